This is an optimization exercise on Yosys and OpenROAD, whose aim is small area, a short achievable clock period and few clock cycles, not a production implementation. At most, simulation tests tie the RTL to the original design; equivalence was not proved. Order is by start time. A run may have started before the one above it ended, and the first run may already hold edits. The series may have gaps, and a smaller design here may also do less where the tests do not look. For runs 4 to 7, 10 to 14, 18 and 19, only the layout was checked, not whether the RTL still works.

--- design/flow/run.sh ---
#!/bin/bash
# synth_recipe.tcl (not shown) runs the flow's synth.tcl, then flattens the netlist and writes it again
# the make line also repeats each setting of config.mk as NAME=value (left out here)
make -C /OpenROAD-flow-scripts/flow DESIGN_CONFIG=/design/flow/config.mk WORK_HOME=/design/flow/orfs CLKGATE_MAP_FILE= SYNTH_SCRIPT=/design/flow/synth_recipe.tcl finish
--- design/flow/config.mk ---
export PLATFORM = sky130hd
export DESIGN_NAME = jpeg_huffman_decoder_core
export DESIGN_NICKNAME = jpeg_huffman_decoder_core
export VERILOG_FILES = /design/flow/design.v
export SDC_FILE = /design/flow/constraint.sdc
export NUM_CORES = 4
export LEC_CHECK = 0
export CAP_MARGIN = 30
export CORE_MARGIN = 2
export CORE_UTILIZATION = 45
export PLACE_DENSITY = 0.6
export SLEW_MARGIN = 40
--- design/flow/constraint.sdc ---
create_clock -name core_clock -period 7.0 [get_ports {clk}]
set_input_delay 1.4000 -clock core_clock [delete_from_list [all_inputs] [get_ports {clk}]]
set_output_delay 1.4000 -clock core_clock [all_outputs]
set_load 0.01 [all_outputs]
--- design/flow/design.v ---
package jhd_pkg;
  localparam int NUM_LENGTHS = 16;
  localparam int STORE_DEPTH = 256;
  localparam int MAX_SYMBOLS = 256;
  localparam logic [1:0] OP_CLEAR = 2'd0;
  localparam logic [1:0] OP_BYTE  = 2'd1;
  localparam logic [1:0] OP_BIT   = 2'd2;
  localparam logic [2:0] ST_SYMBOL     = 3'd0;
  localparam logic [2:0] ST_TABLE_DONE = 3'd1;
  localparam logic [2:0] ST_BAD_CODE   = 3'd2;
  localparam logic [2:0] ST_OVERFLOW   = 3'd3;
  localparam logic [2:0] ST_NOT_LOADED = 3'd4;
  typedef struct packed {
    logic [1:0] opcode;
    logic [7:0] table_byte;
    logic       code_bit;
  } in_t;
  typedef struct packed {
    logic [2:0] status;
    logic [7:0] symbol;
    logic [4:0] code_length;
    logic [8:0] bytes_read;
  } out_t;
  typedef enum logic [1:0] {
    K_CLEAR,
    K_BYTE,
    K_BIT
  } kind_t;
  typedef struct packed {
    kind_t      kind;
    logic [7:0] data;
    logic       bit_v;
  } cmd_t;
endpackage
module jhd_front (
  input  logic          clk,
  input  logic          rst_n,
  input  logic          in_valid,
  output logic          in_stall,
  input  jhd_pkg::in_t  in_data,
  output logic          q_valid,
  output jhd_pkg::cmd_t q_cmd,
  input  logic          q_pop
);
  jhd_pkg::cmd_t slot0_r, slot1_r;
  logic          wr_ptr_r, wr_ptr_nxt;
  logic          rd_ptr_r, rd_ptr_nxt;
  logic [1:0]    count_r, count_nxt;
  jhd_pkg::cmd_t cmd;
  logic          keep;
  logic          push;
  always_comb begin
    cmd.data  = in_data.table_byte;
    cmd.bit_v = in_data.code_bit;
    cmd.kind  = jhd_pkg::K_CLEAR;
    keep      = 1'b1;
    unique case (in_data.opcode)
      jhd_pkg::OP_CLEAR: cmd.kind = jhd_pkg::K_CLEAR;
      jhd_pkg::OP_BYTE:  cmd.kind = jhd_pkg::K_BYTE;
      jhd_pkg::OP_BIT:   cmd.kind = jhd_pkg::K_BIT;
      default:           keep = 1'b0;
    endcase
  end
  assign in_stall = (count_r == 2'd2);
  assign push     = in_valid && !in_stall && keep;
  assign q_valid  = (count_r != 2'd0);
  assign q_cmd    = rd_ptr_r ? slot1_r : slot0_r;
  always_comb begin
    wr_ptr_nxt = wr_ptr_r ^ push;
    rd_ptr_nxt = rd_ptr_r ^ q_pop;
    count_nxt  = count_r + {1'b0, push} - {1'b0, q_pop};
  end
  always_ff @(posedge clk) begin
    if (!rst_n) begin
      wr_ptr_r <= 1'b0;
      rd_ptr_r <= 1'b0;
      count_r  <= 2'd0;
    end else begin
      wr_ptr_r <= wr_ptr_nxt;
      rd_ptr_r <= rd_ptr_nxt;
      count_r  <= count_nxt;
    end
  end
  always_ff @(posedge clk) begin
    if (push && !wr_ptr_r) begin
      slot0_r <= cmd;
    end
    if (push && wr_ptr_r) begin
      slot1_r <= cmd;
    end
  end
endmodule
module jhd_back (
  input  logic          clk,
  input  logic          rst_n,
  input  logic          q_valid,
  input  jhd_pkg::cmd_t q_cmd,
  output logic          q_pop,
  output logic          out_valid,
  input  logic          out_stall,
  output jhd_pkg::out_t out_data
);
  logic [7:0]  cnt_r   [jhd_pkg::NUM_LENGTHS];
  logic [16:0] first_r [jhd_pkg::NUM_LENGTHS];
  logic [8:0]  offs_r  [jhd_pkg::NUM_LENGTHS];
  logic [7:0]  sym_mem [jhd_pkg::STORE_DEPTH];
  logic [8:0]  pos_r, pos_nxt;
  logic [17:0] code_r, code_nxt;
  logic [11:0] total_r, total_nxt;
  logic        over_r, over_nxt;
  logic        ready_r, ready_nxt;
  logic        failed_r, failed_nxt;
  logic [15:0] acc_r, acc_nxt;
  logic [4:0]  len_r, len_nxt;
  logic        ov_r;
  logic [2:0]  ost_r;
  logic [4:0]  olen_r;
  logic [8:0]  obytes_r;
  logic        osym_r;
  logic [7:0]  rdata_r;
  logic        fire;
  logic        res_v;
  logic [2:0]  res_st;
  logic [4:0]  res_len;
  logic [8:0]  res_bytes;
  logic        res_sym;
  logic        cnt_we;
  logic        mem_we;
  logic [7:0]  mem_waddr;
  logic        mem_re;
  logic [7:0]  mem_raddr;
  logic [3:0]  cidx;
  logic [17:0] sum;
  logic [17:0] limit;
  logic [11:0] total_add;
  logic        over_now;
  logic [8:0]  pos_inc;
  logic [15:0] acc_sh;
  logic [4:0]  len_inc;
  logic [3:0]  didx;
  logic [17:0] diff;
  logic        hit;
  assign fire  = q_valid && (!ov_r || !out_stall);
  assign q_pop = fire;
  always_comb begin
    cidx      = pos_r[3:0];
    sum       = code_r + {10'd0, q_cmd.data};
    limit     = 18'd2 << cidx;
    total_add = total_r + {4'd0, q_cmd.data};
    over_now  = over_r || (sum > limit);
    pos_inc   = pos_r + 9'd1;
    acc_sh    = {acc_r[14:0], q_cmd.bit_v};
    len_inc   = len_r + 5'd1;
    didx      = len_r[3:0];
    diff      = {2'b00, acc_sh} - {1'b0, first_r[didx]};
    hit       = (cnt_r[didx] != 8'd0) && !diff[17] && (diff[16:0] < {9'd0, cnt_r[didx]});
    mem_raddr = offs_r[didx][7:0] + diff[7:0];
    mem_waddr = pos_r[7:0] - 8'd16;
  end
  always_comb begin
    pos_nxt    = pos_r;
    code_nxt   = code_r;
    total_nxt  = total_r;
    over_nxt   = over_r;
    ready_nxt  = ready_r;
    failed_nxt = failed_r;
    acc_nxt    = acc_r;
    len_nxt    = len_r;
    res_v      = 1'b0;
    res_st     = jhd_pkg::ST_SYMBOL;
    res_len    = 5'd0;
    res_bytes  = 9'd0;
    res_sym    = 1'b0;
    cnt_we     = 1'b0;
    mem_we     = 1'b0;
    mem_re     = 1'b0;
    if (fire) begin
      unique case (q_cmd.kind)
        jhd_pkg::K_CLEAR: begin
          pos_nxt    = 9'd0;
          code_nxt   = 18'd0;
          total_nxt  = 12'd0;
          over_nxt   = 1'b0;
          ready_nxt  = 1'b0;
          failed_nxt = 1'b0;
          acc_nxt    = 16'd0;
          len_nxt    = 5'd0;
        end
        jhd_pkg::K_BYTE: begin
          if (!ready_r && !failed_r) begin
            pos_nxt = pos_inc;
            if (pos_r < 9'(jhd_pkg::NUM_LENGTHS)) begin
              cnt_we    = 1'b1;
              code_nxt  = {sum[16:0], 1'b0};
              total_nxt = total_add;
              over_nxt  = over_now;
              if (cidx == 4'(jhd_pkg::NUM_LENGTHS - 1)) begin
                if (over_now || (total_add > 12'(jhd_pkg::MAX_SYMBOLS))) begin
                  failed_nxt = 1'b1;
                  res_v      = 1'b1;
                  res_st     = jhd_pkg::ST_OVERFLOW;
                  res_bytes  = pos_inc;
                end else if (total_add == 12'd0) begin
                  ready_nxt = 1'b1;
                  res_v     = 1'b1;
                  res_st    = jhd_pkg::ST_TABLE_DONE;
                  res_bytes = pos_inc;
                end
              end
            end else begin
              mem_we = 1'b1;
              if (pos_inc == 9'(jhd_pkg::NUM_LENGTHS) + total_r[8:0]) begin
                ready_nxt = 1'b1;
                res_v     = 1'b1;
                res_st    = jhd_pkg::ST_TABLE_DONE;
                res_bytes = pos_inc;
              end
            end
          end
        end
        jhd_pkg::K_BIT: begin
          res_v = 1'b1;
          if (!ready_r) begin
            res_st = jhd_pkg::ST_NOT_LOADED;
          end else if (hit) begin
            mem_re  = 1'b1;
            res_st  = jhd_pkg::ST_SYMBOL;
            res_sym = 1'b1;
            res_len = len_inc;
            acc_nxt = 16'd0;
            len_nxt = 5'd0;
          end else if (len_inc >= 5'(jhd_pkg::NUM_LENGTHS)) begin
            res_st  = jhd_pkg::ST_BAD_CODE;
            res_len = len_inc;
            acc_nxt = 16'd0;
            len_nxt = 5'd0;
          end else begin
            res_v   = 1'b0;
            acc_nxt = acc_sh;
            len_nxt = len_inc;
          end
        end
        default: begin
          res_v = 1'b0;
        end
      endcase
    end
  end
  always_ff @(posedge clk) begin
    if (!rst_n) begin
      pos_r    <= 9'd0;
      code_r   <= 18'd0;
      total_r  <= 12'd0;
      over_r   <= 1'b0;
      ready_r  <= 1'b0;
      failed_r <= 1'b0;
      acc_r    <= 16'd0;
      len_r    <= 5'd0;
      ov_r     <= 1'b0;
    end else begin
      pos_r    <= pos_nxt;
      code_r   <= code_nxt;
      total_r  <= total_nxt;
      over_r   <= over_nxt;
      ready_r  <= ready_nxt;
      failed_r <= failed_nxt;
      acc_r    <= acc_nxt;
      len_r    <= len_nxt;
      if (fire && res_v) begin
        ov_r <= 1'b1;
      end else if (!out_stall) begin
        ov_r <= 1'b0;
      end
    end
  end
  always_ff @(posedge clk) begin
    if (fire && res_v) begin
      ost_r    <= res_st;
      olen_r   <= res_len;
      obytes_r <= res_bytes;
      osym_r   <= res_sym;
    end
    if (cnt_we) begin
      cnt_r[cidx]   <= q_cmd.data;
      first_r[cidx] <= code_r[16:0];
      offs_r[cidx]  <= total_r[8:0];
    end
  end
  always_ff @(posedge clk) begin
    if (mem_we) begin
      sym_mem[mem_waddr] <= q_cmd.data;
    end
  end
  always_ff @(posedge clk) begin
    if (mem_re) begin
      rdata_r <= sym_mem[mem_raddr];
    end
  end
  assign out_valid            = ov_r;
  assign out_data.status      = ost_r;
  assign out_data.symbol      = osym_r ? rdata_r : 8'd0;
  assign out_data.code_length = olen_r;
  assign out_data.bytes_read  = obytes_r;
endmodule
module jpeg_huffman_decoder_core (
  input  logic          clk,
  input  logic          rst_n,
  input  logic          in_valid,
  output logic          in_stall,
  input  logic [10:0]   in_data,
  output logic          out_valid,
  input  logic          out_stall,
  output logic [24:0]   out_data
);
  logic          q_valid;
  jhd_pkg::out_t out_d;
  logic          q_pop;
  jhd_pkg::cmd_t q_cmd;
  jhd_front u_front (
    .clk      (clk),
    .rst_n    (rst_n),
    .in_valid (in_valid),
    .in_stall (in_stall),
    .in_data  (jhd_pkg::in_t'(in_data)),
    .q_valid  (q_valid),
    .q_cmd    (q_cmd),
    .q_pop    (q_pop)
  );
  jhd_back u_back (
    .clk       (clk),
    .rst_n     (rst_n),
    .q_valid   (q_valid),
    .q_cmd     (q_cmd),
    .q_pop     (q_pop),
    .out_valid (out_valid),
    .out_stall (out_stall),
    .out_data  (out_d)
  );
  assign out_data = out_d;
endmodule
==> results of run 1 <==
stage by stage:
| stage | utilization [%] | hold WS, ns | setup slack, ns |
|---|---|---|---|
| final | 51.6 | 0.507 | 0.814 |
| after global routing | 51.6 | 0.525 | 0.652 |
| after floorplan | - | 0.451 | 0.0745 |
| after CTS | 51.4 | 0.510 | 0.844 |
| after detailed placement | 47.7 | 0.496 | 0.860 |
| after global placement | 47.4 | 0.470 | 0.893 |
cells in the mapped netlist, drive strengths merged (2+ instances only):
library cell,instances
nand4,13
a31oi,3
o21a,7
nand4b,3
and2,12
o21bai,5
a2bb2oi,15
edfxtp,2608
o31a,5
clkbuf,151
inv,54
a21oi,57
xor2,23
nand3,50
a32oi,4
nand2b,8
mux2i,18
o2111ai,3
ha,75
o311a,2
a2111oi,6
nor3,22
o21ai,30
dfxtp,70
a211o,5
nor3b,2
nand2,83
nor2,386
or3,10
a21o,9
and3,20
o211ai,12
o31ai,5
xnor2,31
a22oi,27
a31o,4
nor2b,30
buf,111
fa,4
mux2,10
mux4,823
nor4,4
a211oi,13
or2,4
sequential cells by signal, indices dropped and copies added, names as in the netlist, 2 cells and up, named ones only:
signal,cells
u_back.pos_r,9
u_back.cnt_r,128
u_back.sym_mem,2048
u_front.slot0_r,11
u_back.len_r,5
u_back.olen_r,5
u_back.rdata_r,8
u_back.code_r,17
u_back.first_r,256
u_back.total_r,12
u_back.offs_r,128
u_front.count_r,2
u_front.slot1_r,11
u_back.acc_r,15
u_back.obytes_r,9
u_back.ost_r,3
worst max-delay path, stage by stage, from the launching register on:
cell and delay [ns]:
dfxtp_4 0.67, mux4_2 0.37, mux4_2 0.49, ha_1 0.34, fa_4 0.87, buf_12 0.39, buf_16 0.36, mux4_2 0.42
mux4_2 0.57, mux4_2 0.58, mux2i_1 0.52, a21oi_1 0.15
logic make-up after synthesis:
kind of cell | after synthesis
XOR/XNOR | 54
adder cells (fa/ha/maj) | 79
AO/OA/AOI/OAI | 225
multiplexers | 851
buffers and inverters | 317
AND/OR/NAND/NOR | 648
flip-flops | 2678
final cells by class:
class                      count  area (µm²)  area share, %
sequential                  2678       79700           66.3
multi-input combinational   1857       25500           21.2
clock buffer                 376        7810           6.49
tap                         3132        3920           3.26
timing repair buffer         183        2200           1.83
clock inverter               117         908          0.755
inverter                      55         210          0.175
antenna                        2        5.00        0.00416
final timing paths:
path / endpoint / slack [ns] / depth (start not counted)
setup / recovery: u_back.rdata_r[7] / 0.81 / 11
hold / removal: u_back.code_r[17] / 0.51 / 1
setup reg to reg: u_back.rdata_r[7] / 0.81 / 11
hold reg to reg: u_back.code_r[17] / 0.51 / 1
metal layers:
layer | track usage (%) | wire, µm | vias up
met1 | 31.5 | 110000 | 27300
li1 | - | - | 20800
met3 | 3.87 | 17600 | 288
met2 | 34.7 | 126000 | 1910
met5 | 0 | 0 | -
met4 | 4.63 | 4540 | 0
==> flow_summary.toml, run 1 <==
[floorplanning]
rows = 177
core_um2 = 233000
ioPinCount = 42
initial_core_util_pct = 45.3
die-height_um = 489
die_area_um2 = 239000
fp.dieW_um = 489

[synth]
synth_top_area_cell = "edfxtp_1"
synth_edf_count = 2608
syn_nets = 4946
yosys.area_share.simple_pct = 2.65
synthArstFlopShare_pct = 0
synth_area_leaders = "edfxtp_1, mux4_2, nor2_1"
yosysTopAreaCellShare_pct = 74.1
syn_area_um2 = 106000
synth_comb_area_leader = "multiplexers"
ys_types = 65
synthAdderAreaFrac_pct = 0.963
avgSynthCellArea_um2 = 21.8
synthCells = 4852
yosysSeqAreaShare_pct = 75.4
synth_mux_area_share_pct = 17.8
yosys_warnings = 2
ys.flop_type = "edfxtp_1"
ys_ff_latch = 2678
synth_compound_area_share_pct = 1.48
synth-xor-area-share_pct = 0.447

[grt]
grt_pass1_wl_um = 372000
grtUsageTotal_pct = 21.7
antenna_found_initial = 6
overflow = 0
grt_pass1_vias = 50800
grt_max_degree = 206

[clock_network]
root_buffer = "clkbuf_16"
cts_inserted_buffers = 292
clk_latency_ns = 0.96
path_clk_slew_ns = 0.06
ctsHoldBuffers = 0
cts_resized = 0
clkSinkCount = 2678
cts_tree = "built"
postCtsSetupRepairBufs = 0
htreeDepth = 5
cts_buffer_depth = 4

[critical_path]
start_kind = "flop"
crit_type = "reg2reg"
cp_data_required_time_ns = 7.68
end_kind = "flop"
cp_max_fo = 69
arrival_ns = 6.87

[sta]
finClkSkew_ns = 0.0827
setup_tns_ns = 0
fin_crit_ns = 6.19
clock.fmax_ghz = 0.162
final_max_slew_viol_count = 0
period_share_pct = 88.4
relSlewSlack_pct = 40.5
worst_pin_slew_ns = 0.889
hold_violations = 0
setup_viol = 0
rsz0062_at_grt = "false"

[layout]
final_cell_area_um2 = 120000
final_common_cell = "edfxtp_1"
syn_to_final_growth_pct = 13.7
nNetsFinal = 5161
final_cell_mix = "edfxtp_1, mux4_2, clkbuf_16"
n_fill_cell = 18000
fin_cells = 8400
drive_gt1_share_pct = 29.3

[detailed_routing]
drc_errors = 0
wl_per_cell_um = 30.7
wirelength_um = 258000
postRouteAntennaNets = 0
drtPass1Iterations = 5
routed-via-count = 50300
drtIter0Drc = 5700
viasPerCell = 5.99

[min_path]
hp-class = "reg2reg"
hp-start = "u_back.code_r[17]"

[place]
place.gp.congestion = 0.833
placedCellCount = 7900
portBuffers = 41
placed_cell_area_um2 = 111000
dpl.hpwl_um = 155000

[status]
status = "finished clean"

[job]
maxCapViolations = 0
Testbench counts, summed over its fixed seeds: cycles 47,705.
Power of run 1 is not shown: the default activity estimate is doubtful for this run.
==> inputs of run 2 (changes only) <==
==> design/flow/design.v (replaced) <==
package jhd_pkg;
  localparam int NUM_LENGTHS = 16;
  localparam int MAX_SYMBOLS = 256;
  localparam int NRING = 8;
  localparam int RLEN  = 32;
  localparam logic [1:0] OP_CLEAR = 2'd0;
  localparam logic [1:0] OP_BYTE  = 2'd1;
  localparam logic [1:0] OP_BIT   = 2'd2;
  localparam logic [2:0] ST_SYMBOL     = 3'd0;
  localparam logic [2:0] ST_TABLE_DONE = 3'd1;
  localparam logic [2:0] ST_BAD_CODE   = 3'd2;
  localparam logic [2:0] ST_OVERFLOW   = 3'd3;
  localparam logic [2:0] ST_NOT_LOADED = 3'd4;
endpackage
module jhd_front (
  input  logic        clk,
  input  logic        rst_n,
  input  logic        in_valid,
  output logic        in_stall,
  input  logic [10:0] in_data,
  output logic        h_valid,
  output logic [9:0]  h_cmd,
  input  logic        h_pop
);
  logic       hv_r, sv_r;
  logic [9:0] h_r, s_r;
  logic [9:0] cmd;
  logic       push;
  logic       h_free;
  always_comb begin
    cmd = {in_data[10:9], in_data[8:1]};
    if (in_data[10:9] == jhd_pkg::OP_BIT) cmd[7:0] = {7'd0, in_data[0]};
  end
  assign in_stall = sv_r;
  assign push     = in_valid && !sv_r && (in_data[10:9] != 2'd3);
  assign h_free   = !hv_r || h_pop;
  assign h_valid  = hv_r;
  assign h_cmd    = h_r;
  always_ff @(posedge clk) begin
    if (!rst_n) begin
      hv_r <= 1'b0;
      sv_r <= 1'b0;
    end else begin
      if (h_free) begin
        hv_r <= sv_r || push;
        sv_r <= 1'b0;
      end else if (push) begin
        sv_r <= 1'b1;
      end
    end
  end
  always_ff @(posedge clk) begin
    if (h_free) begin
      h_r <= sv_r ? s_r : cmd;
    end
    if (!h_free && push) begin
      s_r <= cmd;
    end
  end
endmodule
module jhd_back (
  input  logic        clk,
  input  logic        rst_n,
  input  logic        h_valid,
  input  logic [9:0]  h_cmd,
  output logic        h_pop,
  output logic        out_valid,
  input  logic        out_stall,
  output logic [24:0] out_data
);
  localparam int NR = jhd_pkg::NRING;
  localparam int RL = jhd_pkg::RLEN;
  logic [4:0]  p_r;                        
  logic        ready_r, failed_r, cph_r;   
  logic [7:0]  idx_r;                      
  logic [17:0] code_r;
  logic [11:0] total_r;
  logic        over_r;
  logic [3:0]  cexp_r;                     
  logic [4:0]  wexp_r;                     
  logic [4:0]  rot_r;                      
  logic [3:0]  crot_r;                     
  logic [3:0]  nx_r;                       
  logic [8:0]  x_r;                        
  logic [8:0]  offs_r;                     
  logic [3:0]  len_r;
  logic [7:0]  ccur_r;                     
  logic [7:0]  c0_r;                       
  logic          wc_r;
  logic [NR-1:0] ws_r;
  logic [7:0]    wdata_r;
  logic        av_r, bv_r, ov_r;
  logic [2:0]  ast_r, bst_r, ost_r;
  logic [8:0]  aval_r, bval_r;
  logic        asym_r, bsym_r;
  logic [4:0]  aj_r;
  logic [2:0]  aring_r, bring_r;
  logic [NR-1:0][7:0] bcand_r;
  logic [7:0]  osym_r;
  logic [4:0]  olen_r;
  logic [8:0]  obytes_r;
  logic [NR-1:0][7:0] cand;
  logic [16*8-1:0]    crg;
  logic [7:0]         cnx;
  for (genvar r = 0; r < NR; r++) begin : g_ring
    logic [RL*8-1:0] rg;
    always_ff @(posedge clk) begin
      rg <= {rg[RL*8-9:0], ws_r[r] ? wdata_r : rg[RL*8-1 -: 8]};
    end
    assign cand[r] = rg[aj_r*8 +: 8];
  end
  always_ff @(posedge clk) begin
    crg <= {crg[16*8-9:0], wc_r ? wdata_r : crg[16*8-1 -: 8]};
  end
  assign cnx = crg[nx_r*8 +: 8];
  logic [1:0]  op;
  logic [7:0]  d;
  logic        advance;
  logic        go;
  logic        fire;
  logic        is_cnt, is_sym;
  logic [17:0] sum;
  logic [17:0] limit;
  logic [11:0] total_add;
  logic        over_now;
  logic [8:0]  xb;
  logic        hit;
  logic [8:0]  xd;
  logic [7:0]  kidx;
  assign op      = h_cmd[9:8];
  assign d       = h_cmd[7:0];
  assign advance = !(ov_r && out_stall);
  always_comb begin
    is_cnt = (op == jhd_pkg::OP_BYTE) && !ready_r && !failed_r && cph_r;
    is_sym = (op == jhd_pkg::OP_BYTE) && !ready_r && !failed_r && !cph_r;
    go = 1'b1;
    if (is_cnt) go = (idx_r[3:0] == 4'd0) || (p_r[3:0] == cexp_r);
    if (is_sym) go = (idx_r == 8'd0) || (p_r == wexp_r);
  end
  assign fire  = h_valid && advance && go;
  assign h_pop = fire;
  always_comb begin
    sum       = code_r + {10'd0, d};
    limit     = 18'd2 << idx_r[3:0];
    total_add = total_r + {4'd0, d};
    over_now  = over_r || (sum > limit);
    xb        = {x_r[7:0], d[0]};
    hit       = !x_r[8] && !xb[8] && (xb[7:0] < ccur_r);
    xd        = xb - {1'b0, ccur_r};
    kidx      = offs_r[7:0] + xb[7:0];
  end
  logic        res_v;
  logic [2:0]  res_st;
  logic [8:0]  res_val;
  logic        res_sym;
  logic        dec_reset, dec_inc, cnt0;
  always_ff @(posedge clk) begin
    p_r <= rst_n ? p_r + 5'd1 : 5'd0;
  end
  always_comb begin
    res_v     = 1'b0;
    res_st    = jhd_pkg::ST_NOT_LOADED;
    res_val   = 9'd0;
    res_sym   = 1'b0;
    dec_reset = 1'b0;
    dec_inc   = 1'b0;
    cnt0      = 1'b0;
    if (fire) begin
      unique case (op)
        jhd_pkg::OP_CLEAR: dec_reset = 1'b1;
        jhd_pkg::OP_BYTE: begin
          if (is_cnt) begin
            cnt0 = (idx_r[3:0] == 4'd0);
            if (idx_r[3:0] == 4'd15) begin
              if (over_now || (total_add > 12'(jhd_pkg::MAX_SYMBOLS))) begin
                res_v   = 1'b1;
                res_st  = jhd_pkg::ST_OVERFLOW;
                res_val = 9'd16;
              end else if (total_add == 12'd0) begin
                res_v   = 1'b1;
                res_st  = jhd_pkg::ST_TABLE_DONE;
                res_val = 9'd16;
              end
            end
          end else if (is_sym) begin
            if ({1'b0, idx_r} + 9'd1 == total_r[8:0]) begin
              res_v   = 1'b1;
              res_st  = jhd_pkg::ST_TABLE_DONE;
              res_val = total_r[8:0] + 9'd16;
            end
          end
        end
        jhd_pkg::OP_BIT: begin
          res_v = 1'b1;
          if (!ready_r) begin
            res_st = jhd_pkg::ST_NOT_LOADED;
          end else if (hit) begin
            res_st    = jhd_pkg::ST_SYMBOL;
            res_val   = {5'd0, len_r} + 9'd1;
            res_sym   = 1'b1;
            dec_reset = 1'b1;
          end else if (len_r == 4'd15) begin
            res_st    = jhd_pkg::ST_BAD_CODE;
            res_val   = 9'd16;
            dec_reset = 1'b1;
          end else begin
            res_v   = 1'b0;
            dec_inc = 1'b1;
          end
        end
        default: ;
      endcase
    end
  end
  always_ff @(posedge clk) begin
    if (!rst_n) begin
      ready_r  <= 1'b0;
      failed_r <= 1'b0;
      cph_r    <= 1'b1;
      idx_r    <= 8'd0;
      code_r   <= 18'd0;
      total_r  <= 12'd0;
      over_r   <= 1'b0;
      x_r      <= 9'd0;
      offs_r   <= 9'd0;
      len_r    <= 4'd0;
      wc_r     <= 1'b0;
      ws_r     <= '0;
    end else begin
      wc_r <= fire && is_cnt;
      ws_r <= '0;
      if (fire && is_sym) ws_r[idx_r[7:5]] <= 1'b1;
      if (fire && op == jhd_pkg::OP_CLEAR) begin
        ready_r  <= 1'b0;
        failed_r <= 1'b0;
        cph_r    <= 1'b1;
        idx_r    <= 8'd0;
        code_r   <= 18'd0;
        total_r  <= 12'd0;
        over_r   <= 1'b0;
      end
      if (fire && is_cnt) begin
        code_r  <= {sum[16:0], 1'b0};
        total_r <= total_add;
        over_r  <= over_now;
        idx_r   <= {4'd0, idx_r[3:0] + 4'd1};
        if (idx_r[3:0] == 4'd15) begin
          cph_r <= 1'b0;
          if (over_now || (total_add > 12'(jhd_pkg::MAX_SYMBOLS))) failed_r <= 1'b1;
          else if (total_add == 12'd0) ready_r <= 1'b1;
        end
      end
      if (fire && is_sym) begin
        idx_r <= idx_r + 8'd1;
        if ({1'b0, idx_r} + 9'd1 == total_r[8:0]) ready_r <= 1'b1;
      end
      if (dec_reset) begin
        x_r    <= 9'd0;
        offs_r <= 9'd0;
        len_r  <= 4'd0;
      end else if (dec_inc) begin
        x_r    <= {x_r[8] | xd[8], xd[7:0]};
        offs_r <= offs_r + {1'b0, ccur_r};
        len_r  <= len_r + 4'd1;
      end
    end
  end
  always_ff @(posedge clk) begin
    wdata_r <= d;
    crot_r  <= crot_r + 4'd1;
    rot_r   <= rot_r + 5'd1;
    if (fire && is_cnt) cexp_r <= p_r[3:0] + 4'd1;
    if (fire && is_sym) wexp_r <= p_r + 5'd1;
    if (fire && is_sym && idx_r == 8'd0) rot_r <= 5'd31;
    if (cnt0) begin
      crot_r <= 4'd15;
      nx_r   <= 4'd14;
      c0_r   <= d;
      ccur_r <= d;
    end else if (dec_reset) begin
      nx_r   <= crot_r;
      ccur_r <= c0_r;
    end else if (dec_inc) begin
      ccur_r <= cnx;
    end else begin
      nx_r   <= nx_r + 4'd1;
    end
  end
  always_ff @(posedge clk) begin
    if (!rst_n) begin
      av_r <= 1'b0;
      bv_r <= 1'b0;
      ov_r <= 1'b0;
    end else if (advance) begin
      av_r <= res_v;
      bv_r <= av_r;
      ov_r <= bv_r;
    end
  end
  always_ff @(posedge clk) begin
    if (advance) begin
      ast_r    <= res_st;
      aval_r   <= res_val;
      asym_r   <= res_sym;
      aj_r     <= rot_r + 5'd1 - kidx[4:0];
      aring_r  <= kidx[7:5];
      bst_r    <= ast_r;
      bval_r   <= aval_r;
      bsym_r   <= asym_r;
      bring_r  <= aring_r;
      bcand_r  <= cand;
      ost_r    <= bst_r;
      osym_r   <= bsym_r ? bcand_r[bring_r] : 8'd0;
      olen_r   <= (bst_r == jhd_pkg::ST_SYMBOL || bst_r == jhd_pkg::ST_BAD_CODE) ? bval_r[4:0] : 5'd0;
      obytes_r <= (bst_r == jhd_pkg::ST_TABLE_DONE || bst_r == jhd_pkg::ST_OVERFLOW) ? bval_r : 9'd0;
    end else begin
      aj_r     <= aj_r + 5'd1;
    end
  end
  assign out_valid = ov_r;
  assign out_data  = {ost_r, osym_r, olen_r, obytes_r};
endmodule
module jpeg_huffman_decoder_core (
  input  logic          clk,
  input  logic          rst_n,
  input  logic          in_valid,
  output logic          in_stall,
  input  logic [10:0]   in_data,
  output logic          out_valid,
  input  logic          out_stall,
  output logic [24:0]   out_data
);
  logic       h_valid;
  logic [9:0] h_cmd;
  logic       h_pop;
  jhd_front u_front (
    .clk      (clk),
    .rst_n    (rst_n),
    .in_valid (in_valid),
    .in_stall (in_stall),
    .in_data  (in_data),
    .h_valid  (h_valid),
    .h_cmd    (h_cmd),
    .h_pop    (h_pop)
  );
  jhd_back u_back (
    .clk       (clk),
    .rst_n     (rst_n),
    .h_valid   (h_valid),
    .h_cmd     (h_cmd),
    .h_pop     (h_pop),
    .out_valid (out_valid),
    .out_stall (out_stall),
    .out_data  (out_data)
  );
endmodule
==> flow_summary.toml, run 2 <==
[layout]
n_fill_cell = 13000
syn_to_final_growth_pct = 14.2
largest_reg_flops = 2048
final_cell_mix = "dfxtp_1, mux4_2, clkbuf_16"
final_common_cell = "dfxtp_1"
drive_gt1_share_pct = 28.4
multi_input_area_um2 = 22300
seq_area_um2 = 50700
largest-register = "u_back.g_ring.rg"
reg_top3 = "u_back.g_ring.rg (2048), u_back.crg (128), u_back.bcand_r (64)"
nNetsFinal = 4464
diodes = 0

[clock_network]
cts_inserted_buffers = 229
cts_buffer_depth = 3
path_clk_slew_ns = 0.06
clkSinkCount = 2449
ctsHoldBuffers = 0
postCtsSetupRepairBufs = 0
cts_resized = 0
cts_tree = "built"
root_buffer = "clkbuf_16"
htreeDepth = 4
clk_latency_ns = 0.83

[critical_path]
start_kind = "flop"
reg2reg_slack_ns = 2.51
rr_worst_depth = 17
r2r_start = "u_front.h_r[2]"
arrival_ns = 5.24
rr_endpoint = "u_back.ready_r"
cp_max_fo = 6
crit_type = "reg2reg"
end_kind = "flop"
cp_data_required_time_ns = 7.75

[detailed_routing]
wirelength_um = 133000
wl_per_cell_um = 19.7
drtIter0Drc = 1690
postRouteAntennaNets = 0
routed-via-count = 34600
viasPerCell = 5.13
drc_errors = 0
drtPass1Iterations = 5

[synth]
ys.flop_type = "dfxtp_1"
synthCells = 4267
synth_top_area_cell = "dfxtp_1"
synthArstFlopShare_pct = 0
ys_ff_latch = 2449
synth_top_cells_by_count = "dfxtp_1, mux4_2, edfxtp_1"
syn_nets = 4365
yosysSeqAreaShare_pct = 68.5
synth.most_common_cell = "dfxtp_1"
ys_types = 65
synth_area_leaders = "dfxtp_1, mux4_2, edfxtp_1"
avgSynthCellArea_um2 = 17.4
synth_edf_count = 166
yosysTopAreaCellShare_pct = 61.7
yosys_warnings = 2
syn_area_um2 = 74000

[sta]
period_share_pct = 64.2
setup_tns_ns = 0
final_max_slew_viol_count = 0
hold_violations = 0
worst_pin_slew_ns = 0.897
rsz0062_at_grt = "false"
clock.fmax_ghz = 0.223
fin_crit_ns = 4.49
finClkSkew_ns = 0.0217
relSlewSlack_pct = 40.2
setup_viol = 0

[grt]
grtUsageTotal_pct = 16.1
antenna_found_initial = 4
grt_max_degree = 121
overflow = 0
grt_pass1_wl_um = 214000
grt_pass1_vias = 37300

[min_path]
hp-class = "reg2reg"
hold_path_end = "u_back.g_ring[3].rg[195]"
hp-start = "u_back.g_ring[3].rg[187]"
hold_depth = 0

[place]
dpl.hpwl_um = 76400
place.gp.congestion = 0.800
portBuffers = 41

[floorplanning]
rows = 148
die_area_um2 = 168000
fp.dieW_um = 410
die-height_um = 410
core_um2 = 163000
initial_core_util_pct = 45.4
ioPinCount = 42

[status]
status = "finished clean"

[job]
maxCapViolations = 0
run 2: critical path: stages, from the launching register on:
cell      delay [ns]
edfxtp_1        0.53
ha_1            0.34
a21o_1          0.11
a21oi_1         0.09
nor2b_1         0.17
nor4_1          0.08
nor4b_1         0.76
nand4_1         0.20
xnor2_1         0.23
ha_1            0.29
and3_1          0.15
o21ai_0         0.20
a21oi_1         0.10
a211oi_1        0.17
o211ai_1        0.17
or2_2           0.33
or3_1           0.35
a21oi_1         0.15
run 2: area by class of cell:
class	instances	share of cell area [%]
tap	2175	3.22
sequential	2449	60.0
timing repair buffer	74	1.01
clock inverter	95	1.10
inverter	42	0.186
clock buffer	338	8.11
multi-input combinational	1570	26.4
run 2: through the flow:
stage / utilization [%] / setup WS [ns] / hold WS (ns) / std cells / cell area (µm²)
global placement: 47.0 / 2.38 / 0.327 / 6307 / 76700
CTS: 51.9 / 2.52 / 0.329 / 6743 / 84600
finish: 51.9 / 2.51 / 0.330 / 6743 / 84600
detailed placement: 47.1 / 2.43 / 0.331 / 6310 / 76800
global route: 51.9 / 2.21 / 0.334 / 6743 / 84600
floorplan: - / 1.46 / 0.326 / 4267 / 74000
run 2: routing by layer:
layer  share of wire (%)  GRT usage, %  up-vias
met3                 3.8          3.01      211
met5                   0             0        -
met4                 2.3          4.84        0
li1                    -             -    16100
met2                  45          24.9      547
met1                  49          23.2    17800
run 2: how the worst max path moves through the flow:
stage	endpoint	slack [ns]	start	depth (start not counted)
after floorplan	u_back.aj_r[0]	1.46	out_stall	3
after global placement	u_front.s_r[1]	2.38	out_stall	5
after detailed placement	u_back.ccur_r[1]	2.43	out_stall	7
after CTS	u_back.ready_r	2.52	u_front.h_r[2]	17
after global routing	u_back.ready_r	2.21	u_front.h_r[2]	17
final	u_back.ready_r	2.51	u_front.h_r[2]	17
run 2: kinds of logic after synthesis:
kind of cell,count (synthesis),synth area share [%]
AOI/OAI and AO/OA,205,1.72
xor gates and xnor gates,82,0.970
adders and majority gates,83,1.46
buffers and inverters,248,1.40
DFF,2449,68.5
muxes,860,23.6
and+or+nand+nor,340,2.36
Testbench counts for the RTL of run 2, summed over its fixed seeds: cycles 47,721.
Power of run 2 is not shown: the default activity estimate is doubtful for this run.
==> inputs of run 3 (changes only) <==
--- a/design/flow/design.v
+++ b/design/flow/design.v
@@ -74,6 +74,6 @@
   logic        ready_r, failed_r, cph_r;   
   logic [7:0]  idx_r;                      
-  logic [17:0] code_r;
-  logic [11:0] total_r;
+  logic [9:0]  room_r;                     
+  logic [9:0]  total_r;                    
   logic        over_r;
   logic [3:0]  cexp_r;                     
@@ -90,17 +90,30 @@
   logic [NR-1:0] ws_r;
   logic [7:0]    wdata_r;
-  logic        av_r, bv_r, ov_r;
-  logic [2:0]  ast_r, bst_r, ost_r;
-  logic [8:0]  aval_r, bval_r;
-  logic        asym_r, bsym_r;
+  logic        av_r, ov_r;
+  logic [2:0]  ast_r, ost_r;
+  logic [8:0]  aval_r;
+  logic        asym_r;
   logic [4:0]  aj_r;
-  logic [2:0]  aring_r, bring_r;
-  logic [NR-1:0][7:0] bcand_r;
+  logic [2:0]  aring_r;
   logic [7:0]  osym_r;
   logic [4:0]  olen_r;
   logic [8:0]  obytes_r;
   logic [NR-1:0][7:0] cand;
+  logic [NR-1:0]      ring_oh;
+  logic [7:0]         sym;
   logic [16*8-1:0]    crg;
   logic [7:0]         cnx;
+  logic [RL-1:0] aj_oh;
+  logic [15:0]   nx_oh;
+  always_comb begin
+    aj_oh = '0;
+    aj_oh[aj_r] = 1'b1;
+    nx_oh = '0;
+    nx_oh[nx_r] = 1'b1;
+    ring_oh = '0;
+    ring_oh[aring_r] = 1'b1;
+    sym = '0;
+    for (int r = 0; r < NR; r++) sym = sym | (cand[r] & {8{ring_oh[r]}});
+  end
   for (genvar r = 0; r < NR; r++) begin : g_ring
     logic [RL*8-1:0] rg;
@@ -108,10 +121,22 @@
       rg <= {rg[RL*8-9:0], ws_r[r] ? wdata_r : rg[RL*8-1 -: 8]};
     end
-    assign cand[r] = rg[aj_r*8 +: 8];
+    for (genvar b = 0; b < 8; b++) begin : g_bit
+      logic [RL-1:0] col;
+      for (genvar j = 0; j < RL; j++) begin : g_e
+        assign col[j] = rg[j*8+b];
+      end
+      assign cand[r][b] = |(col & aj_oh);
+    end
   end
   always_ff @(posedge clk) begin
     crg <= {crg[16*8-9:0], wc_r ? wdata_r : crg[16*8-1 -: 8]};
   end
-  assign cnx = crg[nx_r*8 +: 8];
+  for (genvar b = 0; b < 8; b++) begin : g_cbit
+    logic [15:0] col;
+    for (genvar j = 0; j < 16; j++) begin : g_e
+      assign col[j] = crg[j*8+b];
+    end
+    assign cnx[b] = |(col & nx_oh);
+  end
   logic [1:0]  op;
   logic [7:0]  d;
@@ -120,7 +145,6 @@
   logic        fire;
   logic        is_cnt, is_sym;
-  logic [17:0] sum;
-  logic [17:0] limit;
-  logic [11:0] total_add;
+  logic [8:0]  rem;
+  logic [9:0]  total_add;
   logic        over_now;
   logic [8:0]  xb;
@@ -141,8 +165,8 @@
   assign h_pop = fire;
   always_comb begin
-    sum       = code_r + {10'd0, d};
-    limit     = 18'd2 << idx_r[3:0];
-    total_add = total_r + {4'd0, d};
-    over_now  = over_r || (sum > limit);
+    rem       = room_r[8:0] - {1'b0, d};
+    total_add = {1'b0, total_r[8:0]} + {2'd0, d};
+    total_add[9] = total_r[9] || (total_add > 10'(jhd_pkg::MAX_SYMBOLS));
+    over_now  = over_r || (!room_r[9] && ({1'b0, d} > room_r[8:0]));
     xb        = {x_r[7:0], d[0]};
     hit       = !x_r[8] && !xb[8] && (xb[7:0] < ccur_r);
@@ -173,9 +197,9 @@
             cnt0 = (idx_r[3:0] == 4'd0);
             if (idx_r[3:0] == 4'd15) begin
-              if (over_now || (total_add > 12'(jhd_pkg::MAX_SYMBOLS))) begin
+              if (over_now || total_add[9]) begin
                 res_v   = 1'b1;
                 res_st  = jhd_pkg::ST_OVERFLOW;
                 res_val = 9'd16;
-              end else if (total_add == 12'd0) begin
+              end else if (total_add == 10'd0) begin
                 res_v   = 1'b1;
                 res_st  = jhd_pkg::ST_TABLE_DONE;
@@ -219,6 +243,6 @@
       cph_r    <= 1'b1;
       idx_r    <= 8'd0;
-      code_r   <= 18'd0;
-      total_r  <= 12'd0;
+      room_r   <= 10'd2;
+      total_r  <= 10'd0;
       over_r   <= 1'b0;
       x_r      <= 9'd0;
@@ -236,10 +260,10 @@
         cph_r    <= 1'b1;
         idx_r    <= 8'd0;
-        code_r   <= 18'd0;
-        total_r  <= 12'd0;
+        room_r   <= 10'd2;
+        total_r  <= 10'd0;
         over_r   <= 1'b0;
       end
       if (fire && is_cnt) begin
-        code_r  <= {sum[16:0], 1'b0};
+        if (!room_r[9]) room_r <= {rem, 1'b0};
         total_r <= total_add;
         over_r  <= over_now;
@@ -247,6 +271,6 @@
         if (idx_r[3:0] == 4'd15) begin
           cph_r <= 1'b0;
-          if (over_now || (total_add > 12'(jhd_pkg::MAX_SYMBOLS))) failed_r <= 1'b1;
-          else if (total_add == 12'd0) ready_r <= 1'b1;
+          if (over_now || total_add[9]) failed_r <= 1'b1;
+          else if (total_add == 10'd0) ready_r <= 1'b1;
         end
       end
@@ -290,10 +314,8 @@
     if (!rst_n) begin
       av_r <= 1'b0;
-      bv_r <= 1'b0;
       ov_r <= 1'b0;
     end else if (advance) begin
       av_r <= res_v;
-      bv_r <= av_r;
-      ov_r <= bv_r;
+      ov_r <= av_r;
     end
   end
@@ -305,13 +327,8 @@
       aj_r     <= rot_r + 5'd1 - kidx[4:0];
       aring_r  <= kidx[7:5];
-      bst_r    <= ast_r;
-      bval_r   <= aval_r;
-      bsym_r   <= asym_r;
-      bring_r  <= aring_r;
-      bcand_r  <= cand;
-      ost_r    <= bst_r;
-      osym_r   <= bsym_r ? bcand_r[bring_r] : 8'd0;
-      olen_r   <= (bst_r == jhd_pkg::ST_SYMBOL || bst_r == jhd_pkg::ST_BAD_CODE) ? bval_r[4:0] : 5'd0;
-      obytes_r <= (bst_r == jhd_pkg::ST_TABLE_DONE || bst_r == jhd_pkg::ST_OVERFLOW) ? bval_r : 9'd0;
+      ost_r    <= ast_r;
+      osym_r   <= asym_r ? sym : 8'd0;
+      olen_r   <= (ast_r == jhd_pkg::ST_SYMBOL || ast_r == jhd_pkg::ST_BAD_CODE) ? aval_r[4:0] : 5'd0;
+      obytes_r <= (ast_r == jhd_pkg::ST_TABLE_DONE || ast_r == jhd_pkg::ST_OVERFLOW) ? aval_r : 9'd0;
     end else begin
       aj_r     <= aj_r + 5'd1;
--- a/design/flow/config.mk
+++ b/design/flow/config.mk
@@ -10,3 +10,4 @@
 export CORE_UTILIZATION = 45
 export PLACE_DENSITY = 0.6
+export SETUP_SLACK_MARGIN = 3.8
 export SLEW_MARGIN = 40
==> flow_summary.toml, run 3 <==
[status]
status = "finished clean"

[detailed_routing]
drtPass1Iterations = 10
drtIter0Drc = 6862
wl_per_cell_um = 31.6
viasPerCell = 6.20
wirelength_um = 252000
drc_errors = 0
postRouteAntennaNets = 0
routed-via-count = 49300

[sta]
period_share_pct = 56.0
rsz0062_at_grt = "true"
setup_viol = 0
relSlewSlack_pct = 33.2
final_max_slew_viol_count = 0
fin_crit_ns = 3.92
clock.fmax_ghz = 0.255
finClkSkew_ns = 0.0587
worst_pin_slew_ns = 0.996
hold_violations = 0
setup_tns_ns = 0

[clock_network]
htreeDepth = 4
ctsHoldBuffers = 0
root_buffer = "clkbuf_16"
clkSinkCount = 2359
clk_latency_ns = 0.86
cts_buffer_depth = 3
cts_tree = "built"
cts_inserted_buffers = 216
path_clk_slew_ns = 0.07

[critical_path]
r2r_start = "u_back.aj_r[4]"
cp_slowest_cell = "or4_1"
crit_type = "reg2reg"
crit_path_start = "u_back.aj_r[4]"
arrival_ns = 4.50
cp_data_required_time_ns = 7.58
end_kind = "flop"
start_kind = "flop"
crit_chain = "or4_1, nand2_1, buf_4, a21oi_1, a21oi_1, nand3_1, a222oi_1, o2111ai_1, o31ai_2, a41oi_1"
cp_common_cell = "a21oi_1"
cp_max_fo = 17
cpPeakStageDelay_ns = 0.69

[synth]
avgSynthCellArea_um2 = 12.6
ys_ff_latch = 2359
synth_area_leaders = "dfxtp_1, a22oi_1, edfxtp_1"
yosysTopAreaCellShare_pct = 66.6
yosys_warnings = 2
synth_top_cells_by_count = "dfxtp_1, a22oi_1, nand2_1"
yosysSeqAreaShare_pct = 70.4
synthCells = 5421
synth.most_common_cell = "dfxtp_1"
ys_types = 92
syn_nets = 5511
syn_area_um2 = 68300
synth_edf_count = 86
ys.flop_type = "dfxtp_1"
synthArstFlopShare_pct = 0
synth_top_area_cell = "dfxtp_1"

[place]
dpl.hpwl_um = 138000
portBuffers = 41
place.gp.congestion = 0.881
placed_cell_area_um2 = 71900

[floorplanning]
rows = 142
die-height_um = 394
initial_core_util_pct = 45.5
die_area_um2 = 155000
ioPinCount = 42
fp.dieW_um = 394
core_um2 = 150000

[grt]
grt_pass1_vias = 48000
overflow = 0
grt_max_degree = 49
grt_pass1_wl_um = 349000
antenna_found_initial = 19
grtUsageTotal_pct = 31.0

[layout]
n_fill_cell = 12400
final_common_cell = "dfxtp_1"
largest-register = "u_back.g_ring.rg"
largest_reg_flops = 2048
nNetsFinal = 5839
final_cell_mix = "dfxtp_1, a22oi_1, nand2_1"
syn_to_final_growth_pct = 22.2
reg_top3 = "u_back.g_ring.rg (2048), u_back.crg (128)"
post-route-util_pct = 55.5
final_cell_area_um2 = 83500
drive_gt1_share_pct = 17.8

[min_path]
hp-class = "reg2reg"
hp-start = "u_back.g_ring[5].rg[151]"

[job]
maxCapViolations = 0
-- run 3: cell types whose count changed in the layout (fill, tap and decap cells not counted), moves of 80 or more --
cell,previous run,this run
a22o_1,20,105
nand2_1,80,359
a221oi_1,0,97
edfxtp_1,166,86
a222oi_1,0,123
a21oi_1,71,157
mux4_2,696,0
buf_4,15,230
a22oi_1,2,475
-- run 3: worst paths after layout --
kind / endpoint / slack [ns] / cells past startpoint
max: u_back.osym_r[6] / 3.08 / 10
max reg2reg: u_back.osym_r[6] / 3.08 / 10
min: u_back.g_ring[5].rg[159] / 0.30 / 0
min reg2reg: u_back.g_ring[5].rg[159] / 0.30 / 0
-- run 3: stage by stage --
stage / hold slack (ns) / std cells / worst slack [ns]
3_5_place_dp: 0.329 / 7303 / 1.79
5_1_grt: 0.295 / 7954 / 3.05
2_1_floorplan: 0.323 / 5421 / 3.66
6_report: 0.296 / 7958 / 3.08
4_1_cts: 0.292 / 7884 / 3.10
3_3_place_gp: 0.327 / 7299 / 1.73
-- run 3: critical path: cells and delay by family (launching register included) --
kind | cells | cell delay, ns
AND/OR/NAND/NOR | 3 | 1.10
AO/OA/AOI/OAI | 6 | 1.66
flip-flops | 1 | 0.44
buffers and inverters | 1 | 0.40
-- run 3: logic make-up (layout without fill, tap and decap cells) --
group	Yosys count	in the layout	synth area share (%)
compound gates	1470	1470	16.2
xor+xnor	77	77	0.987
simple gates	933	940	6.63
other cells	0	5	0
buf+inv	375	884	2.22
fa+ha+maj	75	75	1.44
mux	132	132	2.10
flops	2359	2359	70.4
-- run 3: cell type report --
class | count | area, µm² | area share, %
antenna | 5 | 12.5 | 0.0150
clock buffer | 324 | 6390 | 7.66
clock inverter | 82 | 1090 | 1.30
inverter | 66 | 274 | 0.328
multi-input combinational | 2694 | 20400 | 24.5
sequential | 2359 | 48100 | 57.7
tap | 2016 | 2520 | 3.02
timing repair buffer | 410 | 4630 | 5.55
timing repair inverter | 2 | 15.0 | 0.0180
-- run 3: timing repair --
item                                    in CTS  in global routing
endpoints found under the setup margin     111                 65
cloned                                      19                  7
pin swaps                                   66                 70
resized for setup                          247                122
setup buffers                              156                 61
-- run 3: layer usage --
layer	global-route usage (%)	routed length (µm)
met5	0	95
met3	8.05	29200
met1	40.7	98500
met2	46.8	109000
met4	16.8	15200
Testbench counts for the RTL of run 3, summed over its fixed seeds: cycles 47,713.
Power of run 3 is not shown: the default activity estimate is doubtful for this run.
==> inputs of run 4 (changes only) <==
--- a/design/flow/design.v
+++ b/design/flow/design.v
@@ -20,15 +20,17 @@
   input  logic [10:0] in_data,
   output logic        h_valid,
-  output logic [9:0]  h_cmd,
+  output logic [10:0] h_cmd,
   input  logic        h_pop
 );
   logic       hv_r, sv_r;
-  logic [9:0] h_r, s_r;
-  logic [9:0] cmd;
+  logic [10:0] h_r, s_r;
+  logic [10:0] cmd;
   logic       push;
   logic       h_free;
   always_comb begin
-    cmd = {in_data[10:9], in_data[8:1]};
-    if (in_data[10:9] == jhd_pkg::OP_BIT) cmd[7:0] = {7'd0, in_data[0]};
+    cmd[10]  = (in_data[10:9] == jhd_pkg::OP_BIT);
+    cmd[9]   = (in_data[10:9] == jhd_pkg::OP_BYTE);
+    cmd[8]   = (in_data[10:9] == jhd_pkg::OP_CLEAR);
+    cmd[7:0] = cmd[10] ? {7'd0, in_data[0]} : in_data[8:1];
   end
   assign in_stall = sv_r;
@@ -54,5 +56,5 @@
       h_r <= sv_r ? s_r : cmd;
     end
-    if (!h_free && push) begin
+    if (!sv_r) begin
       s_r <= cmd;
     end
@@ -63,5 +65,5 @@
   input  logic        rst_n,
   input  logic        h_valid,
-  input  logic [9:0]  h_cmd,
+  input  logic [10:0] h_cmd,
   output logic        h_pop,
   output logic        out_valid,
@@ -71,15 +73,12 @@
   localparam int NR = jhd_pkg::NRING;
   localparam int RL = jhd_pkg::RLEN;
-  logic [4:0]  p_r;                        
-  logic        ready_r, failed_r, cph_r;   
+  logic        lcnt_r, lsym_r, ready_r;    
   logic [7:0]  idx_r;                      
   logic [9:0]  room_r;                     
   logic [9:0]  total_r;                    
   logic        over_r;
-  logic [3:0]  cexp_r;                     
-  logic [4:0]  wexp_r;                     
   logic [4:0]  rot_r;                      
   logic [3:0]  crot_r;                     
-  logic [3:0]  nx_r;                       
+  logic [3:0]  nx;                         
   logic [8:0]  x_r;                        
   logic [8:0]  offs_r;                     
@@ -94,25 +93,29 @@
   logic [8:0]  aval_r;
   logic        asym_r;
-  logic [4:0]  aj_r;
-  logic [2:0]  aring_r;
+  logic [RL-1:0] aj_r;                     
+  logic [NR-1:0] aring_r;                  
   logic [7:0]  osym_r;
   logic [4:0]  olen_r;
   logic [8:0]  obytes_r;
   logic [NR-1:0][7:0] cand;
-  logic [NR-1:0]      ring_oh;
   logic [7:0]         sym;
   logic [16*8-1:0]    crg;
   logic [7:0]         cnx;
+  logic [7:0]    kidx;                     
   logic [RL-1:0] aj_oh;
+  logic [NR-1:0] ring_oh;
+  logic [4:0]    aj;
   logic [15:0]   nx_oh;
+  assign nx = crot_r - len_r - 4'd3;
   always_comb begin
+    aj = rot_r - 5'd1 - kidx[4:0];
     aj_oh = '0;
-    aj_oh[aj_r] = 1'b1;
-    nx_oh = '0;
-    nx_oh[nx_r] = 1'b1;
+    aj_oh[aj] = 1'b1;
     ring_oh = '0;
-    ring_oh[aring_r] = 1'b1;
+    ring_oh[kidx[7:5]] = 1'b1;
+    nx_oh = '0;
+    nx_oh[nx] = 1'b1;
     sym = '0;
-    for (int r = 0; r < NR; r++) sym = sym | (cand[r] & {8{ring_oh[r]}});
+    for (int r = 0; r < NR; r++) sym = sym | (cand[r] & {8{aring_r[r]}});
   end
   for (genvar r = 0; r < NR; r++) begin : g_ring
@@ -126,5 +129,5 @@
         assign col[j] = rg[j*8+b];
       end
-      assign cand[r][b] = |(col & aj_oh);
+      assign cand[r][b] = |(col & aj_r);
     end
   end
@@ -139,5 +142,5 @@
     assign cnx[b] = |(col & nx_oh);
   end
-  logic [1:0]  op;
+  logic        k_clear, k_byte, k_bit;
   logic [7:0]  d;
   logic        advance;
@@ -151,14 +154,15 @@
   logic        hit;
   logic [8:0]  xd;
-  logic [7:0]  kidx;
-  assign op      = h_cmd[9:8];
+  assign k_bit   = h_cmd[10];
+  assign k_byte  = h_cmd[9];
+  assign k_clear = h_cmd[8];
   assign d       = h_cmd[7:0];
   assign advance = !(ov_r && out_stall);
   always_comb begin
-    is_cnt = (op == jhd_pkg::OP_BYTE) && !ready_r && !failed_r && cph_r;
-    is_sym = (op == jhd_pkg::OP_BYTE) && !ready_r && !failed_r && !cph_r;
+    is_cnt = k_byte && lcnt_r;
+    is_sym = k_byte && lsym_r;
     go = 1'b1;
-    if (is_cnt) go = (idx_r[3:0] == 4'd0) || (p_r[3:0] == cexp_r);
-    if (is_sym) go = (idx_r == 8'd0) || (p_r == wexp_r);
+    if (is_cnt) go = (idx_r[3:0] == 4'd0) || (crot_r == idx_r[3:0]);
+    if (is_sym) go = (idx_r == 8'd0) || (rot_r == idx_r[4:0]);
   end
   assign fire  = h_valid && advance && go;
@@ -179,7 +183,4 @@
   logic        res_sym;
   logic        dec_reset, dec_inc, cnt0;
-  always_ff @(posedge clk) begin
-    p_r <= rst_n ? p_r + 5'd1 : 5'd0;
-  end
   always_comb begin
     res_v     = 1'b0;
@@ -191,7 +192,6 @@
     cnt0      = 1'b0;
     if (fire) begin
-      unique case (op)
-        jhd_pkg::OP_CLEAR: dec_reset = 1'b1;
-        jhd_pkg::OP_BYTE: begin
+      if (k_clear) dec_reset = 1'b1;
+      if (k_byte) begin
           if (is_cnt) begin
             cnt0 = (idx_r[3:0] == 4'd0);
@@ -214,6 +214,6 @@
             end
           end
-        end
-        jhd_pkg::OP_BIT: begin
+      end
+      if (k_bit) begin
           res_v = 1'b1;
           if (!ready_r) begin
@@ -232,14 +232,12 @@
             dec_inc = 1'b1;
           end
-        end
-        default: ;
-      endcase
+      end
     end
   end
   always_ff @(posedge clk) begin
     if (!rst_n) begin
+      lcnt_r   <= 1'b1;
+      lsym_r   <= 1'b0;
       ready_r  <= 1'b0;
-      failed_r <= 1'b0;
-      cph_r    <= 1'b1;
       idx_r    <= 8'd0;
       room_r   <= 10'd2;
@@ -255,8 +253,8 @@
       ws_r <= '0;
       if (fire && is_sym) ws_r[idx_r[7:5]] <= 1'b1;
-      if (fire && op == jhd_pkg::OP_CLEAR) begin
+      if (fire && k_clear) begin
+        lcnt_r   <= 1'b1;
+        lsym_r   <= 1'b0;
         ready_r  <= 1'b0;
-        failed_r <= 1'b0;
-        cph_r    <= 1'b1;
         idx_r    <= 8'd0;
         room_r   <= 10'd2;
@@ -270,12 +268,17 @@
         idx_r   <= {4'd0, idx_r[3:0] + 4'd1};
         if (idx_r[3:0] == 4'd15) begin
-          cph_r <= 1'b0;
-          if (over_now || total_add[9]) failed_r <= 1'b1;
-          else if (total_add == 10'd0) ready_r <= 1'b1;
+          lcnt_r <= 1'b0;
+          if (!over_now && !total_add[9]) begin
+            if (total_add == 10'd0) ready_r <= 1'b1;
+            else                    lsym_r  <= 1'b1;
+          end
         end
       end
       if (fire && is_sym) begin
         idx_r <= idx_r + 8'd1;
-        if ({1'b0, idx_r} + 9'd1 == total_r[8:0]) ready_r <= 1'b1;
+        if ({1'b0, idx_r} + 9'd1 == total_r[8:0]) begin
+          lsym_r  <= 1'b0;
+          ready_r <= 1'b1;
+        end
       end
       if (dec_reset) begin
@@ -294,19 +297,13 @@
     crot_r  <= crot_r + 4'd1;
     rot_r   <= rot_r + 5'd1;
-    if (fire && is_cnt) cexp_r <= p_r[3:0] + 4'd1;
-    if (fire && is_sym) wexp_r <= p_r + 5'd1;
-    if (fire && is_sym && idx_r == 8'd0) rot_r <= 5'd31;
+    if (fire && is_sym && idx_r == 8'd0) rot_r <= 5'd1;
     if (cnt0) begin
-      crot_r <= 4'd15;
-      nx_r   <= 4'd14;
+      crot_r <= 4'd1;
       c0_r   <= d;
       ccur_r <= d;
     end else if (dec_reset) begin
-      nx_r   <= crot_r;
       ccur_r <= c0_r;
     end else if (dec_inc) begin
       ccur_r <= cnx;
-    end else begin
-      nx_r   <= nx_r + 4'd1;
     end
   end
@@ -325,6 +322,6 @@
       aval_r   <= res_val;
       asym_r   <= res_sym;
-      aj_r     <= rot_r + 5'd1 - kidx[4:0];
-      aring_r  <= kidx[7:5];
+      aj_r     <= aj_oh;
+      aring_r  <= ring_oh;
       ost_r    <= ast_r;
       osym_r   <= asym_r ? sym : 8'd0;
@@ -332,5 +329,5 @@
       obytes_r <= (ast_r == jhd_pkg::ST_TABLE_DONE || ast_r == jhd_pkg::ST_OVERFLOW) ? aval_r : 9'd0;
     end else begin
-      aj_r     <= aj_r + 5'd1;
+      aj_r     <= {aj_r[RL-2:0], aj_r[RL-1]};
     end
   end
@@ -349,5 +346,5 @@
 );
   logic       h_valid;
-  logic [9:0] h_cmd;
+  logic [10:0] h_cmd;
   logic       h_pop;
   jhd_front u_front (
--- a/design/flow/config.mk
+++ b/design/flow/config.mk
@@ -9,4 +9,6 @@
 export CORE_MARGIN = 2
 export CORE_UTILIZATION = 45
+export CTS_CLUSTER_DIAMETER = 70
+export CTS_CLUSTER_SIZE = 24
 export PLACE_DENSITY = 0.6
 export SETUP_SLACK_MARGIN = 3.8
==> flow_summary.toml, run 4 <==
[clock_network]
htreeDepth = 3
clkSinkCount = 2375
clk_latency_ns = 0.79
cts_inserted_buffers = 118
path_clk_slew_ns = 0.09
root_buffer = "clkbuf_16"
ctsHoldBuffers = 0
cts_buffer_depth = 3
cts_tree = "built"

[floorplanning]
rows = 141
ioPinCount = 42
fp.dieW_um = 388
initial_core_util_pct = 45.1
die-height_um = 388
core_um2 = 147000
die_area_um2 = 151000

[synth]
synth_edf_count = 73
syn_area_um2 = 66500
synth_top_area_cell = "dfxtp_1"
yosys_warnings = 2
avgSynthCellArea_um2 = 13.2
ys_types = 87
ys_ff_latch = 2375
synth.most_common_cell = "dfxtp_1"
synthCells = 5031
yosysTopAreaCellShare_pct = 69.3
synth_top_cells_by_count = "dfxtp_1, a22oi_1, clkbuf_1"
ys.flop_type = "dfxtp_1"
syn_nets = 5117
synthArstFlopShare_pct = 0
yosysSeqAreaShare_pct = 72.6
synth_area_leaders = "dfxtp_1, a22oi_1, edfxtp_1"

[grt]
overflow = 0
grt_pass1_vias = 42200
grt_max_degree = 54
antenna_found_initial = 3
grtUsageTotal_pct = 25.6
grt_pass1_wl_um = 288000

[layout]
nNetsFinal = 5138
final_cell_mix = "dfxtp_1, a22oi_1, nand3_1"
final_common_cell = "dfxtp_1"
final_cell_area_um2 = 74000
largest-register = "u_back.g_ring.rg"
reg_top3 = "u_back.g_ring.rg (2048), u_back.crg (128), u_back.aj_r (32)"
syn_to_final_growth_pct = 11.3
drive_gt1_share_pct = 11.4
largest_reg_flops = 2048

[sta]
clock.fmax_ghz = 0.293
whs_ns = 0.326
finClkSkew_ns = 0.0432
hold_violations = 0
period_share_pct = 48.7
rsz0062_at_grt = "true"
worst_pin_slew_ns = 0.926
setup_tns_ns = 0
relSlewSlack_pct = 37.8
fin_crit_ns = 3.41
final_max_slew_viol_count = 0
setup_viol = 0

[critical_path]
arrival_ns = 3.94
crit_type = "reg2reg"
cp_num_buf_inv = 6
worst-path-stages = 15
start_kind = "flop"
cpPeakStageDelay_ns = 0.48
crit_family = "compound AO/OA/AOI/OAI gates"
crit_chain = "inv_2, ha_4, inv_4, ha_4, inv_2, fa_2, buf_12, xnor2_4, buf_4, buf_6, nor3_2, a221o_1, a2111o_1, o41ai_2, a21oi_1"
cp_data_required_time_ns = 7.53
cp_slowest_cell = "fa_2"
end_kind = "flop"
rr_worst_depth = 15
reg2reg_slack_ns = 3.59
cp_max_fo = 5

[detailed_routing]
drtPass1Iterations = 6
wl_per_cell_um = 28.3
viasPerCell = 6.01
wirelength_um = 199000
drtIter0Drc = 4144
postRouteAntennaNets = 0
routed-via-count = 42200
drc_errors = 0

[status]
status = "finished clean"

[min_path]
hold_depth = 0
hp-class = "reg2reg"

[place]
dpl.hpwl_um = 114000
portBuffers = 41
placed_cell_area_um2 = 69100
place.gp.congestion = 0.846

[job]
maxCapViolations = 0
run 4: cell types whose count changed after synthesis, sizes merged, moves of 53 or more:
cell,before,now
a21oi,187,64
a222oi,123,4
a22oi,480,781
nand2,378,130
nand3,110,180
nand4,72,156
nor2,122,69
o22ai,57,3
o41ai,2,75
run 4: stage by stage:
| stage | utilization (%) | cells | setup slack [ns] |
|---|---|---|---|
| CTS | 49.9 | 7003 | 3.68 |
| finish | 50.3 | 7025 | 3.59 |
| detailed placement | 46.9 | 6792 | 2.40 |
| floorplan | - | 5031 | 3.79 |
| global route | 50.3 | 7024 | 3.48 |
| global placement | 46.9 | 6787 | 2.49 |
run 4: cell type report:
cell class / instances / area, µm²
multi-input combinational: 2318 / 17900
clock buffer: 134 / 3060
fill: 12500 / 73300
inverter: 56 / 239
antenna: 1 / 2.50
sequential: 2375 / 48400
timing repair buffer: 183 / 1600
tap: 1930 / 2410
clock inverter: 28 / 422
run 4: kinds of logic (layout without fill, tap and decap cells):
kind of cell / count (synthesis) / in the layout / synth area share (%)
buffers and inverters: 341 / 401 / 1.95
AOI/OAI and AO/OA: 1380 / 1380 / 16.0
DFF: 2375 / 2375 / 72.6
and+or+nand+nor: 709 / 711 / 5.65
muxes: 80 / 80 / 1.35
adders and majority gates: 71 / 71 / 1.41
other: 0 / 1 / 0
xor gates and xnor gates: 75 / 76 / 1.04
run 4: final timing paths:
path,startpoint,to
setup / recovery,u_back.crot_r[1],u_back.ccur_r[4]
hold / removal,u_back.g_ring[5].rg[158],u_back.g_ring[5].rg[166]
setup reg to reg,u_back.crot_r[1],u_back.ccur_r[4]
hold reg to reg,u_back.g_ring[5].rg[158],u_back.g_ring[5].rg[166]
run 4: timing repair:
item / 4_1_cts / 5_1_grt
gates cloned: 3 / 1
gates resized for setup: 129 / 85
endpoints found under the setup margin: 134 / 100
pin swaps: 61 / 61
setup buffers: 46 / 20
run 4: layer usage:
metal / routed length, µm / part of all wire, % / vias up / global-route usage, %
met5: 13 / 0.0065 / - / 0
met4: 6760 / 3.4 / 2 / 8.62
met3: 13100 / 6.6 / 385 / 3.27
met2: 91800 / 46 / 1679 / 41.5
met1: 87300 / 44 / 21400 / 35.3
li1: - / - / 18800 / -
Power of run 4 is not shown: the default activity estimate is doubtful for this run.
==> inputs of run 5 (changes only) <==
--- a/design/flow/config.mk
+++ b/design/flow/config.mk
@@ -12,4 +12,4 @@
 export CTS_CLUSTER_SIZE = 24
 export PLACE_DENSITY = 0.6
-export SETUP_SLACK_MARGIN = 3.8
+export SETUP_SLACK_MARGIN = 4.3
 export SLEW_MARGIN = 40
==> flow_summary.toml, run 5 <==
[layout]
final_cell_mix = "dfxtp_1, a22oi_1, nand3_1"
seq_area_um2 = 48400
reg_top3 = "u_back.g_ring.rg (2048), u_back.crg (128), u_back.aj_r (32)"
multi_input_area_um2 = 18700
syn_to_final_growth_pct = 14.6
largest-register = "u_back.g_ring.rg"
largest_reg_flops = 2048
n_fill_cell = 12300
final_common_cell = "dfxtp_1"
nNetsFinal = 5225
drive_gt1_share_pct = 15.2
diodes = 0

[min_path]
hp-class = "reg2reg"

[synth]
yosys_warnings = 2
synth_mux_area_share_pct = 1.35
synth_top_area_cell = "dfxtp_1"
avgSynthCellArea_um2 = 13.2
syn_area_um2 = 66500
yosysTopAreaCellShare_pct = 69.3
synthArstFlopShare_pct = 0
synth_comb_area_leader = "compound AO/OA/AOI/OAI gates"
synth_top_cells_by_count = "dfxtp_1, a22oi_1, clkbuf_1"
synthCells = 5031
syn_nets = 5117
synthAdderAreaFrac_pct = 1.41
synth_area_leaders = "dfxtp_1, a22oi_1, edfxtp_1"
ys.flop_type = "dfxtp_1"
synth_compound_area_share_pct = 16.0
ys_types = 87
ys_ff_latch = 2375
synth.most_common_cell = "dfxtp_1"
yosys.area_share.simple_pct = 5.65
yosysSeqAreaShare_pct = 72.6
synth-xor-area-share_pct = 1.04
synth_edf_count = 73

[sta]
hold_violations = 0
whs_ns = 0.332
setup_viol = 0
setup_tns_ns = 0
finClkSkew_ns = 0.0328
fin_crit_ns = 3.38
period_share_pct = 48.2
rsz0062_at_grt = "true"
clock.fmax_ghz = 0.296
relSlewSlack_pct = 38.4
final_max_slew_viol_count = 0
worst_pin_slew_ns = 0.923

[detailed_routing]
drtIter0Drc = 4877
wirelength_um = 212000
viasPerCell = 6.09
postRouteAntennaNets = 0
drtPass1Iterations = 6
drc_errors = 0
routed-via-count = 43300
wl_per_cell_um = 29.9

[place]
portBuffers = 41
dpl.hpwl_um = 113000
place.gp.congestion = 0.861

[clock_network]
clk_latency_ns = 0.80
cts_tree = "built"
cts_inserted_buffers = 117
clkSinkCount = 2375
htreeDepth = 3
root_buffer = "clkbuf_16"
path_clk_slew_ns = 0.09
cts_buffer_depth = 3
ctsHoldBuffers = 0

[critical_path]
cp_max_fo = 5
cp_data_required_time_ns = 7.53
start_kind = "flop"
arrival_ns = 3.91
crit_type = "reg2reg"
end_kind = "flop"

[grt]
grt_pass1_vias = 43200
grt_max_degree = 42
grt_pass1_wl_um = 300000
antenna_found_initial = 7
overflow = 0
grtUsageTotal_pct = 27.1

[floorplanning]
ioPinCount = 42
die-height_um = 388
core_um2 = 147000
initial_core_util_pct = 45.1
die_area_um2 = 151000
fp.dieW_um = 388
rows = 141

[status]
status = "finished clean"

[job]
maxCapViolations = 0
run 5: cell counts after synthesis:
Identical to the previous run, type by type.
run 5: final cells by class:
type                       instances  area share, %
clock buffer                     136           4.03
inverter                          56          0.322
timing repair buffer             267           3.83
clock inverter                    27          0.491
sequential                      2375           63.5
tap                             1930           3.17
multi-input combinational       2321           24.6
timing repair inverter             1         0.0213
run 5: logic make-up after synthesis:
logic type | after synthesis
multiplexers | 80
AND/OR/NAND/NOR | 709
AO/OA/AOI/OAI | 1380
flip-flops | 2375
XOR/XNOR | 75
adder cells (fa/ha/maj) | 71
buffers and inverters | 341
run 5: per-stage QoR:
| stage | setup WS (ns) | utilization (%) | cells | cell area, µm² |
|---|---|---|---|---|
| 6_report | 3.62 | 51.7 | 7113 | 76200 |
| 5_1_grt | 3.51 | 51.7 | 7113 | 76200 |
| 4_1_cts | 3.60 | 51.0 | 7068 | 75100 |
| 3_5_place_dp | 2.42 | 47.1 | 6787 | 69400 |
| 3_3_place_gp | 2.47 | 46.9 | 6773 | 69100 |
| 2_1_floorplan | 3.80 | - | 5031 | 66900 |
run 5: path summary, 6_finish.rpt:
kind / cells past startpoint / startpoint / end / slack [ns]
hold / removal: 0 / u_back.g_ring[4].rg[166] / u_back.g_ring[4].rg[174] / 0.33
setup / recovery: 14 / u_back.len_r[0] / u_back.ccur_r[1] / 3.62
hold reg to reg: 0 / u_back.g_ring[4].rg[166] / u_back.g_ring[4].rg[174] / 0.33
setup reg to reg: 14 / u_back.len_r[0] / u_back.ccur_r[1] / 3.62
run 5: worst max-delay path, stage by stage, from the launching register on:
cell,delay (ns)
dfxtp_2,0.39
inv_2,0.08
ha_2,0.20
ha_4,0.16
inv_2,0.05
fa_2,0.53
buf_12,0.18
xor2_4,0.17
buf_4,0.16
a32o_1,0.25
a211oi_2,0.20
a2bb2oi_1,0.18
nand4_1,0.20
o41ai_2,0.25
a21oi_1,0.12
run 5: layer usage:
metal | GRT usage, % | wire (µm)
met5 | 0 | 0
met2 | 42.9 | 96100
met1 | 36.7 | 90300
met4 | 11.6 | 9220
met3 | 4.40 | 16800
run 5: timing repair:
item	CTS	global route
setup buffers	111	40
pin swaps	83	75
endpoints found under the setup margin	198	165
gates resized for setup	373	141
gates cloned	7	5
Power of run 5 is not shown: the default activity estimate is doubtful for this run.
==> inputs of run 6 (changes only) <==
--- a/design/flow/design.v
+++ b/design/flow/design.v
@@ -80,5 +80,5 @@
   logic [4:0]  rot_r;                      
   logic [3:0]  crot_r;                     
-  logic [3:0]  nx;                         
+  logic [3:0]  nx_r;                       
   logic [8:0]  x_r;                        
   logic [8:0]  offs_r;                     
@@ -102,18 +102,8 @@
   logic [16*8-1:0]    crg;
   logic [7:0]         cnx;
-  logic [7:0]    kidx;                     
-  logic [RL-1:0] aj_oh;
-  logic [NR-1:0] ring_oh;
-  logic [4:0]    aj;
   logic [15:0]   nx_oh;
-  assign nx = crot_r - len_r - 4'd3;
   always_comb begin
-    aj = rot_r - 5'd1 - kidx[4:0];
-    aj_oh = '0;
-    aj_oh[aj] = 1'b1;
-    ring_oh = '0;
-    ring_oh[kidx[7:5]] = 1'b1;
     nx_oh = '0;
-    nx_oh[nx] = 1'b1;
+    nx_oh[nx_r] = 1'b1;
     sym = '0;
     for (int r = 0; r < NR; r++) sym = sym | (cand[r] & {8{aring_r[r]}});
@@ -151,7 +141,14 @@
   logic [9:0]  total_add;
   logic        over_now;
-  logic [8:0]  xb;
+  logic        b;
+  logic [9:0]  sub0, sub1;
   logic        hit;
   logic [8:0]  xd;
+  logic [7:0]  s0, s1;
+  logic [4:0]  q;
+  logic [RL-1:0] q_oh, aj_oh;
+  logic [NR-1:0] r0_oh, r1_oh, ring_oh;
+  logic [9:0]  tleft;
+  logic        big_now;
   assign k_bit   = h_cmd[10];
   assign k_byte  = h_cmd[9];
@@ -170,11 +167,24 @@
   always_comb begin
     rem       = room_r[8:0] - {1'b0, d};
-    total_add = {1'b0, total_r[8:0]} + {2'd0, d};
-    total_add[9] = total_r[9] || (total_add > 10'(jhd_pkg::MAX_SYMBOLS));
     over_now  = over_r || (!room_r[9] && ({1'b0, d} > room_r[8:0]));
-    xb        = {x_r[7:0], d[0]};
-    hit       = !x_r[8] && !xb[8] && (xb[7:0] < ccur_r);
-    xd        = xb - {1'b0, ccur_r};
-    kidx      = offs_r[7:0] + xb[7:0];
+    tleft     = 10'(jhd_pkg::MAX_SYMBOLS) - {1'b0, total_r[8:0]};
+    big_now   = total_r[9] || ({2'd0, d} > tleft);
+    total_add = {big_now, total_r[8:0] + {1'b0, d}};
+    b         = d[0];
+    sub0      = {1'b0, x_r[7:0], 1'b0} - {2'd0, ccur_r};
+    sub1      = {1'b0, x_r[7:0], 1'b1} - {2'd0, ccur_r};
+    hit       = !x_r[8] && (b ? sub1[9] : sub0[9]);
+    xd        = b ? sub1[8:0] : sub0[8:0];
+    s0        = offs_r[7:0] + {x_r[6:0], 1'b0};
+    s1        = s0 + 8'd1;
+    q         = rot_r - 5'd1 - s0[4:0];
+    q_oh      = '0;
+    q_oh[q]   = 1'b1;
+    aj_oh     = b ? {q_oh[0], q_oh[RL-1:1]} : q_oh;
+    r0_oh     = '0;
+    r0_oh[s0[7:5]] = 1'b1;
+    r1_oh     = '0;
+    r1_oh[s1[7:5]] = 1'b1;
+    ring_oh   = b ? r1_oh : r0_oh;
   end
   logic        res_v;
@@ -201,5 +211,5 @@
                 res_st  = jhd_pkg::ST_OVERFLOW;
                 res_val = 9'd16;
-              end else if (total_add == 10'd0) begin
+              end else if (total_r == 10'd0 && d == 8'd0) begin
                 res_v   = 1'b1;
                 res_st  = jhd_pkg::ST_TABLE_DONE;
@@ -270,5 +280,5 @@
           lcnt_r <= 1'b0;
           if (!over_now && !total_add[9]) begin
-            if (total_add == 10'd0) ready_r <= 1'b1;
+            if (total_r == 10'd0 && d == 8'd0) ready_r <= 1'b1;
             else                    lsym_r  <= 1'b1;
           end
@@ -300,10 +310,14 @@
     if (cnt0) begin
       crot_r <= 4'd1;
+      nx_r   <= 4'd14;
       c0_r   <= d;
       ccur_r <= d;
     end else if (dec_reset) begin
+      nx_r   <= crot_r - 4'd2;
       ccur_r <= c0_r;
     end else if (dec_inc) begin
       ccur_r <= cnx;
+    end else begin
+      nx_r   <= nx_r + 4'd1;
     end
   end
--- a/design/flow/config.mk
+++ b/design/flow/config.mk
@@ -12,4 +12,4 @@
 export CTS_CLUSTER_SIZE = 24
 export PLACE_DENSITY = 0.6
-export SETUP_SLACK_MARGIN = 4.3
+export SETUP_SLACK_MARGIN = 4.0
 export SLEW_MARGIN = 40
==> flow_summary.toml, run 6 <==
[synth]
ys_ff_latch = 2379
avgSynthCellArea_um2 = 13.1
synth_area_leaders = "dfxtp_1, a22oi_1, edfxtp_1"
synthCells = 5154
syn_nets = 5249
ys_types = 94
synthArstFlopShare_pct = 0
yosysTopAreaCellShare_pct = 68.3
synth_top_cells_by_count = "dfxtp_1, a22oi_1, clkbuf_1"
yosysSeqAreaShare_pct = 71.5
ys.flop_type = "dfxtp_1"
synth_top_area_cell = "dfxtp_1"
synth_edf_count = 73
syn_area_um2 = 67600
synth.most_common_cell = "dfxtp_1"
yosys_warnings = 2

[detailed_routing]
drtIter0Drc = 4382
postRouteAntennaNets = 0
wirelength_um = 205000
drtPass1Iterations = 6
wl_met1_um = 90000
dr_wl_met3_um = 14300
routed-via-count = 43400
wl_met2_um = 93900
wl_per_cell_um = 28.4
viasPerCell = 6.01
drc_errors = 0
highest_layer = "met4"

[sta]
worst_pin_slew_ns = 0.907
setup_viol = 0
clock.fmax_ghz = 0.311
finClkSkew_ns = 0.0428
whs_ns = 0.313
rsz0062_at_grt = "true"
hold_violations = 0
final_max_slew_viol_count = 0
fin_crit_ns = 3.21
period_share_pct = 45.9
relSlewSlack_pct = 38.8
setup_tns_ns = 0

[floorplanning]
ioPinCount = 42
die_area_um2 = 153000
fp.dieW_um = 392
rows = 142
die-height_um = 392
initial_core_util_pct = 45.2
core_um2 = 149000

[critical_path]
r2r_start = "u_back.x_r[1]"
crit_chain = "ha_1, a21o_1, a21oi_4, o21a_1, o311ai_4, ha_4, inv_2, or4_4, a31oi_4, xor2_4, inv_2, o211a_1"
arrival_ns = 3.73
start_kind = "flop"
cp_data_required_time_ns = 7.52
rr_endpoint = "u_back.aring_r[6]"
end_kind = "flop"
cpPeakStageDelay_ns = 0.55
rr_worst_depth = 12
reg2reg_slack_ns = 3.79
crit_type = "reg2reg"
cp_common_cell = "inv_2"
cp_slowest_cell = "or4_4"
cp_max_fo = 6

[layout]
reg_top3 = "u_back.g_ring.rg (2048), u_back.crg (128), u_back.aj_r (32)"
fin_cells = 7219
syn_to_final_growth_pct = 11.5
final_cell_mix = "dfxtp_1, a22oi_1, nand3_1"
n_fill_cell = 12900
largest-register = "u_back.g_ring.rg"
largest_reg_flops = 2048
final_common_cell = "dfxtp_1"
drive_gt1_share_pct = 10.9
nNetsFinal = 5251

[grt]
grtUsageTotal_pct = 25.9
overflow = 0
grt_pass1_wl_um = 294000
grt_max_degree = 55
antenna_found_initial = 5
grt_pass1_vias = 43000

[clock_network]
clk_latency_ns = 0.79
cts_tree = "built"
cts_buffer_depth = 3
root_buffer = "clkbuf_16"
htreeDepth = 3
clkSinkCount = 2379
cts_inserted_buffers = 118
path_clk_slew_ns = 0.09

[place]
place.gp.congestion = 0.818
portBuffers = 41
placedCellCount = 6991
dpl.hpwl_um = 116000

[min_path]
hp-start = "u_back.g_ring[1].rg[201]"
hold_path_end = "u_back.g_ring[1].rg[209]"
hold_depth = 0
hp-class = "reg2reg"

[job]
maxCapViolations = 0

[status]
status = "finished clean"
[run 6: changes by cell type after synthesis, moves of 12 or more]
cell      delta
nor2_1      +41
and3_1      -19
mux2i_1     +24
a221oi_1    +13
nand2_1     -12
a21oi_1     -14
a22o_1      +20
[run 6: how the worst max path moves through the flow]
stage | slack, ns | startpoint | cells past startpoint | endpoint
after floorplan | 3.74 | u_back.x_r[0] | 15 | u_back.aring_r[6]
after global placement | 2.69 | out_stall | 9 | u_back.ccur_r[2]
after detailed placement | 2.63 | out_stall | 9 | u_back.ccur_r[7]
after CTS | 3.77 | u_back.x_r[0] | 14 | u_back.aring_r[5]
after global routing | 3.63 | u_back.x_r[0] | 14 | u_back.aring_r[5]
final | 3.79 | u_back.x_r[1] | 12 | u_back.aring_r[6]
[run 6: logic make-up after synthesis]
group           synth area share, %
buf+inv                        2.16
compound gates                 16.5
flops                          71.5
mux                            1.68
xor+xnor                       1.17
simple gates                   5.42
fa+ha+maj                      1.56
[run 6: layout make-up]
| class | instances | area, µm² | area share (%) |
|---|---|---|---|
| Timing Repair Buffer | 185 | 1830 | 2.43 |
| Antenna cell | 1 | 2.50 | 0.00332 |
| Sequential cell | 2379 | 48500 | 64.4 |
| Tap cell | 2016 | 2520 | 3.35 |
| Clock buffer | 143 | 3170 | 4.21 |
| Timing Repair inverter | 1 | 5.00 | 0.00664 |
| Inverter | 62 | 244 | 0.324 |
| Multi-Input combinational cell | 2409 | 18700 | 24.7 |
| Clock inverter | 23 | 429 | 0.569 |
[run 6: worst max-delay path, delay by kind of cell, from the launching register on]
kind                     cells  cell delay [ns]
AND/OR/NAND/NOR              1             0.55
XOR/XNOR                     1             0.21
adder cells (fa/ha/maj)      2             0.51
flip-flops                   1             0.35
buffers and inverters        2             0.14
AO/OA/AOI/OAI                6             1.20
[run 6: what timing repair did]
action / CTS / global route
setup buffers: 38 / 18
cloned: 3 / 1
setup endpoints to repair: 141 / 102
endpoints found under the hold margin: 0 / 0
pin swaps: 41 / 27
resized for setup: 167 / 69
hold buffers: 0 / 0
[run 6: metrics by stage]
stage | worst slack [ns] | cell area [µm²] | utilization [%]
floorplan | 3.74 | 67700 | -
global placement | 2.69 | 70100 | 46.9
detailed placement | 2.63 | 70300 | 47.0
CTS | 3.77 | 74800 | 50.1
global route | 3.63 | 75400 | 50.5
finish | 3.79 | 75400 | 50.5
[run 6: per-layer routing]
layer  global-route usage (%)  vias up
li1                         -    19200
met4                     7.93        0
met3                     3.57      350
met2                     41.5     1759
met1                     36.2    22100
met5                        0        -
Power of run 6 is not shown: the default activity estimate is doubtful for this run.
==> inputs of run 7 (changes only) <==
--- a/design/flow/config.mk
+++ b/design/flow/config.mk
@@ -6,10 +6,10 @@
 export NUM_CORES = 4
 export LEC_CHECK = 0
-export CAP_MARGIN = 30
+export CAP_MARGIN = 20
 export CORE_MARGIN = 2
-export CORE_UTILIZATION = 45
+export CORE_UTILIZATION = 35
 export CTS_CLUSTER_DIAMETER = 70
 export CTS_CLUSTER_SIZE = 24
 export PLACE_DENSITY = 0.6
 export SETUP_SLACK_MARGIN = 4.0
-export SLEW_MARGIN = 40
+export SLEW_MARGIN = 20
==> flow_summary.toml, run 7 <==
[synth]
syn_nets = 5249
ys.flop_type = "dfxtp_1"
ys_ff_latch = 2379
yosysTopAreaCellShare_pct = 68.3
ys_types = 94
synth_edf_count = 73
synthCells = 5154
synth_top_area_cell = "dfxtp_1"
syn_area_um2 = 67600
synth_area_leaders = "dfxtp_1, a22oi_1, edfxtp_1"
yosys_warnings = 2
synth_top_cells_by_count = "dfxtp_1, a22oi_1, clkbuf_1"
avgSynthCellArea_um2 = 13.1
yosysSeqAreaShare_pct = 71.5
synth.most_common_cell = "dfxtp_1"
synthArstFlopShare_pct = 0

[job]
maxCapViolations = 0

[clock_network]
cts_buffer_depth = 3
cts_inserted_buffers = 116
clkSinkCount = 2379
cts_tree = "built"
clk_latency_ns = 0.81
htreeDepth = 3
root_buffer = "clkbuf_16"
path_clk_slew_ns = 0.09

[layout]
largest_reg_flops = 2048
final_common_cell = "dfxtp_1"
nNetsFinal = 5249
drive_gt1_share_pct = 11.0
syn_to_final_growth_pct = 12.1
n_fill_cell = 18100
largest-register = "u_back.g_ring.rg"
seq_area_um2 = 48500
final_cell_mix = "dfxtp_1, a22oi_1, nand3_1"
reg_top3 = "u_back.g_ring.rg (2048), u_back.crg (128), u_back.aj_r (32)"
final_cell_area_um2 = 75800
diodes = 0
multi_input_area_um2 = 18700

[grt]
grt_max_degree = 57
grt_pass1_vias = 43500
overflow = 0
antenna_found_initial = 8
grt_pass1_wl_um = 298000
grtUsageTotal_pct = 20.2

[detailed_routing]
wl_per_cell_um = 26.8
drtPass1Iterations = 8
viasPerCell = 5.64
drc_errors = 0
routed-via-count = 43600
wirelength_um = 207000
drtIter0Drc = 4715
postRouteAntennaNets = 0

[sta]
setup_viol = 0
worst_pin_slew_ns = 1.26
setup_tns_ns = 0
finClkSkew_ns = 0.0893
rsz0062_at_grt = "true"
clock.fmax_ghz = 0.304
hold_violations = 0
relSlewSlack_pct = 16.1
fin_crit_ns = 3.28
period_share_pct = 46.9
final_max_slew_viol_count = 0

[critical_path]
cp_max_fo = 4
crit_end = "u_back.aring_r[5]"
end_kind = "flop"
r2r_start = "u_back.x_r[0]"
cp_data_required_time_ns = 7.51
crit_path_start = "u_back.x_r[0]"
crit_type = "reg2reg"
rr_worst_depth = 14
start_kind = "flop"
rr_endpoint = "u_back.aring_r[5]"
reg2reg_slack_ns = 3.72
arrival_ns = 3.79

[place]
placed_cell_area_um2 = 70700
place.gp.congestion = 0.839
dpl.hpwl_um = 115000
portBuffers = 41

[floorplanning]
initial_core_util_pct = 35.2
die-height_um = 443
ioPinCount = 42
die_area_um2 = 197000
fp.dieW_um = 443
core_um2 = 192000
rows = 161

[status]
status = "finished clean"

[min_path]
hp-class = "reg2reg"
[run 7: cell families after synthesis]
kind of cell | Yosys count | synth area share, %
multiplexers | 103 | 1.68
flip-flops | 2379 | 71.5
buffers and inverters | 369 | 2.16
AND/OR/NAND/NOR | 698 | 5.42
XOR/XNOR | 88 | 1.17
AO/OA/AOI/OAI | 1437 | 16.5
adder cells (fa/ha/maj) | 80 | 1.56
[run 7: worst max-delay path, stage by stage (launching register included)]
cell	delay [ns]
dfxtp_4	0.36
ha_4	0.16
inv_2	0.05
fa_2	0.46
nor4_4	0.26
inv_2	0.09
nor2_4	0.10
nand2_2	0.07
xnor2_2	0.13
ha_2	0.19
or4_4	0.42
a31oi_4	0.20
xor2_2	0.27
buf_4	0.18
nor3_2	0.03
[run 7: timing repair]
| action | 4_1_cts | 5_1_grt |
|---|---|---|
| gates resized for setup | 182 | 91 |
| pin swaps | 47 | 42 |
| cloned | 4 | 2 |
| setup buffers | 50 | 20 |
| endpoints found under the setup margin | 200 | 106 |
| hold buffers | 0 | 0 |
| endpoints found under the hold margin | 0 | 0 |
[run 7: cell type report]
cell class / instances / share of cell area (%)
timing repair inverter: 1 / 0.00661
clock buffer: 132 / 3.97
timing repair buffer: 185 / 2.27
clock inverter: 22 / 0.565
sequential: 2379 / 64.1
inverter: 62 / 0.344
multi-input combinational: 2409 / 24.6
tap: 2526 / 4.17
[run 7: how the worst min path moves through the flow]
stage,start,endpoint,slack (ns),cells past startpoint
finish,u_back.g_ring[3].rg[70],u_back.g_ring[3].rg[78],0.30,0
global route,u_back.g_ring[2].rg[40],u_back.g_ring[2].rg[48],0.30,0
CTS,u_back.g_ring[2].rg[40],u_back.g_ring[2].rg[48],0.29,0
detailed placement,u_back.g_ring[7].rg[15],u_back.g_ring[7].rg[23],0.34,0
global placement,u_back.crg[31],u_back.crg[39],0.33,0
floorplan,u_back.crg[29],u_back.crg[37],0.32,0
[run 7: stage by stage]
| step | hold WS, ns | util (%) | instances | setup WS (ns) |
|---|---|---|---|---|
| after floorplan | 0.323 | - | 5154 | 3.74 |
| after global placement | 0.332 | 36.8 | 7485 | 1.71 |
| after detailed placement | 0.336 | 36.8 | 7485 | 1.54 |
| after CTS | 0.292 | 39.1 | 7693 | 3.76 |
| after global routing | 0.298 | 39.4 | 7716 | 3.56 |
| final | 0.296 | 39.4 | 7716 | 3.72 |
[run 7: routing by layer]
metal / GRT usage (%) / wire [µm] / vias to the layer above
met3: 3.32 / 15200 / 372
met4: 6.46 / 6920 / 2
met1: 28.0 / 91600 / 22100
li1: - / - / 19200
met2: 32.2 / 93400 / 1901
met5: 0 / 13 / -
Power of run 7 is not shown: the default activity estimate is doubtful for this run.
==> inputs of run 8 (changes only) <==
--- a/design/flow/design.v
+++ b/design/flow/design.v
@@ -73,8 +73,20 @@
   localparam int NR = jhd_pkg::NRING;
   localparam int RL = jhd_pkg::RLEN;
+  function automatic logic gt9(input logic [8:0] a, input logic [8:0] b);
+    logic [8:0] g, l;
+    logic [2:0] gg, ge;
+    g = a & ~b;
+    l = ~a & b;
+    for (int i = 0; i < 3; i++) begin
+      gg[i] = g[3*i+2] | (~l[3*i+2] & g[3*i+1]) | (~l[3*i+2] & ~l[3*i+1] & g[3*i]);
+      ge[i] = ~(g[3*i+2] | l[3*i+2]) & ~(g[3*i+1] | l[3*i+1]) & ~(g[3*i] | l[3*i]);
+    end
+    gt9 = gg[2] | (ge[2] & gg[1]) | (ge[2] & ge[1] & gg[0]);
+  endfunction
   logic        lcnt_r, lsym_r, ready_r;    
   logic [7:0]  idx_r;                      
   logic [9:0]  room_r;                     
-  logic [9:0]  total_r;                    
+  logic [8:0]  tl_r;                       
+  logic        tlbig_r;                    
   logic        over_r;
   logic [4:0]  rot_r;                      
@@ -89,23 +101,25 @@
   logic [NR-1:0] ws_r;
   logic [7:0]    wdata_r;
-  logic        av_r, ov_r;
-  logic [2:0]  ast_r, ost_r;
-  logic [8:0]  aval_r;
-  logic        asym_r;
-  logic [RL-1:0] aj_r;                     
-  logic [NR-1:0] aring_r;                  
-  logic [7:0]  osym_r;
-  logic [4:0]  olen_r;
-  logic [8:0]  obytes_r;
+  logic          av_r, bv_r, ov_r;
+  logic [2:0]    ast_r, bst_r, ost_r;
+  logic [8:0]    aval_r, bval_r;
+  logic          asym_r, bsym_r;
+  logic [7:0]    as0_r;                    
+  logic          ab_r;                     
+  logic [RL-1:0] bj_r;                     
+  logic [NR-1:0] bring_r;                  
+  logic [7:0]    osym_r;
+  logic [4:0]    olen_r;
+  logic [8:0]    obytes_r;
   logic [NR-1:0][7:0] cand;
   logic [7:0]         sym;
   logic [16*8-1:0]    crg;
   logic [7:0]         cnx;
-  logic [15:0]   nx_oh;
+  logic [15:0]        nx_oh;
   always_comb begin
     nx_oh = '0;
     nx_oh[nx_r] = 1'b1;
     sym = '0;
-    for (int r = 0; r < NR; r++) sym = sym | (cand[r] & {8{aring_r[r]}});
+    for (int r = 0; r < NR; r++) sym = sym | (cand[r] & {8{bring_r[r]}});
   end
   for (genvar r = 0; r < NR; r++) begin : g_ring
@@ -119,5 +133,5 @@
         assign col[j] = rg[j*8+b];
       end
-      assign cand[r][b] = |(col & aj_r);
+      assign cand[r][b] = |(col & bj_r);
     end
   end
@@ -134,4 +148,5 @@
   logic        k_clear, k_byte, k_bit;
   logic [7:0]  d;
+  logic        b;
   logic        advance;
   logic        go;
@@ -139,20 +154,16 @@
   logic        is_cnt, is_sym;
   logic [8:0]  rem;
-  logic [9:0]  total_add;
+  logic [8:0]  tl_sub;
   logic        over_now;
-  logic        b;
+  logic        big_now;
+  logic        zero_now;
+  logic        hit0, hit1, hit;
   logic [9:0]  sub0, sub1;
-  logic        hit;
   logic [8:0]  xd;
-  logic [7:0]  s0, s1;
-  logic [4:0]  q;
-  logic [RL-1:0] q_oh, aj_oh;
-  logic [NR-1:0] r0_oh, r1_oh, ring_oh;
-  logic [9:0]  tleft;
-  logic        big_now;
   assign k_bit   = h_cmd[10];
   assign k_byte  = h_cmd[9];
   assign k_clear = h_cmd[8];
   assign d       = h_cmd[7:0];
+  assign b       = h_cmd[0];
   assign advance = !(ov_r && out_stall);
   always_comb begin
@@ -166,25 +177,15 @@
   assign h_pop = fire;
   always_comb begin
-    rem       = room_r[8:0] - {1'b0, d};
-    over_now  = over_r || (!room_r[9] && ({1'b0, d} > room_r[8:0]));
-    tleft     = 10'(jhd_pkg::MAX_SYMBOLS) - {1'b0, total_r[8:0]};
-    big_now   = total_r[9] || ({2'd0, d} > tleft);
-    total_add = {big_now, total_r[8:0] + {1'b0, d}};
-    b         = d[0];
-    sub0      = {1'b0, x_r[7:0], 1'b0} - {2'd0, ccur_r};
-    sub1      = {1'b0, x_r[7:0], 1'b1} - {2'd0, ccur_r};
-    hit       = !x_r[8] && (b ? sub1[9] : sub0[9]);
-    xd        = b ? sub1[8:0] : sub0[8:0];
-    s0        = offs_r[7:0] + {x_r[6:0], 1'b0};
-    s1        = s0 + 8'd1;
-    q         = rot_r - 5'd1 - s0[4:0];
-    q_oh      = '0;
-    q_oh[q]   = 1'b1;
-    aj_oh     = b ? {q_oh[0], q_oh[RL-1:1]} : q_oh;
-    r0_oh     = '0;
-    r0_oh[s0[7:5]] = 1'b1;
-    r1_oh     = '0;
-    r1_oh[s1[7:5]] = 1'b1;
-    ring_oh   = b ? r1_oh : r0_oh;
+    rem      = room_r[8:0] - {1'b0, d};
+    over_now = over_r || (!room_r[9] && gt9({1'b0, d}, room_r[8:0]));
+    tl_sub   = tl_r - {1'b0, d};
+    big_now  = tlbig_r || gt9({1'b0, d}, tl_r);
+    zero_now = !tlbig_r && (tl_r == 9'(jhd_pkg::MAX_SYMBOLS)) && (d == 8'd0);
+    hit0     = gt9({1'b0, ccur_r}, {x_r[7:0], 1'b0});
+    hit1     = gt9({1'b0, ccur_r}, {x_r[7:0], 1'b1});
+    hit      = !x_r[8] && (b ? hit1 : hit0);
+    sub0     = {1'b0, x_r[7:0], 1'b0} - {2'd0, ccur_r};
+    sub1     = {1'b0, x_r[7:0], 1'b1} - {2'd0, ccur_r};
+    xd       = b ? sub1[8:0] : sub0[8:0];
   end
   logic        res_v;
@@ -203,43 +204,42 @@
     if (fire) begin
       if (k_clear) dec_reset = 1'b1;
-      if (k_byte) begin
-          if (is_cnt) begin
-            cnt0 = (idx_r[3:0] == 4'd0);
-            if (idx_r[3:0] == 4'd15) begin
-              if (over_now || total_add[9]) begin
-                res_v   = 1'b1;
-                res_st  = jhd_pkg::ST_OVERFLOW;
-                res_val = 9'd16;
-              end else if (total_r == 10'd0 && d == 8'd0) begin
-                res_v   = 1'b1;
-                res_st  = jhd_pkg::ST_TABLE_DONE;
-                res_val = 9'd16;
-              end
-            end
-          end else if (is_sym) begin
-            if ({1'b0, idx_r} + 9'd1 == total_r[8:0]) begin
-              res_v   = 1'b1;
-              res_st  = jhd_pkg::ST_TABLE_DONE;
-              res_val = total_r[8:0] + 9'd16;
-            end
+      if (is_cnt) begin
+        cnt0 = (idx_r[3:0] == 4'd0);
+        if (idx_r[3:0] == 4'd15) begin
+          if (over_now || big_now) begin
+            res_v   = 1'b1;
+            res_st  = jhd_pkg::ST_OVERFLOW;
+            res_val = 9'd16;
+          end else if (zero_now) begin
+            res_v   = 1'b1;
+            res_st  = jhd_pkg::ST_TABLE_DONE;
+            res_val = 9'd16;
           end
+        end
+      end
+      if (is_sym) begin
+        if (tl_r == 9'd1) begin
+          res_v   = 1'b1;
+          res_st  = jhd_pkg::ST_TABLE_DONE;
+          res_val = {1'b0, idx_r} + 9'd17;
+        end
       end
       if (k_bit) begin
-          res_v = 1'b1;
-          if (!ready_r) begin
-            res_st = jhd_pkg::ST_NOT_LOADED;
-          end else if (hit) begin
-            res_st    = jhd_pkg::ST_SYMBOL;
-            res_val   = {5'd0, len_r} + 9'd1;
-            res_sym   = 1'b1;
-            dec_reset = 1'b1;
-          end else if (len_r == 4'd15) begin
-            res_st    = jhd_pkg::ST_BAD_CODE;
-            res_val   = 9'd16;
-            dec_reset = 1'b1;
-          end else begin
-            res_v   = 1'b0;
-            dec_inc = 1'b1;
-          end
+        res_v = 1'b1;
+        if (!ready_r) begin
+          res_st = jhd_pkg::ST_NOT_LOADED;
+        end else if (hit) begin
+          res_st    = jhd_pkg::ST_SYMBOL;
+          res_val   = {5'd0, len_r} + 9'd1;
+          res_sym   = 1'b1;
+          dec_reset = 1'b1;
+        end else if (len_r == 4'd15) begin
+          res_st    = jhd_pkg::ST_BAD_CODE;
+          res_val   = 9'd16;
+          dec_reset = 1'b1;
+        end else begin
+          res_v   = 1'b0;
+          dec_inc = 1'b1;
+        end
       end
     end
@@ -252,5 +252,6 @@
       idx_r    <= 8'd0;
       room_r   <= 10'd2;
-      total_r  <= 10'd0;
+      tl_r     <= 9'(jhd_pkg::MAX_SYMBOLS);
+      tlbig_r  <= 1'b0;
       over_r   <= 1'b0;
       x_r      <= 9'd0;
@@ -269,17 +270,20 @@
         idx_r    <= 8'd0;
         room_r   <= 10'd2;
-        total_r  <= 10'd0;
+        tl_r     <= 9'(jhd_pkg::MAX_SYMBOLS);
+        tlbig_r  <= 1'b0;
         over_r   <= 1'b0;
       end
       if (fire && is_cnt) begin
         if (!room_r[9]) room_r <= {rem, 1'b0};
-        total_r <= total_add;
+        tl_r    <= tl_sub;
+        tlbig_r <= big_now;
         over_r  <= over_now;
         idx_r   <= {4'd0, idx_r[3:0] + 4'd1};
         if (idx_r[3:0] == 4'd15) begin
           lcnt_r <= 1'b0;
-          if (!over_now && !total_add[9]) begin
-            if (total_r == 10'd0 && d == 8'd0) ready_r <= 1'b1;
-            else                    lsym_r  <= 1'b1;
+          tl_r   <= 9'(jhd_pkg::MAX_SYMBOLS) - tl_sub;
+          if (!over_now && !big_now) begin
+            if (zero_now) ready_r <= 1'b1;
+            else          lsym_r  <= 1'b1;
           end
         end
@@ -287,5 +291,6 @@
       if (fire && is_sym) begin
         idx_r <= idx_r + 8'd1;
-        if ({1'b0, idx_r} + 9'd1 == total_r[8:0]) begin
+        tl_r  <= tl_r - 9'd1;
+        if (tl_r == 9'd1) begin
           lsym_r  <= 1'b0;
           ready_r <= 1'b1;
@@ -322,11 +327,28 @@
     end
   end
+  logic [4:0]    q;
+  logic [7:0]    s1;
+  logic [RL-1:0] q_oh, j_oh;
+  logic [NR-1:0] r0_oh, r1_oh;
+  always_comb begin
+    q            = rot_r - 5'd1 - as0_r[4:0];
+    q_oh         = '0;
+    q_oh[q]      = 1'b1;
+    j_oh         = ab_r ? {q_oh[0], q_oh[RL-1:1]} : q_oh;
+    s1           = as0_r + 8'd1;
+    r0_oh        = '0;
+    r0_oh[as0_r[7:5]] = 1'b1;
+    r1_oh        = '0;
+    r1_oh[s1[7:5]] = 1'b1;
+  end
   always_ff @(posedge clk) begin
     if (!rst_n) begin
       av_r <= 1'b0;
+      bv_r <= 1'b0;
       ov_r <= 1'b0;
     end else if (advance) begin
       av_r <= res_v;
-      ov_r <= av_r;
+      bv_r <= av_r;
+      ov_r <= bv_r;
     end
   end
@@ -336,12 +358,17 @@
       aval_r   <= res_val;
       asym_r   <= res_sym;
-      aj_r     <= aj_oh;
-      aring_r  <= ring_oh;
-      ost_r    <= ast_r;
-      osym_r   <= asym_r ? sym : 8'd0;
-      olen_r   <= (ast_r == jhd_pkg::ST_SYMBOL || ast_r == jhd_pkg::ST_BAD_CODE) ? aval_r[4:0] : 5'd0;
-      obytes_r <= (ast_r == jhd_pkg::ST_TABLE_DONE || ast_r == jhd_pkg::ST_OVERFLOW) ? aval_r : 9'd0;
+      as0_r    <= offs_r[7:0] + {x_r[6:0], 1'b0};
+      ab_r     <= b;
+      bst_r    <= ast_r;
+      bval_r   <= aval_r;
+      bsym_r   <= asym_r;
+      bj_r     <= j_oh;
+      bring_r  <= ab_r ? r1_oh : r0_oh;
+      ost_r    <= bst_r;
+      osym_r   <= bsym_r ? sym : 8'd0;
+      olen_r   <= (bst_r == jhd_pkg::ST_SYMBOL || bst_r == jhd_pkg::ST_BAD_CODE) ? bval_r[4:0] : 5'd0;
+      obytes_r <= (bst_r == jhd_pkg::ST_TABLE_DONE || bst_r == jhd_pkg::ST_OVERFLOW) ? bval_r : 9'd0;
     end else begin
-      aj_r     <= {aj_r[RL-2:0], aj_r[RL-1]};
+      bj_r     <= {bj_r[RL-2:0], bj_r[RL-1]};
     end
   end
==> design/flow/config.mk (replaced) <==
export PLATFORM = sky130hd
export DESIGN_NAME = jpeg_huffman_decoder_core
export DESIGN_NICKNAME = jpeg_huffman_decoder_core
export VERILOG_FILES = /design/flow/design.v
export SDC_FILE = /design/flow/constraint.sdc
export NUM_CORES = 4
export LEC_CHECK = 0
export CAP_MARGIN = 30
export CORE_MARGIN = 2
export CORE_UTILIZATION = 45
export CTS_CLUSTER_DIAMETER = 70
export CTS_CLUSTER_SIZE = 30
export PLACE_DENSITY = 0.6
export SETUP_SLACK_MARGIN = 4.1
export SLEW_MARGIN = 40
==> flow_summary.toml, run 8 <==
[sta]
setup_viol = 0
worst_pin_slew_ns = 0.932
relSlewSlack_pct = 37.8
clock.fmax_ghz = 0.337
final_max_slew_viol_count = 0
fin_crit_ns = 2.97
hold_violations = 0
period_share_pct = 42.4
setup_tns_ns = 0
rsz0062_at_grt = "true"
finClkSkew_ns = 0.0577

[clock_network]
cts_tree = "built"
htreeDepth = 3
ctsHoldBuffers = 0
cts_buffer_depth = 3
clk_latency_ns = 0.81
cts_inserted_buffers = 114
root_buffer = "clkbuf_16"
clkSinkCount = 2402
path_clk_slew_ns = 0.10

[layout]
multi_input_area_um2 = 18900
n_fill_cell = 12900
syn_to_final_growth_pct = 11.3
largest-register = "u_back.g_ring.rg"
nNetsFinal = 5383
seq_area_um2 = 49200
largest_reg_flops = 2048
reg_top3 = "u_back.g_ring.rg (2048), u_back.crg (128), u_back.bj_r (32)"
final_common_cell = "dfxtp_1"
drive_gt1_share_pct = 10.6
final_cell_mix = "dfxtp_1, a22oi_1, nand3_1"

[critical_path]
rr_endpoint = "u_back.osym_r[3]"
crit_chain = "buf_2"
start_kind = "flop"
cp_num_buf_inv = 1
r2r_start = "u_back.bj_r[4]"
cp_max_fo = 1
worst-path-stages = 1
rr_worst_depth = 7
cp_slowest_cell = "edfxtp_1"
end_kind = "output pin"
cp_data_required_time_ns = 5.60
cpPeakStageDelay_ns = 0.56
crit_type = "reg2out"
arrival_ns = 1.57
reg2reg_slack_ns = 4.07
crit_family = "flip-flops"

[synth]
ys_types = 91
syn_area_um2 = 68800
synthArstFlopShare_pct = 0
synth.most_common_cell = "dfxtp_1"
synth_comb_area_leader = "compound AO/OA/AOI/OAI gates"
ys_ff_latch = 2402
synth_compound_area_share_pct = 16.3
synthAdderAreaFrac_pct = 1.80
yosysSeqAreaShare_pct = 71.2
synth_area_leaders = "dfxtp_1, a22oi_1, edfxtp_1"
yosysTopAreaCellShare_pct = 67.1
ys.flop_type = "dfxtp_1"
synth_edf_count = 95
synth-xor-area-share_pct = 1.01
synthCells = 5309
syn_nets = 5419
synth_top_cells_by_count = "dfxtp_1, a22oi_1, clkbuf_1"
synth_top_area_cell = "dfxtp_1"
yosys_warnings = 2
avgSynthCellArea_um2 = 13.0
yosys.area_share.simple_pct = 5.97
synth_mux_area_share_pct = 1.46

[grt]
grt_max_degree = 44
grt_pass1_wl_um = 302000
grtUsageTotal_pct = 26.0
overflow = 0
grt_pass1_vias = 44100
antenna_found_initial = 6

[floorplanning]
core_um2 = 152000
die-height_um = 395
fp.dieW_um = 395
die_area_um2 = 156000
rows = 143
initial_core_util_pct = 45.3
ioPinCount = 42

[min_path]
hold_path_end = "u_back.g_ring[3].rg[105]"
hp-class = "reg2reg"
hold_depth = 0
hp-start = "u_back.g_ring[3].rg[97]"

[status]
status = "finished clean"

[job]
maxCapViolations = 0

[detailed_routing]
drtPass1Iterations = 6
routed-via-count = 44700
viasPerCell = 6.04
drc_errors = 0
drtIter0Drc = 4553
wirelength_um = 210000
postRouteAntennaNets = 0
wl_per_cell_um = 28.4

[place]
portBuffers = 41
dpl.hpwl_um = 119000
place.gp.congestion = 0.887
-- run 8: cell types whose count changed in the layout (fill, tap and decap cells not counted), moves of 12 or more --
cell,previous run,this run
a21oi_1,41,77
a221oi_1,149,137
a22oi_1,788,811
buf_4,103,77
dlygate4sd2_1,19,6
edfxtp_1,73,95
ha_1,65,87
inv_1,53,89
inv_6,2,15
mux2i_1,28,15
nand2_1,109,140
nor3_1,12,30
or3_1,3,15
-- run 8: timing repair --
item	4_1_cts	5_1_grt
gates cloned	2	0
setup endpoints to repair	118	139
setup buffers	12	21
pin swaps	4	2
gates resized for setup	144	51
-- run 8: cell type report --
| type | instances | area share, % |
|---|---|---|
| clock buffer | 131 | 3.95 |
| tap | 2030 | 3.31 |
| timing repair buffer | 157 | 2.02 |
| sequential | 2402 | 64.2 |
| multi-input combinational | 2506 | 24.6 |
| inverter | 92 | 0.462 |
| clock inverter | 77 | 1.44 |
| antenna | 1 | 0.00327 |
-- run 8: metal layers --
metal | GRT usage, % | wire length (µm) | share of wire (%) | vias up
met4 | 8.64 | 7510 | 3.6 | 0
met5 | 0 | 0 | 0 | -
li1 | - | - | - | 19700
met3 | 3.91 | 16100 | 7.7 | 428
met1 | 36.5 | 91200 | 43 | 22500
met2 | 41.1 | 95200 | 45 | 2040
-- run 8: kinds of logic after synthesis --
kind of cell               after synthesis
adders and majority gates               95
xor gates and xnor gates                79
muxes                                   90
and+or+nand+nor                        773
buffers and inverters                  403
DFF                                   2402
AOI/OAI and AO/OA                     1467
-- run 8: through the flow --
step / hold WS, ns / area, µm² / std cells / setup WS [ns] / util (%)
5_1_grt: 0.324 / 76600 / 7395 / 3.94 / 50.4
2_1_floorplan: 0.325 / 69000 / 5309 / 3.04 / -
3_3_place_gp: 0.332 / 71400 / 7143 / 2.75 / 47.0
3_5_place_dp: 0.335 / 71600 / 7152 / 2.70 / 47.1
4_1_cts: 0.326 / 76200 / 7374 / 3.99 / 50.2
6_report: 0.323 / 76600 / 7396 / 4.03 / 50.4
-- run 8: how the worst max path moves through the flow --
stage / slack [ns] / to / startpoint
after floorplan: 3.04 / u_back.ccur_r[0] / out_stall
after global placement: 2.75 / u_back.ccur_r[3] / out_stall
after detailed placement: 2.70 / u_back.ccur_r[3] / out_stall
after CTS: 3.99 / out_data[20] / u_back.osym_r[6]
after global routing: 3.94 / out_data[20] / u_back.osym_r[6]
final: 4.03 / out_data[20] / u_back.osym_r[6]
Testbench counts for the RTL of run 8, summed over its fixed seeds: cycles 47,721.
Power of run 8 is not shown: the default activity estimate is doubtful for this run.
==> inputs of run 9 (changes only) <==
--- a/design/flow/config.mk
+++ b/design/flow/config.mk
@@ -10,5 +10,5 @@
 export CORE_UTILIZATION = 45
 export CTS_CLUSTER_DIAMETER = 70
-export CTS_CLUSTER_SIZE = 30
+export CTS_CLUSTER_SIZE = 24
 export PLACE_DENSITY = 0.6
 export SETUP_SLACK_MARGIN = 4.1
==> flow_summary.toml, run 9 <==
[synth]
synth_top_area_cell = "dfxtp_1"
ys_types = 91
yosysTopAreaCellShare_pct = 67.1
ys.flop_type = "dfxtp_1"
synthCells = 5309
synth_top_cells_by_count = "dfxtp_1, a22oi_1, clkbuf_1"
syn_nets = 5419
yosys_warnings = 2
syn_area_um2 = 68800
yosysSeqAreaShare_pct = 71.2
synth.most_common_cell = "dfxtp_1"
synth_edf_count = 95
synth_area_leaders = "dfxtp_1, a22oi_1, edfxtp_1"
avgSynthCellArea_um2 = 13.0
synthArstFlopShare_pct = 0
ys_ff_latch = 2402

[place]
placedCellCount = 7152
place.gp.congestion = 0.887
dpl.hpwl_um = 119000
portBuffers = 41

[floorplanning]
core_um2 = 152000
initial_core_util_pct = 45.3
rows = 143
fp.dieW_um = 395
die-height_um = 395
ioPinCount = 42
die_area_um2 = 156000

[critical_path]
cp_num_buf_inv = 1
crit_end = "out_data[20]"
end_kind = "output pin"
worst-path-stages = 1
reg2reg_slack_ns = 4.11
rr_worst_depth = 8
crit_path_start = "u_back.osym_r[6]"
crit_type = "reg2out"
cpPeakStageDelay_ns = 0.61
r2r_start = "u_back.nx_r[3]"
rr_endpoint = "u_back.ccur_r[6]"
crit_family = "flip-flops"
cp_slowest_cell = "edfxtp_1"
cp_max_fo = 1
arrival_ns = 1.61
crit_chain = "buf_2"
cp_data_required_time_ns = 5.60
start_kind = "flop"

[sta]
relSlewSlack_pct = 36.9
final_max_slew_viol_count = 0
fin_crit_ns = 3.01
hold_violations = 0
setup_viol = 0
finClkSkew_ns = 0.0729
clock.fmax_ghz = 0.332
period_share_pct = 43.0
worst_pin_slew_ns = 0.946
setup_tns_ns = 0
rsz0062_at_grt = "true"

[detailed_routing]
drc_errors = 0
viasPerCell = 6.07
wirelength_um = 211000
drtIter0Drc = 4538
drtPass1Iterations = 6
routed-via-count = 44700
wl_per_cell_um = 28.6
postRouteAntennaNets = 0

[layout]
fin_cells = 7360
diodes = 0
final_cell_mix = "dfxtp_1, a22oi_1, nand3_1"
largest_reg_flops = 2048
reg_top3 = "u_back.g_ring.rg (2048), u_back.crg (128), u_back.bj_r (32)"
final_common_cell = "dfxtp_1"
n_fill_cell = 13000
syn_to_final_growth_pct = 10.7
largest-register = "u_back.g_ring.rg"
drive_gt1_share_pct = 9.83
nNetsFinal = 5393

[clock_network]
htreeDepth = 3
clkSinkCount = 2402
root_buffer = "clkbuf_16"
path_clk_slew_ns = 0.09
cts_buffer_depth = 3
ctsHoldBuffers = 0
cts_inserted_buffers = 120
cts_tree = "built"
clk_latency_ns = 0.81

[grt]
grtUsageTotal_pct = 25.9
overflow = 0
antenna_found_initial = 5
grt_max_degree = 44
grt_pass1_vias = 44000
grt_pass1_wl_um = 302000

[job]
maxCapViolations = 0

[status]
status = "finished clean"

[min_path]
hp-class = "reg2reg"
run 9: repair_timing:
| item | 4_1_cts | 5_1_grt |
|---|---|---|
| resized for setup | 121 | 60 |
| pin swaps | 3 | 7 |
| endpoints found under the setup margin | 121 | 172 |
| gates cloned | 3 | 0 |
| setup buffers | 7 | 29 |
run 9: cell type report:
cell class                      instances  area, µm²  share of cell area [%]
Sequential cell                      2402      49200                    64.6
Multi-Input combinational cell       2507      18900                    24.8
Clock buffer                          138       3210                    4.21
Tap cell                             2030       2540                    3.33
Timing Repair Buffer                  160       1580                    2.07
Clock inverter                         31        467                   0.613
Inverter                               92        349                   0.458
run 9: logic make-up (layout without fill, tap and decap cells):
| group | after synthesis | count (layout) | share of synthesized area [%] |
|---|---|---|---|
| compound gates | 1467 | 1467 | 16.3 |
| xor+xnor | 79 | 79 | 1.01 |
| fa+ha+maj | 95 | 95 | 1.80 |
| buf+inv | 403 | 421 | 2.28 |
| flops | 2402 | 2402 | 71.2 |
| mux | 90 | 90 | 1.46 |
| simple gates | 773 | 776 | 5.97 |
run 9: worst min path at each step:
| stage | start | to | slack [ns] | depth (start not counted) |
|---|---|---|---|---|
| floorplan | u_back.crg[40] | u_back.crg[48] | 0.32 | 0 |
| global placement | u_back.g_ring[3].rg[157] | u_back.g_ring[3].rg[165] | 0.33 | 0 |
| detailed placement | u_back.g_ring[3].rg[130] | u_back.g_ring[3].rg[138] | 0.34 | 0 |
| CTS | u_back.g_ring[3].rg[14] | u_back.g_ring[3].rg[22] | 0.32 | 0 |
| global route | u_back.g_ring[3].rg[14] | u_back.g_ring[3].rg[22] | 0.33 | 0 |
| finish | u_back.g_ring[3].rg[14] | u_back.g_ring[3].rg[22] | 0.32 | 0 |
run 9: stage by stage:
stage / hold WS (ns) / area [µm²] / worst slack, ns / util (%)
detailed placement: 0.335 / 71600 / 2.70 / 47.1
global route: 0.328 / 76200 / 3.94 / 50.2
global placement: 0.332 / 71400 / 2.75 / 47.0
CTS: 0.322 / 75600 / 3.89 / 49.8
floorplan: 0.325 / 69000 / 3.04 / -
finish: 0.321 / 76200 / 3.99 / 50.2
run 9: routing by layer:
layer	track usage, %	vias up	share of wire [%]
li1	-	19700	-
met1	36.1	22500	43
met2	40.8	2093	45
met3	4.53	454	7.8
met4	8.82	2	3.8
met5	0	-	0.0095
Power of run 9 is not shown: the default activity estimate is doubtful for this run.
==> inputs of run 10 (changes only) <==
--- a/design/flow/design.v
+++ b/design/flow/design.v
@@ -365,12 +365,18 @@
       bj_r     <= j_oh;
       bring_r  <= ab_r ? r1_oh : r0_oh;
-      ost_r    <= bst_r;
-      osym_r   <= bsym_r ? sym : 8'd0;
-      olen_r   <= (bst_r == jhd_pkg::ST_SYMBOL || bst_r == jhd_pkg::ST_BAD_CODE) ? bval_r[4:0] : 5'd0;
-      obytes_r <= (bst_r == jhd_pkg::ST_TABLE_DONE || bst_r == jhd_pkg::ST_OVERFLOW) ? bval_r : 9'd0;
     end else begin
       bj_r     <= {bj_r[RL-2:0], bj_r[RL-1]};
     end
   end
+  logic [24:0] o_new, o_r, oh_r;
+  assign o_new = {bst_r,
+                  bsym_r ? sym : 8'd0,
+                  (bst_r == jhd_pkg::ST_SYMBOL || bst_r == jhd_pkg::ST_BAD_CODE) ? bval_r[4:0] : 5'd0,
+                  (bst_r == jhd_pkg::ST_TABLE_DONE || bst_r == jhd_pkg::ST_OVERFLOW) ? bval_r : 9'd0};
+  always_ff @(posedge clk) begin
+    o_r  <= advance ? o_new : oh_r;
+    oh_r <= advance ? o_new : o_r;
+  end
+  assign {ost_r, osym_r, olen_r, obytes_r} = o_r;
   assign out_valid = ov_r;
   assign out_data  = {ost_r, osym_r, olen_r, obytes_r};
--- a/design/flow/config.mk
+++ b/design/flow/config.mk
@@ -12,4 +12,4 @@
 export CTS_CLUSTER_SIZE = 24
 export PLACE_DENSITY = 0.6
-export SETUP_SLACK_MARGIN = 4.1
+export SETUP_SLACK_MARGIN = 4.2
 export SLEW_MARGIN = 40
==> flow_summary.toml, run 10 <==
[synth]
synth-xor-area-share_pct = 0.979
synth.most_common_cell = "dfxtp_1"
ys_types = 79
synthAdderAreaFrac_pct = 1.82
synthCells = 5317
synthArstFlopShare_pct = 0
ys_ff_latch = 2427
synth_area_leaders = "dfxtp_1, a22oi_1, edfxtp_1"
synth_mux_area_share_pct = 1.24
syn_nets = 5428
synth_top_area_cell = "dfxtp_1"
ys.flop_type = "dfxtp_1"
yosysTopAreaCellShare_pct = 68.5
yosys.area_share.simple_pct = 5.87
synth_compound_area_share_pct = 16.3
synth_edf_count = 70
synth_comb_area_leader = "compound AO/OA/AOI/OAI gates"
avgSynthCellArea_um2 = 13.0
yosysSeqAreaShare_pct = 71.5
syn_area_um2 = 68900
synth_top_cells_by_count = "dfxtp_1, a22oi_1, nand4_1"
yosys_warnings = 2

[grt]
antenna_found_initial = 6
grt_pass1_vias = 45300
grt_max_degree = 52
grtUsageTotal_pct = 27.3
overflow = 0
grt_pass1_wl_um = 314000

[sta]
clock.fmax_ghz = 0.341
final_max_slew_viol_count = 0
setup_viol = 0
finClkSkew_ns = 0.0465
hold_violations = 0
rsz0062_at_grt = "true"
fin_crit_ns = 2.94
relSlewSlack_pct = 40.6
period_share_pct = 42.0
setup_tns_ns = 0
worst_pin_slew_ns = 0.890

[floorplanning]
core_um2 = 152000
rows = 143
fp.dieW_um = 395
die_area_um2 = 156000
die-height_um = 395
initial_core_util_pct = 45.3
ioPinCount = 42

[clock_network]
path_clk_slew_ns = 0.09
cts_tree = "built"
clkSinkCount = 2427
root_buffer = "clkbuf_16"
clk_latency_ns = 0.80
cts_buffer_depth = 3
htreeDepth = 3
cts_inserted_buffers = 120

[critical_path]
cpPeakStageDelay_ns = 0.57
crit_chain = "buf_4, bufbuf_16, a22oi_1, nand3_1, o41ai_4, nand4_1, o211a_1, a21o_1"
rr_worst_depth = 8
rr_endpoint = "u_back.o_r[15]"
end_kind = "flop"
cp_data_required_time_ns = 7.68
cp_slowest_cell = "nand4_1"
cp_num_buf_inv = 2
crit_family = "compound AO/OA/AOI/OAI gates"
crit_type = "reg2reg"
worst-path-stages = 8
start_kind = "flop"
r2r_start = "u_back.bj_r[11]"
arrival_ns = 3.62
cp_max_fo = 19
reg2reg_slack_ns = 4.06
crit_path_start = "u_back.bj_r[11]"
crit_end = "u_back.o_r[15]"

[layout]
largest_reg_flops = 2048
diodes = 0
drive_gt1_share_pct = 14.4
final_common_cell = "dfxtp_1"
n_fill_cell = 12900
largest-register = "u_back.g_ring.rg"
nNetsFinal = 5573
final_cell_mix = "dfxtp_1, a22oi_1, nand4_1"
syn_to_final_growth_pct = 14.7
reg_top3 = "u_back.g_ring.rg (2048), u_back.crg (128), u_back.bj_r (32)"

[detailed_routing]
routed-via-count = 46300
wirelength_um = 224000
postRouteAntennaNets = 0
drc_errors = 0
viasPerCell = 6.15
drtPass1Iterations = 8
drtIter0Drc = 5728
wl_per_cell_um = 29.8

[place]
dpl.hpwl_um = 121000
portBuffers = 41
place.gp.congestion = 0.855

[min_path]
hp-class = "reg2reg"

[status]
status = "finished clean"

[job]
maxCapViolations = 0
run 10: cells by family (layout without fill, tap and decap cells):
kind of cell / after synthesis / in the layout
buffers and inverters: 404 / 580
AOI/OAI and AO/OA: 1471 / 1471
adders and majority gates: 96 / 96
muxes: 76 / 76
DFF: 2427 / 2427
xor gates and xnor gates: 77 / 77
and+or+nand+nor: 766 / 770
run 10: area by class of cell:
class,instances,area (µm²),area share [%]
clock inverters,27,390,0.494
well taps,2030,2540,3.21
flip-flops and latches,2427,49500,62.6
inverters,100,388,0.491
clock buffers,130,3090,3.91
multi-input cells,2490,19300,24.5
repair buffers,323,3810,4.82
run 10: worst min path at each step:
| stage | startpoint | end | slack, ns | cells after the start |
|---|---|---|---|---|
| 6_report | u_back.g_ring[4].rg[39] | u_back.g_ring[4].rg[47] | 0.33 | 0 |
| 5_1_grt | u_back.g_ring[4].rg[39] | u_back.g_ring[4].rg[47] | 0.34 | 0 |
| 4_1_cts | u_back.g_ring[4].rg[102] | u_back.g_ring[4].rg[110] | 0.34 | 0 |
| 3_5_place_dp | u_back.crg[89] | u_back.crg[97] | 0.33 | 0 |
| 3_3_place_gp | u_back.crg[89] | u_back.crg[97] | 0.33 | 0 |
| 2_1_floorplan | u_back.crg[65] | u_back.crg[73] | 0.32 | 0 |
run 10: metrics by stage:
step	setup WS [ns]	utilization [%]	area [µm²]	hold WS, ns	instances
after CTS	4.11	51.0	77500	0.336	7444
after detailed placement	2.72	47.2	71800	0.333	7178
after global placement	1.98	47.1	71600	0.331	7172
after floorplan	4.20	-	69000	0.323	5317
final	4.06	52.0	79000	0.325	7527
after global routing	4.03	52.0	79000	0.340	7527
run 10: routing by layer:
layer / global-route usage, % / wire length, µm / part of all wire [%] / up-vias
li1: - / - / - / 20100
met1: 38.6 / 97400 / 43 / 23400
met2: 41.1 / 97000 / 43 / 2353
met3: 5.04 / 19900 / 8.9 / 514
met4: 11.1 / 10000 / 4.5 / 2
met5: 0 / 11 / 0.0049 / -
run 10: what timing repair did:
action | 4_1_cts | 5_1_grt
pin swaps | 47 | 76
setup buffers | 103 | 67
gates resized for setup | 333 | 151
hold buffers | 0 | 0
gates cloned | 6 | 16
endpoints found under the setup margin | 204 | 160
Power of run 10 is not shown: the default activity estimate is doubtful for this run.
==> inputs of run 11 (changes only) <==
--- a/design/flow/design.v
+++ b/design/flow/design.v
@@ -84,4 +84,27 @@
     gt9 = gg[2] | (ge[2] & gg[1]) | (ge[2] & ge[1] & gg[0]);
   endfunction
+  function automatic logic [9:0] sub9(input logic [8:0] a, input logic [8:0] b);
+    logic [9:0] g, p, gn, pn;
+    g[0] = 1'b1;
+    p[0] = 1'b0;
+    for (int i = 0; i < 9; i++) begin
+      g[i+1] = a[i] & ~b[i];
+      p[i+1] = ~(a[i] ^ b[i]);
+    end
+    for (int lv = 0; lv < 4; lv++) begin
+      gn = g;
+      pn = p;
+      for (int k = 0; k < 10; k++) begin
+        if (k >= (1 << lv)) begin
+          gn[k] = g[k] | (p[k] & g[k - (1 << lv)]);
+          pn[k] = p[k] & p[k - (1 << lv)];
+        end
+      end
+      g = gn;
+      p = pn;
+    end
+    for (int i = 0; i < 9; i++) sub9[i] = ~(a[i] ^ b[i]) ^ g[i];
+    sub9[9] = g[9];
+  endfunction
   logic        lcnt_r, lsym_r, ready_r;    
   logic [7:0]  idx_r;                      
@@ -158,6 +181,6 @@
   logic        big_now;
   logic        zero_now;
-  logic        hit0, hit1, hit;
-  logic [9:0]  sub0, sub1;
+  logic        hit;
+  logic [9:0]  sub;
   logic [8:0]  xd;
   assign k_bit   = h_cmd[10];
@@ -182,10 +205,7 @@
     big_now  = tlbig_r || gt9({1'b0, d}, tl_r);
     zero_now = !tlbig_r && (tl_r == 9'(jhd_pkg::MAX_SYMBOLS)) && (d == 8'd0);
-    hit0     = gt9({1'b0, ccur_r}, {x_r[7:0], 1'b0});
-    hit1     = gt9({1'b0, ccur_r}, {x_r[7:0], 1'b1});
-    hit      = !x_r[8] && (b ? hit1 : hit0);
-    sub0     = {1'b0, x_r[7:0], 1'b0} - {2'd0, ccur_r};
-    sub1     = {1'b0, x_r[7:0], 1'b1} - {2'd0, ccur_r};
-    xd       = b ? sub1[8:0] : sub0[8:0];
+    sub      = sub9({x_r[7:0], b}, {1'b0, ccur_r});
+    hit      = !x_r[8] && !sub[9];
+    xd       = sub[8:0];
   end
   logic        res_v;
--- a/design/flow/config.mk
+++ b/design/flow/config.mk
@@ -12,4 +12,4 @@
 export CTS_CLUSTER_SIZE = 24
 export PLACE_DENSITY = 0.6
-export SETUP_SLACK_MARGIN = 4.2
+export SETUP_SLACK_MARGIN = 4.1
 export SLEW_MARGIN = 40
==> flow_summary.toml, run 11 <==
[status]
status = "finished clean"

[grt]
overflow = 0
grt_pass1_vias = 44300
grt_pass1_wl_um = 312000
grt_max_degree = 59
antenna_found_initial = 6
grtUsageTotal_pct = 27.2

[synth]
ys_ff_latch = 2427
syn_area_um2 = 68600
synth_top_cells_by_count = "dfxtp_1, a22oi_1, nand4_1"
synthArstFlopShare_pct = 0
yosysSeqAreaShare_pct = 71.9
avgSynthCellArea_um2 = 13.1
yosys_warnings = 2
synth.most_common_cell = "dfxtp_1"
synth_area_leaders = "dfxtp_1, a22oi_1, edfxtp_1"
ys.flop_type = "dfxtp_1"
yosysTopAreaCellShare_pct = 68.8
synthCells = 5241
syn_nets = 5345
synth_top_area_cell = "dfxtp_1"
ys_types = 77
synth_edf_count = 70

[detailed_routing]
postRouteAntennaNets = 0
drtIter0Drc = 5172
drtPass1Iterations = 6
wirelength_um = 227000
wl_per_cell_um = 30.4
routed-via-count = 45800
drc_errors = 0
viasPerCell = 6.14

[layout]
syn_to_final_growth_pct = 14.7
final_common_cell = "dfxtp_1"
reg_top3 = "u_back.g_ring.rg (2048), u_back.crg (128), u_back.bj_r (32)"
largest-register = "u_back.g_ring.rg"
post-route-util_pct = 51.9
drive_gt1_share_pct = 13.3
final_cell_mix = "dfxtp_1, a22oi_1, nand4_1"
nNetsFinal = 5492
largest_reg_flops = 2048

[floorplanning]
fp.dieW_um = 394
die_area_um2 = 156000
core_um2 = 152000
ioPinCount = 42
initial_core_util_pct = 45.2
rows = 143
die-height_um = 394

[sta]
hold_violations = 0
rsz0062_at_grt = "true"
setup_tns_ns = 0
fin_crit_ns = 3.04
relSlewSlack_pct = 36.2
worst_pin_slew_ns = 0.945
period_share_pct = 43.5
setup_viol = 0
clock.fmax_ghz = 0.329
final_max_slew_viol_count = 0
finClkSkew_ns = 0.0518

[job]
maxCapViolations = 0

[min_path]
hp-class = "reg2reg"

[clock_network]
cts_tree = "built"
clk_latency_ns = 0.80
clkSinkCount = 2427
path_clk_slew_ns = 0.10
cts_buffer_depth = 3
cts_inserted_buffers = 120
ctsHoldBuffers = 0
root_buffer = "clkbuf_16"
htreeDepth = 3

[place]
portBuffers = 41
dpl.hpwl_um = 122000
place.gp.congestion = 0.841

[critical_path]
end_kind = "flop"
cp_num_buf_inv = 2
cpPeakStageDelay_ns = 0.88
arrival_ns = 3.75
cp_max_fo = 17
crit_type = "reg2reg"
crit_chain = "buf_4, buf_4, a22oi_1, nand4_1, o41ai_1, nand4_1, o211a_1, a21o_1"
start_kind = "flop"
cp_slowest_cell = "o41ai_1"
crit_family = "compound AO/OA/AOI/OAI gates"
cp_data_required_time_ns = 7.71
==> run 11: path summary, 6_finish.rpt <==
path	to	start	cells after the start	slack [ns]
worst min register to register	u_back.g_ring[3].rg[238]	u_back.g_ring[3].rg[230]	0	0.32
worst max register to register	u_back.o_r[19]	u_back.bj_r[16]	8	3.96
worst min-delay path	u_back.g_ring[3].rg[238]	u_back.g_ring[3].rg[230]	0	0.32
worst max-delay path	u_back.o_r[19]	u_back.bj_r[16]	8	3.96
==> run 11: through the flow <==
| step | cells | instance area [µm²] | hold slack [ns] | setup slack [ns] |
|---|---|---|---|---|
| floorplan | 5241 | 68600 | 0.323 | 4.12 |
| global placement | 7085 | 71100 | 0.332 | 2.65 |
| detailed placement | 7090 | 71200 | 0.333 | 2.63 |
| CTS | 7336 | 76600 | 0.319 | 4.09 |
| global route | 7457 | 78700 | 0.321 | 4.02 |
| finish | 7461 | 78700 | 0.322 | 3.96 |
==> run 11: cell type report <==
cell class | instances | area (µm²)
clock inverters | 28 | 435
inverters | 87 | 327
diodes | 4 | 10.0
repair buffers | 322 | 4040
clock buffers | 133 | 3150
flip-flops and latches | 2427 | 49500
well taps | 2030 | 2540
multi-input cells | 2430 | 18700
fillers | 12900 | 73000
==> run 11: per-layer routing <==
metal | track usage [%] | part of all wire, % | up-vias
met3 | 6.24 | 10 | 400
met5 | 0 | 0.0093 | -
met2 | 41.1 | 43 | 2446
met1 | 38.0 | 43 | 23100
met4 | 10.4 | 3.7 | 4
li1 | - | - | 19800
==> run 11: repair_timing <==
action / CTS / global route
gates resized for setup: 223 / 137
setup buffers: 80 / 100
endpoints found under the setup margin: 193 / 139
pin swaps: 25 / 67
gates cloned: 5 / 20
==> run 11: cell families (layout without fill, tap and decap cells) <==
family,count (synthesis),after routing,share of synthesized area [%]
AO/OA/AOI/OAI,1471,1471,16.4
XOR/XNOR,76,76,0.971
adder cells (fa/ha/maj),89,89,1.68
buffers and inverters,389,570,2.22
flip-flops,2427,2427,71.9
multiplexers,81,81,1.32
other,0,4,0
AND/OR/NAND/NOR,708,713,5.54
==> run 11: worst reg2reg max path, cell delays in order, from the launching register on <==
cell,delay [ns]
dfxtp_4,0.40
buf_4,0.22
buf_4,0.31
a22oi_1,0.23
nand4_1,0.14
o41ai_1,0.88
nand4_1,0.29
o211a_1,0.33
a21o_1,0.16
Power of run 11 is not shown: the default activity estimate is doubtful for this run.
==> inputs of run 12 (changes only) <==
--- a/design/flow/config.mk
+++ b/design/flow/config.mk
@@ -6,5 +6,5 @@
 export NUM_CORES = 4
 export LEC_CHECK = 0
-export CAP_MARGIN = 30
+export CAP_MARGIN = 20
 export CORE_MARGIN = 2
 export CORE_UTILIZATION = 45
@@ -12,4 +12,4 @@
 export CTS_CLUSTER_SIZE = 24
 export PLACE_DENSITY = 0.6
-export SETUP_SLACK_MARGIN = 4.1
-export SLEW_MARGIN = 40
+export SETUP_SLACK_MARGIN = 4.0
+export SLEW_MARGIN = 20
==> flow_summary.toml, run 12 <==
[detailed_routing]
wl_per_cell_um = 29.0
drtIter0Drc = 5014
drc_errors = 0
postRouteAntennaNets = 0
viasPerCell = 6.05
drtPass1Iterations = 6
wirelength_um = 213000
routed-via-count = 44300

[grt]
top_usage_layer = "met2"
grtUsageTotal_pct = 26.2
grtUsageMet1_pct = 36.4
grt_pass1_vias = 43500
met2_usage_pct = 41.4
grt_pass1_wl_um = 302000
overflow = 0
antenna_found_initial = 7
grt_use_met3_pct = 4.19
grt_max_degree = 59

[synth]
synth_top_cells_by_count = "dfxtp_1, a22oi_1, nand4_1"
yosysTopAreaCellShare_pct = 68.8
synthArstFlopShare_pct = 0
syn_area_um2 = 68600
yosysSeqAreaShare_pct = 71.9
ys.flop_type = "dfxtp_1"
synth_area_leaders = "dfxtp_1, a22oi_1, edfxtp_1"
synth_edf_count = 70
synth.most_common_cell = "dfxtp_1"
avgSynthCellArea_um2 = 13.1
synth_top_area_cell = "dfxtp_1"
ys_types = 77
synthCells = 5241
yosys_warnings = 2
ys_ff_latch = 2427
syn_nets = 5345

[status]
status = "finished clean"

[clock_network]
clkSinkCount = 2427
cts_tree = "built"
path_clk_slew_ns = 0.09
cts_inserted_buffers = 119
root_buffer = "clkbuf_16"
cts_buffer_depth = 3
htreeDepth = 3
clk_latency_ns = 0.80

[sta]
setup_viol = 0
fin_crit_ns = 3.06
worst_pin_slew_ns = 1.18
final_max_slew_viol_count = 0
setup_slack_ns = 3.94
clock.fmax_ghz = 0.327
setup_tns_ns = 0
relSlewSlack_pct = 21.5
rsz0062_at_grt = "true"
finClkSkew_ns = 0.0494
hold_violations = 0
period_share_pct = 43.7

[place]
portBuffers = 41
pre_cts_ws_ns = 2.66
place.gp.congestion = 0.837
dpl.hpwl_um = 120000
placedCellCount = 7093

[critical_path]
rr_endpoint = "u_back.oh_r[17]"
cp_num_buf_inv = 1
crit_family = "compound AO/OA/AOI/OAI gates"
arrival_ns = 3.76
cp_common_cell = "nand4_1"
r2r_start = "u_back.bj_r[18]"
cp_slowest_cell = "nand4_1"
start_kind = "flop"
cpPeakStageDelay_ns = 0.61
crit_chain = "buf_6, a22oi_1, nand4_1, o41ai_4, nand4_1, o211a_1, a21o_1"
rr_worst_depth = 7
end_kind = "flop"
crit_type = "reg2reg"
reg2reg_slack_ns = 3.94
cp_max_fo = 30
cp_data_required_time_ns = 7.70

[job]
maxCapViolations = 0

[min_path]
hp-class = "reg2reg"
hold_path_end = "u_back.g_ring[1].rg[46]"
hold_depth = 0
hp-start = "u_back.g_ring[1].rg[38]"

[layout]
drive_gt1_share_pct = 9.87
reg_top3 = "u_back.g_ring.rg (2048), u_back.crg (128), u_back.bj_r (32)"
post-route-util_pct = 50.2
syn_to_final_growth_pct = 11.1
largest_reg_flops = 2048
nNetsFinal = 5351
final_cell_mix = "dfxtp_1, a22oi_1, nand4_1"
fin_cells = 7322
final_common_cell = "dfxtp_1"
largest-register = "u_back.g_ring.rg"

[floorplanning]
die_area_um2 = 156000
initial_core_util_pct = 45.2
core_um2 = 152000
rows = 143
fp.dieW_um = 394
ioPinCount = 42
die-height_um = 394
-- run 12: cell counts after synthesis --
Identical to the previous run, type by type.
-- run 12: worst register-to-register path, stage by stage (launching register included) --
cell     delay (ns)
dfxtp_4        0.48
buf_6          0.31
a22oi_1        0.32
nand4_1        0.16
o41ai_4        0.43
nand4_1        0.61
o211a_1        0.49
a21o_1         0.16
-- run 12: per-stage QoR --
stage | area, µm² | hold slack, ns
floorplan | 68600 | 0.323
detailed placement | 71200 | 0.334
CTS | 75600 | 0.333
global placement | 71200 | 0.332
finish | 76200 | 0.334
global route | 76200 | 0.344
-- run 12: worst max-delay path by stage --
stage,cells after the start,slack [ns],from,to
floorplan,8,4.03,out_stall,u_back.ccur_r[0]
global placement,7,2.78,out_stall,u_back.o_r[1]
detailed placement,8,2.66,out_stall,u_back.ccur_r[6]
CTS,1,3.71,u_front.sv_r,in_stall
global route,10,3.97,u_front.h_r[0],u_back.ccur_r[4]
finish,7,3.94,u_back.bj_r[18],u_back.oh_r[17]
-- run 12: cells by family (layout without fill, tap and decap cells) --
logic type,after synthesis,count (layout),synth area share (%)
xor+xnor,76,76,0.971
fa+ha+maj,89,89,1.68
simple gates,708,711,5.54
other cells,0,1,0
compound gates,1471,1471,16.4
buf+inv,389,436,2.22
flops,2427,2427,71.9
mux,81,81,1.32
-- run 12: repair_timing --
| item | 4_1_cts | 5_1_grt |
|---|---|---|
| pin swaps | 15 | 20 |
| cloned | 5 | 1 |
| hold buffers | 0 | 0 |
| setup buffers | 21 | 36 |
| resized for setup | 159 | 58 |
| setup endpoints to repair | 129 | 120 |
-- run 12: per-layer routing --
layer / vias up / wire, µm
met4: 4 / 7610
met3: 401 / 16900
li1: 19500 / -
met1: 22300 / 92100
met5: - / 34
met2: 2051 / 95900
-- run 12: area by class of cell --
class	count	area [µm²]
Antenna cell	1	2.50
Clock buffer	134	3080
Clock inverter	31	420
Fill cell	13200	75500
Inverter	87	327
Multi-Input combinational cell	2428	18400
Sequential cell	2427	49400
Tap cell	2030	2540
Timing Repair Buffer	184	2060
Power of run 12 is not shown: the default activity estimate is doubtful for this run.
==> inputs of run 13 (changes only) <==
--- a/design/flow/design.v
+++ b/design/flow/design.v
@@ -24,5 +24,5 @@
 );
   logic       hv_r, sv_r;
-  logic [10:0] h_r, s_r;
+  logic [10:0] h_r, h2_r, s_r;
   logic [10:0] cmd;
   logic       push;
@@ -53,7 +53,6 @@
   end
   always_ff @(posedge clk) begin
-    if (h_free) begin
-      h_r <= sv_r ? s_r : cmd;
-    end
+    h_r  <= h_free ? (sv_r ? s_r : cmd) : h2_r;
+    h2_r <= h_free ? (sv_r ? s_r : cmd) : h_r;
     if (!sv_r) begin
       s_r <= cmd;
@@ -119,5 +118,5 @@
   logic [8:0]  offs_r;                     
   logic [3:0]  len_r;
-  logic [7:0]  ccur_r;                     
+  logic [7:0]  ccur_r, ccur2_r;            
   logic [7:0]  c0_r;                       
   logic          wc_r;
@@ -337,14 +336,21 @@
       nx_r   <= 4'd14;
       c0_r   <= d;
-      ccur_r <= d;
     end else if (dec_reset) begin
       nx_r   <= crot_r - 4'd2;
-      ccur_r <= c0_r;
-    end else if (dec_inc) begin
-      ccur_r <= cnx;
-    end else begin
+    end else if (!dec_inc) begin
       nx_r   <= nx_r + 4'd1;
     end
   end
+  logic [7:0] ccur_nxt;
+  always_comb begin
+    ccur_nxt = ccur2_r;
+    if (cnt0)           ccur_nxt = d;
+    else if (dec_reset) ccur_nxt = c0_r;
+    else if (dec_inc)   ccur_nxt = cnx;
+  end
+  always_ff @(posedge clk) begin
+    ccur_r  <= ccur_nxt;
+    ccur2_r <= (cnt0 || dec_reset || dec_inc) ? ccur_nxt : ccur_r;
+  end
   logic [4:0]    q;
   logic [7:0]    s1;
--- a/design/flow/config.mk
+++ b/design/flow/config.mk
@@ -6,5 +6,5 @@
 export NUM_CORES = 4
 export LEC_CHECK = 0
-export CAP_MARGIN = 20
+export CAP_MARGIN = 30
 export CORE_MARGIN = 2
 export CORE_UTILIZATION = 45
@@ -13,3 +13,3 @@
 export PLACE_DENSITY = 0.6
 export SETUP_SLACK_MARGIN = 4.0
-export SLEW_MARGIN = 20
+export SLEW_MARGIN = 40
==> flow_summary.toml, run 13 <==
[status]
status = "finished clean"

[synth]
synth.most_common_cell = "dfxtp_1"
ys_types = 87
synth_edf_count = 51
synth_top_area_cell = "dfxtp_1"
yosysTopAreaCellShare_pct = 68.2
yosysSeqAreaShare_pct = 70.3
syn_area_um2 = 70300
avgSynthCellArea_um2 = 12.7
syn_nets = 5624
yosys_warnings = 2
synth_top_cells_by_count = "dfxtp_1, a22oi_1, nand4_1"
ys_ff_latch = 2446
synthCells = 5520
synth_area_leaders = "dfxtp_1, a22oi_1, edfxtp_1"
synthArstFlopShare_pct = 0
ys.flop_type = "dfxtp_1"

[critical_path]
start_kind = "flop"
arrival_ns = 3.72
rr_endpoint = "u_back.oh_r[19]"
worst-path-stages = 8
cp_data_required_time_ns = 7.69
cp_max_fo = 24
r2r_start = "u_back.bj_r[23]"
reg2reg_slack_ns = 3.98
rr_worst_depth = 8
cp_common_cell = "nand4_1"
crit_type = "reg2reg"
cpPeakStageDelay_ns = 0.51
crit_chain = "buf_8, buf_6, a22oi_1, nand4_1, o41ai_2, nand4_1, o211a_1, a21o_1"
crit_path_start = "u_back.bj_r[23]"
end_kind = "flop"
cp_slowest_cell = "dfxtp_4"
cp_num_buf_inv = 2
crit_family = "compound AO/OA/AOI/OAI gates"

[clock_network]
root_buffer = "clkbuf_16"
cts_tree = "built"
ctsHoldBuffers = 0
path_clk_slew_ns = 0.10
cts_inserted_buffers = 132
clkSinkCount = 2446
cts_buffer_depth = 3
clk_latency_ns = 0.79
htreeDepth = 4

[sta]
rsz0062_at_grt = "true"
whs_ns = 0.333
final_max_slew_viol_count = 0
relSlewSlack_pct = 36.2
hold_violations = 0
setup_viol = 0
period_share_pct = 43.2
fin_crit_ns = 3.02
setup_slack_ns = 3.98
worst_pin_slew_ns = 0.955
clock.fmax_ghz = 0.331
setup_tns_ns = 0
finClkSkew_ns = 0.0247

[detailed_routing]
wl_per_cell_um = 29.0
wl_met1_um = 95900
highest_layer = "met5"
drtIter0Drc = 5160
postRouteAntennaNets = 0
wirelength_um = 221000
wl_met2_um = 99700
drc_errors = 0
viasPerCell = 6.13
dr_wl_met3_um = 17600
routed-via-count = 46700
drtPass1Iterations = 6

[floorplanning]
core_um2 = 156000
die_area_um2 = 160000
die-height_um = 399
rows = 145
fp.dieW_um = 399
initial_core_util_pct = 45.2
ioPinCount = 42

[grt]
grt_pass1_wl_um = 317000
overflow = 0
antenna_found_initial = 4
grtUsageTotal_pct = 26.9
grt_pass1_vias = 45800
grt_max_degree = 74

[place]
pre_cts_ws_ns = 2.15
placed_cell_area_um2 = 73000
portBuffers = 41
place.gp.congestion = 0.892
dpl.hpwl_um = 127000

[layout]
nNetsFinal = 5622
final_cell_area_um2 = 78300
final_common_cell = "dfxtp_1"
n_fill_cell = 13500
reg_top3 = "u_back.g_ring.rg (2048), u_back.crg (128), u_back.bj_r (32)"
final_cell_mix = "dfxtp_1, a22oi_1, nand4_1"
drive_gt1_share_pct = 10.5
syn_to_final_growth_pct = 11.3
largest-register = "u_back.g_ring.rg"
diodes = 0
largest_reg_flops = 2048

[min_path]
hold_path_end = "u_back.g_ring[6].rg[134]"
hold_depth = 0
hp-start = "u_back.g_ring[6].rg[126]"
hp-class = "reg2reg"

[job]
maxCapViolations = 0
==> run 13: cell type report <==
cell class | instances | area [µm²] | area share [%]
well taps | 2058 | 2570 | 3.29
repair buffers | 184 | 1800 | 2.30
flip-flops and latches | 2446 | 49700 | 63.4
inverters | 82 | 330 | 0.422
clock buffers | 146 | 3470 | 4.43
multi-input cells | 2672 | 19900 | 25.4
clock inverters | 38 | 546 | 0.697
==> run 13: timing repair <==
item	CTS	global route
setup buffers	20	30
pin swaps	19	18
setup endpoints to repair	198	60
gates cloned	2	3
gates resized for setup	172	52
==> run 13: worst register-to-register path: stages (launching register included) <==
cell and delay [ns]:
dfxtp_4 0.51, buf_8 0.31, buf_6 0.29, a22oi_1 0.26, nand4_1 0.15, o41ai_2 0.44, nand4_1 0.43, o211a_1 0.37
a21o_1 0.15
==> run 13: cells by family after synthesis <==
family / synth area share [%]
DFF: 70.3
AOI/OAI and AO/OA: 16.8
and+or+nand+nor: 6.51
buffers and inverters: 2.25
muxes: 1.46
adders and majority gates: 1.64
xor gates and xnor gates: 1.02
==> run 13: metal layers <==
layer | global-route usage, % | up-vias
li1 | - | 20600
met1 | 37.6 | 23400
met2 | 42.2 | 2318
met3 | 4.46 | 466
met4 | 9.43 | 4
met5 | 0 | -
==> run 13: worst max path at each step <==
stage,to,slack (ns)
after floorplan,u_back.offs_r[4],4.01
after CTS,u_back.tl_r[8],3.98
after global routing,u_back.bj_r[16],3.89
after detailed placement,u_back.x_r[0],2.15
final,u_back.oh_r[19],3.98
after global placement,u_back.x_r[0],2.25
==> run 13: through the flow <==
stage / instances / utilization (%)
3_5_place_dp: 7386 / 46.9
2_1_floorplan: 5520 / -
5_1_grt: 7626 / 50.3
4_1_cts: 7592 / 50.0
6_report: 7626 / 50.3
3_3_place_gp: 7378 / 46.8
Power of run 13 is not shown: the default activity estimate is doubtful for this run.
==> inputs of run 14 (changes only) <==
--- a/design/flow/config.mk
+++ b/design/flow/config.mk
@@ -6,5 +6,5 @@
 export NUM_CORES = 4
 export LEC_CHECK = 0
-export CAP_MARGIN = 30
+export CAP_MARGIN = 40
 export CORE_MARGIN = 2
 export CORE_UTILIZATION = 45
@@ -13,3 +13,3 @@
 export PLACE_DENSITY = 0.6
 export SETUP_SLACK_MARGIN = 4.0
-export SLEW_MARGIN = 40
+export SLEW_MARGIN = 60
==> flow_summary.toml, run 14 <==
[place]
portBuffers = 41
placedCellCount = 7412
place.gp.congestion = 0.892
dpl.hpwl_um = 130000

[sta]
setup_viol = 0
fin_crit_ns = 3.04
clock.fmax_ghz = 0.329
period_share_pct = 43.4
final_max_slew_viol_count = 0
worst_pin_slew_ns = 0.629
hold_violations = 0
finClkSkew_ns = 0.0427
setup_tns_ns = 0
relSlewSlack_pct = 57.5
rsz0062_at_grt = "true"

[detailed_routing]
wl_per_cell_um = 28.7
wirelength_um = 220000
drtIter0Drc = 5345
drc_errors = 0
postRouteAntennaNets = 0
drtPass1Iterations = 8
routed-via-count = 46700
viasPerCell = 6.09

[clock_network]
cts_buffer_depth = 3
ctsHoldBuffers = 0
cts_inserted_buffers = 132
clk_latency_ns = 0.82
root_buffer = "clkbuf_16"
path_clk_slew_ns = 0.09
cts_tree = "built"
htreeDepth = 4
clkSinkCount = 2446

[floorplanning]
ioPinCount = 42
rows = 145
die_area_um2 = 160000
die-height_um = 399
fp.dieW_um = 399
core_um2 = 156000
initial_core_util_pct = 45.2

[layout]
reg_top3 = "u_back.g_ring.rg (2048), u_back.crg (128), u_back.bj_r (32)"
final_common_cell = "dfxtp_1"
nNetsFinal = 5645
largest-register = "u_back.g_ring.rg"
post-route-util_pct = 50.8
syn_to_final_growth_pct = 12.4
drive_gt1_share_pct = 11.4
seq_area_um2 = 49700
final_cell_mix = "dfxtp_1, a22oi_1, nand4_1"
n_fill_cell = 13400
largest_reg_flops = 2048
fin_cells = 7659
multi_input_area_um2 = 20100

[critical_path]
cp_common_cell = "nand4_1"
arrival_ns = 3.73
cp_data_required_time_ns = 7.69
crit_chain = "buf_8, buf_6, a22oi_1, nand4_1, o41ai_2, nand4_1, o211a_1, a21o_1"
start_kind = "flop"
cp_slowest_cell = "nand4_1"
cp_max_fo = 24
cp_num_buf_inv = 2
crit_type = "reg2reg"
r2r_start = "u_back.bj_r[23]"
end_kind = "flop"
rr_worst_depth = 8
cpPeakStageDelay_ns = 0.47
reg2reg_slack_ns = 3.96
rr_endpoint = "u_back.oh_r[19]"
crit_family = "compound AO/OA/AOI/OAI gates"

[synth]
ys.flop_type = "dfxtp_1"
synthAdderAreaFrac_pct = 1.64
yosys_warnings = 2
synth_top_area_cell = "dfxtp_1"
yosysSeqAreaShare_pct = 70.3
syn_area_um2 = 70300
yosysTopAreaCellShare_pct = 68.2
ys_types = 87
synth_compound_area_share_pct = 16.8
ys_ff_latch = 2446
syn_nets = 5624
synth_area_leaders = "dfxtp_1, a22oi_1, edfxtp_1"
synth_top_cells_by_count = "dfxtp_1, a22oi_1, nand4_1"
synth_comb_area_leader = "compound AO/OA/AOI/OAI gates"
synthArstFlopShare_pct = 0
synth_edf_count = 51
synth_mux_area_share_pct = 1.46
synth.most_common_cell = "dfxtp_1"
synth-xor-area-share_pct = 1.02
yosys.area_share.simple_pct = 6.51
synthCells = 5520
avgSynthCellArea_um2 = 12.7

[status]
status = "finished clean"

[min_path]
hp-class = "reg2reg"
hold_depth = 0
hold_path_end = "u_back.g_ring[4].rg[161]"
hp-start = "u_back.g_ring[4].rg[153]"

[grt]
grtUsageTotal_pct = 26.8
grt_pass1_wl_um = 316000
overflow = 0
antenna_found_initial = 1
grt_max_degree = 74
grt_pass1_vias = 46000

[job]
maxCapViolations = 0
[run 14: cell count changes in the layout (fill, tap and decap cells not counted), moves of 6 or more]
cell | before | now
buf_16 | 2 | 10
buf_6 | 22 | 36
buf_8 | 17 | 10
clkbuf_8 | 1 | 8
dfxtp_4 | 42 | 48
nor3_1 | 35 | 29
[run 14: worst max-delay path by stage]
stage,startpoint,depth (start not counted),end
2_1_floorplan,out_stall,9,u_back.offs_r[4]
3_3_place_gp,out_stall,8,u_back.x_r[0]
3_5_place_dp,out_stall,9,u_back.offs_r[1]
4_1_cts,u_back.o_r[24],1,out_data[24]
5_1_grt,u_back.nx_r[0],11,u_back.ccur2_r[3]
6_report,u_back.bj_r[23],8,u_back.oh_r[19]
[run 14: worst register-to-register path, delay by kind of cell, from the launching register on]
family                 cells  cell delay [ns]
AO/OA/AOI/OAI              4             1.27
AND/OR/NAND/NOR            2             0.62
buffers and inverters      2             0.57
flip-flops                 1             0.46
[run 14: routing by layer]
metal / track usage (%) / vias to the layer above / routed length (µm)
li1: - / 20600 / -
met1: 37.3 / 23600 / 97000
met2: 42.3 / 2081 / 99300
met3: 4.36 / 399 / 16300
met4: 9.49 / 2 / 7450
met5: 0 / - / 13
[run 14: cell type report]
| type | count | share of cell area [%] |
|---|---|---|
| Antenna cell | 1 | 0.00316 |
| Clock buffer | 151 | 4.41 |
| Sequential cell | 2446 | 62.8 |
| Inverter | 82 | 0.422 |
| Multi-Input combinational cell | 2671 | 25.4 |
| Clock inverter | 42 | 0.843 |
| Tap cell | 2058 | 3.26 |
| Timing Repair Buffer | 208 | 2.82 |
[run 14: what timing repair did]
action,in CTS,in global routing
pin swaps,26,25
setup endpoints to repair,174,73
setup buffers,13,32
endpoints found under the hold margin,0,0
resized for setup,135,52
cloned,3,4
[run 14: logic make-up after synthesis]
| kind of cell | Yosys count |
|---|---|
| AO/OA/AOI/OAI | 1549 |
| XOR/XNOR | 79 |
| adder cells (fa/ha/maj) | 89 |
| buffers and inverters | 407 |
| flip-flops | 2446 |
| multiplexers | 93 |
| AND/OR/NAND/NOR | 857 |
[run 14: stage by stage]
stage / hold WS (ns) / worst slack (ns) / instance area [µm²]
6_report: 0.333 / 3.96 / 79100
4_1_cts: 0.330 / 4.00 / 78400
3_3_place_gp: 0.330 / 2.25 / 72800
2_1_floorplan: 0.323 / 4.01 / 70400
5_1_grt: 0.345 / 3.96 / 79100
3_5_place_dp: 0.336 / 2.55 / 73700
Power of run 14 is not shown: the default activity estimate is doubtful for this run.
==> inputs of run 15 (changes only) <==
==> design/flow/design.v: back to that of run 8 <==
==> design/flow/config.mk (replaced) <==
export PLATFORM = sky130hd
export DESIGN_NAME = jpeg_huffman_decoder_core
export DESIGN_NICKNAME = jpeg_huffman_decoder_core
export VERILOG_FILES = /design/flow/design.v
export SDC_FILE = /design/flow/constraint.sdc
export NUM_CORES = 4
export LEC_CHECK = 0
export CAP_MARGIN = 30
export CORE_MARGIN = 2
export CORE_UTILIZATION = 55
export CTS_CLUSTER_DIAMETER = 70
export CTS_CLUSTER_SIZE = 24
export PLACE_DENSITY = 0.7
export SETUP_SLACK_MARGIN = 4.1
export SLEW_MARGIN = 40
==> flow_summary.toml, run 15 <==
[clock_network]
cts_inserted_buffers = 115
clkSinkCount = 2402
cts_tree = "built"
clk_latency_ns = 0.80
ctsHoldBuffers = 0
htreeDepth = 3
root_buffer = "clkbuf_16"
cts_buffer_depth = 3
path_clk_slew_ns = 0.10

[critical_path]
end_kind = "flop"
cp_max_fo = 9
arrival_ns = 3.40
cpPeakStageDelay_ns = 0.44
crit_chain = "inv_1, ha_4, nor2_1, o21a_1, a22oi_1, nand4_1, or4_1, nor4_1, o22ai_1"
cp_data_required_time_ns = 7.52
crit_type = "reg2reg"
cp_slowest_cell = "dfxtp_4"
start_kind = "flop"

[layout]
drive_gt1_share_pct = 9.49
post-route-util_pct = 60.6
syn_to_final_growth_pct = 9.17
seq_area_um2 = 49200
largest_reg_flops = 2048
reg_top3 = "u_back.g_ring.rg (2048), u_back.crg (128), u_back.bj_r (32)"
largest-register = "u_back.g_ring.rg"
nNetsFinal = 5387
n_fill_cell = 9601
final_cell_mix = "dfxtp_1, a22oi_1, nand3_1"
multi_input_area_um2 = 18900
final_common_cell = "dfxtp_1"

[sta]
setup_viol = 0
finClkSkew_ns = 0.0498
setup_slack_ns = 4.12
rsz0062_at_grt = "true"
clock.fmax_ghz = 0.347
period_share_pct = 41.2
fin_crit_ns = 2.88
relSlewSlack_pct = 37.1
worst_pin_slew_ns = 0.931
hold_violations = 0
setup_tns_ns = 0
final_max_slew_viol_count = 0

[detailed_routing]
drtPass1Iterations = 6
drc_errors = 0
drtIter0Drc = 6044
wirelength_um = 203000
postRouteAntennaNets = 0
routed-via-count = 45100
wl_per_cell_um = 29.2
viasPerCell = 6.49

[synth]
synth_top_area_cell = "dfxtp_1"
synth_area_leaders = "dfxtp_1, a22oi_1, edfxtp_1"
syn_area_um2 = 68800
yosysTopAreaCellShare_pct = 67.1
synthAdderAreaFrac_pct = 1.80
synth_top_cells_by_count = "dfxtp_1, a22oi_1, clkbuf_1"
yosys.area_share.simple_pct = 5.97
synth_edf_count = 95
synth_comb_area_leader = "compound AO/OA/AOI/OAI gates"
ys_ff_latch = 2402
synthCells = 5309
yosysSeqAreaShare_pct = 71.2
synth-xor-area-share_pct = 1.01
synth_mux_area_share_pct = 1.46
ys.flop_type = "dfxtp_1"
synth_compound_area_share_pct = 16.3
synthArstFlopShare_pct = 0
syn_nets = 5419
avgSynthCellArea_um2 = 13.0
yosys_warnings = 2
synth.most_common_cell = "dfxtp_1"
ys_types = 91

[place]
place.gp.congestion = 0.912
pre_cts_ws_ns = 2.27
dpl.hpwl_um = 117000
portBuffers = 41

[floorplanning]
die-height_um = 358
rows = 129
die_area_um2 = 128000
core_um2 = 124000
ioPinCount = 42
initial_core_util_pct = 55.5
fp.dieW_um = 358

[grt]
grt_pass1_wl_um = 291000
grt_pass1_vias = 44200
antenna_found_initial = 7
overflow = 0
grt_max_degree = 64
grtUsageTotal_pct = 30.6

[min_path]
hp-class = "reg2reg"

[status]
status = "finished clean"

[job]
maxCapViolations = 0
==> run 15: per-stage QoR <==
| step | std cells | area, µm² | hold slack (ns) |
|---|---|---|---|
| 6_report | 6950 | 75200 | 0.318 |
| 3_5_place_dp | 6762 | 71000 | 0.336 |
| 2_1_floorplan | 5309 | 69000 | 0.325 |
| 4_1_cts | 6923 | 74700 | 0.328 |
| 3_3_place_gp | 6762 | 71000 | 0.332 |
| 5_1_grt | 6949 | 75200 | 0.334 |
==> run 15: critical path: cells and delay by family, from the launching register on <==
kind	cells	cell delay (ns)
fa+ha+maj	1	0.33
buf+inv	1	0.10
flops	1	0.44
compound gates	3	0.76
simple gates	4	1.00
==> run 15: kinds of logic (layout without fill, tap and decap cells) <==
kind of cell,Yosys count,count (layout)
other,0,2
and+or+nand+nor,773,776
AOI/OAI and AO/OA,1467,1467
buffers and inverters,403,402
xor gates and xnor gates,79,79
adders and majority gates,95,95
DFF,2402,2402
muxes,90,90
==> run 15: layout make-up <==
| cell class | count | share of cell area, % |
|---|---|---|
| Multi-Input combinational cell | 2507 | 25.1 |
| Antenna cell | 2 | 0.00666 |
| Clock buffer | 130 | 3.99 |
| Timing Repair Buffer | 159 | 1.86 |
| Sequential cell | 2402 | 65.4 |
| Clock inverter | 21 | 0.400 |
| Inverter | 92 | 0.464 |
| Tap cell | 1637 | 2.73 |
==> run 15: routing by layer <==
metal / global-route usage (%) / vias up / wire length, µm
li1: - / 19600 / -
met1: 41.8 / 22400 / 83600
met2: 47.8 / 2552 / 90600
met3: 5.82 / 545 / 19100
met4: 13.0 / 6 / 9310
met5: 0 / - / 64
==> run 15: what timing repair did <==
| action | in CTS | in global routing |
|---|---|---|
| endpoints found under the setup margin | 224 | 97 |
| pin swaps | 6 | 6 |
| cloned | 3 | 1 |
| setup buffers | 7 | 24 |
| gates resized for setup | 115 | 45 |
==> run 15: final timing paths <==
| path | start | cells past startpoint | to | slack, ns |
|---|---|---|---|---|
| worst max-delay path | u_back.nx_r[0] | 9 | u_back.ccur_r[3] | 4.12 |
| worst max register to register | u_back.nx_r[0] | 9 | u_back.ccur_r[3] | 4.12 |
| worst min register to register | u_back.g_ring[5].rg[25] | 0 | u_back.g_ring[5].rg[33] | 0.32 |
| worst min-delay path | u_back.g_ring[5].rg[25] | 0 | u_back.g_ring[5].rg[33] | 0.32 |
Testbench counts for the RTL of run 15, summed over its fixed seeds: cycles 47,721.
Power of run 15 is not shown: the default activity estimate is doubtful for this run.
==> inputs of run 16 (changes only) <==
--- a/design/flow/design.v
+++ b/design/flow/design.v
@@ -92,5 +92,5 @@
   logic [4:0]  rot_r;                      
   logic [3:0]  crot_r;                     
-  logic [3:0]  nx_r;                       
+  logic [15:0] nx_r;                       
   logic [8:0]  x_r;                        
   logic [8:0]  offs_r;                     
@@ -116,8 +116,5 @@
   logic [16*8-1:0]    crg;
   logic [7:0]         cnx;
-  logic [15:0]        nx_oh;
   always_comb begin
-    nx_oh = '0;
-    nx_oh[nx_r] = 1'b1;
     sym = '0;
     for (int r = 0; r < NR; r++) sym = sym | (cand[r] & {8{bring_r[r]}});
@@ -144,5 +141,5 @@
       assign col[j] = crg[j*8+b];
     end
-    assign cnx[b] = |(col & nx_oh);
+    assign cnx[b] = |(col & nx_r);
   end
   logic        k_clear, k_byte, k_bit;
@@ -308,4 +305,11 @@
     end
   end
+  logic [3:0]  nx_rst;
+  logic [15:0] nx_rst_oh;
+  always_comb begin
+    nx_rst = crot_r - 4'd2;
+    nx_rst_oh = '0;
+    nx_rst_oh[nx_rst] = 1'b1;
+  end
   always_ff @(posedge clk) begin
     wdata_r <= d;
@@ -315,14 +319,14 @@
     if (cnt0) begin
       crot_r <= 4'd1;
-      nx_r   <= 4'd14;
+      nx_r   <= 16'h4000;
       c0_r   <= d;
       ccur_r <= d;
     end else if (dec_reset) begin
-      nx_r   <= crot_r - 4'd2;
+      nx_r   <= nx_rst_oh;
       ccur_r <= c0_r;
     end else if (dec_inc) begin
       ccur_r <= cnx;
     end else begin
-      nx_r   <= nx_r + 4'd1;
+      nx_r   <= {nx_r[14:0], nx_r[15]};
     end
   end
--- a/design/flow/config.mk
+++ b/design/flow/config.mk
@@ -8,8 +8,8 @@
 export CAP_MARGIN = 30
 export CORE_MARGIN = 2
-export CORE_UTILIZATION = 55
+export CORE_UTILIZATION = 45
 export CTS_CLUSTER_DIAMETER = 70
 export CTS_CLUSTER_SIZE = 24
-export PLACE_DENSITY = 0.7
+export PLACE_DENSITY = 0.6
 export SETUP_SLACK_MARGIN = 4.1
 export SLEW_MARGIN = 40
==> flow_summary.toml, run 16 <==
[synth]
ys_ff_latch = 2414
synth_top_cells_by_count = "dfxtp_1, a22oi_1, clkbuf_1"
synth_area_leaders = "dfxtp_1, a22oi_1, edfxtp_1"
yosys_warnings = 2
syn_area_um2 = 68400
yosysSeqAreaShare_pct = 72.0
yosysTopAreaCellShare_pct = 67.8
synthCells = 5188
synth.most_common_cell = "dfxtp_1"
synth_top_area_cell = "dfxtp_1"
avgSynthCellArea_um2 = 13.2
syn_nets = 5298
synth_edf_count = 95
ys_types = 78
ys.flop_type = "dfxtp_1"
synthArstFlopShare_pct = 0

[detailed_routing]
wl_per_cell_um = 28.2
drc_errors = 0
postRouteAntennaNets = 0
routed-via-count = 43200
wirelength_um = 205000
viasPerCell = 5.97
drtIter0Drc = 4367
drtPass1Iterations = 6

[sta]
finClkSkew_ns = 0.0562
final_max_slew_viol_count = 0
setup_viol = 0
clock.fmax_ghz = 0.344
setup_tns_ns = 0
rsz0062_at_grt = "true"
period_share_pct = 41.6
hold_violations = 0
fin_crit_ns = 2.91
relSlewSlack_pct = 35.5
worst_pin_slew_ns = 0.968

[critical_path]
cp_data_required_time_ns = 7.52
end_kind = "flop"
cp_max_fo = 28
reg2reg_slack_ns = 4.09
arrival_ns = 3.43
start_kind = "flop"
crit_type = "reg2reg"
crit_path_start = "u_back.bj_r[5]"
rr_worst_depth = 7
r2r_start = "u_back.bj_r[5]"
rr_endpoint = "u_back.osym_r[6]"

[layout]
final_cell_mix = "dfxtp_1, a22oi_1, a22o_1"
reg_top3 = "u_back.g_ring.rg (2048), u_back.crg (128), u_back.bj_r (32)"
nNetsFinal = 5281
final_common_cell = "dfxtp_1"
syn_to_final_growth_pct = 10.3
drive_gt1_share_pct = 9.13
largest-register = "u_back.g_ring.rg"
largest_reg_flops = 2048

[floorplanning]
core_um2 = 152000
ioPinCount = 42
die_area_um2 = 155000
initial_core_util_pct = 45.2
die-height_um = 394
fp.dieW_um = 394
rows = 143

[min_path]
hp-class = "reg2reg"
hp-start = "u_back.g_ring[1].rg[37]"
hold_path_end = "u_back.g_ring[1].rg[45]"
hold_depth = 0

[job]
maxCapViolations = 0

[clock_network]
cts_tree = "built"
path_clk_slew_ns = 0.10
root_buffer = "clkbuf_16"
cts_inserted_buffers = 116
clk_latency_ns = 0.79
cts_buffer_depth = 3
htreeDepth = 3
clkSinkCount = 2414

[grt]
grtUsageTotal_pct = 25.4
grt_pass1_vias = 42600
antenna_found_initial = 3
overflow = 0
grt_pass1_wl_um = 293000
grt_max_degree = 53

[place]
dpl.hpwl_um = 114000
portBuffers = 41
place.gp.congestion = 0.821

[status]
status = "finished clean"
run 16: cell types whose count changed after synthesis, moves of 11 or more:
| cell | change |
|---|---|
| a22oi_1 | -41 |
| nand2_1 | -31 |
| a221oi_1 | +25 |
| a22o_1 | +25 |
| nor2_1 | -14 |
| mux2i_1 | +13 |
| o21ai_0 | +13 |
| dfxtp_1 | +12 |
| nor3_1 | -11 |
run 16: logic make-up (layout without fill, tap and decap cells):
kind of cell    Yosys count  after routing  synth area share, %
mux                     101            101                 1.61
simple gates            661            667                 5.05
flops                  2414           2414                 72.0
buf+inv                 396            414                 2.28
compound gates         1442           1442                 16.2
other cells               0              1                    0
xor+xnor                 79             79                 1.01
fa+ha+maj                95             95                 1.81
run 16: worst max path at each step:
| stage | endpoint | cells after the start |
|---|---|---|
| 2_1_floorplan | u_back.ccur_r[0] | 10 |
| 6_report | u_back.osym_r[6] | 7 |
| 3_5_place_dp | u_back.offs_r[1] | 11 |
| 3_3_place_gp | u_back.x_r[7] | 11 |
| 4_1_cts | out_data[15] | 1 |
| 5_1_grt | u_back.tl_r[8] | 11 |
run 16: area by class of cell:
cell class | count | area (µm²)
timing repair buffer | 165 | 1760
clock inverter | 22 | 318
tap | 2030 | 2540
clock buffer | 137 | 3080
fill | 13100 | 76100
multi-input combinational | 2384 | 18000
antenna | 1 | 2.50
sequential | 2414 | 49400
inverter | 90 | 342
run 16: through the flow:
step	area [µm²]	hold slack [ns]	instances	setup WS (ns)	utilization, %
after floorplan	68500	0.331	5188	2.92	-
after global placement	70800	0.332	7018	1.79	46.7
after CTS	74900	0.320	7209	4.09	49.5
after detailed placement	71100	0.336	7030	1.71	46.9
after global routing	75500	0.334	7242	3.90	49.8
final	75500	0.316	7243	4.09	49.8
run 16: metal layers:
layer,share of wire [%],track usage [%]
met5,0.0064,0
met4,3.6,7.89
met3,7.7,4.01
met2,45,40.0
met1,44,35.9
run 16: timing repair:
item	CTS	global route
endpoints found under the setup margin	190	119
pin swaps	2	2
setup buffers	15	30
gates cloned	5	3
gates resized for setup	124	46
hold buffers	0	0
run 16: worst max-delay path: stages (launching register included):
cell     delay [ns]
dfxtp_4        0.49
buf_12         0.25
buf_4          0.38
a22oi_1        0.25
nand4_1        0.11
o41ai_1        0.51
nand4_1        0.28
o21a_2         0.34
Testbench counts for the RTL of run 16, summed over its fixed seeds: cycles 47,721.
Power of run 16 is not shown: the default activity estimate is doubtful for this run.
==> inputs of run 17 (changes only) <==
--- a/design/flow/config.mk
+++ b/design/flow/config.mk
@@ -8,8 +8,8 @@
 export CAP_MARGIN = 30
 export CORE_MARGIN = 2
-export CORE_UTILIZATION = 45
+export CORE_UTILIZATION = 55
 export CTS_CLUSTER_DIAMETER = 70
 export CTS_CLUSTER_SIZE = 24
-export PLACE_DENSITY = 0.6
+export PLACE_DENSITY = 0.7
 export SETUP_SLACK_MARGIN = 4.1
 export SLEW_MARGIN = 40
==> flow_summary.toml, run 17 <==
[status]
status = "finished clean"

[min_path]
hp-class = "reg2reg"
hp-start = "u_back.g_ring[3].rg[207]"
hold_depth = 0

[floorplanning]
die_area_um2 = 127000
fp.dieW_um = 357
ioPinCount = 42
die-height_um = 357
initial_core_util_pct = 55.3
core_um2 = 124000
rows = 129

[detailed_routing]
postRouteAntennaNets = 0
drtPass1Iterations = 9
drtIter0Drc = 5631
routed-via-count = 43700
drc_errors = 0
wl_per_cell_um = 28.8
viasPerCell = 6.40
wirelength_um = 197000

[layout]
largest_reg_flops = 2048
final_cell_mix = "dfxtp_1, a22oi_1, a22o_1"
multi_input_area_um2 = 18100
seq_area_um2 = 49400
n_fill_cell = 9607
final_common_cell = "dfxtp_1"
reg_top3 = "u_back.g_ring.rg (2048), u_back.crg (128), u_back.bj_r (32)"
drive_gt1_share_pct = 8.88
syn_to_final_growth_pct = 9.39
largest-register = "u_back.g_ring.rg"
nNetsFinal = 5271

[sta]
hold_violations = 0
relSlewSlack_pct = 44.2
setup_slack_ns = 4.06
setup_viol = 0
period_share_pct = 42.0
fin_crit_ns = 2.94
setup_tns_ns = 0
finClkSkew_ns = 0.0544
rsz0062_at_grt = "true"
final_max_slew_viol_count = 0
worst_pin_slew_ns = 0.830
clock.fmax_ghz = 0.340

[clock_network]
clk_latency_ns = 0.77
root_buffer = "clkbuf_16"
cts_tree = "built"
htreeDepth = 3
path_clk_slew_ns = 0.10
clkSinkCount = 2414
cts_inserted_buffers = 117
cts_buffer_depth = 3
ctsHoldBuffers = 0

[grt]
grtUsageTotal_pct = 30.1
grt_max_degree = 74
grt_pass1_vias = 43400
grt_pass1_wl_um = 286000
overflow = 0
antenna_found_initial = 3

[synth]
synthArstFlopShare_pct = 0
ys.flop_type = "dfxtp_1"
avgSynthCellArea_um2 = 13.2
yosysSeqAreaShare_pct = 72.0
yosys_warnings = 2
syn_nets = 5298
synth.most_common_cell = "dfxtp_1"
synthCells = 5188
ys_ff_latch = 2414
synth_top_area_cell = "dfxtp_1"
synth_top_cells_by_count = "dfxtp_1, a22oi_1, clkbuf_1"
syn_area_um2 = 68400
synth_edf_count = 95
yosysTopAreaCellShare_pct = 67.8
synth_area_leaders = "dfxtp_1, a22oi_1, edfxtp_1"
ys_types = 78

[place]
portBuffers = 41
dpl.hpwl_um = 112000
place.gp.congestion = 0.873
pre_cts_ws_ns = 2.53

[critical_path]
r2r_start = "u_back.bj_r[24]"
arrival_ns = 3.47
crit_path_start = "u_back.bj_r[24]"
crit_type = "reg2reg"
rr_worst_depth = 7
end_kind = "flop"
start_kind = "flop"
cp_max_fo = 27
cp_data_required_time_ns = 7.53

[job]
maxCapViolations = 0
[run 17: metrics by stage]
stage                     instances  area, µm²  hold slack (ns)  util (%)
after floorplan                5188      68500            0.331         -
after global placement         6633      70400            0.332      57.0
after detailed placement       6641      70600            0.336      57.1
after CTS                      6818      74500            0.333      60.3
after global routing           6840      74800            0.343      60.5
final                          6840      74800            0.328      60.5
[run 17: area by class of cell]
class	instances	share of cell area, %
sequential	2414	66.0
multi-input combinational	2383	24.1
clock buffer	140	4.15
tap	1637	2.74
timing repair buffer	155	2.10
inverter	90	0.456
clock inverter	20	0.408
antenna	1	0.00334
[run 17: per-layer routing]
layer	vias up	wire (µm)	GRT usage (%)
li1	19200	-	-
met1	21900	83100	42.1
met2	2199	87900	47.1
met3	437	17100	4.68
met4	0	8740	11.9
met5	-	0	0
[run 17: critical path: stages (launching register included)]
cell and delay (ns):
dfxtp_4 0.55, buf_4 0.41, a22o_1 0.29, a221oi_1 0.25, nand3_1 0.12, o41ai_1 0.57, nand4_1 0.25, o21a_1 0.24
[run 17: kinds of logic after synthesis]
kind of cell    after synthesis  share of synthesized area (%)
compound gates             1442                           16.2
xor+xnor                     79                           1.01
fa+ha+maj                    95                           1.81
buf+inv                     396                           2.28
flops                      2414                           72.0
mux                         101                           1.61
simple gates                661                           5.05
[run 17: timing repair]
| item | 4_1_cts | 5_1_grt |
|---|---|---|
| resized for setup | 109 | 37 |
| cloned | 5 | 1 |
| setup buffers | 12 | 20 |
| endpoints found under the setup margin | 137 | 80 |
| pin swaps | 2 | 7 |
[run 17: worst paths after layout]
check | endpoint | slack (ns)
max | u_back.osym_r[0] | 4.06
min | u_back.g_ring[3].rg[215] | 0.33
max reg2reg | u_back.osym_r[0] | 4.06
min reg2reg | u_back.g_ring[3].rg[215] | 0.33
Power of run 17 is not shown: the default activity estimate is doubtful for this run.
==> inputs of run 18 (changes only) <==
--- a/design/flow/design.v
+++ b/design/flow/design.v
@@ -98,7 +98,7 @@
   logic [7:0]  ccur_r;                     
   logic [7:0]  c0_r;                       
-  logic          wc_r;
-  logic [NR-1:0] ws_r;
-  logic [7:0]    wdata_r;
+  logic          wc;
+  logic [NR-1:0] ws;
+  logic [7:0]    d;                        
   logic          av_r, bv_r, ov_r;
   logic [2:0]    ast_r, bst_r, ost_r;
@@ -123,5 +123,5 @@
     logic [RL*8-1:0] rg;
     always_ff @(posedge clk) begin
-      rg <= {rg[RL*8-9:0], ws_r[r] ? wdata_r : rg[RL*8-1 -: 8]};
+      rg <= {rg[RL*8-9:0], ws[r] ? d : rg[RL*8-1 -: 8]};
     end
     for (genvar b = 0; b < 8; b++) begin : g_bit
@@ -134,5 +134,5 @@
   end
   always_ff @(posedge clk) begin
-    crg <= {crg[16*8-9:0], wc_r ? wdata_r : crg[16*8-1 -: 8]};
+    crg <= {crg[16*8-9:0], wc ? d : crg[16*8-1 -: 8]};
   end
   for (genvar b = 0; b < 8; b++) begin : g_cbit
@@ -144,5 +144,4 @@
   end
   logic        k_clear, k_byte, k_bit;
-  logic [7:0]  d;
   logic        b;
   logic        advance;
@@ -174,4 +173,9 @@
   assign h_pop = fire;
   always_comb begin
+    wc = fire && is_cnt;
+    ws = '0;
+    if (fire && is_sym) ws[idx_r[7:5]] = 1'b1;
+  end
+  always_comb begin
     rem      = room_r[8:0] - {1'b0, d};
     over_now = over_r || (!room_r[9] && gt9({1'b0, d}, room_r[8:0]));
@@ -255,10 +259,5 @@
       offs_r   <= 9'd0;
       len_r    <= 4'd0;
-      wc_r     <= 1'b0;
-      ws_r     <= '0;
     end else begin
-      wc_r <= fire && is_cnt;
-      ws_r <= '0;
-      if (fire && is_sym) ws_r[idx_r[7:5]] <= 1'b1;
       if (fire && k_clear) begin
         lcnt_r   <= 1'b1;
@@ -308,10 +307,9 @@
   logic [15:0] nx_rst_oh;
   always_comb begin
-    nx_rst = crot_r - 4'd2;
+    nx_rst = crot_r - 4'd1;
     nx_rst_oh = '0;
     nx_rst_oh[nx_rst] = 1'b1;
   end
   always_ff @(posedge clk) begin
-    wdata_r <= d;
     crot_r  <= crot_r + 4'd1;
     rot_r   <= rot_r + 5'd1;
@@ -319,5 +317,5 @@
     if (cnt0) begin
       crot_r <= 4'd1;
-      nx_r   <= 16'h4000;
+      nx_r   <= 16'h8000;
       c0_r   <= d;
       ccur_r <= d;
@@ -336,5 +334,5 @@
   logic [NR-1:0] r0_oh, r1_oh;
   always_comb begin
-    q            = rot_r - 5'd1 - as0_r[4:0];
+    q            = rot_r - as0_r[4:0];
     q_oh         = '0;
     q_oh[q]      = 1'b1;
--- a/design/flow/config.mk
+++ b/design/flow/config.mk
@@ -8,8 +8,8 @@
 export CAP_MARGIN = 30
 export CORE_MARGIN = 2
-export CORE_UTILIZATION = 55
+export CORE_UTILIZATION = 62
 export CTS_CLUSTER_DIAMETER = 70
 export CTS_CLUSTER_SIZE = 24
-export PLACE_DENSITY = 0.7
+export PLACE_DENSITY = 0.78
 export SETUP_SLACK_MARGIN = 4.1
 export SLEW_MARGIN = 40
==> flow_summary.toml, run 18 <==
[layout]
post-route-util_pct = 68.7
fin_cells = 6658
final_cell_area_um2 = 74800
drive_gt1_share_pct = 9.19
nNetsFinal = 5316
final_common_cell = "dfxtp_1"
reg_top3 = "u_back.g_ring.rg (2048), u_back.crg (128), u_back.bj_r (32)"
largest-register = "u_back.g_ring.rg"
final_cell_mix = "dfxtp_1, a22oi_1, nand3_1"
largest_reg_flops = 2048
syn_to_final_growth_pct = 10.0

[detailed_routing]
wirelength_um = 197000
postRouteAntennaNets = 0
drtPass1Iterations = 6
drtIter0Drc = 5797
viasPerCell = 6.76
wl_per_cell_um = 29.5
routed-via-count = 45000
drc_errors = 0

[synth]
syn_nets = 5326
yosys_warnings = 2
synth_top_area_cell = "dfxtp_1"
synth.most_common_cell = "dfxtp_1"
ys_types = 76
yosysTopAreaCellShare_pct = 67.8
synth_area_leaders = "dfxtp_1, a22oi_1, edfxtp_1"
synth_edf_count = 95
avgSynthCellArea_um2 = 13.0
syn_area_um2 = 68000
synthCells = 5220
ys_ff_latch = 2397
synth_top_cells_by_count = "dfxtp_1, a22oi_1, clkbuf_1"
yosysSeqAreaShare_pct = 71.9
ys.flop_type = "dfxtp_1"
synthArstFlopShare_pct = 0

[critical_path]
rr_worst_depth = 9
cp_data_required_time_ns = 7.64
cp_slowest_cell = "edfxtp_1"
crit_family = "compound AO/OA/AOI/OAI gates"
crit_chain = "clkinvlp_4, ha_4, and2_4, a221o_1, or3_1, a2111o_1, and2_1, and3_1, o31a_1"
end_kind = "flop"
cpPeakStageDelay_ns = 0.57
start_kind = "flop"
worst-path-stages = 9
cp_num_buf_inv = 1
cp_max_fo = 3
arrival_ns = 3.60
crit_type = "reg2reg"

[min_path]
hp-class = "reg2reg"
hold_depth = 0

[grt]
grtUsageTotal_pct = 33.9
grt_pass1_vias = 44100
grt_pass1_wl_um = 284000
antenna_found_initial = 5
grt_max_degree = 66
overflow = 0

[sta]
period_share_pct = 42.3
clock.fmax_ghz = 0.338
fin_crit_ns = 2.96
worst_pin_slew_ns = 0.943
hold_violations = 0
setup_viol = 0
rsz0062_at_grt = "true"
setup_tns_ns = 0
relSlewSlack_pct = 37.2
finClkSkew_ns = 0.0381
final_max_slew_viol_count = 0

[place]
place.gp.congestion = 0.871
placed_cell_area_um2 = 70200
placedCellCount = 6445
portBuffers = 41
dpl.hpwl_um = 113000

[clock_network]
path_clk_slew_ns = 0.09
clk_latency_ns = 0.77
ctsHoldBuffers = 0
cts_inserted_buffers = 115
cts_buffer_depth = 3
clkSinkCount = 2397
htreeDepth = 3
cts_tree = "built"
root_buffer = "clkbuf_16"

[status]
status = "finished clean"

[job]
maxCapViolations = 0

[floorplanning]
core_um2 = 109000
rows = 121
die_area_um2 = 112000
ioPinCount = 42
fp.dieW_um = 335
initial_core_util_pct = 62.5
die-height_um = 335
run 18: cell types whose count changed after synthesis, sizes merged, moves of 7 or more:
cell	before	now
o21ai	64	113
nand2	115	157
mux2	73	42
a22o	188	160
a21oi	80	53
dfxtp	2319	2302
buf	101	90
a21boi	9	19
clkbuf	205	215
nand2b	9	19
nand4	165	157
nor2	80	87
nor2b	15	22
xor2	25	32
run 18: cells by family (layout without fill, tap and decap cells):
family,after synthesis,in the layout,share of synthesized area (%)
AND/OR/NAND/NOR,720,722,5.52
AO/OA/AOI/OAI,1461,1461,16.3
XOR/XNOR,81,81,1.04
buffers and inverters,394,414,2.22
flip-flops,2397,2397,71.9
other,0,2,0
multiplexers,76,76,1.20
adder cells (fa/ha/maj),91,91,1.75
run 18: path summary, 6_finish.rpt:
kind | start | endpoint | slack, ns
hold / removal | u_back.g_ring[2].rg[108] | u_back.g_ring[2].rg[116] | 0.33
hold reg to reg | u_back.g_ring[2].rg[108] | u_back.g_ring[2].rg[116] | 0.33
setup reg to reg | u_front.h_r[3] | u_back.tl_r[6] | 4.04
setup / recovery | u_front.h_r[3] | u_back.tl_r[6] | 4.04
run 18: per-layer routing:
metal | GRT usage [%] | vias to the layer above | wire length (µm)
met5 | 0 | - | 92
met2 | 52.4 | 2839 | 87900
met3 | 7.18 | 567 | 21300
met4 | 15.2 | 4 | 9760
li1 | - | 19300 | -
met1 | 46.0 | 22300 | 77600
run 18: final cells by class:
type / instances / area [µm²]
timing repair buffer: 173 / 1700
tap: 1414 / 1770
sequential: 2397 / 49100
multi-input combinational: 2431 / 18600
fill: 7303 / 34000
clock inverter: 20 / 328
inverter: 89 / 389
timing repair inverter: 3 / 26.3
antenna: 2 / 5.00
clock buffer: 129 / 2960
run 18: metrics by stage:
| step | setup WS [ns] | hold WS (ns) |
|---|---|---|
| final | 4.04 | 0.330 |
| after global routing | 3.94 | 0.343 |
| after CTS | 4.08 | 0.331 |
| after detailed placement | 2.29 | 0.335 |
| after global placement | 2.20 | 0.332 |
| after floorplan | 3.41 | 0.331 |
run 18: what timing repair did:
action | CTS | global route
setup buffers | 24 | 28
gates resized for setup | 138 | 68
endpoints found under the setup margin | 233 | 141
pin swaps | 11 | 16
hold endpoints to repair | 0 | 0
gates cloned | 4 | 4
Power of run 18 is not shown: the default activity estimate is doubtful for this run.
==> inputs of run 19 (changes only) <==
--- a/design/flow/config.mk
+++ b/design/flow/config.mk
@@ -8,8 +8,8 @@
 export CAP_MARGIN = 30
 export CORE_MARGIN = 2
-export CORE_UTILIZATION = 62
+export CORE_UTILIZATION = 68
 export CTS_CLUSTER_DIAMETER = 70
 export CTS_CLUSTER_SIZE = 24
-export PLACE_DENSITY = 0.78
+export PLACE_DENSITY = 0.85
 export SETUP_SLACK_MARGIN = 4.1
 export SLEW_MARGIN = 40
==> flow_summary.toml, run 19 <==
[floorplanning]
initial_core_util_pct = 68.3
core_um2 = 99600
die_area_um2 = 103000
rows = 116
die-height_um = 320
fp.dieW_um = 320
ioPinCount = 42

[grt]
grt_pass1_wl_um = 289000
top_usage_layer = "met2"
overflow = 0
grt_pass1_vias = 46100
met2_usage_pct = 57.6
grt_max_degree = 46
antenna_found_initial = 4
grtUsageTotal_pct = 37.5
grt_use_met3_pct = 9.36
grtUsageMet1_pct = 48.9

[synth]
ys.flop_type = "dfxtp_1"
synth_top_area_cell = "dfxtp_1"
synth_top_cells_by_count = "dfxtp_1, a22oi_1, clkbuf_1"
avgSynthCellArea_um2 = 13.0
synthArstFlopShare_pct = 0
yosysSeqAreaShare_pct = 71.9
synthCells = 5220
syn_nets = 5326
ys_types = 76
yosysTopAreaCellShare_pct = 67.8
synth_area_leaders = "dfxtp_1, a22oi_1, edfxtp_1"
synth.most_common_cell = "dfxtp_1"
synth_edf_count = 95
yosys_warnings = 2
syn_area_um2 = 68000
ys_ff_latch = 2397

[clock_network]
path_clk_slew_ns = 0.10
clk_latency_ns = 0.78
htreeDepth = 3
cts_tree = "built"
cts_inserted_buffers = 113
clkSinkCount = 2397
root_buffer = "clkbuf_16"
cts_buffer_depth = 3
ctsHoldBuffers = 0

[sta]
fin_crit_ns = 3.05
final_max_slew_viol_count = 0
period_share_pct = 43.5
worst_pin_slew_ns = 0.973
clock.fmax_ghz = 0.328
finClkSkew_ns = 0.0678
setup_tns_ns = 0
relSlewSlack_pct = 35.1
hold_violations = 0
rsz0062_at_grt = "true"
whs_ns = 0.305
setup_viol = 0

[layout]
nNetsFinal = 5301
final_cell_area_um2 = 74500
fin_cells = 6528
syn_to_final_growth_pct = 9.50
largest-register = "u_back.g_ring.rg"
largest_reg_flops = 2048
reg_top3 = "u_back.g_ring.rg (2048), u_back.crg (128), u_back.bj_r (32)"
final_common_cell = "dfxtp_1"
drive_gt1_share_pct = 8.88
final_cell_mix = "dfxtp_1, a22oi_1, nand3_1"

[critical_path]
arrival_ns = 3.54
crit_chain = "buf_6, a22o_1, a221oi_1, nand3_1, o41ai_2, nand4_1, o21a_1"
rr_worst_depth = 7
cp_slowest_cell = "o41ai_2"
crit_type = "reg2reg"
cp_num_buf_inv = 1
cpPeakStageDelay_ns = 0.62
crit_family = "compound AO/OA/AOI/OAI gates"
start_kind = "flop"
worst-path-stages = 7
end_kind = "flop"
r2r_start = "u_back.bj_r[12]"
cp_data_required_time_ns = 7.49
crit_path_start = "u_back.bj_r[12]"
cp_max_fo = 35

[status]
status = "finished clean"

[job]
maxCapViolations = 0

[place]
placedCellCount = 6317
place.gp.congestion = 0.902
placed_cell_area_um2 = 69800
portBuffers = 41
dpl.hpwl_um = 111000

[detailed_routing]
wirelength_um = 200000
drc_errors = 0
drtPass1Iterations = 7
viasPerCell = 7.07
routed-via-count = 46200
drtIter0Drc = 7027
postRouteAntennaNets = 0
wl_per_cell_um = 30.6

[min_path]
hold_depth = 0
hp-class = "reg2reg"
hp-start = "u_back.g_ring[2].rg[168]"
[run 19: cell types whose count changed in the layout (fill, tap and decap cells not counted), sizes merged]
| cell | change |
|---|---|
| buf | -15 |
| clkbuf | +4 |
| inv | -2 |
| clkinvlp | -2 |
| diode | +1 |
| clkinv | +2 |
| clkdlybuf4s15 | -1 |
| bufinv | -1 |
[run 19: cell type report]
| class | instances | area, µm² |
|---|---|---|
| timing repair inverter | 2 | 17.5 |
| fill | 5700 | 25100 |
| sequential | 2397 | 49100 |
| inverter | 89 | 380 |
| clock inverter | 18 | 270 |
| tap | 1298 | 1620 |
| clock buffer | 129 | 2920 |
| multi-input combinational | 2431 | 18600 |
| antenna | 3 | 7.51 |
| timing repair buffer | 161 | 1610 |
[run 19: metrics by stage]
step	utilization (%)	setup WS [ns]
final	74.8	3.95
after detailed placement	70.1	2.36
after CTS	74.0	4.05
after floorplan	-	3.41
after global placement	70.0	2.37
after global routing	74.8	3.95
[run 19: cells by family (layout without fill, tap and decap cells)]
group	Yosys count	in the layout	share of synthesized area (%)
compound gates	1461	1461	16.3
fa+ha+maj	91	91	1.75
mux	76	76	1.20
flops	2397	2397	71.9
buf+inv	394	399	2.22
xor+xnor	81	81	1.04
other cells	0	3	0
simple gates	720	722	5.52
[run 19: final timing paths]
kind                            slack [ns]                  endpoint
worst min register to register        0.30  u_back.g_ring[2].rg[176]
worst min-delay path                  0.30  u_back.g_ring[2].rg[176]
worst max-delay path                  3.95          u_back.osym_r[6]
worst max register to register        3.95          u_back.osym_r[6]
[run 19: what timing repair did]
| item | in CTS | in global routing |
|---|---|---|
| pin swaps | 8 | 15 |
| resized for setup | 144 | 77 |
| cloned | 4 | 4 |
| setup buffers | 25 | 23 |
| endpoints found under the setup margin | 230 | 100 |
[run 19: routing by layer]
metal / vias to the layer above / wire length, µm
li1: 19200 / -
met1: 22500 / 74400
met2: 3549 / 88700
met3: 886 / 24600
met4: 8 / 12400
met5: - / 51
Power of run 19 is not shown: the default activity estimate is doubtful for this run.
==> inputs of run 20 (changes only) <==
--- a/design/flow/design.v
+++ b/design/flow/design.v
@@ -98,7 +98,7 @@
   logic [7:0]  ccur_r;                     
   logic [7:0]  c0_r;                       
-  logic          wc;
-  logic [NR-1:0] ws;
-  logic [7:0]    d;                        
+  logic          wc_r;
+  logic [NR-1:0] ws_r;
+  logic [7:0]    wdata_r;
   logic          av_r, bv_r, ov_r;
   logic [2:0]    ast_r, bst_r, ost_r;
@@ -123,5 +123,5 @@
     logic [RL*8-1:0] rg;
     always_ff @(posedge clk) begin
-      rg <= {rg[RL*8-9:0], ws[r] ? d : rg[RL*8-1 -: 8]};
+      rg <= {rg[RL*8-9:0], ws_r[r] ? wdata_r : rg[RL*8-1 -: 8]};
     end
     for (genvar b = 0; b < 8; b++) begin : g_bit
@@ -134,5 +134,5 @@
   end
   always_ff @(posedge clk) begin
-    crg <= {crg[16*8-9:0], wc ? d : crg[16*8-1 -: 8]};
+    crg <= {crg[16*8-9:0], wc_r ? wdata_r : crg[16*8-1 -: 8]};
   end
   for (genvar b = 0; b < 8; b++) begin : g_cbit
@@ -144,4 +144,5 @@
   end
   logic        k_clear, k_byte, k_bit;
+  logic [7:0]  d;
   logic        b;
   logic        advance;
@@ -173,9 +174,4 @@
   assign h_pop = fire;
   always_comb begin
-    wc = fire && is_cnt;
-    ws = '0;
-    if (fire && is_sym) ws[idx_r[7:5]] = 1'b1;
-  end
-  always_comb begin
     rem      = room_r[8:0] - {1'b0, d};
     over_now = over_r || (!room_r[9] && gt9({1'b0, d}, room_r[8:0]));
@@ -259,5 +255,10 @@
       offs_r   <= 9'd0;
       len_r    <= 4'd0;
+      wc_r     <= 1'b0;
+      ws_r     <= '0;
     end else begin
+      wc_r <= fire && is_cnt;
+      ws_r <= '0;
+      if (fire && is_sym) ws_r[idx_r[7:5]] <= 1'b1;
       if (fire && k_clear) begin
         lcnt_r   <= 1'b1;
@@ -307,9 +308,10 @@
   logic [15:0] nx_rst_oh;
   always_comb begin
-    nx_rst = crot_r - 4'd1;
+    nx_rst = crot_r - 4'd2;
     nx_rst_oh = '0;
     nx_rst_oh[nx_rst] = 1'b1;
   end
   always_ff @(posedge clk) begin
+    wdata_r <= d;
     crot_r  <= crot_r + 4'd1;
     rot_r   <= rot_r + 5'd1;
@@ -317,5 +319,5 @@
     if (cnt0) begin
       crot_r <= 4'd1;
-      nx_r   <= 16'h8000;
+      nx_r   <= 16'h4000;
       c0_r   <= d;
       ccur_r <= d;
@@ -334,5 +336,5 @@
   logic [NR-1:0] r0_oh, r1_oh;
   always_comb begin
-    q            = rot_r - as0_r[4:0];
+    q            = rot_r - 5'd1 - as0_r[4:0];
     q_oh         = '0;
     q_oh[q]      = 1'b1;
--- a/design/flow/config.mk
+++ b/design/flow/config.mk
@@ -8,8 +8,8 @@
 export CAP_MARGIN = 30
 export CORE_MARGIN = 2
-export CORE_UTILIZATION = 68
+export CORE_UTILIZATION = 62
 export CTS_CLUSTER_DIAMETER = 70
 export CTS_CLUSTER_SIZE = 24
-export PLACE_DENSITY = 0.85
+export PLACE_DENSITY = 0.78
 export SETUP_SLACK_MARGIN = 4.1
 export SLEW_MARGIN = 40
==> flow_summary.toml, run 20 <==
[critical_path]
end_kind = "output pin"
arrival_ns = 1.54
crit_family = "flip-flops"
start_kind = "flop"
crit_chain = "buf_2"
cp_slowest_cell = "edfxtp_1"
cpPeakStageDelay_ns = 0.59
cp_data_required_time_ns = 5.60
cp_max_fo = 1
crit_type = "reg2out"
cp_num_buf_inv = 1

[status]
status = "finished clean"

[synth]
ys.flop_type = "dfxtp_1"
avgSynthCellArea_um2 = 13.2
yosysSeqAreaShare_pct = 72.0
synth.most_common_cell = "dfxtp_1"
synth_top_cells_by_count = "dfxtp_1, a22oi_1, clkbuf_1"
synth_area_leaders = "dfxtp_1, a22oi_1, edfxtp_1"
ys_ff_latch = 2414
synth_edf_count = 95
synthCells = 5188
syn_nets = 5298
yosysTopAreaCellShare_pct = 67.8
synth_top_area_cell = "dfxtp_1"
synthArstFlopShare_pct = 0
syn_area_um2 = 68400
ys_types = 78
yosys_warnings = 2

[clock_network]
cts_inserted_buffers = 117
ctsHoldBuffers = 0
clk_latency_ns = 0.75
cts_buffer_depth = 3
path_clk_slew_ns = 0.09
htreeDepth = 3
clkSinkCount = 2414
cts_tree = "built"
root_buffer = "clkbuf_16"

[grt]
overflow = 0
grt_max_degree = 68
antenna_found_initial = 3
grtUsageTotal_pct = 32.9
grt_pass1_wl_um = 278000
grt_pass1_vias = 43500

[floorplanning]
ioPinCount = 42
core_um2 = 109000
die_area_um2 = 113000
initial_core_util_pct = 62.7
die-height_um = 336
rows = 121
fp.dieW_um = 336

[sta]
finClkSkew_ns = 0.0326
clock.fmax_ghz = 0.340
hold_violations = 0
worst_pin_slew_ns = 0.983
rsz0062_at_grt = "true"
final_max_slew_viol_count = 0
setup_viol = 0
period_share_pct = 42.1
fin_crit_ns = 2.94
setup_slack_ns = 4.06
relSlewSlack_pct = 34.4
setup_tns_ns = 0

[layout]
multi_input_area_um2 = 17900
drive_gt1_share_pct = 8.08
final_cell_mix = "dfxtp_1, a22oi_1, a22o_1"
largest-register = "u_back.g_ring.rg"
syn_to_final_growth_pct = 8.44
final_common_cell = "dfxtp_1"
n_fill_cell = 7505
largest_reg_flops = 2048
seq_area_um2 = 49400
reg_top3 = "u_back.g_ring.rg (2048), u_back.crg (128), u_back.bj_r (32)"
nNetsFinal = 5237
post-route-util_pct = 68.0

[detailed_routing]
wirelength_um = 192000
drtPass1Iterations = 8
postRouteAntennaNets = 0
wl_per_cell_um = 28.9
drtIter0Drc = 5631
routed-via-count = 44200
viasPerCell = 6.65
drc_errors = 0

[place]
pre_cts_ws_ns = 1.73
dpl.hpwl_um = 106000
portBuffers = 41
place.gp.congestion = 0.869

[job]
maxCapViolations = 0

[min_path]
hp-class = "reg2reg"
run 20: area by class of cell:
cell class | count | share of cell area (%)
Antenna cell | 4 | 0.0135
Sequential cell | 2414 | 66.6
Inverter | 90 | 0.460
Multi-Input combinational cell | 2383 | 24.2
Clock buffer | 132 | 4.09
Tap cell | 1476 | 2.49
Clock inverter | 21 | 0.415
Timing Repair Buffer | 121 | 1.76
run 20: cells by family (layout without fill, tap and decap cells):
group,Yosys count,in the layout,synth area share [%]
flip-flops,2414,2414,72.0
AO/OA/AOI/OAI,1442,1442,16.2
AND/OR/NAND/NOR,661,666,5.05
buffers and inverters,396,364,2.28
multiplexers,101,101,1.61
adder cells (fa/ha/maj),95,95,1.81
XOR/XNOR,79,79,1.01
other,0,4,0
run 20: worst paths after layout:
check	cells past startpoint	slack, ns	endpoint	from
max	1	4.06	out_data[20]	u_back.osym_r[6]
min reg2reg	0	0.34	u_back.g_ring[1].rg[173]	u_back.g_ring[1].rg[165]
max reg2reg	7	4.08	u_back.osym_r[5]	u_back.bj_r[19]
min	0	0.34	u_back.g_ring[1].rg[173]	u_back.g_ring[1].rg[165]
run 20: routing by layer:
metal | wire length, µm | part of all wire (%) | track usage (%) | vias up
met1 | 76600 | 40 | 44.9 | 21800
met5 | 0 | 0 | 0 | -
met4 | 8530 | 4.4 | 14.3 | 0
met2 | 86300 | 45 | 51.9 | 2749
met3 | 20400 | 11 | 5.77 | 558
li1 | - | - | - | 19100
run 20: metrics by stage:
step | cell area, µm² | std cells | hold WS, ns
finish | 74200 | 6641 | 0.337
global route | 74200 | 6637 | 0.339
CTS | 73900 | 6624 | 0.346
detailed placement | 70100 | 6456 | 0.336
global placement | 70000 | 6446 | 0.332
floorplan | 68500 | 5188 | 0.331
run 20: what timing repair did:
action                                 CTS  global route
setup endpoints to repair              262            78
gates resized for setup                102            37
endpoints found under the hold margin    0             0
pin swaps                                5             4
setup buffers                           10            11
cloned                                   5             1
Testbench counts for the RTL of run 20, summed over its fixed seeds: cycles 47,721.
Power of run 20 is not shown: the default activity estimate is doubtful for this run.

-- afterwards: timing with drivers on the ports --
The results above use ideal ports. As a check the final layouts listed here were re-extracted and re-timed, cells and wires unchanged. Step 1, drivers: a clkbuf_16 drives clk and a buf_2 each remaining input, both assumed. Step 2 times the ports against the registers' clock, not the clock port: input delays grow and output delays shrink by t, the midpoint of the rising clock arrivals with the driver on. a / b / c = no drivers / after step 1 / after step 2; a / b = the first two.
run	t, ns	setup WS [ns]	hold slack, ns	clock arrival spread, ns	worst data-port slew with drivers (ns)
run 1	1.007	0.814 / 0.814 / 0.814	0.507 / 0.507 / 0.507	0.095 / 0.096	0.04
run 2	0.897	2.508 / 2.508 / 2.439	0.330 / 0.330 / 0.330	0.029 / 0.029	0.05
run 3	0.931	3.079 / 3.079 / 3.028	0.296 / 0.296 / 0.296	0.086 / 0.086	0.03
run 4	0.847	3.592 / 3.592 / 3.116	0.326 / 0.326 / 0.326	0.047 / 0.047	0.06
run 5	0.855	3.623 / 3.623 / 3.263	0.332 / 0.332 / 0.332	0.045 / 0.045	0.04
run 6	0.839	3.788 / 3.788 / 3.229	0.313 / 0.313 / 0.313	0.047 / 0.048	0.03
run 7	0.859	3.715 / 3.715 / 3.434	0.296 / 0.296 / 0.296	0.101 / 0.101	0.05
run 8	0.861	4.034 / 3.955 / 3.587	0.323 / 0.323 / 0.323	0.064 / 0.064	0.04
run 9	0.850	3.988 / 3.908 / 3.573	0.321 / 0.321 / 0.321	0.082 / 0.081	0.04
run 10	0.861	4.063 / 4.063 / 3.659	0.325 / 0.325 / 0.325	0.051 / 0.051	0.04
run 11	0.859	3.958 / 3.958 / 3.642	0.322 / 0.322 / 0.322	0.056 / 0.056	0.05
run 12	0.859	3.938 / 3.938 / 3.388	0.334 / 0.334 / 0.334	0.062 / 0.061	0.04
run 13	0.873	3.976 / 3.976 / 3.283	0.333 / 0.333 / 0.333	0.037 / 0.037	0.07
run 14	0.885	3.961 / 3.961 / 3.292	0.333 / 0.333 / 0.333	0.043 / 0.043	0.07
run 15	0.844	4.119 / 4.078 / 3.393	0.318 / 0.318 / 0.318	0.069 / 0.069	0.06
run 16	0.841	4.090 / 4.040 / 3.386	0.316 / 0.316 / 0.316	0.070 / 0.070	0.04
run 17	0.820	4.060 / 4.040 / 3.409	0.328 / 0.328 / 0.328	0.060 / 0.060	0.08
run 18	0.831	4.039 / 4.019 / 3.357	0.330 / 0.330 / 0.330	0.045 / 0.046	0.06
run 19	0.820	3.955 / 3.955 / 3.378	0.305 / 0.305 / 0.305	0.070 / 0.069	0.04
run 20	0.804	4.056 / 3.980 / 3.379	0.337 / 0.337 / 0.337	0.040 / 0.040	0.04
After both steps setup and hold are still met in every run listed. The setup slack of run 15, which loses most, moves by -0.041 ns with the drivers and by -0.726 ns with both steps.
